This design comes from an exercise in tuning for small area, a short achievable clock period and few clock cycles per item on the open sky130 flow, not from production work.
RTL that was checked went through simulation tests only; none was proved equivalent to the original.
Runs are listed by start time; runs that overlapped did not see each other's results, and the first one shown may already differ from the original design.
The series may have gaps, and a smaller design here may also do less where the tests do not look.
For runs 3 to 5, 7, 11, 16 and 18, only the layout was checked, not whether the RTL still works.
Power is estimated from default activity; no workload was simulated.

==> design.v <==
package alu_pkg;
    localparam int data_w  = 32;
    localparam int shamt_w = 5;
    localparam int op_w    = 6;
    localparam int queue_depth = 4;
    localparam int out_credits = 3;
    localparam int cnt_w       = 3;
    localparam int qptr_w      = 2;
    typedef enum logic [op_w-1:0] {
        alu_add   = 6'h00,
        alu_addu  = 6'h01,
        alu_sub   = 6'h02,
        alu_subu  = 6'h03,
        alu_and   = 6'h04,
        alu_or    = 6'h05,
        alu_xor   = 6'h06,
        alu_nor   = 6'h07,
        alu_slt   = 6'h08,
        alu_sltu  = 6'h09,
        alu_lui   = 6'h0a,
        alu_sll   = 6'h10,
        alu_srl   = 6'h11,
        alu_sra   = 6'h12,
        alu_sllv  = 6'h14,
        alu_srlv  = 6'h15,
        alu_srav  = 6'h16,
        alu_rotr  = 6'h18,
        alu_rotrv = 6'h19,
        alu_ins   = 6'h20,
        alu_ext   = 6'h21
    } alu_op_e;
endpackage
`timescale 1ns/1ps
import alu_pkg::*;
module alu_shift_unit
(
    input  alu_pkg::alu_op_e             op,
    input  logic [data_w-1:0]   b,
    input  logic [shamt_w-1:0]  shamt,
    input  logic [shamt_w-1:0]  a_low,
    output logic [data_w-1:0]   result
);
    logic                  variable;
    logic [shamt_w-1:0]    amount;
    logic [2*data_w-1:0]   rot_src;
    assign variable = (op == alu_sllv) || (op == alu_srlv) ||
                      (op == alu_srav) || (op == alu_rotrv);
    assign amount   = variable ? a_low : shamt;
    assign rot_src  = {b, b} >> amount;
    always_comb begin
        case (op)
            alu_sll,
            alu_sllv: begin
                result = b << amount;
            end
            alu_srl,
            alu_srlv: begin
                result = b >> amount;
            end
            alu_sra,
            alu_srav: begin
                result = $signed(b) >>> amount;
            end
            alu_rotr,
            alu_rotrv: begin
                result = rot_src[data_w-1:0];
            end
            default: begin
                result = '0;
            end
        endcase
    end
endmodule
`timescale 1ns/1ps
import alu_pkg::*;
module alu_bitfield_unit
(
    input  alu_pkg::alu_op_e             op,
    input  logic [data_w-1:0]   a,
    input  logic [data_w-1:0]   b,
    input  logic [shamt_w-1:0]  lsb,
    input  logic [shamt_w-1:0]  msb,
    output logic [data_w-1:0]   result
);
    logic [data_w-1:0] low_mask;
    logic [data_w-1:0] field_mask;
    logic [data_w-1:0] ins_word;
    assign low_mask   = ~({data_w{1'b1}} << msb << 1);
    assign field_mask = low_mask & ({data_w{1'b1}} << lsb);
    assign ins_word = (b & ~field_mask) | ((a << lsb) & field_mask);
    always_comb begin
        case (op)
            alu_ins: begin
                result = ins_word;
            end
            alu_ext: begin
                result = (a >> lsb) & low_mask;
            end
            default: begin
                result = '0;
            end
        endcase
    end
endmodule
`timescale 1ns/1ps
import alu_pkg::*;
module alu_arith_unit
(
    input  alu_pkg::alu_op_e            op,
    input  logic [data_w-1:0]  a,
    input  logic [data_w-1:0]  b,
    output logic [data_w-1:0]  result,
    output logic               overflow,
    output logic               great
);
    logic                subtract;
    logic [data_w-1:0]   b_eff;
    logic [data_w:0]     sum;
    logic                sum_ovf;
    logic                lt_signed;
    logic                lt_unsigned;
    assign subtract = (op == alu_sub) || (op == alu_subu) ||
                      (op == alu_slt) || (op == alu_sltu);
    assign b_eff    = subtract ? ~b : b;
    assign sum      = {1'b0, a} + {1'b0, b_eff} + {{data_w{1'b0}}, subtract};
    assign sum_ovf  = (a[data_w-1] == b_eff[data_w-1]) &&
                      (sum[data_w-1] != a[data_w-1]);
    assign lt_signed   = sum[data_w-1] ^ sum_ovf;
    assign lt_unsigned = ~sum[data_w];
    always_comb begin
        case (op)
            alu_slt:  result = {{(data_w-1){1'b0}}, lt_signed};
            alu_sltu: result = {{(data_w-1){1'b0}}, lt_unsigned};
            default:  result = sum[data_w-1:0];
        endcase
    end
    assign overflow = sum_ovf && ((op == alu_add) || (op == alu_sub));
    assign great    = $signed(a) > $signed(b);
endmodule
`timescale 1ns/1ps
import alu_pkg::*;
module alu_core
(
    input  logic                clk,
    input  logic                arst_n,
    input  logic                issue,
    input  alu_pkg::alu_op_e             op,
    input  logic [data_w-1:0]   a,
    input  logic [data_w-1:0]   b,
    input  logic [shamt_w-1:0]  shamt,
    input  logic [shamt_w-1:0]  rd,
    output logic                res_valid,
    output logic [data_w-1:0]   result,
    output logic                zero,
    output logic                great,
    output logic                overflow
);
    logic [data_w-1:0] shift_res;
    logic [data_w-1:0] field_res;
    logic [data_w-1:0] arith_res;
    logic              arith_ovf;
    logic              arith_great;
    logic [data_w-1:0] next_result;
    logic              op_known;
    alu_shift_unit shift_i (
        .op     (op),
        .b      (b),
        .shamt  (shamt),
        .a_low  (a[shamt_w-1:0]),
        .result (shift_res)
    );
    alu_bitfield_unit field_i (
        .op     (op),
        .a      (a),
        .b      (b),
        .lsb    (shamt),
        .msb    (rd),
        .result (field_res)
    );
    alu_arith_unit arith_i (
        .op       (op),
        .a        (a),
        .b        (b),
        .result   (arith_res),
        .overflow (arith_ovf),
        .great    (arith_great)
    );
    always_comb begin
        op_known    = 1'b1;
        next_result = '0;
        case (op)
            alu_and:  next_result = a & b;
            alu_or:   next_result = a | b;
            alu_xor:  next_result = a ^ b;
            alu_nor:  next_result = ~(a | b);
            alu_lui:  next_result = {b[15:0], 16'h0000};
            alu_add, alu_addu, alu_sub, alu_subu,
            alu_slt, alu_sltu: begin
                next_result = arith_res;
            end
            alu_sll, alu_srl, alu_sra, alu_sllv, alu_srlv, alu_srav,
            alu_rotr, alu_rotrv: begin
                next_result = shift_res;
            end
            alu_ins, alu_ext: begin
                next_result = field_res;
            end
            default: begin
                op_known = 1'b0;
            end
        endcase
    end
    always_ff @(posedge clk or negedge arst_n) begin
        if (!arst_n) begin
            res_valid <= 1'b0;
        end else begin
            res_valid <= issue;
        end
    end
    always_ff @(posedge clk) begin
        if (issue) begin
            result   <= next_result;
            zero     <= (next_result == '0);
            great    <= arith_great;
            overflow <= arith_ovf;
        end
    end
endmodule
`timescale 1ns/1ps
import alu_pkg::*;
module alu_issue_queue
(
    input  logic                clk,
    input  logic                arst_n,
    input  logic                in_valid,
    input  alu_pkg::alu_op_e             in_op,
    input  logic [data_w-1:0]   in_a,
    input  logic [data_w-1:0]   in_b,
    input  logic [shamt_w-1:0]  in_shamt,
    input  logic [shamt_w-1:0]  in_rd,
    output logic                in_credit,
    input  logic                out_credit,
    output logic                pop,
    output alu_pkg::alu_op_e             head_op,
    output logic [data_w-1:0]   head_a,
    output logic [data_w-1:0]   head_b,
    output logic [shamt_w-1:0]  head_shamt,
    output logic [shamt_w-1:0]  head_rd
);
    alu_pkg::alu_op_e             op_mem    [queue_depth];
    logic [data_w-1:0]   a_mem     [queue_depth];
    logic [data_w-1:0]   b_mem     [queue_depth];
    logic [shamt_w-1:0]  shamt_mem [queue_depth];
    logic [shamt_w-1:0]  rd_mem    [queue_depth];
    logic [qptr_w-1:0]   wr_ptr;
    logic [qptr_w-1:0]   rd_ptr;
    logic [cnt_w-1:0]    count;
    logic [cnt_w-1:0]    credits;
    always_ff @(posedge clk) begin
        if (in_valid) begin
            op_mem[wr_ptr]    <= in_op;
            a_mem[wr_ptr]     <= in_a;
            b_mem[wr_ptr]     <= in_b;
            shamt_mem[wr_ptr] <= in_shamt;
            rd_mem[wr_ptr]    <= in_rd;
        end
    end
    assign head_op    = op_mem[rd_ptr];
    assign head_a     = a_mem[rd_ptr];
    assign head_b     = b_mem[rd_ptr];
    assign head_shamt = shamt_mem[rd_ptr];
    assign head_rd    = rd_mem[rd_ptr];
    assign pop = (count != '0) && (credits != '0);
    always_ff @(posedge clk or negedge arst_n) begin
        if (!arst_n) begin
            wr_ptr    <= '0;
            rd_ptr    <= '0;
            count     <= '0;
            credits   <= cnt_w'(out_credits);
            in_credit <= 1'b0;
        end else begin
            if (in_valid) begin
                wr_ptr <= wr_ptr + qptr_w'(1);
            end
            if (pop) begin
                rd_ptr <= rd_ptr + qptr_w'(1);
            end
            case ({in_valid, pop})
                2'b10:   count <= count + cnt_w'(1);
                2'b01:   count <= count - cnt_w'(1);
                default: count <= count;
            endcase
            case ({out_credit, pop})
                2'b10:   credits <= credits + cnt_w'(1);
                2'b01:   credits <= credits - cnt_w'(1);
                default: credits <= credits;
            endcase
            in_credit <= pop;
        end
    end
endmodule
`timescale 1ns/1ps
import alu_pkg::*;
module alu_exec_top
(
    input  logic                clk,
    input  logic                arst_n,
    input  logic                in_valid,
    input  alu_pkg::alu_op_e             in_op,
    input  logic [data_w-1:0]   in_a,
    input  logic [data_w-1:0]   in_b,
    input  logic [shamt_w-1:0]  in_shamt,
    input  logic [shamt_w-1:0]  in_rd,
    output logic                in_credit,
    output logic                out_valid,
    output logic [data_w-1:0]   out_result,
    output logic                out_zero,
    output logic                out_great,
    output logic                out_overflow,
    input  logic                out_credit
);
    logic                pop;
    alu_pkg::alu_op_e             head_op;
    logic [data_w-1:0]   head_a;
    logic [data_w-1:0]   head_b;
    logic [shamt_w-1:0]  head_shamt;
    logic [shamt_w-1:0]  head_rd;
    alu_issue_queue queue_i (
        .clk        (clk),
        .arst_n     (arst_n),
        .in_valid   (in_valid),
        .in_op      (in_op),
        .in_a       (in_a),
        .in_b       (in_b),
        .in_shamt   (in_shamt),
        .in_rd      (in_rd),
        .in_credit  (in_credit),
        .out_credit (out_credit),
        .pop        (pop),
        .head_op    (head_op),
        .head_a     (head_a),
        .head_b     (head_b),
        .head_shamt (head_shamt),
        .head_rd    (head_rd)
    );
    alu_core core_i (
        .clk       (clk),
        .arst_n    (arst_n),
        .issue     (pop),
        .op        (head_op),
        .a         (head_a),
        .b         (head_b),
        .shamt     (head_shamt),
        .rd        (head_rd),
        .res_valid (out_valid),
        .result    (out_result),
        .zero      (out_zero),
        .great     (out_great),
        .overflow  (out_overflow)
    );
endmodule
==> run.sh <==
#!/bin/bash
# synth_recipe.tcl (not shown) runs the flow's synth.tcl, then flattens the netlist and writes it again
# the make line also repeats each setting of config.mk as NAME=value (left out here)
make -C /OpenROAD-flow-scripts/flow DESIGN_CONFIG=/design/flow/config.mk WORK_HOME=/design/flow/orfs CLKGATE_MAP_FILE= SYNTH_SCRIPT=/design/flow/synth_recipe.tcl finish
==> config.mk <==
export PLATFORM = sky130hd
export DESIGN_NAME = alu_exec_top
export DESIGN_NICKNAME = alu_exec_top
export VERILOG_FILES = /design/flow/design.v
export SDC_FILE = /design/flow/constraint.sdc
export NUM_CORES = 4
export LEC_CHECK = 0
export CAP_MARGIN = 20
export CORE_MARGIN = 2
export CORE_UTILIZATION = 40
export SLEW_MARGIN = 20
==> constraint.sdc <==
create_clock -name core_clock -period 7.0 [get_ports {clk}]
set_input_delay 1.4000 -clock core_clock [delete_from_list [all_inputs] [get_ports {clk}]]
set_output_delay 1.4000 -clock core_clock [all_outputs]
set_load 0.01 [all_outputs]
==> impl_metrics.toml, run 1 <==
[die]
start_util = 0.405
die_h_um = 268
design.core.area_um2 = 68800
ioPinCount = 121
rows = 96
die_area_um2 = 71800
die-width_um = 268

[final_layout]
multi_input_area_um2 = 15700
nets = 3299
seqCellArea_um2 = 10900
area_growth_pct = 16.7
drive_above_1_share = 0.156
fillerInstances = 6485

[clocking]
postCtsHoldBufs = 0
cts.htree.levels = 2
numCtsBuffers = 39
cts-resized-gates = 0
cts_buffer_depth = 3
clk_root_buffer_cell = "clkbuf_16"
clkLatencyLatePin_ns = 0.59
cts_setup_buffers = 0
cts_sinks = 366
cts_tree = "built"
clk_pin_slew_worst_paths_ns = 0.06

[critical_path]
r2r-start = "queue_i.rd_ptr[0]$_DFFE_PN0P_"
crit_path_frequent_cell = "buf_4"
worstPathMaxFanout = 32
crit_chain = "buf_4 > buf_4 > mux4_2 > inv_1 > ha_1 > inv_1 > nor2_1 > a21oi_1 > o22ai_1 > a222oi_1 > nand3_1 > a211o_1 > or4_1 > nor4_1 > buf_4 > nand4_1 > nor4_2"
path_delay_family = "simple AND/OR/NAND/NOR gates"
worst-path-buf-inv = 5
r2r_slack_ns = 0.33
r2r_cells = 17
crit_path_end_kind = "flop"
cp-start-kind = "flop"
r2r_end = "core_i.zero$_DFFE_PP_"
slowest_delay_ns = 0.81
worstPathRequired_ns = 7.39
cp_slowest_cell = "a222oi_1"
crit_arrival_ns = 7.06
crit_type = "reg -> reg"

[placed_design]
portBuffers = 120
dpl.hpwl_um = 114000
gp_congestion = 1.08

[sta]
rsz0062_at_grt = "no"
finClkSkew_ns = 0.0538
setup_violations = 0
timing.final.crit_share = 0.953
finalHoldViolCount = 0
max-slew-margin-rel = 0.240
tightestPinTransition_ns = 1.13
period_minus_slack_ns = 6.67
drv_slew = 0
timing.setup.tns_ns = 0
fmax_mhz = 150

[logic_synthesis]
ys_seq_elements = 366
ys.warnings.count = 5
synthFlopType = "edfxtp_1"
syn_area_um2 = 27900
synth_edf_count = 355
synthArstFlopShare = 0.0301
seq_area_frac_synth = 0.393
avgSynthCellArea_um2 = 9.66
synth.distinct_cells = 93
synthCells = 2885

[detailed_routing]
first_pass_iters = 10
ant_nets = 0
dr_total_vias = 27400
drt_iter0_markers = 4297
wire_per_inst_um = 36.0
post-route-drc-count = 0
wl_um = 146000
viasPerCell = 6.78

[outcome]
status = "complete, no violations"

[grt]
antenna_found_initial = 5
grt_max_degree = 53
grt_use_total = 0.399
grt_pass1_wl_um = 201000
grt_pass1_vias = 25800
gr-total-overflow = 0

[flow_run]
drv_cap = 0

[min_path]
min_path_cells = 1
hold_start = "queue_i.count[2]$_DFFE_PN0P_"
hold_path.class = "reg -> reg"
worstHoldEndpoint = "queue_i.count[2]$_DFFE_PN0P_"
[metal layers]
metal	part of all wire	vias up	global-route usage
met4	0.065	6	0.215
met3	0.12	425	0.123
met2	0.41	2006	0.565
li1	-	11500	-
met5	0.00082	-	0.00946
met1	0.40	13500	0.543
[cells by family after synthesis]
logic type	count (synthesis)	share of synthesized area
compound gates	904	0.216
xor+xnor	77	0.0242
fa+ha+maj	136	0.0619
buf+inv	307	0.0480
flops	366	0.393
mux	229	0.118
simple gates	866	0.140
[synthesized netlist by cell type, types with 10 or more instances]
| cell | count | area, um2 |
|---|---|---|
| xor2_1 | 19 | 166 |
| o31ai_1 | 13 | 97.6 |
| o32ai_1 | 23 | 201 |
| o22ai_1 | 90 | 563 |
| or4_1 | 12 | 90.1 |
| mux4_2 | 75 | 1690 |
| a21oi_1 | 234 | 1170 |
| o21a_1 | 10 | 75.1 |
| xnor2_1 | 58 | 508 |
| nand2_1 | 266 | 998 |
| a311oi_1 | 10 | 87.6 |
| or3_1 | 13 | 81.3 |
| a222oi_1 | 12 | 120 |
| buf_4 | 13 | 97.6 |
| nor3_1 | 85 | 425 |
| a211o_1 | 17 | 149 |
| a221oi_1 | 15 | 131 |
| clkbuf_1 | 100 | 375 |
| inv_1 | 90 | 338 |
| o211ai_1 | 41 | 308 |
| buf_1 | 30 | 113 |
| o21ai_1 | 17 | 85.1 |
| nand3_1 | 73 | 365 |
| a22oi_1 | 19 | 143 |
| nor4_1 | 31 | 194 |
| and2_1 | 21 | 131 |
| nand4_1 | 13 | 81.3 |
| a211oi_1 | 50 | 375 |
| edfxtp_1 | 355 | 10700 |
| o221ai_1 | 20 | 175 |
| nor2_1 | 293 | 1100 |
| a21o_1 | 40 | 300 |
| a31oi_1 | 30 | 188 |
| mux2i_1 | 115 | 1150 |
| nand2b_1 | 13 | 81.3 |
| mux2_2 | 39 | 439 |
| ha_1 | 133 | 1660 |
| and3_1 | 14 | 87.6 |
| o311ai_0 | 12 | 105 |
| o21ai_0 | 149 | 746 |
| buf_2 | 66 | 330 |
[worst max path at each step]
stage / start / to / slack, ns / cells after the start
after floorplan: queue_i.rd_ptr[0]$_DFFE_PN0P_ / core_i.zero$_DFFE_PP_ / 1.26 / 22
after global placement: queue_i.rd_ptr[0]$_DFFE_PN0P_ / core_i.zero$_DFFE_PP_ / 0.52 / 22
after detailed placement: queue_i.rd_ptr[0]$_DFFE_PN0P_ / core_i.zero$_DFFE_PP_ / 0.47 / 21
after CTS: queue_i.rd_ptr[0]$_DFFE_PN0P_ / core_i.zero$_DFFE_PP_ / 0.43 / 22
after global routing: queue_i.rd_ptr[0]$_DFFE_PN0P_ / core_i.zero$_DFFE_PP_ / 0.15 / 22
final: queue_i.rd_ptr[0]$_DFFE_PN0P_ / core_i.zero$_DFFE_PP_ / 0.33 / 17
[per-stage QoR]
stage	instances	worst slack (ns)	util	instance area, um2	hold slack (ns)
detailed placement	3969	0.466	0.454	31300	0.485
global route	4040	0.147	0.472	32500	0.511
floorplan	2885	1.26	-	27900	0.443
CTS	4040	0.426	0.472	32500	0.493
finish	4042	0.329	0.472	32500	0.490
global placement	3969	0.523	0.454	31200	0.457
[sequential cells by signal, summed over array words and instances (netlist names)]
register,cells
queue_i.a_mem,128
queue_i.b_mem,128
core_i.result,32
queue_i.op_mem,24
queue_i.rd_mem,20
queue_i.shamt_mem,20
queue_i.count,3
queue_i.credits,3
queue_i.rd_ptr,2
queue_i.wr_ptr,2
core_i.great,1
core_i.overflow,1
core_i.res_valid,1
core_i.zero,1
[area by class of cell]
| type | instances | area share |
|---|---|---|
| clock inverter | 19 | 0.00562 |
| multi-input combinational | 2212 | 0.482 |
| antenna | 2 | 0.000154 |
| inverter | 91 | 0.0105 |
| timing repair buffer | 369 | 0.0960 |
| sequential | 366 | 0.337 |
| clock buffer | 52 | 0.0328 |
| tap | 931 | 0.0358 |
[cell usage in the layout (no fill, tap or decap), types with 14 or more instances in the layout]
cell type / instances
mux2i_1: 113
a211oi_1: 50
clkbuf_16: 40
xor2_1: 19
o32ai_1: 23
nor4_1: 29
mux2_2: 39
nor2_1: 288
xnor2_1: 58
and3_1: 14
ha_1: 133
mux4_2: 74
a221oi_1: 15
o211ai_1: 41
o21ai_0: 146
edfxtp_1: 355
nand3_1: 73
o22ai_1: 90
nand2_1: 264
and2_1: 17
o21ai_1: 18
a22oi_1: 19
clkdlybuf4s50_1: 120
nor3_1: 84
a31oi_1: 30
a21oi_1: 233
a21o_1: 40
o221ai_1: 20
a211o_1: 17
buf_4: 245
inv_1: 90
Testbench counts, summed over its fixed seeds: cycles 9,616, items 9,600.
Power of run 1 is left out: the tool's default activity adds up to more than one toggle a clock period on the data nets, which glitch-free logic cannot reach.
==> run 2: changes to the inputs <==
==> design.v (replaced) <==
package alu_pkg;
    localparam int data_w  = 32;
    localparam int shamt_w = 5;
    localparam int op_w    = 6;
    localparam int queue_depth = 4;
    localparam int out_credits = 3;
    localparam int cnt_w       = 3;
    localparam int qptr_w      = 2;
    typedef enum logic [op_w-1:0] {
        alu_add   = 6'h00,
        alu_addu  = 6'h01,
        alu_sub   = 6'h02,
        alu_subu  = 6'h03,
        alu_and   = 6'h04,
        alu_or    = 6'h05,
        alu_xor   = 6'h06,
        alu_nor   = 6'h07,
        alu_slt   = 6'h08,
        alu_sltu  = 6'h09,
        alu_lui   = 6'h0a,
        alu_sll   = 6'h10,
        alu_srl   = 6'h11,
        alu_sra   = 6'h12,
        alu_sllv  = 6'h14,
        alu_srlv  = 6'h15,
        alu_srav  = 6'h16,
        alu_rotr  = 6'h18,
        alu_rotrv = 6'h19,
        alu_ins   = 6'h20,
        alu_ext   = 6'h21
    } alu_op_e;
endpackage
`timescale 1ns/1ps
import alu_pkg::*;
module alu_shift_unit
(
    input  logic [data_w-1:0]   src,
    input  logic [shamt_w-1:0]  amount,
    input  logic                left,
    input  logic                rotate,
    input  logic                arith,
    output logic [data_w-1:0]   result
);
    logic [data_w-1:0] rev_src;
    logic [data_w-1:0] stage [shamt_w+1];
    logic              fill;
    always_comb begin
        for (int i = 0; i < data_w; i++) begin
            rev_src[i] = src[data_w-1-i];
        end
    end
    assign fill     = arith & src[data_w-1];
    assign stage[0] = left ? rev_src : src;
    for (genvar k = 0; k < shamt_w; k++) begin : g_stage
        for (genvar i = 0; i < data_w; i++) begin : g_bit
            if (i + (1 << k) < data_w) begin : g_in
                assign stage[k+1][i] = amount[k] ? stage[k][i + (1 << k)] : stage[k][i];
            end else begin : g_wrap
                assign stage[k+1][i] = amount[k] ?
                    (rotate ? stage[k][i + (1 << k) - data_w] : fill) : stage[k][i];
            end
        end
    end
    always_comb begin
        for (int i = 0; i < data_w; i++) begin
            result[i] = left ? stage[shamt_w][data_w-1-i] : stage[shamt_w][i];
        end
    end
endmodule
`timescale 1ns/1ps
import alu_pkg::*;
module alu_bitfield_unit
(
    input  logic                is_ins,
    input  logic [data_w-1:0]   b,
    input  logic [shamt_w-1:0]  lsb,
    input  logic [shamt_w-1:0]  msb,
    input  logic [data_w-1:0]   shifted,
    output logic [data_w-1:0]   result
);
    logic [data_w-1:0] low_mask;
    logic [data_w-1:0] high_mask;
    logic [data_w-1:0] field_mask;
    always_comb begin
        for (int i = 0; i < data_w; i++) begin
            low_mask[i]  = (i <= msb);
            high_mask[i] = (i >= lsb);
        end
    end
    assign field_mask = low_mask & high_mask;
    assign result = is_ins ? ((b & ~field_mask) | (shifted & field_mask))
                           : (shifted & low_mask);
endmodule
`timescale 1ns/1ps
import alu_pkg::*;
module alu_arith_unit
(
    input  logic                subtract,
    input  logic [data_w-1:0]   a,
    input  logic [data_w-1:0]   b,
    output logic [data_w-1:0]   sum,
    output logic                sum_ovf,
    output logic                lt_signed,
    output logic                lt_unsigned,
    output logic                great
);
    logic [data_w-1:0]   b_eff;
    logic [data_w:0]     full;
    assign b_eff   = subtract ? ~b : b;
    assign full    = {1'b0, a} + {1'b0, b_eff} + {{data_w{1'b0}}, subtract};
    assign sum     = full[data_w-1:0];
    assign sum_ovf = (a[data_w-1] == b_eff[data_w-1]) &&
                     (full[data_w-1] != a[data_w-1]);
    assign lt_signed   = $signed(a) < $signed(b);
    assign lt_unsigned = a < b;
    assign great       = $signed(a) > $signed(b);
endmodule
`timescale 1ns/1ps
import alu_pkg::*;
module alu_core
(
    input  alu_pkg::alu_op_e    op,
    input  logic [data_w-1:0]   a,
    input  logic [data_w-1:0]   b,
    input  logic [shamt_w-1:0]  shamt,
    input  logic [shamt_w-1:0]  rd,
    output logic [data_w-1:0]   result,
    output logic                great,
    output logic                overflow
);
    logic [op_w-1:0]   code;
    logic              is_field;
    logic              is_shift;
    logic              is_ins;
    logic              is_cmp;
    logic              is_logic;
    logic              is_arith;
    logic              is_lui;
    logic              subtract;
    logic              variable;
    logic              left;
    logic              rotate;
    logic              arith_sh;
    logic [data_w-1:0] sum;
    logic              sum_ovf;
    logic              lt_signed;
    logic              lt_unsigned;
    logic [data_w-1:0] sh_src;
    logic [shamt_w-1:0] sh_amt;
    logic [data_w-1:0] shifted;
    logic [data_w-1:0] field_res;
    logic [data_w-1:0] logic_res;
    assign code     = op;
    assign is_field = code[5];
    assign is_ins   = code[5] & ~code[0];
    assign is_shift = ~code[5] & code[4];
    assign is_arith = ~code[5] & ~code[4] & ~code[3] & ~code[2];
    assign is_logic = ~code[5] & ~code[4] & ~code[3] &  code[2];
    assign is_cmp   = ~code[5] & ~code[4] &  code[3] & ~code[1];
    assign is_lui   = ~code[5] & ~code[4] &  code[3] &  code[1];
    assign subtract = code[1] | code[3];
    assign variable = ~code[5] & (code[2] | (code[3] & code[0]));
    assign left     = (code[5] & ~code[0]) | (~code[5] & ~code[3] & ~code[1] & ~code[0]);
    assign rotate   = ~code[5] & code[3];
    assign arith_sh = ~code[5] & ~code[3] & code[1];
    alu_arith_unit arith_i (
        .subtract    (subtract),
        .a           (a),
        .b           (b),
        .sum         (sum),
        .sum_ovf     (sum_ovf),
        .lt_signed   (lt_signed),
        .lt_unsigned (lt_unsigned),
        .great       (great)
    );
    assign sh_src = is_field ? a : b;
    assign sh_amt = variable ? a[shamt_w-1:0] : shamt;
    alu_shift_unit shift_i (
        .src    (sh_src),
        .amount (sh_amt),
        .left   (left),
        .rotate (rotate),
        .arith  (arith_sh),
        .result (shifted)
    );
    alu_bitfield_unit field_i (
        .is_ins  (is_ins),
        .b       (b),
        .lsb     (shamt),
        .msb     (rd),
        .shifted (shifted),
        .result  (field_res)
    );
    always_comb begin
        case (code[1:0])
            2'b00:   logic_res = a & b;
            2'b01:   logic_res = a | b;
            2'b10:   logic_res = a ^ b;
            default: logic_res = ~(a | b);
        endcase
    end
    assign result =
        ({data_w{is_arith}} & sum) |
        ({data_w{is_logic}} & logic_res) |
        ({data_w{is_shift}} & shifted) |
        ({data_w{is_field}} & field_res) |
        ({data_w{is_lui}}   & {b[15:0], 16'h0000}) |
        {{(data_w-1){1'b0}}, is_cmp & (code[0] ? lt_unsigned : lt_signed)};
    assign overflow = sum_ovf & is_arith & ~code[0];
endmodule
`timescale 1ns/1ps
import alu_pkg::*;
module alu_issue_queue
(
    input  logic                clk,
    input  logic                arst_n,
    input  logic                in_valid,
    output logic                in_credit,
    input  logic                out_credit,
    output logic                hold,
    output logic                out_valid
);
    logic              full;
    logic [cnt_w-2:0]  credits;
    assign out_valid = full & (credits != '0);
    assign hold      = ~in_valid;
    always_ff @(posedge clk or negedge arst_n) begin
        if (!arst_n) begin
            full      <= 1'b0;
            credits   <= (cnt_w-1)'(out_credits);
            in_credit <= 1'b0;
        end else begin
            full <= in_valid | (full & ~out_valid);
            case ({out_credit, out_valid})
                2'b10:   credits <= credits + (cnt_w-1)'(1);
                2'b01:   credits <= credits - (cnt_w-1)'(1);
                default: credits <= credits;
            endcase
            in_credit <= out_credit;
        end
    end
endmodule
`timescale 1ns/1ps
import alu_pkg::*;
module alu_exec_top
(
    input  logic                clk,
    input  logic                arst_n,
    input  logic                in_valid,
    input  alu_pkg::alu_op_e             in_op,
    input  logic [data_w-1:0]   in_a,
    input  logic [data_w-1:0]   in_b,
    input  logic [shamt_w-1:0]  in_shamt,
    input  logic [shamt_w-1:0]  in_rd,
    output logic                in_credit,
    output logic                out_valid,
    output logic [data_w-1:0]   out_result,
    output logic                out_zero,
    output logic                out_great,
    output logic                out_overflow,
    input  logic                out_credit
);
    logic                hold;
    logic [data_w-1:0]   next_result;
    logic                next_great;
    logic                next_overflow;
    alu_issue_queue ctrl_i (
        .clk        (clk),
        .arst_n     (arst_n),
        .in_valid   (in_valid),
        .in_credit  (in_credit),
        .out_credit (out_credit),
        .hold       (hold),
        .out_valid  (out_valid)
    );
    alu_core core_i (
        .op       (in_op),
        .a        (in_a),
        .b        (in_b),
        .shamt    (in_shamt),
        .rd       (in_rd),
        .result   (next_result),
        .great    (next_great),
        .overflow (next_overflow)
    );
    always_ff @(posedge clk) begin
        if (!hold) begin
            out_result   <= next_result;
            out_great    <= next_great;
            out_overflow <= next_overflow;
        end
    end
    assign out_zero = (out_result == '0);
endmodule
==> run 2 against run 1 <==
Compared with the run above: still clean; utilization decreased by 0.59 points; final area decreased by 59%; global-route usage decreased by 0.75 points; area after synthesis decreased by 58%; die area decreased by 57%; register-to-register slack improved by 5.3 ns; sequential share of layout area decreased by 25 points.
==> impl_metrics.toml, run 2 <==
[outcome]
status = "complete, no violations"

[critical_path]
crit_path_end_kind = "flop"
cp-start-kind = "input port"
crit_arrival_ns = 6.07
crit_start = "in_op[3]"
cp_slowest_cell = "clkdlybuf4s50_1"
endpoint = "out_result[28]$_DFFE_PP_"
r2r_slack_ns = 5.59
crit_chain = "clkdlybuf4s50_1 > nor2_4 > buf_4 > xnor2_1 > ha_1 > o211ai_1 > nor2_1 > o21ai_0 > o31ai_1 > o21ai_0 > a31oi_1 > xor2_1 > a221oi_1 > o21ai_1"
crit_path_frequent_cell = "o21ai_0"
crit_type = "in -> reg"
slowest_delay_ns = 0.68
r2r-start = "ctrl_i.credits[0]$_DFFE_PN1P_"
r2r_end = "ctrl_i.credits[1]$_DFFE_PN1P_"
r2r_cells = 5
worstPathMaxFanout = 24
worstPathRequired_ns = 6.99

[placed_design]
post_dp_cell_area_um2 = 13200
portBuffers = 120
gp_congestion = 1.02
post-place-ws_ns = 0.831
dpl.hpwl_um = 49400
placedCellCount = 2021

[die]
rows = 62
ioPinCount = 121
die_area_um2 = 30600
die-width_um = 175
start_util = 0.406
die_h_um = 175
design.core.area_um2 = 28800

[clocking]
postCtsHoldBufs = 0
cts.htree.levels = 2
numCtsBuffers = 5
clk_root_buffer_cell = "clkbuf_16"
cts_buffer_depth = 2
cts_tree = "built"
cts_setup_buffers = 0
cts_sinks = 38
clk_pin_slew_worst_paths_ns = 0.06
cts-resized-gates = 0
clkLatencyLatePin_ns = 0.28

[logic_synthesis]
synth_most_common_cell = "o21ai_0"
synth_top_area_share = 0.140
synth.distinct_cells = 92
synthFlopType = "edfxtp_1"
syn_area_um2 = 11700
ys_seq_elements = 38
synthArstFlopShare = 0.105
synth_largest_area_cell = "ha_1"
seq_area_frac_synth = 0.0961
ys.warnings.count = 6
synth_edf_count = 34
ys_top_cells_by_count = "137 x o21ai_0, 131 x ha_1, 128 x nand2_1"
avgSynthCellArea_um2 = 7.39
synthTopCellsByArea = "ha_1 14%, mux2i_1 8.9%, edfxtp_1 8.7%"
synthCells = 1582

[power_and_ir_drop]
leakage_nw = 5.50
power.total_mw = 2.05
power_per_cell_area_nw_per_um2 = 152
ir_drop_mv = 0.0865

[final_layout]
area_growth_pct = 14.8
nets = 1860
layout_common_cells = "137 x o21ai_0, 131 x ha_1, 128 x nand2_1, 118 x a21oi_1, 117 x clkdlybuf4s50_1"
drive_above_1_share = 0.0833
final_util = 0.466
largest_register_ffs = 32
final_area_um2 = 13400
fin_cells = 2031
regMostFlops = "out_result"
layout_commonest_cell = "o21ai_0"
reg_top3 = "out_result (32), ctrl_i.credits (2)"

[sta]
setup_ws_ns = 0.925
rsz0062_at_grt = "no"
fin_hold_ws_ns = 0.474
tightestPinTransition_ns = 1.05
period_minus_slack_ns = 6.07
fmax_mhz = 165
timing.final.crit_share = 0.868
timing.setup.tns_ns = 0
drv_slew = 0
finClkSkew_ns = 0.0000869
max-slew-margin-rel = 0.296
setup_violations = 0
finalHoldViolCount = 0

[detailed_routing]
ant_nets = 0
viasPerCell = 6.77
dr_total_vias = 13700
post-route-drc-count = 0
wire_per_inst_um = 30.3
drt_iter0_markers = 2101
first_pass_iters = 5
wl_um = 61500

[grt]
grt_max_degree = 53
grt_pass1_wl_um = 88400
grt_pass1_vias = 12600
gr-total-overflow = 0
antenna_found_initial = 1
grt_use_total = 0.392

[min_path]
hold_path.class = "reg -> reg"

[flow_run]
drv_cap = 0
[run 2: cell count changes after synthesis, sizes merged, moves of 55 or more]
cell    delta
mux4      -66
edfxtp   -321
nand2    -138
nor2     -178
buf       -71
o22ai     -72
nor3      -55
a21oi    -121
[run 2: worst min-delay path by stage]
stage	from	endpoint	slack, ns	depth (start not counted)
finish	ctrl_i.full$_DFF_PN0_	ctrl_i.full$_DFF_PN0_	0.47	1
global route	ctrl_i.full$_DFF_PN0_	ctrl_i.full$_DFF_PN0_	0.49	1
CTS	ctrl_i.full$_DFF_PN0_	ctrl_i.full$_DFF_PN0_	0.48	1
detailed placement	ctrl_i.full$_DFF_PN0_	ctrl_i.full$_DFF_PN0_	0.47	1
global placement	ctrl_i.full$_DFF_PN0_	ctrl_i.full$_DFF_PN0_	0.45	1
floorplan	ctrl_i.full$_DFF_PN0_	ctrl_i.full$_DFF_PN0_	0.44	1
[run 2: kinds of logic (layout without fill, tap and decap cells)]
logic type | after synthesis | count (layout) | share of synthesized area
xor gates and xnor gates | 64 | 64 | 0.0479
DFF | 38 | 38 | 0.0961
other | 0 | 2 | 0
and+or+nand+nor | 438 | 438 | 0.177
AOI/OAI and AO/OA | 559 | 559 | 0.325
buffers and inverters | 208 | 271 | 0.0760
adders and majority gates | 132 | 132 | 0.142
muxes | 143 | 143 | 0.136
[run 2: critical path: cells and delay by family]
kind                     cells  cell delay, ns
AO/OA/AOI/OAI                7            2.34
XOR/XNOR                     2            0.24
adder cells (fa/ha/maj)      1            0.38
buffers and inverters        2            1.13
AND/OR/NAND/NOR              2            0.54
[run 2: cell type report]
| cell class | instances | area [um2] |
|---|---|---|
| antenna | 2 | 5.00 |
| tap | 384 | 480 |
| clock inverter | 2 | 60.1 |
| multi-input combinational | 1336 | 9710 |
| sequential | 38 | 1120 |
| clock buffer | 6 | 139 |
| timing repair buffer | 166 | 1540 |
| fill | 2970 | 15400 |
| inverter | 97 | 364 |
[run 2: metal layers]
layer / global-route usage / vias to the layer above / share of wire
met5: 0 / - / 0.00018
met4: 0.143 / 2 / 0.044
met3: 0.0820 / 134 / 0.11
met2: 0.572 / 874 / 0.41
met1: 0.564 / 6661 / 0.44
li1: - / 6071 / -
[run 2: report_power, final]
group	internal [mW]	leakage, nW	switching, mW
logic	0.517	5.03	0.897
registers	0.302	0.373	0.0237
clock network	0.214	0.0971	0.0914
total	1.03	5.50	1.01
Testbench counts for the RTL of run 2, summed over its fixed seeds: cycles 9,608, items 9,600.
==> run 3: changes to the inputs <==
--- a/design.v
+++ b/design.v
@@ -111,8 +111,8 @@
     assign sum     = full[data_w-1:0];
     assign sum_ovf = (a[data_w-1] == b_eff[data_w-1]) &&
                      (full[data_w-1] != a[data_w-1]);
-    assign lt_signed   = $signed(a) < $signed(b);
-    assign lt_unsigned = a < b;
+    assign lt_signed   = full[data_w-1] ^ sum_ovf;
+    assign lt_unsigned = ~full[data_w];
     assign great       = $signed(a) > $signed(b);
 endmodule
 `timescale 1ns/1ps
--- a/config.mk
+++ b/config.mk
@@ -5,7 +5,9 @@
 export SDC_FILE = /design/flow/constraint.sdc
 export NUM_CORES = 4
 export LEC_CHECK = 0
+export ABC_AREA = 1
 export CAP_MARGIN = 20
 export CORE_MARGIN = 2
-export CORE_UTILIZATION = 40
+export CORE_UTILIZATION = 60
+export SETUP_SLACK_MARGIN = 2.5
 export SLEW_MARGIN = 20
==> run 3 against run 2 <==
Compared with the run above: still clean; utilization up 22 points; worst setup slack better by 1.6 ns; synthesized cell count up 24%; power fell by 7.2%; routed wire length down 14%; sequential cell count unchanged; critical path type unchanged; largest cell class unchanged; highest routed layer unchanged.
==> impl_metrics.toml, run 3 <==
[power_and_ir_drop]
pwr-share-seq = 0.171
power_per_cell_area_nw_per_um2 = 149
netSwitchingPower_mw = 0.982
ir_drop_mv = 0.0948
p_int_mw = 0.917
leakage_nw = 6.38
combPwrFrac = 0.662
pwr-share-clk = 0.167
p_sw_frac = 0.517

[clocking]
clkLatencyLatePin_ns = 0.29
cts_tree = "built"
cts_buffer_depth = 2
cts.htree.levels = 2
clk_pin_slew_worst_paths_ns = 0.07
numCtsBuffers = 5
clk_root_buffer_cell = "clkbuf_16"
cts_sinks = 38

[critical_path]
cp-start-kind = "input port"
cp_slowest_cell = "clkdlybuf4s50_1"
slowest_delay_ns = 0.60
crit_arrival_ns = 4.50
r2r_cells = 6
r2r_end = "ctrl_i.credits[1]$_DFFE_PN1P_"
crit_path_end_kind = "flop"
crit_chain = "clkdlybuf4s50_1 > inv_1 > xor2_1 > ha_1 > a21oi_1 > o21ai_0 > a21oi_1 > nand3_1 > nand2_1 > nand2_1 > nand3_1 > nand2_1 > o21ai_0 > nand3_1"
path_delay_family = "compound AO/OA/AOI/OAI gates"
worst-path-buf-inv = 2
worstPathRequired_ns = 7.01
r2r_slack_ns = 5.40
crit_type = "in -> reg"
r2r-start = "ctrl_i.credits[0]$_DFFE_PN1P_"
worstPathMaxFanout = 5

[final_layout]
area_growth_pct = 13.4
nets = 2232
largest_register_ffs = 32
regMostFlops = "out_result"
antenna_cells = 0
reg_top3 = "out_result (32), ctrl_i.credits (2)"
drive_above_1_share = 0.0416
final_util = 0.688
layout_commonest_cell = "nand2_1"
layout_common_cells = "584 x nand2_1, 362 x nand3_1, 195 x inv_1, 131 x ha_1, 114 x clkdlybuf4s50_1"

[detailed_routing]
wire_per_inst_um = 23.5
dr_total_vias = 15300
viasPerCell = 6.80
wl_um = 52900
drt_iter0_markers = 3158
ant_nets = 0
first_pass_iters = 10
post-route-drc-count = 0

[logic_synthesis]
ys_top_cells_by_count = "584 x nand2_1, 362 x nand3_1, 196 x inv_1"
avgSynthCellArea_um2 = 5.76
synthCells = 1957
synth_compound_area_frac = 0.192
synth_xor_area_frac = 0.0295
ys.warnings.count = 6
synthSimpleGateAreaFrac = 0.424
synth_edf_count = 34
synth-adder-area-share = 0.147
seq_area_frac_synth = 0.0997
syn_area_um2 = 11300
synthTopCellsByArea = "nand2_1 19%, nand3_1 16%, ha_1 15%"
synth.distinct_cells = 55
muxShareOfSynthArea = 0
synth_comb_area_leader = "simple AND/OR/NAND/NOR gates"
ys_seq_elements = 38
synthFlopType = "edfxtp_1"
synth_most_common_cell = "nand2_1"
synth_top_area_share = 0.195
synthArstFlopShare = 0.105
synth_largest_area_cell = "nand2_1"

[sta]
finalHoldViolCount = 0
timing.final.crit_share = 0.642
max-slew-margin-rel = 0.231
fin_hold_ws_ns = 0.507
setup_violations = 0
rsz0062_at_grt = "yes"
period_minus_slack_ns = 4.49
fmax_mhz = 222
drv_slew = 0
finClkSkew_ns = 0.000121
timing.setup.tns_ns = 0
tightestPinTransition_ns = 1.15

[die]
design.core.area_um2 = 18600
ioPinCount = 121
die_area_um2 = 19900
rows = 50
die_h_um = 141
start_util = 0.606
die-width_um = 141

[min_path]
hold_path.class = "reg -> reg"
min_path_cells = 1
hold_start = "ctrl_i.credits[0]$_DFFE_PN1P_"
worstHoldEndpoint = "ctrl_i.credits[0]$_DFFE_PN1P_"

[placed_design]
dpl.hpwl_um = 41300
gp_congestion = 1.19
portBuffers = 120

[grt]
grt_max_degree = 73
grt_pass1_vias = 13500
grt_use_total = 0.509
antenna_found_initial = 0
gr-total-overflow = 0
grt_pass1_wl_um = 77600

[flow_run]
drv_cap = 0

[outcome]
status = "complete, no violations"
## run 3: changes by cell type after synthesis, sizes merged, moves of 17 or more
cell and delta:
nand2 +466, nand3 +306, inv +109, mux2i -104, xnor2 -48, o21ai -41, mux2 -30, clkbuf -26
a21oi -24, o22ai +24, nor2 -23, xor2 +22, nor3 -21, a211oi -17
## run 3: worst max-delay path by stage
stage	slack, ns	depth (start not counted)	from	to
floorplan	2.86	18	in_op[1]	out_result[16]$_DFFE_PP_
global placement	1.56	15	in_op[1]	out_result[26]$_DFFE_PP_
detailed placement	1.55	15	in_op[1]	out_result[26]$_DFFE_PP_
CTS	2.47	13	in_op[1]	out_result[26]$_DFFE_PP_
global route	2.47	17	in_op[2]	out_result[29]$_DFFE_PP_
finish	2.51	14	in_b[13]	out_result[28]$_DFFE_PP_
## run 3: cell families after synthesis
family | count (synthesis)
XOR/XNOR | 38
AND/OR/NAND/NOR | 1102
adder cells (fa/ha/maj) | 132
AO/OA/AOI/OAI | 351
buffers and inverters | 296
flip-flops | 38
## run 3: routing by layer
layer  vias up  part of all wire  global-route usage
met5         -           0.00070                   0
met3       339              0.16               0.174
met4         2             0.093               0.335
li1       6819                 -                   -
met1      6771              0.34               0.625
met2      1377              0.40               0.755
## run 3: through the flow
stage | power [mW] | instances | instance area (um2) | setup slack, ns
after CTS | 1.81 | 2248 | 12700 | 2.47
final | 1.90 | 2251 | 12800 | 2.51
after floorplan | 1.08 | 1957 | 11300 | 2.86
after global routing | 1.98 | 2251 | 12800 | 2.47
after global placement | 1.48 | 2232 | 12400 | 1.56
after detailed placement | 1.49 | 2232 | 12400 | 1.55
## run 3: layout make-up
| cell class | instances | area [um2] |
|---|---|---|
| fill | 1754 | 5800 |
| multi-input combinational | 1624 | 9020 |
| tap | 234 | 293 |
| timing repair buffer | 142 | 1380 |
| clock inverter | 3 | 68.8 |
| clock buffer | 5 | 125 |
| sequential | 38 | 1120 |
| inverter | 205 | 772 |
## run 3: power groups by stage
| stage | Sequential (mW) | Combinational (mW) | Clock, mW |
|---|---|---|---|
| final | 0.324 | 1.26 | 0.318 |
| after global routing | 0.327 | 1.34 | 0.321 |
| after CTS | 0.323 | 1.18 | 0.313 |
| after detailed placement | 0.328 | 1.17 | 0 |
| after global placement | 0.326 | 1.15 | 0 |
| after floorplan | 0.335 | 0.746 | 0 |
## run 3: repair_timing
item,CTS,global route
gates resized for setup,10,20
setup buffers,7,3
endpoints found under the setup margin,33,33
pin swaps,1,2
hold buffers,0,0
gates cloned,1,0
endpoints found under the hold margin,0,0
==> run 4: changes to the inputs <==
--- a/config.mk
+++ b/config.mk
@@ -9,5 +9,4 @@
 export CAP_MARGIN = 20
 export CORE_MARGIN = 2
 export CORE_UTILIZATION = 60
-export SETUP_SLACK_MARGIN = 2.5
 export SLEW_MARGIN = 20
==> run 4 against run 3 <==
Compared with the run above: first-iteration DRC count rose by 0.85%; utilization fell by 0.92 points; sequential cell count did not move; combinational power barely moved; routed wire length fell by 1.8%; critical path type unchanged; sequential share of layout area rose by 0.12 points; still clean on timing, DRC and antenna; global-route usage fell by 0.46 points; worst setup slack got worse by 0.84 ns; via count fell by 0.61%; clock power barely moved; area after synthesis did not move; non-clock buffer count fell by 10.
==> impl_metrics.toml, run 4 <==
[outcome]
status = "complete, no violations"

[critical_path]
r2r_slack_ns = 5.40
worstPathMaxFanout = 34
crit_type = "in -> reg"
crit_arrival_ns = 5.35
crit_start = "in_op[1]"
r2r-start = "ctrl_i.credits[0]$_DFFE_PN1P_"
r2r_end = "ctrl_i.credits[1]$_DFFE_PN1P_"
worstPathRequired_ns = 7.02
r2r_cells = 6
crit_path_end_kind = "flop"
cp-start-kind = "input port"

[logic_synthesis]
avgSynthCellArea_um2 = 5.76
synth_largest_area_cell = "nand2_1"
synth_edf_count = 34
seq_area_frac_synth = 0.0997
ys_seq_elements = 38
synthTopCellsByArea = "nand2_1 19%, nand3_1 16%, ha_1 15%"
synth_top_area_share = 0.195
syn_area_um2 = 11300
synthFlopType = "edfxtp_1"
synthArstFlopShare = 0.105
synth.distinct_cells = 55
synthCells = 1957
ys_top_cells_by_count = "584 x nand2_1, 362 x nand3_1, 196 x inv_1"
ys.warnings.count = 6
synth_most_common_cell = "nand2_1"

[grt]
grt_pass1_vias = 13400
grt_pass1_wl_um = 76800
gr-total-overflow = 0
antenna_found_initial = 0
grt_use_total = 0.504
grt_max_degree = 73

[die]
rows = 50
die_h_um = 141
ioPinCount = 121
die-width_um = 141
die_area_um2 = 19900
start_util = 0.606
design.core.area_um2 = 18600

[sta]
period_minus_slack_ns = 5.33
tightestPinTransition_ns = 1.12
setup_violations = 0
drv_slew = 0
finalHoldViolCount = 0
timing.setup.tns_ns = 0
finClkSkew_ns = 0.0000301
timing.final.crit_share = 0.762
fmax_mhz = 188
max-slew-margin-rel = 0.242
rsz0062_at_grt = "no"

[clocking]
cts_sinks = 38
cts.htree.levels = 2
cts_buffer_depth = 2
clkLatencyLatePin_ns = 0.29
cts_tree = "built"
cts_setup_buffers = 0
cts-resized-gates = 0
numCtsBuffers = 5
postCtsHoldBufs = 0
clk_pin_slew_worst_paths_ns = 0.07
clk_root_buffer_cell = "clkbuf_16"

[final_layout]
largest_register_ffs = 32
area_growth_pct = 11.9
drive_above_1_share = 0.0299
regMostFlops = "out_result"
nets = 2221
final_util = 0.679
layout_common_cells = "584 x nand2_1, 362 x nand3_1, 196 x inv_1, 131 x ha_1, 119 x clkdlybuf4s50_1"
layout_commonest_cell = "nand2_1"
antenna_cells = 0
reg_top3 = "out_result (32), ctrl_i.credits (2)"
fin_cells = 2240
final_area_um2 = 12600

[placed_design]
dpl.hpwl_um = 41300
portBuffers = 120
placedCellCount = 2232
post_dp_cell_area_um2 = 12400
gp_congestion = 1.19

[detailed_routing]
wl_um = 52000
wire_per_inst_um = 23.2
drt_iter0_markers = 3185
dr_total_vias = 15200
ant_nets = 0
viasPerCell = 6.79
first_pass_iters = 10
post-route-drc-count = 0

[power_and_ir_drop]
leakage_nw = 6.29
power.total_mw = 1.88
power_per_cell_area_nw_per_um2 = 149
ir_drop_mv = 0.0931

[min_path]
hold_path.class = "reg -> reg"
hold_start = "ctrl_i.credits[0]$_DFFE_PN1P_"
worstHoldEndpoint = "ctrl_i.credits[0]$_DFFE_PN1P_"
min_path_cells = 1

[flow_run]
drv_cap = 0
## run 4: through the flow
step	hold slack, ns	setup slack [ns]
after floorplan	0.482	2.86
after global placement	0.491	1.56
after detailed placement	0.497	1.55
after CTS	0.506	1.86
after global routing	0.517	1.53
final	0.507	1.67
## run 4: layout make-up
| class | instances | area [um2] |
|---|---|---|
| Multi-Input combinational cell | 1623 | 8940 |
| Fill cell | 1798 | 5970 |
| Timing Repair Buffer | 132 | 1290 |
| Sequential cell | 38 | 1120 |
| Inverter | 205 | 772 |
| Tap cell | 234 | 293 |
| Clock buffer | 5 | 125 |
| Clock inverter | 3 | 68.8 |
## run 4: worst max-delay path by stage
stage | endpoint | slack [ns]
6_report | out_result[26]$_DFFE_PP_ | 1.67
5_1_grt | out_result[3]$_DFFE_PP_ | 1.53
4_1_cts | out_result[26]$_DFFE_PP_ | 1.86
3_5_place_dp | out_result[26]$_DFFE_PP_ | 1.55
3_3_place_gp | out_result[26]$_DFFE_PP_ | 1.56
2_1_floorplan | out_result[16]$_DFFE_PP_ | 2.86
## run 4: worst max-delay path, cell delays in order
cell and delay [ns]:
clkdlybuf4s50_1 0.77, nor2_8 0.25, o21ai_1 0.51, inv_1 0.16
fa_1 0.43, inv_1 0.07, nand2_1 0.04, a21oi_1 0.34
a21boi_0 0.27, o221ai_1 0.41, nand2_1 0.09, nand2_1 0.09
a21oi_1 0.05, o21ai_0 0.29, nand3_1 0.16
## run 4: kinds of logic after synthesis
group | count (synthesis) | share of synthesized area
AO/OA/AOI/OAI | 351 | 0.192
buffers and inverters | 296 | 0.107
flip-flops | 38 | 0.0997
XOR/XNOR | 38 | 0.0295
adder cells (fa/ha/maj) | 132 | 0.147
AND/OR/NAND/NOR | 1102 | 0.424
## run 4: power by group
part           switching [mW]  internal (mW)
Clock                   0.113          0.205
Combinational           0.830          0.404
Sequential             0.0252          0.299
Total                   0.968          0.909
## run 4: metal layers
| metal | GRT usage | wire length, um | vias up |
|---|---|---|---|
| met2 | 0.745 | 20900 | 1368 |
| met4 | 0.339 | 4780 | 0 |
| met3 | 0.169 | 8260 | 306 |
| met1 | 0.622 | 18000 | 6743 |
| met5 | 0 | 0 | - |
| li1 | - | - | 6797 |
==> run 5: changes to the inputs <==
--- a/design.v
+++ b/design.v
@@ -37,59 +37,45 @@
     input  logic [data_w-1:0]   src,
     input  logic [shamt_w-1:0]  amount,
     input  logic                left,
+    output logic [data_w-1:0]   result
+);
+    logic [data_w-1:0]  stage [shamt_w+1];
+    logic [shamt_w-1:0] amt_eff;
+    assign stage[0] = left ? {src[0], src[data_w-1:1]} : src;
+    assign amt_eff  = amount ^ {shamt_w{left}};
+    for (genvar k = 0; k < shamt_w; k++) begin : g_stage
+        for (genvar i = 0; i < data_w; i++) begin : g_bit
+            assign stage[k+1][i] = amt_eff[k] ? stage[k][(i + (1 << k)) % data_w] : stage[k][i];
+        end
+    end
+    assign result = stage[shamt_w];
+endmodule
+`timescale 1ns/1ps
+import alu_pkg::*;
+module alu_bitfield_unit
+(
     input  logic                rotate,
-    input  logic                arith,
+    input  logic                left,
+    input  logic                field,
+    input  logic                is_ins,
+    input  logic                sign_fill,
+    input  logic [data_w-1:0]   b,
+    input  logic [shamt_w-1:0]  amount,
+    input  logic [shamt_w-1:0]  msb,
+    input  logic [data_w-1:0]   rotated,
     output logic [data_w-1:0]   result
 );
-    logic [data_w-1:0] rev_src;
-    logic [data_w-1:0] stage [shamt_w+1];
-    logic              fill;
+    logic [data_w-1:0] from_amt;
+    logic [data_w-1:0] keep;
+    logic [data_w-1:0] fill;
     always_comb begin
         for (int i = 0; i < data_w; i++) begin
-            rev_src[i] = src[data_w-1-i];
-        end
-    end
-    assign fill     = arith & src[data_w-1];
-    assign stage[0] = left ? rev_src : src;
-    for (genvar k = 0; k < shamt_w; k++) begin : g_stage
-        for (genvar i = 0; i < data_w; i++) begin : g_bit
-            if (i + (1 << k) < data_w) begin : g_in
-                assign stage[k+1][i] = amount[k] ? stage[k][i + (1 << k)] : stage[k][i];
-            end else begin : g_wrap
-                assign stage[k+1][i] = amount[k] ?
-                    (rotate ? stage[k][i + (1 << k) - data_w] : fill) : stage[k][i];
-            end
-        end
-    end
-    always_comb begin
-        for (int i = 0; i < data_w; i++) begin
-            result[i] = left ? stage[shamt_w][data_w-1-i] : stage[shamt_w][i];
-        end
-    end
-endmodule
-`timescale 1ns/1ps
-import alu_pkg::*;
-module alu_bitfield_unit
-(
-    input  logic                is_ins,
-    input  logic [data_w-1:0]   b,
-    input  logic [shamt_w-1:0]  lsb,
-    input  logic [shamt_w-1:0]  msb,
-    input  logic [data_w-1:0]   shifted,
-    output logic [data_w-1:0]   result
-);
-    logic [data_w-1:0] low_mask;
-    logic [data_w-1:0] high_mask;
-    logic [data_w-1:0] field_mask;
-    always_comb begin
-        for (int i = 0; i < data_w; i++) begin
-            low_mask[i]  = (i <= msb);
-            high_mask[i] = (i >= lsb);
-        end
-    end
-    assign field_mask = low_mask & high_mask;
-    assign result = is_ins ? ((b & ~field_mask) | (shifted & field_mask))
-                           : (shifted & low_mask);
+            from_amt[i] = left ? (i >= amount) : ((data_w - 1 - i) >= amount);
+            keep[i]     = rotate | (from_amt[i] & (~field | (i <= msb)));
+            fill[i]     = is_ins ? b[i] : sign_fill;
+        end
+    end
+    assign result = (rotated & keep) | (fill & ~keep);
 endmodule
 `timescale 1ns/1ps
 import alu_pkg::*;
@@ -102,13 +88,17 @@
     output logic                sum_ovf,
     output logic                lt_signed,
     output logic                lt_unsigned,
-    output logic                great
+    output logic                great,
+    output logic [data_w-1:0]   prop,
+    output logic [data_w-1:0]   gen
 );
     logic [data_w-1:0]   b_eff;
     logic [data_w:0]     full;
     assign b_eff   = subtract ? ~b : b;
     assign full    = {1'b0, a} + {1'b0, b_eff} + {{data_w{1'b0}}, subtract};
     assign sum     = full[data_w-1:0];
+    assign prop    = a ^ b_eff;
+    assign gen     = a & b_eff;
     assign sum_ovf = (a[data_w-1] == b_eff[data_w-1]) &&
                      (full[data_w-1] != a[data_w-1]);
     assign lt_signed   = full[data_w-1] ^ sum_ovf;
@@ -147,21 +137,23 @@
     logic              lt_unsigned;
     logic [data_w-1:0] sh_src;
     logic [shamt_w-1:0] sh_amt;
-    logic [data_w-1:0] shifted;
-    logic [data_w-1:0] field_res;
+    logic [data_w-1:0] rotated;
+    logic [data_w-1:0] shift_res;
     logic [data_w-1:0] logic_res;
+    logic [data_w-1:0] prop;
+    logic [data_w-1:0] gen;
     assign code     = op;
     assign is_field = code[5];
     assign is_ins   = code[5] & ~code[0];
-    assign is_shift = ~code[5] & code[4];
+    assign is_shift = code[5] | code[4] | is_lui;
     assign is_arith = ~code[5] & ~code[4] & ~code[3] & ~code[2];
     assign is_logic = ~code[5] & ~code[4] & ~code[3] &  code[2];
     assign is_cmp   = ~code[5] & ~code[4] &  code[3] & ~code[1];
     assign is_lui   = ~code[5] & ~code[4] &  code[3] &  code[1];
-    assign subtract = code[1] | code[3];
+    assign subtract = ~code[2] & (code[1] | code[3]);
     assign variable = ~code[5] & (code[2] | (code[3] & code[0]));
-    assign left     = (code[5] & ~code[0]) | (~code[5] & ~code[3] & ~code[1] & ~code[0]);
-    assign rotate   = ~code[5] & code[3];
+    assign left     = (code[5] & ~code[0]) | (~code[5] & ~code[3] & ~code[1] & ~code[0]) | is_lui;
+    assign rotate   = ~code[5] & code[4] & code[3];
     assign arith_sh = ~code[5] & ~code[3] & code[1];
     alu_arith_unit arith_i (
         .subtract    (subtract),
@@ -171,40 +163,42 @@
         .sum_ovf     (sum_ovf),
         .lt_signed   (lt_signed),
         .lt_unsigned (lt_unsigned),
-        .great       (great)
+        .great       (great),
+        .prop        (prop),
+        .gen         (gen)
     );
     assign sh_src = is_field ? a : b;
-    assign sh_amt = variable ? a[shamt_w-1:0] : shamt;
+    assign sh_amt = is_lui ? shamt_w'(16) : (variable ? a[shamt_w-1:0] : shamt);
     alu_shift_unit shift_i (
         .src    (sh_src),
         .amount (sh_amt),
         .left   (left),
-        .rotate (rotate),
-        .arith  (arith_sh),
-        .result (shifted)
+        .result (rotated)
     );
     alu_bitfield_unit field_i (
-        .is_ins  (is_ins),
-        .b       (b),
-        .lsb     (shamt),
-        .msb     (rd),
-        .shifted (shifted),
-        .result  (field_res)
+        .rotate    (rotate),
+        .left      (left),
+        .field     (is_field),
+        .is_ins    (is_ins),
+        .sign_fill (arith_sh & b[data_w-1]),
+        .b         (b),
+        .amount    (sh_amt),
+        .msb       (rd),
+        .rotated   (rotated),
+        .result    (shift_res)
     );
     always_comb begin
         case (code[1:0])
-            2'b00:   logic_res = a & b;
-            2'b01:   logic_res = a | b;
-            2'b10:   logic_res = a ^ b;
-            default: logic_res = ~(a | b);
+            2'b00:   logic_res = gen;
+            2'b01:   logic_res = prop | gen;
+            2'b10:   logic_res = prop;
+            default: logic_res = ~(prop | gen);
         endcase
     end
     assign result =
         ({data_w{is_arith}} & sum) |
         ({data_w{is_logic}} & logic_res) |
-        ({data_w{is_shift}} & shifted) |
-        ({data_w{is_field}} & field_res) |
-        ({data_w{is_lui}}   & {b[15:0], 16'h0000}) |
+        ({data_w{is_shift}} & shift_res) |
         {{(data_w-1){1'b0}}, is_cmp & (code[0] ? lt_unsigned : lt_signed)};
     assign overflow = sum_ovf & is_arith & ~code[0];
 endmodule
--- a/config.mk
+++ b/config.mk
@@ -8,5 +8,6 @@
 export ABC_AREA = 1
 export CAP_MARGIN = 20
 export CORE_MARGIN = 2
-export CORE_UTILIZATION = 60
+export CORE_UTILIZATION = 45
+export SETUP_SLACK_MARGIN = 3.5
 export SLEW_MARGIN = 20
==> run 5 against run 4 <==
Compared with the run above: worst hold slack got worse by 0.0054 ns; critical path type unchanged; routed wire length increased by 8.5%; clock power decreased by 8.2%; still clean; fmax increased by 34%; non-clock buffer count increased by 118; utilization decreased by 0.55 points.
==> impl_metrics.toml, run 5 <==
[outcome]
status = "complete, no violations"

[final_layout]
fillerInstances = 2175
layout_common_cells = "399 x nand2_1, 264 x nand3_1, 186 x inv_1, 107 x o21ai_0, 89 x buf_4"
regMostFlops = "out_result"
area_growth_pct = 48.1
antenna_cells = 0
largest_register_ffs = 32
reg_top3 = "out_result (32), ctrl_i.credits (2)"
multi_input_area_um2 = 10400
layout_commonest_cell = "nand2_1"
nets = 2222
seqCellArea_um2 = 1120
drive_above_1_share = 0.264

[grt]
gr-total-overflow = 0
grt_max_degree = 52
antenna_found_initial = 0
grt_pass1_vias = 13400
grt_pass1_wl_um = 79700
grt_use_total = 0.425

[placed_design]
portBuffers = 120
post-place-ws_ns = 1.39
gp_congestion = 1.06
dpl.hpwl_um = 40800

[die]
design.core.area_um2 = 23300
die_h_um = 157
start_util = 0.454
ioPinCount = 121
die-width_um = 157
die_area_um2 = 24700
rows = 56

[detailed_routing]
ant_nets = 0
dr_total_vias = 15200
drt_iter0_markers = 2326
post-route-drc-count = 0
first_pass_iters = 8
wire_per_inst_um = 23.9
viasPerCell = 6.42
wl_um = 56400

[logic_synthesis]
synth_compound_area_frac = 0.211
seq_area_frac_synth = 0.106
ys_seq_elements = 38
syn_area_um2 = 10600
synthSimpleGateAreaFrac = 0.412
ys_top_cells_by_count = "456 x nand2_1, 351 x nand3_1, 223 x inv_1"
synthTopCellsByArea = "nand3_1 17%, nand2_1 16%, ha_1 11%"
synth.distinct_cells = 56
muxShareOfSynthArea = 0
synth-adder-area-share = 0.117
synthFlopType = "edfxtp_1"
synth_xor_area_frac = 0.0337
avgSynthCellArea_um2 = 5.67
synth_most_common_cell = "nand2_1"
synth_top_area_share = 0.166
ys.warnings.count = 6
synthCells = 1863
synth_largest_area_cell = "nand3_1"
synth_comb_area_leader = "simple AND/OR/NAND/NOR gates"
synthArstFlopShare = 0.105
synth_edf_count = 34

[critical_path]
crit_arrival_ns = 4.00
crit_chain = "buf_12 > nor2_4 > nor2_4 > buf_12 > buf_12 > nor2_4 > a21oi_4 > fa_2 > nand2_2 > o21ai_2 > a21boi_2 > o21bai_2 > nand2_1 > nand2_2 > or2_2 > nand3_1 > o21ai_1 > inv_1 > nand2_1"
crit_path_end_kind = "flop"
worst-path-buf-inv = 4
worstPathMaxFanout = 6
slowest_delay_ns = 0.42
crit_type = "in -> reg"
cp_slowest_cell = "fa_2"
cp-start-kind = "input port"
path_delay_family = "simple AND/OR/NAND/NOR gates"
worstPathRequired_ns = 7.03

[sta]
drv_slew = 0
tightestPinTransition_ns = 0.706
timing.setup.tns_ns = 0
timing.final.crit_share = 0.568
rsz0062_at_grt = "yes"
setup_ws_ns = 3.02
finClkSkew_ns = 0.0000802
period_minus_slack_ns = 3.98
fmax_mhz = 251
setup_violations = 0
finalHoldViolCount = 0
max-slew-margin-rel = 0.524

[clocking]
cts_sinks = 38
clk_pin_slew_worst_paths_ns = 0.05
clk_root_buffer_cell = "clkbuf_16"
postCtsHoldBufs = 0
cts_buffer_depth = 2
clkLatencyLatePin_ns = 0.28
cts.htree.levels = 2
cts_tree = "built"
numCtsBuffers = 5

[flow_run]
drv_cap = 0

[power_and_ir_drop]
power.total_mw = 2.64
ir_drop_mv = 0.0874
leakage_nw = 7.16
power_per_cell_area_nw_per_um2 = 169

[min_path]
hold_path.class = "reg -> reg"
## run 5: cell types whose count changed after synthesis, sizes merged, moves of 7 or more
cell and change:
nor2 +9, o211ai -17, ha -34, o22ai -20, o21ai +55, nand3 -8, a221oi -11, nand3b +12
a31oi +9, nand4 +11, nand2 -132, a21oi +15, inv +28, nor4 -7
## run 5: repair_timing
action / in CTS / in global routing
resized for setup: 371 / 261
gates cloned: 8 / 4
setup endpoints to repair: 34 / 34
setup buffers: 74 / 31
pin swaps: 85 / 82
## run 5: kinds of logic (layout without fill, tap and decap cells)
kind of cell	Yosys count	in the layout
buf+inv	322	496
simple gates	980	984
compound gates	386	386
flops	38	38
xor+xnor	39	39
fa+ha+maj	98	98
## run 5: through the flow
stage	std cells	hold WS [ns]	area [um2]	util
6_report	2360	0.501	15700	0.673
5_1_grt	2360	0.523	15700	0.673
4_1_cts	2325	0.504	14200	0.611
2_1_floorplan	1863	0.483	10800	-
3_3_place_gp	2235	0.491	12100	0.519
3_5_place_dp	2235	0.494	12100	0.519
## run 5: worst register-to-register path: stages (launching register included)
cell,delay [ns]
dfstp_2,0.55
inv_1,0.06
a21oi_1,0.20
ha_1,0.29
a21oi_1,0.11
o21ai_0,0.11
xor2_1,0.15
## run 5: layout make-up
class / instances / share of cell area
well taps: 319 / 0.0255
repair buffers: 250 / 0.164
clock buffers: 5 / 0.00799
flip-flops and latches: 38 / 0.0717
clock inverters: 3 / 0.00407
multi-input cells: 1507 / 0.664
inverters: 235 / 0.0614
repair inverters: 3 / 0.00192
## run 5: final timing paths
check	to	slack, ns	start	cells after the start
max	out_result[16]$_DFFE_PP_	3.02	in_op[3]	19
min	ctrl_i.credits[0]$_DFFE_PN1P_	0.50	ctrl_i.credits[0]$_DFFE_PN1P_	1
max reg2reg	ctrl_i.credits[1]$_DFFE_PN1P_	5.45	ctrl_i.credits[0]$_DFFE_PN1P_	6
min reg2reg	ctrl_i.credits[0]$_DFFE_PN1P_	0.50	ctrl_i.credits[0]$_DFFE_PN1P_	1
max in group asynchronous	ctrl_i.credits[0]$_DFFE_PN1P_	5.45	arst_n	1
min in group asynchronous	ctrl_i.in_credit$_DFF_PN0_	1.31	arst_n	1
## run 5: per-layer routing
layer  track usage  part of all wire  up-vias
li1              -                 -     6728
met1         0.568              0.38     6897
met2         0.643              0.42     1256
met3        0.0900              0.13      278
met4         0.215             0.071        0
met5             0                 0        -
## run 5: power breakdown
part | internal (mW) | total, mW | switching, mW
logic | 0.759 | 2.01 | 1.25
registers | 0.310 | 0.339 | 0.0288
clock network | 0.203 | 0.292 | 0.0890
total | 1.27 | 2.64 | 1.37
==> run 6: changes to the inputs <==
--- a/design.v
+++ b/design.v
@@ -92,18 +92,35 @@
     output logic [data_w-1:0]   prop,
     output logic [data_w-1:0]   gen
 );
-    logic [data_w-1:0]   b_eff;
-    logic [data_w:0]     full;
-    assign b_eff   = subtract ? ~b : b;
-    assign full    = {1'b0, a} + {1'b0, b_eff} + {{data_w{1'b0}}, subtract};
-    assign sum     = full[data_w-1:0];
-    assign prop    = a ^ b_eff;
-    assign gen     = a & b_eff;
-    assign sum_ovf = (a[data_w-1] == b_eff[data_w-1]) &&
-                     (full[data_w-1] != a[data_w-1]);
-    assign lt_signed   = full[data_w-1] ^ sum_ovf;
-    assign lt_unsigned = ~full[data_w];
-    assign great       = $signed(a) > $signed(b);
+    logic [data_w-1:0] b_eff, p, g;
+    logic [data_w:0] c;    
+    assign b_eff = b ^ {data_w{subtract}};
+    assign p = a ^ b_eff;
+    assign g = a & b_eff;
+    assign prop = p;
+    assign gen = g;
+    logic [data_w-1:0] G [6];
+    logic [data_w-1:0] P [6];
+    assign G[0] = {g[data_w-1:1], g[0] | (p[0] & subtract)};
+    assign P[0] = p;
+    for (genvar l = 0; l < 5; l++) begin : g_l
+        for (genvar i = 0; i < data_w; i++) begin : g_i
+            if ((i >> l) & 1) begin : g_c
+                localparam int j = ((i >> l) << l) - 1;
+                assign G[l+1][i] = G[l][i] | (P[l][i] & G[l][j]);
+                assign P[l+1][i] = P[l][i] & P[l][j];
+            end else begin : g_p
+                assign G[l+1][i] = G[l][i];
+                assign P[l+1][i] = P[l][i];
+            end
+        end
+    end
+    assign c = {G[5], subtract};
+    assign sum = p ^ c[data_w-1:0];
+    assign sum_ovf = c[data_w] ^ c[data_w-1];
+    assign lt_signed   = sum[data_w-1] ^ sum_ovf;
+    assign lt_unsigned = ~c[data_w];
+    assign great = $signed(a) > $signed(b);
 endmodule
 `timescale 1ns/1ps
 import alu_pkg::*;
==> run 6 against run 5 <==
Compared with the run above: combinational power is 16% lower; clock-buffer cell count unchanged; register-to-register slack gained 0.03 ns; critical path depth fell by 2; fmax shrank 1.9%; clock skew barely moved; still clean; utilization down 3.6 points; non-clock buffer count fell by 34; routed wire length is 9.5% lower; cell count fell by 8.1%.
==> impl_metrics.toml, run 6 <==
[outcome]
status = "complete, no violations"

[die]
die-width_um = 153
die_h_um = 153
die_area_um2 = 23500
design.core.area_um2 = 21900
start_util = 0.459
rows = 54
ioPinCount = 121

[placed_design]
gp_congestion = 1.06
placedCellCount = 2073
dpl.hpwl_um = 37000
portBuffers = 120

[grt]
grt_pass1_wl_um = 74400
gr-total-overflow = 0
grt_use_total = 0.407
grt_max_degree = 43
grt_pass1_vias = 12600
antenna_found_initial = 1

[logic_synthesis]
synth_compound_area_frac = 0.185
seq_area_frac_synth = 0.112
synthSimpleGateAreaFrac = 0.417
ys_top_cells_by_count = "441 x nand2_1, 346 x nand3_1, 215 x inv_1"
synth_top_area_share = 0.172
synthArstFlopShare = 0.105
muxShareOfSynthArea = 0
synth_xor_area_frac = 0.0320
synth.distinct_cells = 53
ys.warnings.count = 9
synth_comb_area_leader = "simple AND/OR/NAND/NOR gates"
ys_seq_elements = 38
synth-adder-area-share = 0.131
synth_largest_area_cell = "nand3_1"
synth_most_common_cell = "nand2_1"
avgSynthCellArea_um2 = 5.79
synthTopCellsByArea = "nand3_1 17%, nand2_1 16%, ha_1 12%"
synthFlopType = "edfxtp_1"
synthCells = 1734
synth_edf_count = 34
syn_area_um2 = 10000

[clocking]
cts.htree.levels = 2
clkLatencyLatePin_ns = 0.31
numCtsBuffers = 5
clk_pin_slew_worst_paths_ns = 0.07
clk_root_buffer_cell = "clkbuf_16"
postCtsHoldBufs = 0
cts_buffer_depth = 2
cts_sinks = 38
cts_tree = "built"

[critical_path]
cp-start-kind = "input port"
cp_slowest_cell = "clkdlybuf4s50_1"
crit_path_end_kind = "flop"
crit_type = "in -> reg"
crit_path_frequent_cell = "nand2_4"
worst-path-buf-inv = 2
path_delay_family = "simple AND/OR/NAND/NOR gates"
worstPathRequired_ns = 7.03
slowest_delay_ns = 0.64
crit_chain = "clkdlybuf4s50_1 > xor2_4 > fa_2 > nand3_2 > nand2_2 > nand3_2 > nand2_4 > nand3_4 > nand2_4 > nand3_4 > nand2_4 > buf_4 > nand4_1 > a21oi_1 > nor2_1 > nor2_2 > nand2_1"
crit_arrival_ns = 4.08
worstPathMaxFanout = 5

[final_layout]
area_growth_pct = 38.9
final_util = 0.637
fin_cells = 2169
drive_above_1_share = 0.191
nets = 2073
reg_top3 = "out_result (32), ctrl_i.credits (2)"
layout_common_cells = "406 x nand2_1, 295 x nand3_1, 195 x inv_1, 103 x o21ai_0, 95 x clkdlybuf4s50_1"
layout_commonest_cell = "nand2_1"
regMostFlops = "out_result"
largest_register_ffs = 32

[sta]
drv_slew = 0
timing.setup.tns_ns = 0
period_minus_slack_ns = 4.05
fmax_mhz = 247
timing.final.crit_share = 0.579
max-slew-margin-rel = 0.335
finalHoldViolCount = 0
tightestPinTransition_ns = 0.998
rsz0062_at_grt = "yes"
setup_violations = 0
finClkSkew_ns = 0.000193

[detailed_routing]
wire_per_inst_um = 23.5
post-route-drc-count = 0
wl_um = 51000
viasPerCell = 6.41
ant_nets = 0
drt_iter0_markers = 1850
dr_total_vias = 13900
first_pass_iters = 6

[min_path]
hold_path.class = "reg -> reg"

[flow_run]
drv_cap = 0

[power_and_ir_drop]
ir_drop_mv = 0.123
power_per_cell_area_nw_per_um2 = 163
leakage_nw = 6.50
## run 6: changes by cell type after synthesis, moves of 9 or more
cell / previous run / this run
a31oi_1: 22 / 9
o2111ai_1: 4 / 19
o21ai_0: 152 / 117
a21oi_1: 109 / 79
nand4_1: 18 / 9
nand2_1: 456 / 441
## run 6: final cells by class
class,instances,area [um2]
sequential,38,1120
clock inverter,3,16.3
timing repair buffer,216,2310
inverter,226,915
clock buffer,5,125
fill,2044,7940
timing repair inverter,1,11.3
tap,280,350
antenna,1,2.50
multi-input combinational,1399,9090
## run 6: kinds of logic (layout without fill, tap and decap cells)
family	Yosys count	count (layout)
buffers and inverters	306	451
XOR/XNOR	35	35
flip-flops	38	38
other	0	1
AND/OR/NAND/NOR	942	951
AO/OA/AOI/OAI	311	311
adder cells (fa/ha/maj)	102	102
## run 6: power by group
part	total (mW)	leakage [nW]	switching, mW	internal, mW
clock network	0.244	0.0672	0.113	0.131
logic	1.69	6.06	1.06	0.631
registers	0.342	0.374	0.0332	0.309
total	2.28	6.50	1.21	1.07
## run 6: what timing repair did
item                       in CTS  in global routing
setup buffers                  53                 17
setup endpoints to repair      35                 34
gates cloned                   12                  5
resized for setup             237                120
pin swaps                      47                 35
## run 6: metal layers
metal  share of wire  vias up  global-route usage
met5               0        -                   0
met4           0.072        0               0.230
met3            0.13      227              0.0859
met2            0.42     1078               0.611
met1            0.38     6365               0.542
li1                -     6225                   -
## run 6: final timing paths
| kind | end | cells after the start | from | slack, ns |
|---|---|---|---|---|
| worst max-delay path | out_result[19]$_DFFE_PP_ | 17 | in_b[1] | 2.95 |
| worst min-delay path | ctrl_i.credits[0]$_DFFE_PN1P_ | 1 | ctrl_i.credits[0]$_DFFE_PN1P_ | 0.50 |
| worst max register to register | ctrl_i.credits[1]$_DFFE_PN1P_ | 6 | ctrl_i.credits[0]$_DFFE_PN1P_ | 5.48 |
| worst min register to register | ctrl_i.credits[0]$_DFFE_PN1P_ | 1 | ctrl_i.credits[0]$_DFFE_PN1P_ | 0.50 |
| max in group asynchronous | ctrl_i.credits[1]$_DFFE_PN1P_ | 1 | arst_n | 5.47 |
| min in group asynchronous | ctrl_i.in_credit$_DFF_PN0_ | 1 | arst_n | 1.29 |
## run 6: through the flow
step                      setup WS (ns)  area [um2]  hold WS [ns]  total power, mW
after CTS                          3.07       13100         0.506             2.09
after detailed placement           1.27       11500         0.493             1.66
after global routing               2.88       13900         0.527             2.39
after global placement             1.33       11500         0.491             1.65
final                              2.95       13900         0.504             2.28
after floorplan                    2.86       10200         0.482             1.20
Testbench counts for the RTL of run 6, summed over its fixed seeds: cycles 9,608, items 9,600.
==> run 7: changes to the inputs <==
--- a/design.v
+++ b/design.v
@@ -92,35 +92,18 @@
     output logic [data_w-1:0]   prop,
     output logic [data_w-1:0]   gen
 );
-    logic [data_w-1:0] b_eff, p, g;
-    logic [data_w:0] c;    
-    assign b_eff = b ^ {data_w{subtract}};
-    assign p = a ^ b_eff;
-    assign g = a & b_eff;
-    assign prop = p;
-    assign gen = g;
-    logic [data_w-1:0] G [6];
-    logic [data_w-1:0] P [6];
-    assign G[0] = {g[data_w-1:1], g[0] | (p[0] & subtract)};
-    assign P[0] = p;
-    for (genvar l = 0; l < 5; l++) begin : g_l
-        for (genvar i = 0; i < data_w; i++) begin : g_i
-            if ((i >> l) & 1) begin : g_c
-                localparam int j = ((i >> l) << l) - 1;
-                assign G[l+1][i] = G[l][i] | (P[l][i] & G[l][j]);
-                assign P[l+1][i] = P[l][i] & P[l][j];
-            end else begin : g_p
-                assign G[l+1][i] = G[l][i];
-                assign P[l+1][i] = P[l][i];
-            end
-        end
-    end
-    assign c = {G[5], subtract};
-    assign sum = p ^ c[data_w-1:0];
-    assign sum_ovf = c[data_w] ^ c[data_w-1];
-    assign lt_signed   = sum[data_w-1] ^ sum_ovf;
-    assign lt_unsigned = ~c[data_w];
-    assign great = $signed(a) > $signed(b);
+    logic [data_w-1:0]   b_eff;
+    logic [data_w:0]     full;
+    assign b_eff   = subtract ? ~b : b;
+    assign full    = {1'b0, a} + {1'b0, b_eff} + {{data_w{1'b0}}, subtract};
+    assign sum     = full[data_w-1:0];
+    assign prop    = a ^ b_eff;
+    assign gen     = a & b_eff;
+    assign sum_ovf = (a[data_w-1] == b_eff[data_w-1]) &&
+                     (full[data_w-1] != a[data_w-1]);
+    assign lt_signed   = full[data_w-1] ^ sum_ovf;
+    assign lt_unsigned = ~full[data_w];
+    assign great       = $signed(a) > $signed(b);
 endmodule
 `timescale 1ns/1ps
 import alu_pkg::*;
==> flow/run.sh (new file) <==
#!/bin/bash
# Standard layout, with the port buffers the standard flow adds made
# from a plain buf_2 instead of the slow delay buffer buffer_ports picks.
set -euo pipefail
export BUFFER_PORTS_ARGS="-buffer_cell sky130_fd_sc_hd__buf_2"
bash standard.sh > standard_flow.log 2>&1
==> standard.sh (new file) <==
#!/bin/bash
# synth_recipe.tcl (not shown) runs the flow's synth.tcl, then flattens the netlist and writes it again
# the make line also repeats each setting of config.mk as NAME=value (left out here)
make -C /OpenROAD-flow-scripts/flow DESIGN_CONFIG=/design/flow/config.mk WORK_HOME=/design/flow/orfs CLKGATE_MAP_FILE= SYNTH_SCRIPT=/design/flow/synth_recipe.tcl "${@:-finish}"
removed: run.sh
==> run 7 against run 6 <==
Compared with the run above: still clean; global-route usage increased by 2.0 points; power is 8.7% higher; die area is 5.1% higher; final area up 3.2%.
==> impl_metrics.toml, run 7 <==
[logic_synthesis]
synthFlopType = "edfxtp_1"
synthTopCellsByArea = "nand3_1 17%, nand2_1 16%, ha_1 11%"
seq_area_frac_synth = 0.106
avgSynthCellArea_um2 = 5.67
synth_most_common_cell = "nand2_1"
synthCells = 1863
ys.warnings.count = 6
synth.distinct_cells = 56
synth_edf_count = 34
ys_top_cells_by_count = "456 x nand2_1, 351 x nand3_1, 223 x inv_1"
synth_top_area_share = 0.166
synthArstFlopShare = 0.105
syn_area_um2 = 10600
synth_largest_area_cell = "nand3_1"
ys_seq_elements = 38

[detailed_routing]
first_pass_iters = 8
wire_per_inst_um = 23.6
dr_total_vias = 14700
ant_nets = 0
wl_um = 55100
drt_iter0_markers = 2020
post-route-drc-count = 0
viasPerCell = 6.31

[final_layout]
regMostFlops = "out_result"
final_util = 0.619
fillerInstances = 2255
reg_top3 = "out_result (32), ctrl_i.credits (2)"
largest_register_ffs = 32
final_area_um2 = 14400
drive_above_1_share = 0.273
layout_common_cells = "397 x nand2_1, 305 x nand3_1, 201 x inv_1, 116 x o21ai_0, 116 x buf_2"
layout_commonest_cell = "nand2_1"
nets = 2192
area_growth_pct = 36.1

[clocking]
cts_buffer_depth = 2
cts_tree = "built"
clkLatencyLatePin_ns = 0.29
clk_root_buffer_cell = "clkbuf_16"
cts.htree.levels = 2
numCtsBuffers = 5
cts_sinks = 38
clk_pin_slew_worst_paths_ns = 0.06

[grt]
grt_pass1_vias = 13100
gr-total-overflow = 0
grt_pass1_wl_um = 78900
grt_use_total = 0.427
antenna_found_initial = 0
grt_max_degree = 50

[critical_path]
worstPathMaxFanout = 8
crit_type = "in -> reg"
crit_path_end_kind = "flop"
crit_arrival_ns = 4.10
cp-start-kind = "input port"
worstPathRequired_ns = 7.03

[sta]
timing.final.crit_share = 0.582
rsz0062_at_grt = "yes"
period_minus_slack_ns = 4.07
setup_violations = 0
drv_slew = 0
finClkSkew_ns = 0.00363
fmax_mhz = 246
tightestPinTransition_ns = 0.980
timing.setup.tns_ns = 0
finalHoldViolCount = 0
setup_ws_ns = 2.93
max-slew-margin-rel = 0.346

[die]
start_util = 0.454
rows = 56
die_area_um2 = 24700
design.core.area_um2 = 23300
die_h_um = 157
die-width_um = 157
ioPinCount = 121

[power_and_ir_drop]
ir_drop_mv = 0.109
power_per_cell_area_nw_per_um2 = 172
leakage_nw = 6.76
power.total_mw = 2.47

[placed_design]
dpl.hpwl_um = 42000
post_dp_cell_area_um2 = 11500
portBuffers = 120
post-place-ws_ns = 1.40
gp_congestion = 1.06

[min_path]
hold_path.class = "reg -> reg"

[outcome]
status = "complete, no violations"

[flow_run]
drv_cap = 0
==> run 7: kinds of logic (layout without fill, tap and decap cells) <==
kind of cell | after synthesis | after routing | share of synthesized area
DFF | 38 | 38 | 0.106
other | 0 | 1 | 0
xor gates and xnor gates | 39 | 39 | 0.0337
buffers and inverters | 322 | 463 | 0.121
AOI/OAI and AO/OA | 386 | 386 | 0.211
and+or+nand+nor | 980 | 987 | 0.412
adders and majority gates | 98 | 98 | 0.117
==> run 7: timing repair <==
item / 4_1_cts / 5_1_grt
pin swaps: 62 / 71
setup endpoints to repair: 34 / 34
gates cloned: 10 / 2
gates resized for setup: 259 / 167
hold buffers: 0 / 0
setup buffers: 50 / 28
==> run 7: metal layers <==
metal,GRT usage,vias up,routed length (um)
met5,0,-,64
met4,0.184,2,3180
met3,0.0950,196,7700
met2,0.664,1088,23700
met1,0.569,6759,20500
li1,-,6672,-
==> run 7: area by class of cell <==
class	count	area (um2)	share of cell area
Multi-Input combinational cell	1510	10000	0.696
Timing Repair Buffer	219	1690	0.117
Sequential cell	38	1120	0.0781
Inverter	235	961	0.0668
Tap cell	319	399	0.0277
Clock buffer	5	125	0.00869
Clock inverter	3	68.8	0.00478
Timing Repair inverter	1	5.00	0.000348
Antenna cell	1	2.50	0.000174
==> run 7: per-stage QoR <==
stage	cells	hold WS, ns
final	2331	0.508
after global routing	2330	0.535
after CTS	2299	0.511
after detailed placement	2231	0.498
after global placement	2229	0.493
after floorplan	1863	0.483
==> run 7: report_power, final <==
group          switching, mW  internal [mW]  total (mW)
Clock                 0.0959          0.205       0.301
Combinational           1.18          0.648        1.83
Sequential            0.0316          0.310       0.342
Total                   1.31           1.16        2.47
==> run 7: path summary, 6_finish.rpt <==
check                      slack [ns]                     startpoint  cells past startpoint                       endpoint
max                              2.93                       in_op[3]                     20       out_result[25]$_DFFE_PP_
min                              0.51  ctrl_i.credits[0]$_DFFE_PN1P_                      1  ctrl_i.credits[0]$_DFFE_PN1P_
max reg2reg                      5.49  ctrl_i.credits[0]$_DFFE_PN1P_                      6  ctrl_i.credits[1]$_DFFE_PN1P_
min reg2reg                      0.51  ctrl_i.credits[0]$_DFFE_PN1P_                      1  ctrl_i.credits[0]$_DFFE_PN1P_
max in group asynchronous        5.89                         arst_n                      1  ctrl_i.credits[0]$_DFFE_PN1P_
min in group asynchronous        0.90                         arst_n                      1          ctrl_i.full$_DFF_PN0_
==> run 7: worst max-delay path, stage by stage <==
cell	delay, ns
buf_12	0.10
nor2_4	0.12
nor2_4	0.06
buf_12	0.14
buf_6	0.12
buf_16	0.15
xor2_4	0.18
inv_2	0.06
ha_4	0.28
nand2_1	0.06
nor3_2	0.10
nand2_1	0.11
nand2_2	0.13
nand4_1	0.11
nand2_2	0.11
nand4_1	0.23
a21oi_1	0.24
nor2_1	0.07
nor2_2	0.22
nand2_1	0.09
==> run 8: changes to the inputs <==
--- a/design.v
+++ b/design.v
@@ -92,18 +92,35 @@
     output logic [data_w-1:0]   prop,
     output logic [data_w-1:0]   gen
 );
-    logic [data_w-1:0]   b_eff;
-    logic [data_w:0]     full;
-    assign b_eff   = subtract ? ~b : b;
-    assign full    = {1'b0, a} + {1'b0, b_eff} + {{data_w{1'b0}}, subtract};
-    assign sum     = full[data_w-1:0];
-    assign prop    = a ^ b_eff;
-    assign gen     = a & b_eff;
-    assign sum_ovf = (a[data_w-1] == b_eff[data_w-1]) &&
-                     (full[data_w-1] != a[data_w-1]);
-    assign lt_signed   = full[data_w-1] ^ sum_ovf;
-    assign lt_unsigned = ~full[data_w];
-    assign great       = $signed(a) > $signed(b);
+    logic [data_w-1:0] b_eff, p, g;
+    logic [data_w:0] c;    
+    assign b_eff = b ^ {data_w{subtract}};
+    assign p = a ^ b_eff;
+    assign g = a & b_eff;
+    assign prop = p;
+    assign gen = g;
+    logic [data_w-1:0] G [6];
+    logic [data_w-1:0] P [6];
+    assign G[0] = {g[data_w-1:1], g[0] | (p[0] & subtract)};
+    assign P[0] = p;
+    for (genvar l = 0; l < 5; l++) begin : g_l
+        for (genvar i = 0; i < data_w; i++) begin : g_i
+            if ((i >> l) & 1) begin : g_c
+                localparam int j = ((i >> l) << l) - 1;
+                assign G[l+1][i] = G[l][i] | (P[l][i] & G[l][j]);
+                assign P[l+1][i] = P[l][i] & P[l][j];
+            end else begin : g_p
+                assign G[l+1][i] = G[l][i];
+                assign P[l+1][i] = P[l][i];
+            end
+        end
+    end
+    assign c = {G[5], subtract};
+    assign sum = p ^ c[data_w-1:0];
+    assign sum_ovf = c[data_w] ^ c[data_w-1];
+    assign lt_signed   = sum[data_w-1] ^ sum_ovf;
+    assign lt_unsigned = ~c[data_w];
+    assign great = $signed(a) > $signed(b);
 endmodule
 `timescale 1ns/1ps
 import alu_pkg::*;
==> run.sh (new file) <==
#!/bin/bash
# synth_recipe.tcl (not shown) runs the flow's synth.tcl, then flattens the netlist and writes it again
# the make line also repeats each setting of config.mk as NAME=value (left out here)
make -C /OpenROAD-flow-scripts/flow DESIGN_CONFIG=/design/flow/config.mk WORK_HOME=/design/flow/orfs CLKGATE_MAP_FILE= SYNTH_SCRIPT=/design/flow/synth_recipe.tcl finish
--- a/config.mk
+++ b/config.mk
@@ -9,5 +9,5 @@
 export CAP_MARGIN = 20
 export CORE_MARGIN = 2
 export CORE_UTILIZATION = 45
-export SETUP_SLACK_MARGIN = 3.5
+export SETUP_SLACK_MARGIN = 2.5
 export SLEW_MARGIN = 20
removed: flow/run.sh
removed: standard.sh
==> run 8 against run 7 <==
Compared with the run above: combinational power is 25% lower; clock power is 4% higher; worst hold slack better by 0.0072 ns; via count is 12% lower; clock-buffer cell count stayed put; cell count is 9.7% lower; first-iteration DRC count is 25% lower; area after synthesis is 5.0% lower; worst setup slack worse by 0.37 ns; sequential power is 2% higher; routed wire length is 14% lower; non-clock buffer count is 56 lower; largest power group unchanged.
==> impl_metrics.toml, run 8 <==
[logic_synthesis]
ys_seq_elements = 38
ys.warnings.count = 9
syn_area_um2 = 10000
synth_edf_count = 34
avgSynthCellArea_um2 = 5.79
synthArstFlopShare = 0.105
synthTopCellsByArea = "nand3_1 17%, nand2_1 16%, ha_1 12%"
synth_most_common_cell = "nand2_1"
synth_top_area_share = 0.172
synthFlopType = "edfxtp_1"
synth_largest_area_cell = "nand3_1"
ys_top_cells_by_count = "441 x nand2_1, 346 x nand3_1, 215 x inv_1"
seq_area_frac_synth = 0.112
synth.distinct_cells = 53
synthCells = 1734

[final_layout]
final_area_um2 = 11900
nets = 2011
final_util = 0.542
area_growth_pct = 18.1
layout_commonest_cell = "nand2_1"
regMostFlops = "out_result"
antenna_cells = 0
fin_cells = 2106
layout_common_cells = "438 x nand2_1, 346 x nand3_1, 214 x inv_1, 117 x o21ai_0, 115 x clkdlybuf4s50_1"
drive_above_1_share = 0.0613
largest_register_ffs = 32
reg_top3 = "out_result (32), ctrl_i.credits (2)"

[detailed_routing]
ant_nets = 0
met3WireLength_um = 4990
post-route-drc-count = 0
dr_total_vias = 13000
first_pass_iters = 9
viasPerCell = 6.16
met1Wirelength_um = 18800
drt_iter0_markers = 1521
wl_um = 47300
wl_met2_um = 20600
wire_per_inst_um = 22.4
top_layer_used = "met4"

[clocking]
postCtsHoldBufs = 0
clkLatencyLatePin_ns = 0.29
clk_root_buffer_cell = "clkbuf_16"
cts_tree = "built"
cts_sinks = 38
numCtsBuffers = 5
cts_buffer_depth = 2
clk_pin_slew_worst_paths_ns = 0.06
cts.htree.levels = 2

[critical_path]
worstPathRequired_ns = 7.00
crit_path_end_kind = "flop"
path_delay_family = "simple AND/OR/NAND/NOR gates"
cp-start-kind = "input port"
crit_type = "in -> reg"
worst-path-buf-inv = 4
cp_slowest_cell = "clkdlybuf4s50_1"
slowest_delay_ns = 0.49
worstPathMaxFanout = 33
crit_path_frequent_cell = "nand3_1"
crit_arrival_ns = 4.45
crit_chain = "clkdlybuf4s50_1 > nor2_4 > nand3_4 > nand2_1 > nand2_1 > inv_1 > nor2_2 > buf_4 > inv_4 > nand3_1 > nand3_1 > nand3_1 > nand3_1 > nand2_1"

[placed_design]
gp_congestion = 0.975
dpl.hpwl_um = 37700
placedCellCount = 2074
portBuffers = 120
post_dp_cell_area_um2 = 11400

[power_and_ir_drop]
power_per_cell_area_nw_per_um2 = 172
ir_drop_mv = 0.103
leakage_nw = 5.77

[sta]
timing.final.crit_share = 0.635
timing.setup.tns_ns = 0
fmax_mhz = 225
setup_violations = 0
finalHoldViolCount = 0
period_minus_slack_ns = 4.45
drv_slew = 0
tightestPinTransition_ns = 1.01
finClkSkew_ns = 0.00251
rsz0062_at_grt = "yes"
max-slew-margin-rel = 0.327

[grt]
grt_use_total = 0.387
grt_pass1_vias = 11800
grt_pass1_wl_um = 70300
grt_max_degree = 58
antenna_found_initial = 0
gr-total-overflow = 0

[die]
ioPinCount = 121
design.core.area_um2 = 21900
die_area_um2 = 23500
die-width_um = 153
rows = 54
die_h_um = 153
start_util = 0.459

[flow_run]
drv_cap = 0

[outcome]
status = "complete, no violations"

[min_path]
hold_path.class = "reg -> reg"
[run 8: logic make-up after synthesis]
| group | Yosys count | synth area share |
|---|---|---|
| simple gates | 942 | 0.417 |
| buf+inv | 306 | 0.123 |
| fa+ha+maj | 102 | 0.131 |
| compound gates | 311 | 0.185 |
| flops | 38 | 0.112 |
| xor+xnor | 35 | 0.0320 |
[run 8: per-stage QoR]
stage	worst slack, ns	total power, mW	hold WS (ns)
floorplan	2.51	1.18	0.482
global placement	1.39	1.65	0.489
detailed placement	1.27	1.66	0.505
CTS	2.41	1.98	0.517
global route	2.46	2.18	0.535
finish	2.55	2.05	0.515
[run 8: layout make-up]
class                      instances  area (um2)
multi-input combinational       1391        7810
fill                            2336       10000
timing repair buffer             163        1530
tap                              280         350
clock inverter                     3        68.8
sequential                        38        1120
inverter                         226         853
clock buffer                       5         125
[run 8: what timing repair did]
action | in CTS | in global routing
setup buffers | 6 | 17
setup endpoints to repair | 33 | 33
pin swaps | 2 | 8
gates cloned | 0 | 1
gates resized for setup | 17 | 19
[run 8: worst paths after layout]
path | from | endpoint | slack (ns) | depth (start not counted)
hold reg to reg | ctrl_i.credits[0]$_DFFE_PN1P_ | ctrl_i.credits[0]$_DFFE_PN1P_ | 0.52 | 1
max in group asynchronous | arst_n | ctrl_i.credits[1]$_DFFE_PN1P_ | 5.45 | 1
hold / removal | ctrl_i.credits[0]$_DFFE_PN1P_ | ctrl_i.credits[0]$_DFFE_PN1P_ | 0.52 | 1
setup / recovery | in_op[4] | out_result[20]$_DFFE_PP_ | 2.55 | 14
min in group asynchronous | arst_n | ctrl_i.in_credit$_DFF_PN0_ | 1.31 | 1
setup reg to reg | ctrl_i.credits[0]$_DFFE_PN1P_ | ctrl_i.credits[1]$_DFFE_PN1P_ | 5.38 | 6
[run 8: routing by layer]
layer | up-vias | global-route usage
met5 | - | 0
met4 | 0 | 0.185
met3 | 160 | 0.0587
met1 | 5903 | 0.521
met2 | 837 | 0.607
li1 | 6079 | -
[run 8: report_power, final]
| part | internal (mW) | total (mW) | switching, mW |
|---|---|---|---|
| clock network | 0.205 | 0.312 | 0.107 |
| registers | 0.309 | 0.349 | 0.0394 |
| logic | 0.469 | 1.38 | 0.916 |
| total | 0.984 | 2.05 | 1.06 |
Testbench counts for the RTL of run 8, summed over its fixed seeds: cycles 9,608, items 9,600.
==> run 9: changes to the inputs <==
==> flow/run.sh (new file) <==
#!/bin/bash
# Standard layout, with the port buffers the standard flow adds made
# from a plain buf_2 instead of the slow delay buffer buffer_ports picks.
set -euo pipefail
export BUFFER_PORTS_ARGS="-buffer_cell sky130_fd_sc_hd__buf_2"
bash standard.sh > standard_flow.log 2>&1
==> standard.sh (new file) <==
#!/bin/bash
# synth_recipe.tcl (not shown) runs the flow's synth.tcl, then flattens the netlist and writes it again
# the make line also repeats each setting of config.mk as NAME=value (left out here)
make -C /OpenROAD-flow-scripts/flow DESIGN_CONFIG=/design/flow/config.mk WORK_HOME=/design/flow/orfs CLKGATE_MAP_FILE= SYNTH_SCRIPT=/design/flow/synth_recipe.tcl "${@:-finish}"
--- a/config.mk
+++ b/config.mk
@@ -9,5 +9,5 @@
 export CAP_MARGIN = 20
 export CORE_MARGIN = 2
 export CORE_UTILIZATION = 45
-export SETUP_SLACK_MARGIN = 2.5
+export SETUP_SLACK_MARGIN = 3.0
 export SLEW_MARGIN = 20
removed: run.sh
==> run 9 against run 8 <==
Compared with the run above: still clean; area after synthesis stayed put; cell count increased by 1.2%; sequential power about the same; worst setup slack improved by 0.36 ns; global-route usage grew 2.4 points; via count is 3.3% higher; fmax up 8.7%; utilization up 2.3 points; routed wire length grew 7.0%; sequential share of layout area decreased by 0.38 points; critical path depth is 4 higher; first-iteration DRC count grew 18%; critical path type unchanged.
==> impl_metrics.toml, run 9 <==
[clocking]
postCtsHoldBufs = 0
cts_buffer_depth = 2
numCtsBuffers = 5
clk_pin_slew_worst_paths_ns = 0.08
cts_tree = "built"
cts.htree.levels = 2
cts_sinks = 38
clk_root_buffer_cell = "clkbuf_16"
clkLatencyLatePin_ns = 0.30

[logic_synthesis]
ys.warnings.count = 9
avgSynthCellArea_um2 = 5.79
synth.distinct_cells = 53
synthArstFlopShare = 0.105
seq_area_frac_synth = 0.112
synth_most_common_cell = "nand2_1"
synth_largest_area_cell = "nand3_1"
synthFlopType = "edfxtp_1"
synthTopCellsByArea = "nand3_1 17%, nand2_1 16%, ha_1 12%"
synth_top_area_share = 0.172
ys_top_cells_by_count = "441 x nand2_1, 346 x nand3_1, 215 x inv_1"
synth_edf_count = 34
synthCells = 1734
ys_seq_elements = 38
syn_area_um2 = 10000

[sta]
fmax_mhz = 244
period_minus_slack_ns = 4.09
setup_violations = 0
tightestPinTransition_ns = 1.04
timing.final.crit_share = 0.585
setup_ws_ns = 2.91
drv_slew = 0
finalHoldViolCount = 0
rsz0062_at_grt = "yes"
timing.setup.tns_ns = 0
max-slew-margin-rel = 0.300
finClkSkew_ns = 0.0136

[min_path]
hold_path.class = "reg -> reg"

[power_and_ir_drop]
power.total_mw = 2.16
netSwitchingPower_mw = 1.15
pwr-share-seq = 0.162
p_sw_frac = 0.533
power_per_cell_area_nw_per_um2 = 175
ir_drop_mv = 0.0833
combPwrFrac = 0.686
p_int_mw = 1.01
pwr-share-clk = 0.151
leakage_nw = 6.01

[placed_design]
gp_congestion = 1.07
portBuffers = 120
dpl.hpwl_um = 38700
post-place-ws_ns = 1.80
placedCellCount = 2073

[grt]
grt_max_degree = 60
antenna_found_initial = 1
grt_pass1_vias = 12400
grt_pass1_wl_um = 74300
grt_use_total = 0.411
gr-total-overflow = 0

[final_layout]
reg_top3 = "out_result (32), ctrl_i.credits (2)"
drive_above_1_share = 0.195
area_growth_pct = 23.1
layout_commonest_cell = "nand2_1"
fin_cells = 2131
final_util = 0.565
largest_register_ffs = 32
nets = 2035
layout_common_cells = "409 x nand2_1, 340 x nand3_1, 202 x inv_1, 116 x buf_2, 110 x o21ai_0"
fillerInstances = 2269
regMostFlops = "out_result"

[critical_path]
cp-start-kind = "input port"
crit_arrival_ns = 4.13
worstPathRequired_ns = 7.04
worstPathMaxFanout = 10
crit_type = "in -> reg"
crit_path_end_kind = "flop"

[detailed_routing]
ant_nets = 0
drt_iter0_markers = 1789
post-route-drc-count = 0
viasPerCell = 6.29
wl_um = 50600
wire_per_inst_um = 23.7
first_pass_iters = 6
dr_total_vias = 13400

[die]
design.core.area_um2 = 21900
start_util = 0.459
die-width_um = 153
ioPinCount = 121
rows = 54
die_h_um = 153
die_area_um2 = 23500

[flow_run]
drv_cap = 0

[outcome]
status = "complete, no violations"
[run 9: cell counts after synthesis]
No cell type changed its count.
[run 9: stage by stage]
step	instance area, um2	hold WS, ns
floorplan	10200	0.482
global placement	10900	0.493
detailed placement	10900	0.496
CTS	11800	0.510
global route	12400	0.537
finish	12400	0.505
[run 9: path summary, 6_finish.rpt]
path / start / endpoint / slack [ns] / cells past startpoint
worst max-delay path: in_op[1] / out_result[9]$_DFFE_PP_ / 2.91 / 18
worst min-delay path: ctrl_i.credits[0]$_DFFE_PN1P_ / ctrl_i.credits[0]$_DFFE_PN1P_ / 0.50 / 1
worst max register to register: ctrl_i.credits[0]$_DFFE_PN1P_ / ctrl_i.credits[1]$_DFFE_PN1P_ / 5.44 / 6
worst min register to register: ctrl_i.credits[0]$_DFFE_PN1P_ / ctrl_i.credits[0]$_DFFE_PN1P_ / 0.50 / 1
max in group asynchronous: arst_n / ctrl_i.credits[1]$_DFFE_PN1P_ / 5.89 / 1
min in group asynchronous: arst_n / ctrl_i.in_credit$_DFF_PN0_ / 0.89 / 1
[run 9: power by group through the flow]
stage | Clock (mW) | Sequential [mW] | Combinational (mW)
after floorplan | 0 | 0.350 | 0.849
after global placement | 0 | 0.353 | 1.26
after detailed placement | 0 | 0.352 | 1.26
after CTS | 0.325 | 0.348 | 1.35
after global routing | 0.330 | 0.355 | 1.60
final | 0.328 | 0.351 | 1.49
[run 9: metal layers]
layer / part of all wire / GRT usage
met5: 0 / 0
met4: 0.075 / 0.230
met3: 0.12 / 0.0785
met2: 0.43 / 0.652
met1: 0.37 / 0.525
[run 9: logic make-up after synthesis]
group                    count (synthesis)  synth area share
XOR/XNOR                                35            0.0320
buffers and inverters                  306             0.123
flip-flops                              38             0.112
adder cells (fa/ha/maj)                102             0.131
AND/OR/NAND/NOR                        942             0.417
AO/OA/AOI/OAI                          311             0.185
[run 9: worst max-delay path, stage by stage]
cell,delay (ns)
buf_12,0.12
nor2_4,0.16
nor2_4,0.08
buf_12,0.13
buf_16,0.14
xor2_4,0.16
fa_2,0.38
nand3_2,0.08
nand2_2,0.07
nand3_2,0.08
nand2_4,0.07
nand3_4,0.08
nand2_4,0.07
buf_4,0.14
fa_2,0.35
or2_4,0.25
a32oi_4,0.27
nand2_1,0.07
[run 9: repair_timing]
item / 4_1_cts / 5_1_grt
setup buffers: 27 / 18
resized for setup: 81 / 103
cloned: 3 / 1
pin swaps: 21 / 27
endpoints found under the setup margin: 33 / 32
[run 9: area by class of cell]
class                   instances  area (um2)  share of cell area
repair buffers                185        1260               0.102
clock inverters                 3        68.8             0.00557
flip-flops and latches         38        1120              0.0909
clock buffers                   5         125              0.0101
inverters                     226         876              0.0708
multi-input cells            1393        8560               0.692
diodes                          1        2.50            0.000202
well taps                     280         350              0.0283
==> run 10: changes to the inputs <==
--- a/config.mk
+++ b/config.mk
@@ -9,5 +9,5 @@
 export CAP_MARGIN = 20
 export CORE_MARGIN = 2
 export CORE_UTILIZATION = 45
-export SETUP_SLACK_MARGIN = 3.0
+export SETUP_SLACK_MARGIN = 2.5
 export SLEW_MARGIN = 20
==> run 10 against run 9 <==
Compared with the run above: clock power down 4%; cell count shrank 1.5%; sequential power decreased by 2%; non-clock buffer count fell by 29; utilization shrank 4.3 points; critical path type unchanged.
==> impl_metrics.toml, run 10 <==
[outcome]
status = "complete, no violations"

[logic_synthesis]
synthFlopType = "edfxtp_1"
synthSimpleGateAreaFrac = 0.417
synth_largest_area_cell = "nand3_1"
syn_area_um2 = 10000
muxShareOfSynthArea = 0
synthArstFlopShare = 0.105
ys_top_cells_by_count = "441 x nand2_1, 346 x nand3_1, 215 x inv_1"
synth_xor_area_frac = 0.0320
synth_comb_area_leader = "simple AND/OR/NAND/NOR gates"
synth-adder-area-share = 0.131
ys_seq_elements = 38
synth_compound_area_frac = 0.185
avgSynthCellArea_um2 = 5.79
seq_area_frac_synth = 0.112
synthTopCellsByArea = "nand3_1 17%, nand2_1 16%, ha_1 12%"
ys.warnings.count = 9
synth_most_common_cell = "nand2_1"
synth.distinct_cells = 53
synthCells = 1734
synth_top_area_share = 0.172
synth_edf_count = 34

[die]
ioPinCount = 121
rows = 54
design.core.area_um2 = 21900
die_area_um2 = 23500
die_h_um = 153
die-width_um = 153
start_util = 0.459

[detailed_routing]
ant_nets = 0
wl_um = 46200
first_pass_iters = 6
drt_iter0_markers = 1597
post-route-drc-count = 0
viasPerCell = 6.21
dr_total_vias = 13000
wire_per_inst_um = 22.0

[critical_path]
cp.depth = 14
slowest_delay_ns = 0.48
crit_type = "in -> reg"
path_delay_family = "compound AO/OA/AOI/OAI gates"
cp-start-kind = "input port"
worst-path-buf-inv = 4
crit_chain = "clkbuf_4 > buf_12 > inv_2 > nand2_2 > nand2_1 > o21ai_1 > nand2_1 > inv_1 > o21ai_0 > o21ai_0 > a21oi_2 > nand3_1 > nand2_1 > nand3_1"
worstPathRequired_ns = 7.03
crit_path_end_kind = "flop"
r2r_cells = 6
crit_path_frequent_cell = "nand2_1"
cp_slowest_cell = "o21ai_0"
crit_arrival_ns = 4.45
worstPathMaxFanout = 61

[clocking]
cts_sinks = 38
cts_buffer_depth = 2
clkLatencyLatePin_ns = 0.30
postCtsHoldBufs = 0
cts.htree.levels = 2
numCtsBuffers = 5
cts_tree = "built"
clk_pin_slew_worst_paths_ns = 0.06
clk_root_buffer_cell = "clkbuf_16"

[placed_design]
gp_congestion = 1.04
portBuffers = 120
dpl.hpwl_um = 36300
post_dp_cell_area_um2 = 10700

[sta]
max-slew-margin-rel = 0.294
timing.final.crit_share = 0.631
drv_slew = 0
finalHoldViolCount = 0
tightestPinTransition_ns = 1.06
finClkSkew_ns = 0.000254
setup_violations = 0
timing.setup.tns_ns = 0
rsz0062_at_grt = "no"
period_minus_slack_ns = 4.41
fmax_mhz = 227

[final_layout]
reg_top3 = "out_result (32), ctrl_i.credits (2)"
fillerInstances = 2347
layout_commonest_cell = "nand2_1"
layout_common_cells = "435 x nand2_1, 345 x nand3_1, 214 x inv_1, 117 x buf_2, 116 x o21ai_0"
final_area_um2 = 11400
drive_above_1_share = 0.127
antenna_cells = 0
regMostFlops = "out_result"
nets = 2005
largest_register_ffs = 32
area_growth_pct = 13.6

[flow_run]
drv_cap = 0

[grt]
grt_pass1_vias = 11700
grt_pass1_wl_um = 68400
gr-total-overflow = 0
antenna_found_initial = 1
grt_use_total = 0.374
grt_max_degree = 62

[power_and_ir_drop]
leakage_nw = 5.77
ir_drop_mv = 0.0988
power_per_cell_area_nw_per_um2 = 174

[min_path]
hold_path.class = "reg -> reg"
min_path_cells = 1
-- run 10: worst paths after layout --
check | startpoint | to | slack, ns
hold / removal | ctrl_i.credits[0]$_DFFE_PN1P_ | ctrl_i.credits[0]$_DFFE_PN1P_ | 0.50
max in group asynchronous | arst_n | ctrl_i.credits[1]$_DFFE_PN1P_ | 5.90
setup reg to reg | ctrl_i.credits[0]$_DFFE_PN1P_ | ctrl_i.credits[1]$_DFFE_PN1P_ | 5.44
hold reg to reg | ctrl_i.credits[0]$_DFFE_PN1P_ | ctrl_i.credits[0]$_DFFE_PN1P_ | 0.50
min in group asynchronous | arst_n | ctrl_i.in_credit$_DFF_PN0_ | 0.89
setup / recovery | in_op[5] | out_result[10]$_DFFE_PP_ | 2.59
-- run 10: through the flow --
stage	utilization	hold WS, ns	worst slack [ns]	total power [mW]	cells
finish	0.521	0.503	2.59	1.99	2100
global route	0.521	0.519	2.47	2.12	2100
CTS	0.507	0.504	2.40	1.90	2083
detailed placement	0.491	0.495	1.25	1.57	2070
global placement	0.491	0.491	1.36	1.57	2070
floorplan	-	0.482	2.51	1.18	1734
-- run 10: power breakdown --
group	internal, mW	switching (mW)
Sequential	0.309	0.0346
Clock	0.205	0.110
Combinational	0.424	0.904
Total	0.939	1.05
-- run 10: area by class of cell --
cell class | instances | area, um2 | share of cell area
inverters | 226 | 858 | 0.0752
multi-input cells | 1392 | 7940 | 0.695
clock buffers | 5 | 125 | 0.0110
clock inverters | 3 | 68.8 | 0.00603
flip-flops and latches | 38 | 1120 | 0.0984
well taps | 280 | 350 | 0.0307
repair buffers | 156 | 951 | 0.0833
-- run 10: worst reg2reg max path, cell delays in order, from the launching register on --
cell     delay, ns
dfstp_2       0.56
inv_1         0.06
a21oi_1       0.21
ha_1          0.29
a21oi_1       0.11
o21ai_0       0.11
xor2_1        0.15
-- run 10: cell families (layout without fill, tap and decap cells) --
kind of cell / after synthesis / after routing
buffers and inverters: 306 / 390
AO/OA/AOI/OAI: 311 / 311
AND/OR/NAND/NOR: 942 / 944
XOR/XNOR: 35 / 35
adder cells (fa/ha/maj): 102 / 102
flip-flops: 38 / 38
-- run 10: repair_timing --
action	4_1_cts	5_1_grt
setup endpoints to repair	33	33
gates cloned	0	2
pin swaps	5	11
setup buffers	5	15
resized for setup	28	31
-- run 10: routing by layer --
| layer | track usage | routed length, um | vias to the layer above |
|---|---|---|---|
| met5 | 0 | 0 | - |
| met4 | 0.184 | 2880 | 0 |
| met3 | 0.0513 | 4940 | 176 |
| met2 | 0.600 | 20300 | 842 |
| met1 | 0.494 | 18000 | 5950 |
| li1 | - | - | 6077 |
==> run 11: changes to the inputs <==
--- a/design.v
+++ b/design.v
@@ -92,35 +92,62 @@
     output logic [data_w-1:0]   prop,
     output logic [data_w-1:0]   gen
 );
-    logic [data_w-1:0] b_eff, p, g;
-    logic [data_w:0] c;    
+    localparam int levels = $clog2(data_w);
+    logic [data_w-1:0] b_eff;
+    logic [data_w-1:0] p;
+    logic [data_w-1:0] g;
+    logic [data_w:0]   c;
     assign b_eff = b ^ {data_w{subtract}};
-    assign p = a ^ b_eff;
-    assign g = a & b_eff;
-    assign prop = p;
-    assign gen = g;
-    logic [data_w-1:0] G [6];
-    logic [data_w-1:0] P [6];
-    assign G[0] = {g[data_w-1:1], g[0] | (p[0] & subtract)};
-    assign P[0] = p;
-    for (genvar l = 0; l < 5; l++) begin : g_l
-        for (genvar i = 0; i < data_w; i++) begin : g_i
-            if ((i >> l) & 1) begin : g_c
+    assign p     = a ^ b_eff;
+    assign g     = a & b_eff;
+    assign prop  = p;
+    assign gen   = g;
+    logic [data_w-1:0] pg_g [levels+1];
+    logic [data_w-1:0] pg_p [levels+1];
+    assign pg_g[0] = {g[data_w-1:1], g[0] | (p[0] & subtract)};
+    assign pg_p[0] = p;
+    for (genvar l = 0; l < levels; l++) begin : g_lvl
+        for (genvar i = 0; i < data_w; i++) begin : g_bit
+            if ((i >> l) & 1) begin : g_join
                 localparam int j = ((i >> l) << l) - 1;
-                assign G[l+1][i] = G[l][i] | (P[l][i] & G[l][j]);
-                assign P[l+1][i] = P[l][i] & P[l][j];
-            end else begin : g_p
-                assign G[l+1][i] = G[l][i];
-                assign P[l+1][i] = P[l][i];
+                assign pg_g[l+1][i] = pg_g[l][i] | (pg_p[l][i] & pg_g[l][j]);
+                assign pg_p[l+1][i] = pg_p[l][i] & pg_p[l][j];
+            end else begin : g_pass
+                assign pg_g[l+1][i] = pg_g[l][i];
+                assign pg_p[l+1][i] = pg_p[l][i];
             end
         end
     end
-    assign c = {G[5], subtract};
-    assign sum = p ^ c[data_w-1:0];
+    assign c       = {pg_g[levels], subtract};
+    assign sum     = p ^ c[data_w-1:0];
     assign sum_ovf = c[data_w] ^ c[data_w-1];
-    assign lt_signed   = sum[data_w-1] ^ sum_ovf;
-    assign lt_unsigned = ~c[data_w];
-    assign great = $signed(a) > $signed(b);
+    logic [data_w-1:0] cmp_gt [levels+1];
+    logic [data_w-1:0] cmp_eq [levels+1];
+    logic              low_gt;
+    logic              low_eq;
+    logic              top_eq;
+    logic              gt_s;
+    logic              gt_u;
+    assign cmp_gt[0] = {1'b0, a[data_w-2:0] & ~b[data_w-2:0]};
+    assign cmp_eq[0] = {1'b1, ~(a[data_w-2:0] ^ b[data_w-2:0])};
+    for (genvar l = 0; l < levels; l++) begin : g_cmp
+        for (genvar i = 0; i < (data_w >> (l + 1)); i++) begin : g_node
+            assign cmp_gt[l+1][i] = cmp_gt[l][2*i+1] | (cmp_eq[l][2*i+1] & cmp_gt[l][2*i]);
+            assign cmp_eq[l+1][i] = cmp_eq[l][2*i+1] & cmp_eq[l][2*i];
+        end
+        for (genvar i = (data_w >> (l + 1)); i < data_w; i++) begin : g_unused
+            assign cmp_gt[l+1][i] = 1'b0;
+            assign cmp_eq[l+1][i] = 1'b0;
+        end
+    end
+    assign low_gt = cmp_gt[levels][0];
+    assign low_eq = cmp_eq[levels][0];
+    assign top_eq = ~(a[data_w-1] ^ b[data_w-1]);
+    assign gt_s   = (~a[data_w-1] & b[data_w-1]) | (top_eq & low_gt);
+    assign gt_u   = ( a[data_w-1] & ~b[data_w-1]) | (top_eq & low_gt);
+    assign great       = gt_s;
+    assign lt_signed   = ~gt_s & ~(top_eq & low_eq);
+    assign lt_unsigned = ~gt_u & ~(top_eq & low_eq);
 endmodule
 `timescale 1ns/1ps
 import alu_pkg::*;
@@ -167,7 +194,7 @@
     assign is_logic = ~code[5] & ~code[4] & ~code[3] &  code[2];
     assign is_cmp   = ~code[5] & ~code[4] &  code[3] & ~code[1];
     assign is_lui   = ~code[5] & ~code[4] &  code[3] &  code[1];
-    assign subtract = ~code[2] & (code[1] | code[3]);
+    assign subtract = code[1];
     assign variable = ~code[5] & (code[2] | (code[3] & code[0]));
     assign left     = (code[5] & ~code[0]) | (~code[5] & ~code[3] & ~code[1] & ~code[0]) | is_lui;
     assign rotate   = ~code[5] & code[4] & code[3];
@@ -208,8 +235,8 @@
         case (code[1:0])
             2'b00:   logic_res = gen;
             2'b01:   logic_res = prop | gen;
-            2'b10:   logic_res = prop;
-            default: logic_res = ~(prop | gen);
+            2'b10:   logic_res = ~prop;
+            default: logic_res = prop & ~a;
         endcase
     end
     assign result =
@@ -228,13 +255,11 @@
     input  logic                in_valid,
     output logic                in_credit,
     input  logic                out_credit,
-    output logic                hold,
     output logic                out_valid
 );
     logic              full;
     logic [cnt_w-2:0]  credits;
     assign out_valid = full & (credits != '0);
-    assign hold      = ~in_valid;
     always_ff @(posedge clk or negedge arst_n) begin
         if (!arst_n) begin
             full      <= 1'b0;
@@ -271,7 +296,6 @@
     output logic                out_overflow,
     input  logic                out_credit
 );
-    logic                hold;
     logic [data_w-1:0]   next_result;
     logic                next_great;
     logic                next_overflow;
@@ -281,7 +305,6 @@
         .in_valid   (in_valid),
         .in_credit  (in_credit),
         .out_credit (out_credit),
-        .hold       (hold),
         .out_valid  (out_valid)
     );
     alu_core core_i (
@@ -295,7 +318,7 @@
         .overflow (next_overflow)
     );
     always_ff @(posedge clk) begin
-        if (!hold) begin
+        if (in_valid) begin
             out_result   <= next_result;
             out_great    <= next_great;
             out_overflow <= next_overflow;
==> run 11 against run 10 <==
Compared with the run above: fmax is 1.5% lower; global-route usage is 1.7 points lower; clock power is about 20% lower; synthesized cell count is 8.8% higher; final area is 5.6% higher; die area is 8.3% higher; cell count is 8.1% higher; sequential share of layout area is 0.52 points lower; clock skew hardly changed; clock-buffer cell count is 1 higher; register-to-register slack hardly changed; sequential power hardly changed; critical path type unchanged.
==> impl_metrics.toml, run 11 <==
[sta]
rsz0062_at_grt = "yes"
drv_slew = 0
tightestPinTransition_ns = 0.957
timing.setup.tns_ns = 0
fmax_mhz = 223
finClkSkew_ns = 0.0000853
finalHoldViolCount = 0
timing.final.crit_share = 0.640
period_minus_slack_ns = 4.48
max-slew-margin-rel = 0.362
setup_violations = 0
setup_ws_ns = 2.52

[grt]
grtUsageMet3 = 0.0623
met1_usage = 0.480
grt_use_total = 0.357
grt_pass1_vias = 12200
grt_pass1_wl_um = 71100
met2_usage = 0.559
antenna_found_initial = 0
busiest_layer = "met2"
grt_max_degree = 63
gr-total-overflow = 0

[logic_synthesis]
ys_seq_elements = 38
synthFlopType = "edfxtp_1"
avgSynthCellArea_um2 = 5.78
synth.distinct_cells = 53
synth_top_area_share = 0.195
ys.warnings.count = 11
ys_top_cells_by_count = "426 x nand3_1, 422 x nand2_1, 244 x inv_1"
synthCells = 1886
synth_most_common_cell = "nand3_1"
synthArstFlopShare = 0.105
seq_area_frac_synth = 0.103
synthTopCellsByArea = "nand3_1 20%, ha_1 15%, nand2_1 15%"
syn_area_um2 = 10900
synth_largest_area_cell = "nand3_1"
synth_edf_count = 34

[clocking]
cts_tree = "built"
postCtsHoldBufs = 0
cts.htree.levels = 2
cts_sinks = 38
clk_pin_slew_worst_paths_ns = 0.07
clk_root_buffer_cell = "clkbuf_16"
clkLatencyLatePin_ns = 0.30
cts_buffer_depth = 2
numCtsBuffers = 5

[min_path]
hold_path.class = "reg -> reg"
hold_start = "ctrl_i.credits[0]$_DFFE_PN1P_"

[power_and_ir_drop]
p_int_mw = 0.876
pwr-share-clk = 0.130
leakage_nw = 6.31
pwr-share-seq = 0.179
p_sw_frac = 0.546
netSwitchingPower_mw = 1.05
power_per_cell_area_nw_per_um2 = 160
combPwrFrac = 0.691
ir_drop_mv = 0.0952

[die]
ioPinCount = 121
die_h_um = 160
rows = 56
design.core.area_um2 = 23600
start_util = 0.462
die-width_um = 160
die_area_um2 = 25500

[final_layout]
final_area_um2 = 12100
area_growth_pct = 10.5
regMostFlops = "out_result"
drive_above_1_share = 0.109
layout_common_cells = "426 x nand3_1, 420 x nand2_1, 243 x inv_1, 139 x o21ai_0, 130 x ha_1"
antenna_cells = 0
nets = 2170
layout_commonest_cell = "nand3_1"
final_util = 0.510
largest_register_ffs = 32
reg_top3 = "out_result (32), ctrl_i.credits (2)"
fin_cells = 2271

[critical_path]
crit_chain = "buf_2 > inv_2 > nand2_2 > nand3_2 > buf_12 > inv_2 > xor2_2 > buf_6 > inv_4 > nand3_1 > nand3_1 > nand3_1 > nand3_1 > nand2_1 > nand2_1"
crit_path_frequent_cell = "nand3_1"
crit_arrival_ns = 4.53
crit_start = "in_op[0]"
worstPathRequired_ns = 7.05
cp-start-kind = "input port"
slowest_delay_ns = 0.40
cp_slowest_cell = "inv_2"
crit_path_end_kind = "flop"
r2r-start = "ctrl_i.credits[0]$_DFFE_PN1P_"
worstPathMaxFanout = 62
crit_type = "in -> reg"

[outcome]
status = "complete, no violations"

[detailed_routing]
wire_per_inst_um = 20.8
ant_nets = 0
viasPerCell = 5.95
dr_total_vias = 13500
wl_um = 47200
post-route-drc-count = 0
first_pass_iters = 8
drt_iter0_markers = 1756

[placed_design]
dpl.hpwl_um = 36400
placedCellCount = 2246
gp_congestion = 0.980
post_dp_cell_area_um2 = 11600
portBuffers = 120
post-place-ws_ns = 1.22

[flow_run]
drv_cap = 0
[run 11: cell families (layout without fill, tap and decap cells)]
logic type | Yosys count | after routing | synth area share
flops | 38 | 38 | 0.103
fa+ha+maj | 135 | 135 | 0.158
xor+xnor | 34 | 34 | 0.0280
simple gates | 993 | 995 | 0.405
buf+inv | 351 | 415 | 0.131
compound gates | 335 | 335 | 0.175
[run 11: area by class of cell]
| type | instances | area (um2) |
|---|---|---|
| tap | 319 | 399 |
| inverter | 254 | 977 |
| fill | 2598 | 11600 |
| clock inverter | 2 | 12.5 |
| sequential | 38 | 1120 |
| timing repair inverter | 1 | 7.51 |
| timing repair buffer | 152 | 948 |
| clock buffer | 6 | 139 |
| multi-input combinational | 1499 | 8450 |
[run 11: through the flow]
| step | hold slack, ns | power (mW) |
|---|---|---|
| after global routing | 0.518 | 2.08 |
| after CTS | 0.510 | 1.87 |
| after global placement | 0.492 | 1.59 |
| after floorplan | 0.482 | 1.22 |
| final | 0.506 | 1.93 |
| after detailed placement | 0.497 | 1.59 |
[run 11: final timing paths]
kind                                                      end  cells past startpoint  slack, ns
worst min-delay path            ctrl_i.credits[0]$_DFFE_PN1P_                      1       0.51
worst max-delay path                 out_result[24]$_DFFE_PP_                     15       2.52
max in group asynchronous       ctrl_i.credits[0]$_DFFE_PN1P_                      1       5.89
min in group asynchronous               ctrl_i.full$_DFF_PN0_                      1       0.90
worst max register to register  ctrl_i.credits[1]$_DFFE_PN1P_                      6       5.44
worst min register to register  ctrl_i.credits[0]$_DFFE_PN1P_                      1       0.51
[run 11: power by group through the flow]
| stage | Clock, mW | Sequential [mW] | Combinational (mW) |
|---|---|---|---|
| final | 0.252 | 0.345 | 1.33 |
| after global routing | 0.258 | 0.348 | 1.47 |
| after CTS | 0.253 | 0.344 | 1.27 |
| after detailed placement | 0 | 0.347 | 1.25 |
| after global placement | 0 | 0.349 | 1.25 |
| after floorplan | 0 | 0.352 | 0.864 |
[run 11: timing repair]
| item | 4_1_cts | 5_1_grt |
|---|---|---|
| setup buffers | 3 | 9 |
| pin swaps | 0 | 3 |
| gates cloned | 4 | 1 |
| setup endpoints to repair | 33 | 33 |
| gates resized for setup | 17 | 15 |
[run 11: worst max-delay path, delay by kind of cell]
kind,cells,cell delay [ns]
xor gates and xnor gates,1,0.23
buffers and inverters,6,1.56
and+or+nand+nor,8,1.26
[run 11: metal layers]
metal  routed length [um]  share of wire
met1                19800           0.42
met2                20600           0.44
met3                 4430          0.094
met4                 2360          0.050
met5                    0              0
==> run 12: changes to the inputs <==
==> design.v: back to that of run 6 <==
--- a/config.mk
+++ b/config.mk
@@ -9,5 +9,5 @@
 export CAP_MARGIN = 20
 export CORE_MARGIN = 2
 export CORE_UTILIZATION = 45
-export SETUP_SLACK_MARGIN = 2.5
+export SETUP_SLACK_MARGIN = 2.75
 export SLEW_MARGIN = 20
==> run 12 against run 11 <==
Compared with the run above: register-to-register slack gained 0.02 ns; sequential power is essentially flat; synthesized cell count shrank 8.1%; die area shrank 7.7%; still clean; via count shrank 2.4%; worst hold slack gained 0.0040 ns.
==> impl_metrics.toml, run 12 <==
[die]
die-width_um = 153
rows = 54
design.core.area_um2 = 21900
die_area_um2 = 23500
die_h_um = 153
ioPinCount = 121
start_util = 0.459

[placed_design]
dpl.hpwl_um = 38100
post_dp_cell_area_um2 = 10800
post-place-ws_ns = 1.20
gp_congestion = 1.07
portBuffers = 120
placedCellCount = 2070

[power_and_ir_drop]
leakage_nw = 5.88
power_per_cell_area_nw_per_um2 = 174
pwr-share-clk = 0.151
p_sw_frac = 0.528
netSwitchingPower_mw = 1.08
ir_drop_mv = 0.0940
combPwrFrac = 0.680
pwr-share-seq = 0.169
power.total_mw = 2.05
p_int_mw = 0.967

[grt]
antenna_found_initial = 1
grt_pass1_vias = 11900
grt_pass1_wl_um = 71300
grt_max_degree = 70
gr-total-overflow = 0
grt_use_total = 0.395

[clocking]
cts_tree = "built"
clkLatencyLatePin_ns = 0.30
cts_sinks = 38
clk_pin_slew_worst_paths_ns = 0.07
cts_buffer_depth = 2
numCtsBuffers = 5
cts.htree.levels = 2
clk_root_buffer_cell = "clkbuf_16"
postCtsHoldBufs = 0

[logic_synthesis]
ys.warnings.count = 9
synthFlopType = "edfxtp_1"
ys_seq_elements = 38
synthArstFlopShare = 0.105
avgSynthCellArea_um2 = 5.79
synth_top_area_share = 0.172
synth_most_common_cell = "nand2_1"
synthCells = 1734
synth_edf_count = 34
synth_largest_area_cell = "nand3_1"
synth.distinct_cells = 53
syn_area_um2 = 10000
seq_area_frac_synth = 0.112
synthTopCellsByArea = "nand3_1 17%, nand2_1 16%, ha_1 12%"
ys_top_cells_by_count = "441 x nand2_1, 346 x nand3_1, 215 x inv_1"

[critical_path]
worst-path-buf-inv = 3
crit_chain = "buf_2 > inv_2 > nand2_1 > buf_4 > nand2_1 > nand4_2 > nand2_4 > nand2_1 > nand3_1 > nand3_1 > nand3_1 > nand3_1 > nand3b_1 > nand2_1 > nand2_1"
crit_path_frequent_cell = "nand2_1"
cp_slowest_cell = "nand4_2"
path_delay_family = "simple AND/OR/NAND/NOR gates"
crit_arrival_ns = 4.23
crit_path_end_kind = "flop"
crit_type = "in -> reg"
worstPathRequired_ns = 7.05
slowest_delay_ns = 0.35
worstPathMaxFanout = 32
cp-start-kind = "input port"

[detailed_routing]
ant_nets = 0
first_pass_iters = 7
drt_iter0_markers = 1729
dr_total_vias = 13200
post-route-drc-count = 0
viasPerCell = 6.23
wl_um = 48600
wire_per_inst_um = 23.0

[final_layout]
layout_common_cells = "433 x nand2_1, 343 x nand3_1, 207 x inv_1, 117 x buf_2, 112 x o21ai_0"
layout_commonest_cell = "nand2_1"
drive_above_1_share = 0.155
fin_cells = 2115
nets = 2020
largest_register_ffs = 32
area_growth_pct = 17.5
antenna_cells = 0
regMostFlops = "out_result"
reg_top3 = "out_result (32), ctrl_i.credits (2)"
final_area_um2 = 11800

[sta]
setup_violations = 0
drv_slew = 0
timing.setup.tns_ns = 0
period_minus_slack_ns = 4.18
timing.final.crit_share = 0.598
finClkSkew_ns = 0.000558
finalHoldViolCount = 0
fmax_mhz = 239
rsz0062_at_grt = "no"
tightestPinTransition_ns = 1.01
setup_ws_ns = 2.82
max-slew-margin-rel = 0.325

[min_path]
hold_path.class = "reg -> reg"

[flow_run]
drv_cap = 0

[outcome]
status = "complete, no violations"
## run 12: area by class of cell
type / count / area, um2
Clock inverter: 3 / 68.8
Timing Repair Buffer: 171 / 1130
Multi-Input combinational cell: 1392 / 8130
Inverter: 226 / 873
Clock buffer: 5 / 125
Sequential cell: 38 / 1120
Fill cell: 2272 / 10100
Tap cell: 280 / 350
## run 12: cell families after synthesis
group | count (synthesis) | synth area share
adder cells (fa/ha/maj) | 102 | 0.131
buffers and inverters | 306 | 0.123
AO/OA/AOI/OAI | 311 | 0.185
XOR/XNOR | 35 | 0.0320
AND/OR/NAND/NOR | 942 | 0.417
flip-flops | 38 | 0.112
## run 12: metal layers
metal	share of wire	global-route usage
met5	0.00037	0
met4	0.074	0.214
met3	0.11	0.0703
met2	0.43	0.622
met1	0.39	0.514
## run 12: metrics by stage
stage / hold WS [ns] / utilization
3_5_place_dp: 0.506 / 0.493
2_1_floorplan: 0.482 / -
6_report: 0.510 / 0.539
3_3_place_gp: 0.492 / 0.493
4_1_cts: 0.516 / 0.517
5_1_grt: 0.538 / 0.539
## run 12: final timing paths
kind / startpoint / to / slack (ns) / depth (start not counted)
setup / recovery: in_op[0] / out_result[9]$_DFFE_PP_ / 2.82 / 15
hold / removal: ctrl_i.credits[0]$_DFFE_PN1P_ / ctrl_i.credits[0]$_DFFE_PN1P_ / 0.51 / 1
setup reg to reg: ctrl_i.credits[0]$_DFFE_PN1P_ / ctrl_i.credits[1]$_DFFE_PN1P_ / 5.46 / 6
hold reg to reg: ctrl_i.credits[0]$_DFFE_PN1P_ / ctrl_i.credits[0]$_DFFE_PN1P_ / 0.51 / 1
max in group asynchronous: arst_n / ctrl_i.credits[1]$_DFFE_PN1P_ / 5.90 / 1
min in group asynchronous: arst_n / ctrl_i.in_credit$_DFF_PN0_ / 0.89 / 1
## run 12: worst register-to-register path: stages (launching register included)
cell     delay (ns)
dfstp_2        0.56
inv_1          0.06
a21oi_1        0.19
ha_1           0.28
a21oi_1        0.12
o21ai_0        0.11
xor2_1         0.15
## run 12: power groups by stage
stage | logic, mW | registers (mW) | clock network (mW)
2_1_floorplan | 0.838 | 0.350 | 0
3_3_place_gp | 1.25 | 0.348 | 0
3_5_place_dp | 1.25 | 0.350 | 0
4_1_cts | 1.29 | 0.345 | 0.308
5_1_grt | 1.51 | 0.351 | 0.318
6_report | 1.39 | 0.347 | 0.309
## run 12: what timing repair did
item	in CTS	in global routing
pin swaps	8	23
endpoints found under the hold margin	0	0
resized for setup	39	65
endpoints found under the setup margin	33	33
setup buffers	12	21
cloned	2	2
Testbench counts for the RTL of run 12, summed over its fixed seeds: cycles 9,608, items 9,600.
==> run 13: changes to the inputs <==
==> flow/run.sh (replaced) <==
#!/bin/bash
# Standard layout, with the port buffers the standard flow adds made
# from a plain buf_1 instead of the slow delay buffer buffer_ports picks.
set -euo pipefail
export BUFFER_PORTS_ARGS="-buffer_cell sky130_fd_sc_hd__buf_1"
bash standard.sh > standard_flow.log 2>&1
--- a/config.mk
+++ b/config.mk
@@ -8,6 +8,6 @@
 export ABC_AREA = 1
 export CAP_MARGIN = 20
 export CORE_MARGIN = 2
-export CORE_UTILIZATION = 45
-export SETUP_SLACK_MARGIN = 2.75
+export CORE_UTILIZATION = 50
+export SETUP_SLACK_MARGIN = 2.5
 export SLEW_MARGIN = 20
==> run 13 against run 12 <==
Compared with the run above: cell count shrank 1.7%; sequential share of layout area is 0.67 points higher; synthesized cell count did not move; final area shrank 6.6%.
==> impl_metrics.toml, run 13 <==
[outcome]
status = "complete, no violations"

[power_and_ir_drop]
power_per_cell_area_nw_per_um2 = 176
leakage_nw = 5.39
p_int_mw = 0.908
power.total_mw = 1.94
combPwrFrac = 0.666
netSwitchingPower_mw = 1.04
p_sw_frac = 0.533
pwr-share-clk = 0.155
ir_drop_mv = 0.0817
pwr-share-seq = 0.179

[final_layout]
drive_above_1_share = 0.0541
layout_commonest_cell = "nand2_1"
layout_common_cells = "438 x nand2_1, 346 x nand3_1, 215 x inv_1, 116 x o21ai_0, 115 x buf_1"
nets = 1998
largest_register_ffs = 32
regMostFlops = "out_result"
area_growth_pct = 9.77
reg_top3 = "out_result (32), ctrl_i.credits (2)"
antenna_cells = 0
fillerInstances = 2114

[placed_design]
dpl.hpwl_um = 35400
portBuffers = 120
gp_congestion = 1.08

[sta]
rsz0062_at_grt = "no"
tightestPinTransition_ns = 0.992
period_minus_slack_ns = 4.38
drv_slew = 0
timing.setup.tns_ns = 0
finalHoldViolCount = 0
timing.final.crit_share = 0.625
max-slew-margin-rel = 0.339
fmax_mhz = 228
finClkSkew_ns = 0.000323
setup_violations = 0

[detailed_routing]
post-route-drc-count = 0
first_pass_iters = 6
wl_um = 44100
ant_nets = 0
drt_iter0_markers = 1591
wire_per_inst_um = 21.2
dr_total_vias = 12800
viasPerCell = 6.18

[grt]
gr-total-overflow = 0
grt_max_degree = 77
grt_pass1_wl_um = 66300
grt_use_total = 0.400
antenna_found_initial = 1
grt_pass1_vias = 11300

[clocking]
clk_root_buffer_cell = "clkbuf_16"
numCtsBuffers = 5
clk_pin_slew_worst_paths_ns = 0.06
cts_buffer_depth = 2
cts.htree.levels = 2
clkLatencyLatePin_ns = 0.28
cts_tree = "built"
cts_sinks = 38

[logic_synthesis]
synthCells = 1734
syn_area_um2 = 10000
avgSynthCellArea_um2 = 5.79
ys_top_cells_by_count = "441 x nand2_1, 346 x nand3_1, 215 x inv_1"
synth_edf_count = 34
synth_most_common_cell = "nand2_1"
synth_largest_area_cell = "nand3_1"
ys.warnings.count = 9
synthArstFlopShare = 0.105
seq_area_frac_synth = 0.112
synthFlopType = "edfxtp_1"
ys_seq_elements = 38
synthTopCellsByArea = "nand3_1 17%, nand2_1 16%, ha_1 12%"
synth_top_area_share = 0.172
synth.distinct_cells = 53

[die]
die-width_um = 146
die_area_um2 = 21200
rows = 51
design.core.area_um2 = 19600
start_util = 0.513
die_h_um = 146
ioPinCount = 121

[critical_path]
crit_path_frequent_cell = "nand2_1"
crit_type = "in -> reg"
cp_slowest_cell = "a21oi_1"
crit_chain = "clkbuf_2 > buf_12 > inv_2 > nand2_2 > o21ai_1 > nand2_1 > inv_1 > nor2_4 > inv_1 > nor2_1 > nor2_1 > a21oi_1 > nand3_1 > nand2_1 > nand2_1"
worstPathRequired_ns = 7.02
crit_path_end_kind = "flop"
worst-path-buf-inv = 5
crit_arrival_ns = 4.39
cp-start-kind = "input port"
path_delay_family = "simple AND/OR/NAND/NOR gates"
r2r_slack_ns = 5.43
worstPathMaxFanout = 76
slowest_delay_ns = 0.42

[flow_run]
drv_cap = 0

[min_path]
hold_path.class = "reg -> reg"
-- run 13: logic make-up (layout without fill, tap and decap cells) --
kind of cell               count (synthesis)  in the layout  share of synthesized area
and+or+nand+nor                          942            943                      0.417
AOI/OAI and AO/OA                        311            311                      0.185
buffers and inverters                    306            384                      0.123
adders and majority gates                102            102                      0.131
DFF                                       38             38                      0.112
xor gates and xnor gates                  35             35                     0.0320
-- run 13: through the flow --
| stage | setup WS (ns) | util | hold WS (ns) | instances | cell area, um2 |
|---|---|---|---|---|---|
| after floorplan | 2.51 | - | 0.482 | 1734 | 10100 |
| after global placement | 1.81 | 0.541 | 0.495 | 2057 | 10600 |
| after detailed placement | 1.68 | 0.541 | 0.496 | 2057 | 10600 |
| after CTS | 2.50 | 0.553 | 0.508 | 2069 | 10800 |
| after global routing | 2.48 | 0.563 | 0.528 | 2078 | 11000 |
| final | 2.62 | 0.563 | 0.505 | 2078 | 11000 |
-- run 13: area by class of cell --
| type | count | area [um2] | share of cell area |
|---|---|---|---|
| Timing Repair Buffer | 150 | 722 | 0.0655 |
| Tap cell | 265 | 332 | 0.0301 |
| Multi-Input combinational cell | 1391 | 7800 | 0.708 |
| Inverter | 226 | 853 | 0.0774 |
| Clock inverter | 3 | 68.8 | 0.00624 |
| Clock buffer | 5 | 125 | 0.0113 |
| Sequential cell | 38 | 1120 | 0.102 |
-- run 13: worst paths after layout --
path	cells after the start	endpoint	start
worst max-delay path	15	out_result[31]$_DFFE_PP_	in_op[5]
worst min-delay path	1	ctrl_i.credits[0]$_DFFE_PN1P_	ctrl_i.credits[0]$_DFFE_PN1P_
worst max register to register	6	ctrl_i.credits[1]$_DFFE_PN1P_	ctrl_i.credits[0]$_DFFE_PN1P_
worst min register to register	1	ctrl_i.credits[0]$_DFFE_PN1P_	ctrl_i.credits[0]$_DFFE_PN1P_
max in group asynchronous	1	ctrl_i.credits[1]$_DFFE_PN1P_	arst_n
min in group asynchronous	1	ctrl_i.in_credit$_DFF_PN0_	arst_n
-- run 13: per-layer routing --
metal  vias to the layer above  routed length, um  part of all wire  GRT usage
met2                       863              18900              0.43      0.607
met5                         -                  0                 0          0
met4                         0               1800             0.041      0.154
met3                       118               5800              0.13      0.100
met1                      5802              17700              0.40      0.545
li1                       6066                  -                 -          -
-- run 13: repair_timing --
| item | CTS | global route |
|---|---|---|
| pin swaps | 1 | 7 |
| setup buffers | 3 | 9 |
| gates cloned | 1 | 0 |
| hold buffers | 0 | 0 |
| setup endpoints to repair | 33 | 33 |
| resized for setup | 6 | 28 |
-- run 13: power by group through the flow --
stage	Combinational [mW]	Clock, mW	Sequential (mW)
after floorplan	0.830	0	0.350
final	1.30	0.302	0.348
after global routing	1.41	0.312	0.351
after detailed placement	1.21	0	0.351
after global placement	1.20	0	0.350
after CTS	1.22	0.303	0.346
==> run 14: changes to the inputs <==
--- a/flow/run.sh
+++ b/flow/run.sh
@@ -3,4 +3,5 @@
 # from a plain buf_1 instead of the slow delay buffer buffer_ports picks.
 set -euo pipefail
 export BUFFER_PORTS_ARGS="-buffer_cell sky130_fd_sc_hd__buf_1"
+export REMOVE_ABC_BUFFERS=1
 bash standard.sh > standard_flow.log 2>&1
==> run 14 against run 13 <==
Compared with the run above: area after synthesis unchanged; final area down 1.3%; worst hold slack worse by 0.0039 ns; largest power group unchanged; largest cell class unchanged.
==> impl_metrics.toml, run 14 <==
[die]
design.core.area_um2 = 19600
die-width_um = 146
die_area_um2 = 21200
ioPinCount = 121
rows = 51
die_h_um = 146
start_util = 0.513

[final_layout]
regMostFlops = "out_result"
layout_common_cells = "438 x nand2_1, 346 x nand3_1, 215 x inv_1, 115 x o21ai_0, 115 x buf_1"
largest_register_ffs = 32
nets = 1991
multi_input_area_um2 = 7760
antenna_cells = 0
reg_top3 = "out_result (32), ctrl_i.credits (2)"
seqCellArea_um2 = 1120
fin_cells = 2071
area_growth_pct = 8.38
layout_commonest_cell = "nand2_1"
drive_above_1_share = 0.0465
fillerInstances = 2098

[sta]
tightestPinTransition_ns = 1.00
finalHoldViolCount = 0
timing.final.crit_share = 0.629
rsz0062_at_grt = "yes"
timing.setup.tns_ns = 0
setup_violations = 0
period_minus_slack_ns = 4.41
fin_hold_ws_ns = 0.501
max-slew-margin-rel = 0.330
drv_slew = 0
setup_ws_ns = 2.59
fmax_mhz = 227
finClkSkew_ns = 0.000122

[logic_synthesis]
syn_area_um2 = 10000
synth.distinct_cells = 53
ys_top_cells_by_count = "441 x nand2_1, 346 x nand3_1, 215 x inv_1"
synth_top_area_share = 0.172
synth_largest_area_cell = "nand3_1"
synth_edf_count = 34
synthCells = 1734
ys_seq_elements = 38
ys.warnings.count = 9
synth_most_common_cell = "nand2_1"
synthFlopType = "edfxtp_1"
seq_area_frac_synth = 0.112
synthTopCellsByArea = "nand3_1 17%, nand2_1 16%, ha_1 12%"
synthArstFlopShare = 0.105
avgSynthCellArea_um2 = 5.79

[critical_path]
r2r_end = "ctrl_i.credits[1]$_DFFE_PN1P_"
endpoint = "out_result[28]$_DFFE_PP_"
r2r_cells = 6
r2r-start = "ctrl_i.credits[0]$_DFFE_PN1P_"
crit_path_end_kind = "flop"
worstPathMaxFanout = 32
worstPathRequired_ns = 7.17
cp-start-kind = "input port"
crit_start = "in_op[5]"
r2r_slack_ns = 5.45
crit_arrival_ns = 4.58
crit_type = "in -> reg"

[placed_design]
portBuffers = 120
post-place-ws_ns = 1.36
dpl.hpwl_um = 33300
gp_congestion = 1.11
placedCellCount = 2057

[clocking]
cts_sinks = 38
cts_tree = "built"
clk_pin_slew_worst_paths_ns = 0.07
postCtsHoldBufs = 0
clkLatencyLatePin_ns = 0.30
cts_buffer_depth = 2
cts.htree.levels = 2
clk_root_buffer_cell = "clkbuf_16"
numCtsBuffers = 5

[power_and_ir_drop]
power_per_cell_area_nw_per_um2 = 170
netSwitchingPower_mw = 1.02
ir_drop_mv = 0.0941
power.total_mw = 1.85
p_sw_frac = 0.553
combPwrFrac = 0.686
pwr-share-clk = 0.134
p_int_mw = 0.826
leakage_nw = 5.33
pwr-share-seq = 0.180

[grt]
busiest_layer = "met2"
antenna_found_initial = 0
grt_use_total = 0.388
gr-total-overflow = 0
grt_pass1_vias = 11600
met1_usage = 0.534
grt_max_degree = 36
grtUsageMet3 = 0.0953
grt_pass1_wl_um = 64600
met2_usage = 0.580

[flow_run]
drv_cap = 0

[detailed_routing]
first_pass_iters = 6
viasPerCell = 6.10
ant_nets = 0
dr_total_vias = 12600
wire_per_inst_um = 20.5
drt_iter0_markers = 1566
post-route-drc-count = 0
wl_um = 42500

[outcome]
status = "complete, no violations"

[min_path]
hold_path.class = "reg -> reg"
## run 14: cell counts after synthesis
No cell type changed its count.
## run 14: logic make-up after synthesis
kind of cell | after synthesis | share of synthesized area
buf+inv | 306 | 0.123
compound gates | 311 | 0.185
fa+ha+maj | 102 | 0.131
xor+xnor | 35 | 0.0320
simple gates | 942 | 0.417
flops | 38 | 0.112
## run 14: stage by stage
step	area [um2]	util
floorplan	9650	-
global placement	10600	0.541
detailed placement	10600	0.541
CTS	10800	0.552
global route	10900	0.556
finish	10900	0.556
## run 14: critical path, stage by stage
cell      delay (ns)
clkbuf_2        0.42
nand2_1         0.10
buf_4           0.26
nand2_1         0.30
nand4_2         0.41
nand2_4         0.45
nand2_1         0.14
nand3_1         0.16
nand3_1         0.13
nand3_1         0.16
nand3_1         0.16
nand3_1         0.20
nand3_1         0.15
nand2_1         0.13
## run 14: cell type report
class                   count  share of cell area
clock inverters             2            0.000805
repair buffers            144              0.0616
well taps                 265              0.0305
multi-input cells        1390               0.713
inverters                 226              0.0793
flip-flops and latches     38               0.103
clock buffers               6              0.0118
## run 14: power by group through the flow
stage	clock, mW	sequential (mW)	combinational (mW)
detailed placement	0	0.338	1.20
global placement	0	0.338	1.19
floorplan	0	0.350	0.789
finish	0.247	0.333	1.27
CTS	0.248	0.334	1.21
global route	0.257	0.339	1.38
## run 14: what timing repair did
item,in CTS,in global routing
pin swaps,2,4
gates resized for setup,10,21
endpoints found under the hold margin,0,0
endpoints found under the setup margin,33,33
setup buffers,3,3
## run 14: how the worst min path moves through the flow
stage / from / end / slack [ns] / cells past startpoint
finish: ctrl_i.credits[0]$_DFFE_PN1P_ / ctrl_i.credits[0]$_DFFE_PN1P_ / 0.50 / 1
global route: ctrl_i.credits[0]$_DFFE_PN1P_ / ctrl_i.credits[0]$_DFFE_PN1P_ / 0.52 / 1
global placement: ctrl_i.credits[0]$_DFFE_PN1P_ / ctrl_i.credits[0]$_DFFE_PN1P_ / 0.50 / 1
CTS: ctrl_i.credits[0]$_DFFE_PN1P_ / ctrl_i.credits[0]$_DFFE_PN1P_ / 0.50 / 1
floorplan: ctrl_i.credits[0]$_DFFE_PN1P_ / ctrl_i.credits[0]$_DFFE_PN1P_ / 0.48 / 1
detailed placement: ctrl_i.credits[0]$_DFFE_PN1P_ / ctrl_i.credits[0]$_DFFE_PN1P_ / 0.49 / 1
## run 14: routing by layer
layer	routed length, um	vias up	part of all wire
li1	-	6047	-
met1	17500	5673	0.41
met2	17800	814	0.42
met3	5490	104	0.13
met4	1780	0	0.042
met5	0	-	0
==> run 15: changes to the inputs <==
==> flow/run.sh (replaced) <==
#!/bin/bash
# Standard layout, with the port buffers the standard flow adds made
# from a plain buf_1 instead of the slow delay buffer buffer_ports picks.
set -euo pipefail
export BUFFER_PORTS_ARGS="-buffer_cell sky130_fd_sc_hd__buf_1"

bash standard.sh > standard_flow.log 2>&1
--- a/config.mk
+++ b/config.mk
@@ -8,6 +8,6 @@
 export ABC_AREA = 1
 export CAP_MARGIN = 20
 export CORE_MARGIN = 2
-export CORE_UTILIZATION = 50
+export CORE_UTILIZATION = 55
 export SETUP_SLACK_MARGIN = 2.5
 export SLEW_MARGIN = 20
==> run 15 against run 14 <==
Compared with the run above: sequential power up 5%; register-to-register slack about the same; cell count down 1.3%; worst hold slack better by 0.0033 ns; largest power group unchanged; via count up 4.1%; clock-buffer cell count down 1; critical path depth up 1; sequential share of layout area down 0.13 points; die area down 8.8%; largest cell class unchanged; fmax up 0.47%; power up 3.7%; combinational power about the same.
==> impl_metrics.toml, run 15 <==
[clocking]
cts_tree = "built"
clkLatencyLatePin_ns = 0.29
clk_pin_slew_worst_paths_ns = 0.07
postCtsHoldBufs = 0
clk_root_buffer_cell = "clkbuf_16"
cts_sinks = 38
cts_buffer_depth = 2
numCtsBuffers = 5
cts.htree.levels = 2

[grt]
antenna_found_initial = 0
grt_use_total = 0.425
grt_max_degree = 45
grt_pass1_wl_um = 64800
grt_pass1_vias = 11500
gr-total-overflow = 0

[sta]
period_minus_slack_ns = 4.38
finalHoldViolCount = 0
rsz0062_at_grt = "yes"
timing.setup.tns_ns = 0
finClkSkew_ns = 0.000888
drv_slew = 0
tightestPinTransition_ns = 1.02
setup_violations = 0
timing.final.crit_share = 0.626
fmax_mhz = 228
setup_ws_ns = 2.62
max-slew-margin-rel = 0.318

[detailed_routing]
dr_total_vias = 13200
wl_um = 43100
post-route-drc-count = 0
wire_per_inst_um = 21.1
ant_nets = 0
viasPerCell = 6.44
drt_iter0_markers = 1782
first_pass_iters = 7

[power_and_ir_drop]
pwr-share-clk = 0.142
p_sw_frac = 0.544
power.total_mw = 1.92
pwr-share-seq = 0.182
p_int_mw = 0.874
ir_drop_mv = 0.143
power_per_cell_area_nw_per_um2 = 174
netSwitchingPower_mw = 1.04
combPwrFrac = 0.677
leakage_nw = 5.39

[die]
die-width_um = 139
die_h_um = 139
rows = 49
start_util = 0.559
design.core.area_um2 = 18000
ioPinCount = 121
die_area_um2 = 19400

[placed_design]
gp_congestion = 1.11
post-place-ws_ns = 1.53
dpl.hpwl_um = 34200
portBuffers = 120

[logic_synthesis]
avgSynthCellArea_um2 = 5.79
synth_most_common_cell = "nand2_1"
ys_seq_elements = 38
synthArstFlopShare = 0.105
synth_edf_count = 34
synth.distinct_cells = 53
synthCells = 1734
synthTopCellsByArea = "nand3_1 17%, nand2_1 16%, ha_1 12%"
ys.warnings.count = 9
synth_largest_area_cell = "nand3_1"
synth_top_area_share = 0.172
ys_top_cells_by_count = "441 x nand2_1, 346 x nand3_1, 215 x inv_1"
seq_area_frac_synth = 0.112
synthFlopType = "edfxtp_1"
syn_area_um2 = 10000

[critical_path]
crit_path_end_kind = "flop"
crit_arrival_ns = 4.42
crit_type = "in -> reg"
worstPathMaxFanout = 40
cp-start-kind = "input port"
worstPathRequired_ns = 7.04

[final_layout]
layout_commonest_cell = "nand2_1"
area_growth_pct = 9.73
fillerInstances = 1843
largest_register_ffs = 32
final_util = 0.614
layout_common_cells = "438 x nand2_1, 346 x nand3_1, 215 x inv_1, 116 x o21ai_0, 114 x buf_1"
drive_above_1_share = 0.0567
regMostFlops = "out_result"
reg_top3 = "out_result (32), ctrl_i.credits (2)"
antenna_cells = 0
nets = 2000

[min_path]
hold_path.class = "reg -> reg"

[outcome]
status = "complete, no violations"

[flow_run]
drv_cap = 0
## run 15: changes by cell type in the layout (fill, tap and decap cells not counted), sizes merged
| cell | before | now |
|---|---|---|
| buf | 141 | 146 |
| clkbuf | 9 | 11 |
| nor2 | 99 | 100 |
| bufinv | 0 | 1 |
| clkinv | 5 | 3 |
| clkinvlp | 0 | 2 |
## run 15: stage by stage
step	area (um2)	hold WS, ns	cells
after floorplan	10100	0.482	1734
after global placement	10500	0.492	2020
after detailed placement	10500	0.492	2020
after CTS	10800	0.502	2032
after global routing	11000	0.516	2044
final	11000	0.504	2044
## run 15: power groups by stage
stage / Clock [mW] / Sequential [mW] / Combinational (mW)
CTS: 0.270 / 0.346 / 1.21
finish: 0.271 / 0.348 / 1.30
detailed placement: 0 / 0.350 / 1.20
floorplan: 0 / 0.350 / 0.830
global placement: 0 / 0.349 / 1.19
global route: 0.279 / 0.350 / 1.41
## run 15: per-layer routing
layer / global-route usage / vias up / part of all wire
li1: - / 6073 / -
met1: 0.571 / 5915 / 0.39
met2: 0.658 / 994 / 0.42
met3: 0.103 / 175 / 0.14
met4: 0.164 / 0 / 0.053
met5: 0 / - / 0
## run 15: worst paths after layout
kind / from / end / slack, ns / cells after the start
max reg2reg: ctrl_i.credits[0]$_DFFE_PN1P_ / ctrl_i.credits[1]$_DFFE_PN1P_ / 5.44 / 6
max: in_op[5] / out_result[10]$_DFFE_PP_ / 2.62 / 15
max in group asynchronous: arst_n / ctrl_i.credits[1]$_DFFE_PN1P_ / 5.82 / 1
min: ctrl_i.credits[0]$_DFFE_PN1P_ / ctrl_i.credits[0]$_DFFE_PN1P_ / 0.50 / 1
min reg2reg: ctrl_i.credits[0]$_DFFE_PN1P_ / ctrl_i.credits[0]$_DFFE_PN1P_ / 0.50 / 1
min in group asynchronous: arst_n / ctrl_i.in_credit$_DFF_PN0_ / 0.92 / 1
## run 15: cell type report
class | count | area [um2] | area share
Clock inverter | 3 | 45.0 | 0.00409
Sequential cell | 38 | 1120 | 0.102
Clock buffer | 5 | 125 | 0.0114
Timing Repair Buffer | 152 | 742 | 0.0673
Tap cell | 229 | 287 | 0.0260
Multi-Input combinational cell | 1391 | 7840 | 0.711
Inverter | 226 | 861 | 0.0781
## run 15: cell families after synthesis
family / Yosys count / synth area share
buf+inv: 306 / 0.123
flops: 38 / 0.112
simple gates: 942 / 0.417
fa+ha+maj: 102 / 0.131
xor+xnor: 35 / 0.0320
compound gates: 311 / 0.185
## run 15: critical path: stages
cell	delay (ns)
clkbuf_4	0.28
nor2_4	0.21
nand3_4	0.29
nand2_8	0.29
buf_6	0.32
nand2_1	0.09
nand2_1	0.07
buf_4	0.33
nand3_1	0.17
nand3_1	0.16
nand3_1	0.14
nand3_1	0.17
nand3_1	0.15
nand2_1	0.20
nand3_1	0.10
## run 15: what timing repair did
action / in CTS / in global routing
setup endpoints to repair: 33 / 33
cloned: 1 / 0
setup buffers: 3 / 12
resized for setup: 10 / 32
endpoints found under the hold margin: 0 / 0
pin swaps: 1 / 6
==> run 16: changes to the inputs <==
--- a/design.v
+++ b/design.v
@@ -162,16 +162,16 @@
     assign code     = op;
     assign is_field = code[5];
     assign is_ins   = code[5] & ~code[0];
+    assign is_lui   = ~code[4] & code[3] & code[1];
     assign is_shift = code[5] | code[4] | is_lui;
     assign is_arith = ~code[5] & ~code[4] & ~code[3] & ~code[2];
-    assign is_logic = ~code[5] & ~code[4] & ~code[3] &  code[2];
-    assign is_cmp   = ~code[5] & ~code[4] &  code[3] & ~code[1];
-    assign is_lui   = ~code[5] & ~code[4] &  code[3] &  code[1];
+    assign is_logic = ~code[4] & ~code[3] & code[2];
+    assign is_cmp   = ~code[4] & code[3] & ~code[1];
     assign subtract = ~code[2] & (code[1] | code[3]);
-    assign variable = ~code[5] & (code[2] | (code[3] & code[0]));
-    assign left     = (code[5] & ~code[0]) | (~code[5] & ~code[3] & ~code[1] & ~code[0]) | is_lui;
-    assign rotate   = ~code[5] & code[4] & code[3];
-    assign arith_sh = ~code[5] & ~code[3] & code[1];
+    assign variable = code[2] | (code[3] & code[0]);
+    assign left     = (~code[3] & ~code[1] & ~code[0]) | (code[3] & code[1]);
+    assign rotate   = code[4] & code[3];
+    assign arith_sh = ~code[3] & code[1];
     alu_arith_unit arith_i (
         .subtract    (subtract),
         .a           (a),
--- a/flow/run.sh
+++ b/flow/run.sh
@@ -3,5 +3,5 @@
 # from a plain buf_1 instead of the slow delay buffer buffer_ports picks.
 set -euo pipefail
 export BUFFER_PORTS_ARGS="-buffer_cell sky130_fd_sc_hd__buf_1"
-
+export REMOVE_ABC_BUFFERS=1
 bash standard.sh > standard_flow.log 2>&1
--- a/config.mk
+++ b/config.mk
@@ -8,6 +8,6 @@
 export ABC_AREA = 1
 export CAP_MARGIN = 20
 export CORE_MARGIN = 2
-export CORE_UTILIZATION = 55
+export CORE_UTILIZATION = 50
 export SETUP_SLACK_MARGIN = 2.5
 export SLEW_MARGIN = 20
==> run 16 against run 15 <==
Compared with the run above: final area up 4.6%; worst hold slack better by 0.021 ns; cell count up 8.9%; worst setup slack better by 0.012 ns; synthesized cell count up 8.3%; utilization down 4.7 points; sequential cell count unchanged; critical endpoint is now out_result[21]$_DFFE_PP_.
==> impl_metrics.toml, run 16 <==
[logic_synthesis]
avgSynthCellArea_um2 = 5.58
ys_top_cells_by_count = "598 x nand2_1, 331 x nand3_1, 256 x inv_1"
ys_seq_elements = 38
syn_area_um2 = 10500
synth_top_area_share = 0.214
synthCells = 1878
synth.distinct_cells = 50
synth_most_common_cell = "nand2_1"
synthFlopType = "edfxtp_1"
synthArstFlopShare = 0.105
ys.warnings.count = 9
synth_edf_count = 34
seq_area_frac_synth = 0.107
synth_largest_area_cell = "nand2_1"
synthTopCellsByArea = "nand2_1 21%, nand3_1 16%, ha_1 12%"

[die]
die-width_um = 149
rows = 52
die_area_um2 = 22100
start_util = 0.514
design.core.area_um2 = 20400
ioPinCount = 121
die_h_um = 149

[grt]
grt_max_degree = 78
grt_pass1_wl_um = 68000
antenna_found_initial = 0
grt_use_total = 0.398
met1_usage = 0.519
gr-total-overflow = 0
busiest_layer = "met2"
met2_usage = 0.637
grtUsageMet3 = 0.0678
grt_pass1_vias = 12000

[sta]
period_minus_slack_ns = 4.37
setup_violations = 0
tightestPinTransition_ns = 1.08
setup_ws_ns = 2.63
max-slew-margin-rel = 0.277
finalHoldViolCount = 0
rsz0062_at_grt = "no"
drv_slew = 0
finClkSkew_ns = 0.00514
fmax_mhz = 229
timing.final.crit_share = 0.625
timing.setup.tns_ns = 0

[critical_path]
cp-start-kind = "input port"
crit_arrival_ns = 4.43
r2r-start = "ctrl_i.credits[0]$_DFFE_PN1P_"
worstPathRequired_ns = 7.06
crit_path_end_kind = "flop"
crit_type = "in -> reg"
r2r_end = "ctrl_i.credits[1]$_DFFE_PN1P_"
r2r_cells = 6
worstPathMaxFanout = 19
r2r_slack_ns = 5.42

[detailed_routing]
wire_per_inst_um = 20.2
viasPerCell = 6.04
post-route-drc-count = 0
wl_um = 44900
dr_total_vias = 13400
first_pass_iters = 6
drt_iter0_markers = 1607
ant_nets = 0

[final_layout]
largest_register_ffs = 32
layout_commonest_cell = "nand2_1"
fillerInstances = 2202
reg_top3 = "out_result (32), ctrl_i.credits (2)"
drive_above_1_share = 0.0527
nets = 2139
regMostFlops = "out_result"
layout_common_cells = "595 x nand2_1, 329 x nand3_1, 252 x inv_1, 129 x o21ai_0, 116 x buf_1"
area_growth_pct = 10.1

[clocking]
postCtsHoldBufs = 0
cts_buffer_depth = 2
cts_tree = "built"
cts_sinks = 38
clk_pin_slew_worst_paths_ns = 0.06
cts.htree.levels = 2
clkLatencyLatePin_ns = 0.30
numCtsBuffers = 5
clk_root_buffer_cell = "clkbuf_16"

[min_path]
min_path_cells = 1
hold_path.class = "reg -> reg"
hold_start = "ctrl_i.full$_DFF_PN0_"
worstHoldEndpoint = "ctrl_i.full$_DFF_PN0_"

[placed_design]
portBuffers = 120
dpl.hpwl_um = 34600
gp_congestion = 1.05
post-place-ws_ns = 1.16

[power_and_ir_drop]
ir_drop_mv = 0.102
leakage_nw = 5.93
power_per_cell_area_nw_per_um2 = 171

[flow_run]
drv_cap = 0

[outcome]
status = "complete, no violations"
run 16: cell count changes after synthesis, moves of 13 or more:
cell	before	now
clkbuf_1	35	50
o22ai_1	22	9
nor2_1	91	60
nand3_1	346	331
nand2_1	441	598
o221ai_1	1	14
o21ai_0	117	132
inv_1	215	256
run 16: timing repair:
action	in CTS	in global routing
resized for setup	15	38
setup buffers	6	6
gates cloned	0	3
pin swaps	2	6
setup endpoints to repair	33	33
run 16: final cells by class:
cell class | count | area (um2) | share of cell area
antenna | 1 | 2.50 | 0.000217
clock inverter | 1 | 5.00 | 0.000434
clock buffer | 7 | 143 | 0.0124
tap | 270 | 338 | 0.0293
inverter | 265 | 1010 | 0.0879
timing repair inverter | 1 | 7.51 | 0.000651
sequential | 38 | 1120 | 0.0974
multi-input combinational | 1488 | 8130 | 0.705
timing repair buffer | 154 | 768 | 0.0666
run 16: kinds of logic (layout without fill, tap and decap cells):
logic type      count (synthesis)  count (layout)  synth area share
compound gates                302             302             0.171
xor+xnor                       35              36            0.0318
fa+ha+maj                     102             102             0.125
buf+inv                       354             428             0.133
flops                          38              38             0.107
other cells                     0               1                 0
simple gates                 1047            1048             0.432
run 16: per-layer routing:
| layer | up-vias | share of wire | routed length (um) |
|---|---|---|---|
| li1 | 6394 | - | - |
| met1 | 6082 | 0.40 | 17800 |
| met2 | 835 | 0.44 | 19900 |
| met3 | 135 | 0.11 | 4730 |
| met4 | 0 | 0.057 | 2560 |
| met5 | - | 0 | 0 |
run 16: worst max path at each step:
stage | startpoint | to | slack [ns] | cells past startpoint
after CTS | in_op[0] | out_result[21]$_DFFE_PP_ | 2.43 | 16
after global routing | in_op[1] | out_result[17]$_DFFE_PP_ | 2.46 | 19
after detailed placement | in_op[1] | out_result[17]$_DFFE_PP_ | 1.16 | 18
after global placement | in_op[1] | out_result[17]$_DFFE_PP_ | 1.27 | 18
final | in_op[0] | out_result[21]$_DFFE_PP_ | 2.63 | 17
after floorplan | in_op[1] | out_result[17]$_DFFE_PP_ | 0.52 | 18
run 16: through the flow:
step / power, mW / std cells / hold WS (ns) / area, um2 / util
5_1_grt: 2.12 / 2224 / 0.551 / 11500 / 0.566
2_1_floorplan: 1.19 / 1789 / 0.482 / 10100 / -
4_1_cts: 1.89 / 2215 / 0.527 / 11300 / 0.555
6_report: 1.97 / 2225 / 0.525 / 11500 / 0.566
3_5_place_dp: 1.63 / 2201 / 0.514 / 11000 / 0.543
3_3_place_gp: 1.62 / 2201 / 0.497 / 11000 / 0.543
run 16: critical path: stages:
cell	delay, ns
buf_1	0.33
nand2_1	0.22
nand2_2	0.25
nand2_2	0.14
nand3_2	0.25
nand2_1	0.14
nand2_2	0.26
buf_4	0.30
nand2_1	0.07
nand2_1	0.11
nand2_1	0.08
nand3_1	0.13
nand3_1	0.15
nand3_1	0.13
nand3_1	0.20
nand2_1	0.19
nand2_1	0.07
run 16: power breakdown:
part | total, mW | switching [mW] | leakage [nW] | internal [mW]
logic | 1.38 | 0.956 | 5.49 | 0.424
registers | 0.341 | 0.0276 | 0.375 | 0.314
clock network | 0.247 | 0.105 | 0.0739 | 0.142
total | 1.97 | 1.09 | 5.93 | 0.879
==> run 17: changes to the inputs <==
--- a/design.v
+++ b/design.v
@@ -162,16 +162,16 @@
     assign code     = op;
     assign is_field = code[5];
     assign is_ins   = code[5] & ~code[0];
-    assign is_lui   = ~code[4] & code[3] & code[1];
     assign is_shift = code[5] | code[4] | is_lui;
     assign is_arith = ~code[5] & ~code[4] & ~code[3] & ~code[2];
-    assign is_logic = ~code[4] & ~code[3] & code[2];
-    assign is_cmp   = ~code[4] & code[3] & ~code[1];
+    assign is_logic = ~code[5] & ~code[4] & ~code[3] &  code[2];
+    assign is_cmp   = ~code[5] & ~code[4] &  code[3] & ~code[1];
+    assign is_lui   = ~code[5] & ~code[4] &  code[3] &  code[1];
     assign subtract = ~code[2] & (code[1] | code[3]);
-    assign variable = code[2] | (code[3] & code[0]);
-    assign left     = (~code[3] & ~code[1] & ~code[0]) | (code[3] & code[1]);
-    assign rotate   = code[4] & code[3];
-    assign arith_sh = ~code[3] & code[1];
+    assign variable = ~code[5] & (code[2] | (code[3] & code[0]));
+    assign left     = (code[5] & ~code[0]) | (~code[5] & ~code[3] & ~code[1] & ~code[0]) | is_lui;
+    assign rotate   = ~code[5] & code[4] & code[3];
+    assign arith_sh = ~code[5] & ~code[3] & code[1];
     alu_arith_unit arith_i (
         .subtract    (subtract),
         .a           (a),
--- a/config.mk
+++ b/config.mk
@@ -9,5 +9,5 @@
 export CAP_MARGIN = 20
 export CORE_MARGIN = 2
 export CORE_UTILIZATION = 50
-export SETUP_SLACK_MARGIN = 2.5
+export SETUP_SLACK_MARGIN = 2.25
 export SLEW_MARGIN = 20
==> run 17 against run 16 <==
Compared with the run above: final area decreased by 6.2%; utilization decreased by 1.4 points; highest routed layer unchanged; register-to-register slack gained 0.03 ns; still clean on timing, DRC and antenna; routed wire length shrank 5.9%; synthesized cell count decreased by 7.7%; first-iteration DRC count shrank 7.1%; non-clock buffer count is 14 lower; fmax decreased by 3.8%.
==> impl_metrics.toml, run 17 <==
[outcome]
status = "complete, no violations"

[logic_synthesis]
synth.distinct_cells = 53
ys_seq_elements = 38
synth_top_area_share = 0.172
synth_largest_area_cell = "nand3_1"
synth_most_common_cell = "nand2_1"
synthTopCellsByArea = "nand3_1 17%, nand2_1 16%, ha_1 12%"
seq_area_frac_synth = 0.112
syn_area_um2 = 10000
ys_top_cells_by_count = "441 x nand2_1, 346 x nand3_1, 215 x inv_1"
synthCells = 1734
synth_compound_area_frac = 0.185
ys.warnings.count = 9
synthFlopType = "edfxtp_1"
synth_comb_area_leader = "simple AND/OR/NAND/NOR gates"
synthSimpleGateAreaFrac = 0.417
synth_xor_area_frac = 0.0320
muxShareOfSynthArea = 0
synthArstFlopShare = 0.105
avgSynthCellArea_um2 = 5.79
synth_edf_count = 34
synth-adder-area-share = 0.131

[detailed_routing]
wire_per_inst_um = 20.4
dr_total_vias = 12600
first_pass_iters = 6
ant_nets = 0
post-route-drc-count = 0
drt_iter0_markers = 1493
wl_um = 42300
viasPerCell = 6.09

[critical_path]
worstPathMaxFanout = 12
crit_chain = "clkbuf_4 > nor2_4 > nor2_4 > buf_12 > buf_12 > xor2_1 > inv_1 > ha_1 > a21oi_1 > o21ai_0 > a211oi_2 > nand2_4 > nand2_1 > nand2_1 > nand2_1 > nand2_1 > nand3_1 > o21ai_0 > inv_1 > nand2_1"
cp_slowest_cell = "a211oi_2"
crit_type = "in -> reg"
slowest_delay_ns = 0.35
crit_start = "in_op[1]"
r2r-start = "ctrl_i.credits[0]$_DFFE_PN1P_"
crit_path_frequent_cell = "nand2_1"
cp-start-kind = "input port"
worstPathRequired_ns = 7.06
crit_arrival_ns = 4.61
crit_path_end_kind = "flop"

[die]
start_util = 0.513
die_h_um = 146
rows = 51
die_area_um2 = 21200
design.core.area_um2 = 19600
die-width_um = 146
ioPinCount = 121

[final_layout]
multi_input_area_um2 = 7740
layout_common_cells = "440 x nand2_1, 346 x nand3_1, 215 x inv_1, 117 x o21ai_0, 116 x buf_1"
layout_commonest_cell = "nand2_1"
area_growth_pct = 7.76
antenna_cells = 0
largest_register_ffs = 32
reg_top3 = "out_result (32), ctrl_i.credits (2)"
seqCellArea_um2 = 1120
nets = 1987
regMostFlops = "out_result"
drive_above_1_share = 0.0416
fin_cells = 2067
fillerInstances = 2111

[flow_run]
drv_cap = 0

[sta]
tightestPinTransition_ns = 1.08
finalHoldViolCount = 0
fmax_mhz = 220
timing.setup.tns_ns = 0
finClkSkew_ns = 0.0000461
max-slew-margin-rel = 0.271
rsz0062_at_grt = "no"
setup_violations = 0
timing.final.crit_share = 0.649
setup_ws_ns = 2.46
drv_slew = 0
period_minus_slack_ns = 4.54

[grt]
grt_pass1_vias = 11600
grt_max_degree = 36
grt_pass1_wl_um = 64500
grt_use_total = 0.387
gr-total-overflow = 0
antenna_found_initial = 0

[min_path]
hold_path.class = "reg -> reg"
hold_start = "ctrl_i.credits[0]$_DFFE_PN1P_"

[clocking]
clk_pin_slew_worst_paths_ns = 0.07
postCtsHoldBufs = 0
clk_root_buffer_cell = "clkbuf_16"
cts.htree.levels = 2
cts_buffer_depth = 2
cts_tree = "built"
cts_sinks = 38
clkLatencyLatePin_ns = 0.30
numCtsBuffers = 5

[placed_design]
post-place-ws_ns = 1.36
portBuffers = 120
gp_congestion = 1.11
placedCellCount = 2057
dpl.hpwl_um = 33300

[power_and_ir_drop]
power.total_mw = 1.84
leakage_nw = 5.30
power_per_cell_area_nw_per_um2 = 170
ir_drop_mv = 0.0932
==> run 17: cell count changes in the layout (fill, tap and decap cells not counted), moves of 13 or more <==
| cell | delta |
|---|---|
| nor2_1 | +30 |
| inv_1 | -37 |
| nand3_1 | +17 |
| o221ai_1 | -13 |
| o22ai_1 | +13 |
| nand2_1 | -155 |
==> run 17: path summary, 6_finish.rpt <==
| kind | endpoint | slack [ns] | depth (start not counted) |
|---|---|---|---|
| hold reg to reg | ctrl_i.credits[0]$_DFFE_PN1P_ | 0.50 | 1 |
| setup / recovery | out_result[27]$_DFFE_PP_ | 2.46 | 20 |
| hold / removal | ctrl_i.credits[0]$_DFFE_PN1P_ | 0.50 | 1 |
| max in group asynchronous | ctrl_i.credits[0]$_DFFE_PN1P_ | 5.84 | 1 |
| setup reg to reg | ctrl_i.credits[1]$_DFFE_PN1P_ | 5.45 | 6 |
| min in group asynchronous | ctrl_i.in_credit$_DFF_PN0_ | 0.91 | 1 |
==> run 17: worst max-delay path, delay by kind of cell <==
kind / cells / cell delay (ns)
AOI/OAI and AO/OA: 4 / 0.88
xor gates and xnor gates: 1 / 0.18
adders and majority gates: 1 / 0.33
buffers and inverters: 5 / 0.64
and+or+nand+nor: 9 / 1.13
==> run 17: what timing repair did <==
action / 4_1_cts / 5_1_grt
setup buffers: 2 / 0
gates cloned: 0 / 0
endpoints found under the hold margin: 0 / 0
gates resized for setup: 2 / 16
pin swaps: 1 / 0
setup endpoints to repair: 31 / 25
==> run 17: cell type report <==
type,count,area share
Tap cell,265,0.0306
Clock inverter,2,0.000809
Multi-Input combinational cell,1390,0.715
Timing Repair Buffer,140,0.0588
Inverter,226,0.0793
Sequential cell,38,0.104
Clock buffer,6,0.0119
==> run 17: power breakdown <==
| group | total, mW | internal (mW) | switching [mW] |
|---|---|---|---|
| clock network | 0.247 | 0.131 | 0.116 |
| registers | 0.333 | 0.308 | 0.0248 |
| logic | 1.26 | 0.382 | 0.874 |
==> run 17: kinds of logic (layout without fill, tap and decap cells) <==
| group | Yosys count | count (layout) |
|---|---|---|
| AO/OA/AOI/OAI | 311 | 311 |
| XOR/XNOR | 35 | 35 |
| flip-flops | 38 | 38 |
| buffers and inverters | 306 | 374 |
| adder cells (fa/ha/maj) | 102 | 102 |
| AND/OR/NAND/NOR | 942 | 942 |
==> run 17: metrics by stage <==
step	util	hold slack, ns	cell area [um2]
floorplan	-	0.482	9650
global placement	0.541	0.495	10600
detailed placement	0.541	0.493	10600
CTS	0.550	0.502	10800
global route	0.553	0.518	10800
finish	0.553	0.500	10800
==> run 17: layer usage <==
metal,global-route usage,wire [um],vias up
li1,-,-,6031
met1,0.529,17800,5660
met2,0.579,17600,794
met3,0.100,5050,103
met4,0.158,1810,0
met5,0,0,-
Testbench counts for the RTL of run 17, summed over its fixed seeds: cycles 9,608, items 9,600.
==> run 18: changes to the inputs <==
--- a/design.v
+++ b/design.v
@@ -65,16 +65,20 @@
     input  logic [data_w-1:0]   rotated,
     output logic [data_w-1:0]   result
 );
-    logic [data_w-1:0] from_amt;
-    logic [data_w-1:0] keep;
-    logic [data_w-1:0] fill;
+    logic [data_w-1:0]  from_amt;
+    logic [data_w-1:0]  keep;
+    logic [data_w-1:0]  fill;
+    logic [shamt_w-1:0] amt_m;
+    logic [shamt_w-1:0] msb_m;
+    assign amt_m = amount & ~{shamt_w{rotate}};
+    assign msb_m = msb | ~{shamt_w{field}};
     always_comb begin
         for (int i = 0; i < data_w; i++) begin
-            from_amt[i] = left ? (i >= amount) : ((data_w - 1 - i) >= amount);
-            keep[i]     = rotate | (from_amt[i] & (~field | (i <= msb)));
-            fill[i]     = is_ins ? b[i] : sign_fill;
+            from_amt[i] = left ? (i >= amt_m) : ((data_w - 1 - i) >= amt_m);
+            keep[i]     = from_amt[i] & (i <= msb_m);
         end
     end
+    assign fill   = ({data_w{is_ins}} & b) | {data_w{sign_fill}};
     assign result = (rotated & keep) | (fill & ~keep);
 endmodule
 `timescale 1ns/1ps
--- a/config.mk
+++ b/config.mk
@@ -9,5 +9,5 @@
 export CAP_MARGIN = 20
 export CORE_MARGIN = 2
 export CORE_UTILIZATION = 50
-export SETUP_SLACK_MARGIN = 2.25
+export SETUP_SLACK_MARGIN = 2.5
 export SLEW_MARGIN = 20
==> run 18 against run 17 <==
Compared with the run above: sequential power about the same; via count up 2.0%; non-clock buffer count up 22; largest cell class unchanged; sequential cell count unchanged; still clean; final area up 3.9%; first-iteration DRC count up 3.1%; power up 9.0%; critical path depth up 2.
==> impl_metrics.toml, run 18 <==
[logic_synthesis]
synthFlopType = "edfxtp_1"
synth.distinct_cells = 54
synth_largest_area_cell = "nand3_1"
avgSynthCellArea_um2 = 5.90
synth_xor_area_frac = 0.0372
synth_comb_area_leader = "simple AND/OR/NAND/NOR gates"
syn_area_um2 = 10100
synth_compound_area_frac = 0.189
ys.warnings.count = 9
seq_area_frac_synth = 0.111
synthArstFlopShare = 0.105
synth-adder-area-share = 0.130
synthSimpleGateAreaFrac = 0.410
synthTopCellsByArea = "nand3_1 17%, nand2_1 15%, ha_1 12%"
synthCells = 1717
synth_most_common_cell = "nand2_1"
muxShareOfSynthArea = 0
ys_top_cells_by_count = "398 x nand2_1, 345 x nand3_1, 203 x inv_1"
ys_seq_elements = 38
synth_edf_count = 34
synth_top_area_share = 0.171

[power_and_ir_drop]
pwr-share-seq = 0.168
leakage_nw = 5.26
pwr-share-clk = 0.165
power_per_cell_area_nw_per_um2 = 178
p_sw_frac = 0.533
p_int_mw = 0.934
ir_drop_mv = 0.0983
combPwrFrac = 0.668
netSwitchingPower_mw = 1.07

[sta]
fmax_mhz = 224
max-slew-margin-rel = 0.296
finClkSkew_ns = 0.0000761
period_minus_slack_ns = 4.46
drv_slew = 0
tightestPinTransition_ns = 1.05
setup_violations = 0
finalHoldViolCount = 0
timing.setup.tns_ns = 0
timing.final.crit_share = 0.637
rsz0062_at_grt = "yes"

[clocking]
clk_pin_slew_worst_paths_ns = 0.08
cts.htree.levels = 2
cts_tree = "built"
postCtsHoldBufs = 0
cts_buffer_depth = 2
numCtsBuffers = 5
clk_root_buffer_cell = "clkbuf_16"
clkLatencyLatePin_ns = 0.31
cts_sinks = 38

[die]
ioPinCount = 121
rows = 52
start_util = 0.505
design.core.area_um2 = 20000
die-width_um = 146
die_h_um = 146
die_area_um2 = 21400

[final_layout]
largest_register_ffs = 32
nets = 1989
drive_above_1_share = 0.0732
regMostFlops = "out_result"
reg_top3 = "out_result (32), ctrl_i.credits (2)"
final_area_um2 = 11300
layout_common_cells = "392 x nand2_1, 343 x nand3_1, 198 x inv_1, 116 x buf_1, 97 x o21ai_0"
area_growth_pct = 11.1
layout_commonest_cell = "nand2_1"
final_util = 0.561

[grt]
grt_pass1_wl_um = 64700
grt_use_total = 0.387
antenna_found_initial = 1
gr-total-overflow = 0
grt_max_degree = 62
grt_pass1_vias = 11400

[placed_design]
post_dp_cell_area_um2 = 10700
dpl.hpwl_um = 33000
portBuffers = 120
gp_congestion = 1.05

[min_path]
hold_path.class = "reg -> reg"

[detailed_routing]
post-route-drc-count = 0
viasPerCell = 6.19
dr_total_vias = 12800
wl_um = 43400
ant_nets = 0
wire_per_inst_um = 20.9
first_pass_iters = 6
drt_iter0_markers = 1539

[critical_path]
crit_path_end_kind = "flop"
cp-start-kind = "input port"
worstPathMaxFanout = 7
worstPathRequired_ns = 7.07
crit_arrival_ns = 4.53
crit_type = "in -> reg"

[flow_run]
drv_cap = 0

[outcome]
status = "complete, no violations"
[run 18: changes by cell type in the layout (fill, tap and decap cells not counted), moves of 7 or more]
cell	before	now
inv_1	215	198
a31oi_1	9	18
o21ai_1	5	31
buf_4	17	36
nand2_2	4	11
o221ai_1	1	8
o2111ai_1	19	11
o21bai_1	7	14
nand2_1	440	392
nand3b_1	12	21
o21ai_0	117	97
[run 18: timing repair]
action	CTS	global route
gates resized for setup	14	32
pin swaps	1	10
setup buffers	4	15
setup endpoints to repair	33	33
gates cloned	0	3
[run 18: area by class of cell]
class	count	area, um2
Inverter	213	803
Timing Repair inverter	1	7.51
Multi-Input combinational cell	1382	7950
Clock buffer	5	125
Antenna cell	1	2.50
Clock inverter	3	68.8
Fill cell	2126	8790
Sequential cell	38	1120
Timing Repair Buffer	162	828
Tap cell	270	338
[run 18: through the flow]
stage	hold WS, ns	worst slack, ns	power (mW)	instances
after floorplan	0.482	0.987	1.16	1632
after global placement	0.497	1.33	1.57	2043
after detailed placement	0.501	1.22	1.57	2043
after CTS	0.515	2.34	1.92	2055
after global routing	0.544	2.40	2.13	2074
final	0.511	2.54	2.00	2075
[run 18: worst paths after layout]
kind,slack [ns],startpoint,to,cells past startpoint
min reg2reg,0.51,ctrl_i.credits[0]$_DFFE_PN1P_,ctrl_i.credits[0]$_DFFE_PN1P_,1
min in group asynchronous,0.91,arst_n,ctrl_i.in_credit$_DFF_PN0_,1
max,2.54,in_op[1],out_result[17]$_DFFE_PP_,22
min,0.51,ctrl_i.credits[0]$_DFFE_PN1P_,ctrl_i.credits[0]$_DFFE_PN1P_,1
max in group asynchronous,5.84,arst_n,ctrl_i.credits[0]$_DFFE_PN1P_,1
max reg2reg,5.41,ctrl_i.credits[0]$_DFFE_PN1P_,ctrl_i.credits[1]$_DFFE_PN1P_,6
[run 18: per-layer routing]
layer  vias to the layer above  wire, um  GRT usage
li1                       6053         -          -
met1                      5931     18100      0.530
met2                       739     19200      0.611
met3                       121      4250     0.0584
met4                         0      1880      0.159
met5                         -         0          0
[run 18: logic make-up (layout without fill, tap and decap cells)]
group	Yosys count	after routing
AND/OR/NAND/NOR	916	917
AO/OA/AOI/OAI	323	323
buffers and inverters	298	384
adder cells (fa/ha/maj)	102	102
XOR/XNOR	40	40
flip-flops	38	38
other	0	1
[run 18: worst max-delay path, stage by stage]
cell,delay (ns)
buf_1,0.11
buf_6,0.16
nor2_4,0.05
nor2_4,0.11
buf_12,0.15
buf_6,0.12
xor2_4,0.18
inv_1,0.08
ha_1,0.30
nand3_1,0.09
nand2_2,0.11
nand3_1,0.10
nand2_2,0.13
a21oi_4,0.07
inv_2,0.10
nand3_2,0.11
nand2_4,0.20
inv_2,0.06
fa_2,0.35
or2_2,0.30
a32oi_1,0.19
nand2_1,0.07
[run 18: power by group through the flow]
stage | sequential [mW] | clock [mW] | combinational [mW]
6_report | 0.335 | 0.329 | 1.34
3_5_place_dp | 0.340 | 0 | 1.24
5_1_grt | 0.341 | 0.337 | 1.46
3_3_place_gp | 0.339 | 0 | 1.23
4_1_cts | 0.335 | 0.331 | 1.25
2_1_floorplan | 0.352 | 0 | 0.806
==> run 19: changes to the inputs <==
--- a/design.v
+++ b/design.v
@@ -65,20 +65,16 @@
     input  logic [data_w-1:0]   rotated,
     output logic [data_w-1:0]   result
 );
-    logic [data_w-1:0]  from_amt;
-    logic [data_w-1:0]  keep;
-    logic [data_w-1:0]  fill;
-    logic [shamt_w-1:0] amt_m;
-    logic [shamt_w-1:0] msb_m;
-    assign amt_m = amount & ~{shamt_w{rotate}};
-    assign msb_m = msb | ~{shamt_w{field}};
+    logic [data_w-1:0] from_amt;
+    logic [data_w-1:0] keep;
+    logic [data_w-1:0] fill;
     always_comb begin
         for (int i = 0; i < data_w; i++) begin
-            from_amt[i] = left ? (i >= amt_m) : ((data_w - 1 - i) >= amt_m);
-            keep[i]     = from_amt[i] & (i <= msb_m);
+            from_amt[i] = left ? (i >= amount) : ((data_w - 1 - i) >= amount);
+            keep[i]     = rotate | (from_amt[i] & (~field | (i <= msb)));
+            fill[i]     = is_ins ? b[i] : sign_fill;
         end
     end
-    assign fill   = ({data_w{is_ins}} & b) | {data_w{sign_fill}};
     assign result = (rotated & keep) | (fill & ~keep);
 endmodule
 `timescale 1ns/1ps
--- a/config.mk
+++ b/config.mk
@@ -9,5 +9,5 @@
 export CAP_MARGIN = 20
 export CORE_MARGIN = 2
 export CORE_UTILIZATION = 50
-export SETUP_SLACK_MARGIN = 2.5
+export SETUP_SLACK_MARGIN = 2.75
 export SLEW_MARGIN = 20
==> run 19 against run 18 <==
Compared with the run above: non-clock buffer count shrank 11; synthesized cell count rose by 0.99%; clock-buffer cell count up 1; sequential power is essentially flat; routed wire length shrank 0.73%; worst hold slack worse by 0.011 ns; clock power decreased by 25%; sequential share of layout area about the same; highest routed layer unchanged; critical path depth fell by 8; via count shrank 0.54%.
==> impl_metrics.toml, run 19 <==
[logic_synthesis]
ys_seq_elements = 38
synthArstFlopShare = 0.105
ys_top_cells_by_count = "441 x nand2_1, 346 x nand3_1, 215 x inv_1"
ys.warnings.count = 9
synth_edf_count = 34
synthFlopType = "edfxtp_1"
synth_top_area_share = 0.172
syn_area_um2 = 10000
synthCells = 1734
synth.distinct_cells = 53
synth_most_common_cell = "nand2_1"
synth_largest_area_cell = "nand3_1"
seq_area_frac_synth = 0.112
synthTopCellsByArea = "nand3_1 17%, nand2_1 16%, ha_1 12%"
avgSynthCellArea_um2 = 5.79

[clocking]
cts.htree.levels = 2
cts_tree = "built"
clk_root_buffer_cell = "clkbuf_16"
clkLatencyLatePin_ns = 0.30
cts_buffer_depth = 2
cts_sinks = 38
postCtsHoldBufs = 0
clk_pin_slew_worst_paths_ns = 0.07
numCtsBuffers = 5

[critical_path]
worst-path-buf-inv = 2
crit_type = "in -> reg"
slowest_delay_ns = 0.44
cp-start-kind = "input port"
cp_slowest_cell = "nand2_4"
crit_chain = "clkbuf_4 > nand2_1 > buf_4 > nand2_1 > nand4_2 > nand2_4 > nand2_1 > nand3_1 > nand3_1 > nand3_1 > nand3_1 > nand3_1 > nand3_1 > nand2_1"
path_delay_family = "simple AND/OR/NAND/NOR gates"
crit_path_end_kind = "flop"
crit_arrival_ns = 4.38
worstPathRequired_ns = 7.17
worstPathMaxFanout = 32
crit_path_frequent_cell = "nand3_1"

[sta]
finClkSkew_ns = 0.000122
max-slew-margin-rel = 0.313
tightestPinTransition_ns = 1.03
finalHoldViolCount = 0
drv_slew = 0
timing.setup.tns_ns = 0
rsz0062_at_grt = "yes"
setup_violations = 0
period_minus_slack_ns = 4.21
timing.final.crit_share = 0.602
fmax_mhz = 237

[placed_design]
portBuffers = 120
gp_congestion = 1.11
dpl.hpwl_um = 33300

[power_and_ir_drop]
leakage_nw = 5.40
power.total_mw = 1.90
ir_drop_mv = 0.0942
power_per_cell_area_nw_per_um2 = 168

[detailed_routing]
dr_total_vias = 12800
wl_um = 43100
post-route-drc-count = 0
viasPerCell = 6.15
drt_iter0_markers = 1558
first_pass_iters = 6
wire_per_inst_um = 20.7
ant_nets = 0

[final_layout]
regMostFlops = "out_result"
largest_register_ffs = 32
layout_common_cells = "435 x nand2_1, 345 x nand3_1, 211 x inv_1, 115 x buf_1, 114 x o21ai_0"
drive_above_1_share = 0.0689
reg_top3 = "out_result (32), ctrl_i.credits (2)"
layout_commonest_cell = "nand2_1"
final_util = 0.575
area_growth_pct = 12.1
antenna_cells = 0
nets = 1998

[die]
start_util = 0.513
ioPinCount = 121
die_h_um = 146
rows = 51
die_area_um2 = 21200
design.core.area_um2 = 19600
die-width_um = 146

[outcome]
status = "complete, no violations"

[grt]
grt_pass1_wl_um = 64600
gr-total-overflow = 0
grt_pass1_vias = 11600
grt_max_degree = 36
grt_use_total = 0.388
antenna_found_initial = 0

[flow_run]
drv_cap = 0

[min_path]
hold_path.class = "reg -> reg"
[run 19: kinds of logic (layout without fill, tap and decap cells)]
kind of cell,count (synthesis),after routing,share of synthesized area
AOI/OAI and AO/OA,311,311,0.185
buffers and inverters,306,385,0.123
and+or+nand+nor,942,942,0.417
DFF,38,38,0.112
xor gates and xnor gates,35,35,0.0320
adders and majority gates,102,102,0.131
[run 19: repair_timing]
| item | 4_1_cts | 5_1_grt |
|---|---|---|
| endpoints found under the setup margin | 33 | 33 |
| gates cloned | 0 | 1 |
| resized for setup | 23 | 58 |
| setup buffers | 4 | 8 |
| pin swaps | 5 | 10 |
[run 19: per-stage QoR]
stage / std cells / instance area [um2] / worst slack, ns / hold slack (ns)
after CTS: 2069 / 10800 / 2.75 / 0.502
after floorplan: 1654 / 9650 / 1.10 / 0.482
after global placement: 2057 / 10600 / 1.53 / 0.495
after global routing: 2078 / 11300 / 2.66 / 0.518
final: 2078 / 11300 / 2.79 / 0.500
after detailed placement: 2057 / 10600 / 1.36 / 0.493
[run 19: area by class of cell]
type / count / area, um2
Clock inverter: 2 / 8.76
Timing Repair Buffer: 151 / 771
Sequential cell: 38 / 1120
Clock buffer: 6 / 129
Inverter: 226 / 866
Tap cell: 265 / 332
Fill cell: 2050 / 8330
Multi-Input combinational cell: 1390 / 8030
[run 19: report_power, final]
group / switching [mW] / leakage (nW) / total, mW / internal, mW
sequential: 0.0249 / 0.374 / 0.333 / 0.308
combinational: 0.904 / 4.96 / 1.32 / 0.413
clock: 0.116 / 0.0683 / 0.247 / 0.131
[run 19: worst register-to-register path, stage by stage (launching register included)]
cell	delay, ns
dfstp_2	0.55
inv_1	0.06
a21oi_1	0.20
ha_1	0.29
a21oi_1	0.12
o21ai_0	0.11
xor2_1	0.15
[run 19: routing by layer]
| metal | GRT usage | vias up | share of wire |
|---|---|---|---|
| li1 | - | 6044 | - |
| met1 | 0.532 | 5753 | 0.41 |
| met2 | 0.582 | 860 | 0.42 |
| met3 | 0.0994 | 118 | 0.13 |
| met4 | 0.158 | 0 | 0.046 |
| met5 | 0 | - | 0 |
[run 19: worst paths after layout]
check,start,slack [ns],end,cells after the start
worst min register to register,ctrl_i.credits[0]$_DFFE_PN1P_,0.50,ctrl_i.credits[0]$_DFFE_PN1P_,1
worst min-delay path,ctrl_i.credits[0]$_DFFE_PN1P_,0.50,ctrl_i.credits[0]$_DFFE_PN1P_,1
worst max register to register,ctrl_i.credits[0]$_DFFE_PN1P_,5.46,ctrl_i.credits[1]$_DFFE_PN1P_,6
max in group asynchronous,arst_n,5.84,ctrl_i.credits[0]$_DFFE_PN1P_,1
worst max-delay path,in_op[5],2.79,out_result[28]$_DFFE_PP_,14
min in group asynchronous,arst_n,0.91,ctrl_i.in_credit$_DFF_PN0_,1
Testbench counts for the RTL of run 19, summed over its fixed seeds: cycles 9,608, items 9,600.
==> run 20: changes to the inputs <==
--- a/config.mk
+++ b/config.mk
@@ -9,5 +9,5 @@
 export CAP_MARGIN = 20
 export CORE_MARGIN = 2
 export CORE_UTILIZATION = 50
-export SETUP_SLACK_MARGIN = 2.75
+export SETUP_SLACK_MARGIN = 3.0
 export SLEW_MARGIN = 20
==> run 20 against run 19 <==
Compared with the run above: routed wire length is 3.5% higher; clock-buffer cell count stayed put; combinational power up 7%; die area unchanged; global-route usage is 0.59 points higher; still clean on timing, DRC and antenna; worst setup slack better by 0.12 ns; highest routed layer unchanged; power increased by 4.9%; area after synthesis did not move.
==> impl_metrics.toml, run 20 <==
[outcome]
status = "complete, no violations"

[min_path]
worstHoldEndpoint = "ctrl_i.credits[0]$_DFFE_PN1P_"
hold_start = "ctrl_i.credits[0]$_DFFE_PN1P_"
hold_path.class = "reg -> reg"
min_path_cells = 1

[die]
ioPinCount = 121
die_area_um2 = 21200
die_h_um = 146
rows = 51
start_util = 0.513
die-width_um = 146
design.core.area_um2 = 19600

[sta]
timing.final.crit_share = 0.585
setup_ws_ns = 2.90
finalHoldViolCount = 0
rsz0062_at_grt = "yes"
fin_hold_ws_ns = 0.500
tightestPinTransition_ns = 1.02
drv_slew = 0
period_minus_slack_ns = 4.10
fmax_mhz = 244
timing.setup.tns_ns = 0
setup_violations = 0
finClkSkew_ns = 0.0000459
max-slew-margin-rel = 0.319

[detailed_routing]
drt_iter0_markers = 1523
met1Wirelength_um = 17800
met3WireLength_um = 5920
dr_total_vias = 13100
top_layer_used = "met4"
viasPerCell = 6.23
wl_um = 44600
wl_met2_um = 18800
ant_nets = 0
wire_per_inst_um = 21.2
first_pass_iters = 8
post-route-drc-count = 0

[placed_design]
post_dp_cell_area_um2 = 10600
gp_congestion = 1.11
dpl.hpwl_um = 33300
post-place-ws_ns = 1.36
portBuffers = 120
placedCellCount = 2057

[logic_synthesis]
avgSynthCellArea_um2 = 5.79
ys.warnings.count = 9
synth_top_area_share = 0.172
synthCells = 1734
syn_area_um2 = 10000
synth_largest_area_cell = "nand3_1"
synth.distinct_cells = 53
ys_top_cells_by_count = "441 x nand2_1, 346 x nand3_1, 215 x inv_1"
ys_seq_elements = 38
synthSimpleGateAreaFrac = 0.417
synth_comb_area_leader = "simple AND/OR/NAND/NOR gates"
synth-adder-area-share = 0.131
synthTopCellsByArea = "nand3_1 17%, nand2_1 16%, ha_1 12%"
synth_edf_count = 34
synth_compound_area_frac = 0.185
synthArstFlopShare = 0.105
muxShareOfSynthArea = 0
synth_most_common_cell = "nand2_1"
synthFlopType = "edfxtp_1"
seq_area_frac_synth = 0.112
synth_xor_area_frac = 0.0320

[clocking]
cts_sinks = 38
numCtsBuffers = 5
cts_buffer_depth = 2
cts.htree.levels = 2
clk_pin_slew_worst_paths_ns = 0.07
clkLatencyLatePin_ns = 0.30
cts_tree = "built"
clk_root_buffer_cell = "clkbuf_16"

[final_layout]
regMostFlops = "out_result"
layout_common_cells = "420 x nand2_1, 336 x nand3_1, 205 x inv_1, 114 x buf_1, 107 x o21ai_0"
area_growth_pct = 18.4
drive_above_1_share = 0.112
nets = 2020
layout_commonest_cell = "nand2_1"
final_area_um2 = 11900
final_util = 0.607
reg_top3 = "out_result (32), ctrl_i.credits (2)"
fin_cells = 2100
largest_register_ffs = 32
antenna_cells = 0

[critical_path]
r2r-start = "ctrl_i.credits[0]$_DFFE_PN1P_"
crit_type = "in -> reg"
crit_arrival_ns = 4.15
cp_slowest_cell = "a211oi_2"
r2r_cells = 6
crit_chain = "buf_12 > nor2_4 > nor2_4 > buf_12 > buf_16 > xor2_4 > inv_2 > ha_4 > a21oi_4 > nor2_2 > nor2_2 > nor2_2 > a211oi_2 > nand2_4 > buf_6 > buf_6 > buf_4 > nand3_2 > nand3_2 > nand3_2 > o21ai_2 > inv_1 > nand2_1"
cp.depth = 23
cp-start-kind = "input port"
slowest_delay_ns = 0.27
worstPathMaxFanout = 7
crit_path_end_kind = "flop"
worst-path-buf-inv = 8
r2r_slack_ns = 5.45
worstPathRequired_ns = 7.06
path_delay_family = "buffers and inverters"
r2r_end = "ctrl_i.credits[1]$_DFFE_PN1P_"

[grt]
grt_pass1_wl_um = 65600
antenna_found_initial = 0
grt_use_total = 0.394
grt_pass1_vias = 11800
grt_max_degree = 36
gr-total-overflow = 0

[power_and_ir_drop]
leakage_nw = 5.63
ir_drop_mv = 0.0946
power.total_mw = 1.99
power_per_cell_area_nw_per_um2 = 167

[flow_run]
drv_cap = 0
==> run 20: cell counts after synthesis <==
Identical to the previous run, type by type.
==> run 20: layout make-up <==
cell class | instances | area [um2]
sequential | 38 | 1120
clock buffer | 6 | 129
clock inverter | 2 | 8.76
tap | 265 | 332
multi-input combinational | 1391 | 8420
timing repair buffer | 172 | 1000
fill | 1980 | 7690
inverter | 226 | 880
==> run 20: kinds of logic (layout without fill, tap and decap cells) <==
logic type,count (synthesis),count (layout)
simple gates,942,943
compound gates,311,311
buf+inv,306,406
fa+ha+maj,102,102
flops,38,38
xor+xnor,35,35
==> run 20: power breakdown <==
| group | total [mW] | switching [mW] | internal (mW) |
|---|---|---|---|
| Combinational | 1.41 | 0.950 | 0.460 |
| Clock | 0.247 | 0.116 | 0.131 |
| Sequential | 0.334 | 0.0252 | 0.308 |
==> run 20: routing by layer <==
metal | global-route usage | vias to the layer above
met2 | 0.592 | 901
li1 | - | 6092
met4 | 0.167 | 0
met5 | 0 | -
met3 | 0.106 | 133
met1 | 0.534 | 5965
==> run 20: worst max-delay path by stage <==
| stage | start | to | slack, ns |
|---|---|---|---|
| 2_1_floorplan | in_op[1] | out_result[17]$_DFFE_PP_ | 1.10 |
| 3_3_place_gp | in_op[1] | out_result[16]$_DFFE_PP_ | 1.53 |
| 3_5_place_dp | in_op[1] | out_result[16]$_DFFE_PP_ | 1.36 |
| 4_1_cts | in_op[1] | out_result[22]$_DFFE_PP_ | 2.98 |
| 5_1_grt | in_op[1] | out_result[23]$_DFFE_PP_ | 2.80 |
| 6_report | in_op[1] | out_result[23]$_DFFE_PP_ | 2.90 |
==> run 20: worst reg2reg max path: stages (launching register included) <==
cell,delay (ns)
dfstp_2,0.55
inv_1,0.06
a21oi_1,0.20
ha_1,0.29
a21oi_1,0.12
o21ai_0,0.11
xor2_1,0.15
==> run 20: timing repair <==
action / 4_1_cts / 5_1_grt
setup buffers: 15 / 18
setup endpoints to repair: 33 / 33
pin swaps: 14 / 40
cloned: 1 / 1
resized for setup: 82 / 107
hold buffers: 0 / 0
==> run 21: changes to the inputs <==
--- a/design.v
+++ b/design.v
@@ -2,6 +2,7 @@
     localparam int data_w  = 32;
     localparam int shamt_w = 5;
     localparam int op_w    = 6;
+    localparam int ctl_w   = 12;
     localparam int queue_depth = 4;
     localparam int out_credits = 3;
     localparam int cnt_w       = 3;
@@ -35,14 +36,12 @@
 module alu_shift_unit
 (
     input  logic [data_w-1:0]   src,
-    input  logic [shamt_w-1:0]  amount,
+    input  logic [shamt_w-1:0]  amt_eff,
     input  logic                left,
     output logic [data_w-1:0]   result
 );
     logic [data_w-1:0]  stage [shamt_w+1];
-    logic [shamt_w-1:0] amt_eff;
     assign stage[0] = left ? {src[0], src[data_w-1:1]} : src;
-    assign amt_eff  = amount ^ {shamt_w{left}};
     for (genvar k = 0; k < shamt_w; k++) begin : g_stage
         for (genvar i = 0; i < data_w; i++) begin : g_bit
             assign stage[k+1][i] = amt_eff[k] ? stage[k][(i + (1 << k)) % data_w] : stage[k][i];
@@ -124,16 +123,14 @@
 endmodule
 `timescale 1ns/1ps
 import alu_pkg::*;
-module alu_core
+module alu_decode
 (
     input  alu_pkg::alu_op_e    op,
-    input  logic [data_w-1:0]   a,
-    input  logic [data_w-1:0]   b,
+    input  logic [shamt_w-1:0]  a_low,
     input  logic [shamt_w-1:0]  shamt,
-    input  logic [shamt_w-1:0]  rd,
-    output logic [data_w-1:0]   result,
-    output logic                great,
-    output logic                overflow
+    output logic [ctl_w-1:0]    ctl,
+    output logic [shamt_w-1:0]  sh_amt,
+    output logic [shamt_w-1:0]  amt_eff
 );
     logic [op_w-1:0]   code;
     logic              is_field;
@@ -148,17 +145,6 @@
     logic              left;
     logic              rotate;
     logic              arith_sh;
-    logic [data_w-1:0] sum;
-    logic              sum_ovf;
-    logic              lt_signed;
-    logic              lt_unsigned;
-    logic [data_w-1:0] sh_src;
-    logic [shamt_w-1:0] sh_amt;
-    logic [data_w-1:0] rotated;
-    logic [data_w-1:0] shift_res;
-    logic [data_w-1:0] logic_res;
-    logic [data_w-1:0] prop;
-    logic [data_w-1:0] gen;
     assign code     = op;
     assign is_field = code[5];
     assign is_ins   = code[5] & ~code[0];
@@ -172,6 +158,46 @@
     assign left     = (code[5] & ~code[0]) | (~code[5] & ~code[3] & ~code[1] & ~code[0]) | is_lui;
     assign rotate   = ~code[5] & code[4] & code[3];
     assign arith_sh = ~code[5] & ~code[3] & code[1];
+    assign sh_amt  = is_lui ? shamt_w'(16) : (variable ? a_low : shamt);
+    assign amt_eff = sh_amt ^ {shamt_w{left}};
+    assign ctl = {is_field, is_ins, is_shift, is_arith, is_logic, is_cmp,
+                  subtract, left, rotate, arith_sh, code[1:0]};
+endmodule
+module alu_core
+(
+    input  logic [ctl_w-1:0]    ctl,
+    input  logic [data_w-1:0]   a,
+    input  logic [data_w-1:0]   b,
+    input  logic [shamt_w-1:0]  sh_amt,
+    input  logic [shamt_w-1:0]  amt_eff,
+    input  logic [shamt_w-1:0]  rd,
+    output logic [data_w-1:0]   result,
+    output logic                great,
+    output logic                overflow
+);
+    logic              is_field;
+    logic              is_shift;
+    logic              is_ins;
+    logic              is_cmp;
+    logic              is_logic;
+    logic              is_arith;
+    logic              subtract;
+    logic              left;
+    logic              rotate;
+    logic              arith_sh;
+    logic [1:0]        logic_op;
+    logic [data_w-1:0] sum;
+    logic              sum_ovf;
+    logic              lt_signed;
+    logic              lt_unsigned;
+    logic [data_w-1:0] sh_src;
+    logic [data_w-1:0] rotated;
+    logic [data_w-1:0] shift_res;
+    logic [data_w-1:0] logic_res;
+    logic [data_w-1:0] prop;
+    logic [data_w-1:0] gen;
+    assign {is_field, is_ins, is_shift, is_arith, is_logic, is_cmp,
+            subtract, left, rotate, arith_sh, logic_op} = ctl;
     alu_arith_unit arith_i (
         .subtract    (subtract),
         .a           (a),
@@ -185,11 +211,10 @@
         .gen         (gen)
     );
     assign sh_src = is_field ? a : b;
-    assign sh_amt = is_lui ? shamt_w'(16) : (variable ? a[shamt_w-1:0] : shamt);
     alu_shift_unit shift_i (
         .src    (sh_src),
-        .amount (sh_amt),
-        .left   (left),
+        .amt_eff (amt_eff),
+        .left    (left),
         .result (rotated)
     );
     alu_bitfield_unit field_i (
@@ -205,7 +230,7 @@
         .result    (shift_res)
     );
     always_comb begin
-        case (code[1:0])
+        case (logic_op)
             2'b00:   logic_res = gen;
             2'b01:   logic_res = prop | gen;
             2'b10:   logic_res = prop;
@@ -216,8 +241,8 @@
         ({data_w{is_arith}} & sum) |
         ({data_w{is_logic}} & logic_res) |
         ({data_w{is_shift}} & shift_res) |
-        {{(data_w-1){1'b0}}, is_cmp & (code[0] ? lt_unsigned : lt_signed)};
-    assign overflow = sum_ovf & is_arith & ~code[0];
+        {{(data_w-1){1'b0}}, is_cmp & (logic_op[0] ? lt_unsigned : lt_signed)};
+    assign overflow = sum_ovf & is_arith & ~logic_op[0];
 endmodule
 `timescale 1ns/1ps
 import alu_pkg::*;
@@ -225,29 +250,26 @@
 (
     input  logic                clk,
     input  logic                arst_n,
-    input  logic                in_valid,
+    input  logic                op_valid,
     output logic                in_credit,
     input  logic                out_credit,
-    output logic                hold,
     output logic                out_valid
 );
     logic              full;
     logic [cnt_w-2:0]  credits;
     assign out_valid = full & (credits != '0);
-    assign hold      = ~in_valid;
+    assign in_credit = out_credit;
     always_ff @(posedge clk or negedge arst_n) begin
         if (!arst_n) begin
-            full      <= 1'b0;
-            credits   <= (cnt_w-1)'(out_credits);
-            in_credit <= 1'b0;
+            full    <= 1'b0;
+            credits <= (cnt_w-1)'(out_credits);
         end else begin
-            full <= in_valid | (full & ~out_valid);
+            full <= op_valid | (full & ~out_valid);
             case ({out_credit, out_valid})
                 2'b10:   credits <= credits + (cnt_w-1)'(1);
                 2'b01:   credits <= credits - (cnt_w-1)'(1);
                 default: credits <= credits;
             endcase
-            in_credit <= out_credit;
         end
     end
 endmodule
@@ -271,31 +293,63 @@
     output logic                out_overflow,
     input  logic                out_credit
 );
-    logic                hold;
+    logic [ctl_w-1:0]    in_ctl;
+    logic [shamt_w-1:0]  in_sh_amt;
+    logic [shamt_w-1:0]  in_amt_eff;
+    logic                op_valid;
+    logic [ctl_w-1:0]    op_ctl;
+    logic [data_w-1:0]   op_a;
+    logic [data_w-1:0]   op_b;
+    logic [shamt_w-1:0]  op_sh_amt;
+    logic [shamt_w-1:0]  op_amt_eff;
+    logic [shamt_w-1:0]  op_rd;
     logic [data_w-1:0]   next_result;
     logic                next_great;
     logic                next_overflow;
+    alu_decode decode_i (
+        .op      (in_op),
+        .a_low   (in_a[shamt_w-1:0]),
+        .shamt   (in_shamt),
+        .ctl     (in_ctl),
+        .sh_amt  (in_sh_amt),
+        .amt_eff (in_amt_eff)
+    );
+    always_ff @(posedge clk or negedge arst_n) begin
+        if (!arst_n) begin
+            op_valid <= 1'b0;
+        end else begin
+            op_valid <= in_valid;
+        end
+    end
+    always_ff @(posedge clk) begin
+        op_ctl     <= in_ctl;
+        op_a       <= in_a;
+        op_b       <= in_b;
+        op_sh_amt  <= in_sh_amt;
+        op_amt_eff <= in_amt_eff;
+        op_rd      <= in_rd;
+    end
     alu_issue_queue ctrl_i (
         .clk        (clk),
         .arst_n     (arst_n),
-        .in_valid   (in_valid),
+        .op_valid   (op_valid),
         .in_credit  (in_credit),
         .out_credit (out_credit),
-        .hold       (hold),
         .out_valid  (out_valid)
     );
     alu_core core_i (
-        .op       (in_op),
-        .a        (in_a),
-        .b        (in_b),
-        .shamt    (in_shamt),
-        .rd       (in_rd),
+        .ctl      (op_ctl),
+        .a        (op_a),
+        .b        (op_b),
+        .sh_amt   (op_sh_amt),
+        .amt_eff  (op_amt_eff),
+        .rd       (op_rd),
         .result   (next_result),
         .great    (next_great),
         .overflow (next_overflow)
     );
     always_ff @(posedge clk) begin
-        if (!hold) begin
+        if (op_valid) begin
             out_result   <= next_result;
             out_great    <= next_great;
             out_overflow <= next_overflow;
==> flow/run.sh (replaced) <==
#!/bin/bash
# Standard layout, with two changes: the port buffers the standard flow
# adds are a plain buf_1 instead of the slow delay buffer buffer_ports
# picks, and the buffers ABC adds are removed before timing repair.
set -euo pipefail
export BUFFER_PORTS_ARGS="-buffer_cell sky130_fd_sc_hd__buf_1"
export REMOVE_ABC_BUFFERS=1
bash standard.sh > standard_flow.log 2>&1
--- a/config.mk
+++ b/config.mk
@@ -9,5 +9,5 @@
 export CAP_MARGIN = 20
 export CORE_MARGIN = 2
 export CORE_UTILIZATION = 50
-export SETUP_SLACK_MARGIN = 3.0
+export SETUP_SLACK_MARGIN = 3.5
 export SLEW_MARGIN = 20
==> run 21 against run 20 <==
Compared with the run above: synthesized cell count up 7.6%; via count is 3.1% higher; fmax is 19% higher; register-to-register slack worse by 1.7 ns; critical path depth fell by 19; combinational power fell by 3%; critical endpoint is now out_zero; largest power group unchanged.
==> impl_metrics.toml, run 21 <==
[clocking]
postCtsHoldBufs = 0
cts_tree = "built"
numCtsBuffers = 17
cts_setup_buffers = 0
cts_buffer_depth = 2
cts_sinks = 129
clk_pin_slew_worst_paths_ns = 0.07
clkLatencyLatePin_ns = 0.44
clk_root_buffer_cell = "clkbuf_16"
cts-resized-gates = 4
cts.htree.levels = 4

[sta]
setup_violations = 0
setup_ws_ns = 3.57
tightestPinTransition_ns = 1.13
finalHoldViolCount = 0
drv_slew = 0
timing.setup.tns_ns = 0
fin_hold_ws_ns = 0.479
max-slew-margin-rel = 0.243
fmax_mhz = 292
finClkSkew_ns = 0.0144
timing.final.crit_share = 0.490
period_minus_slack_ns = 3.43
rsz0062_at_grt = "no"

[min_path]
worstHoldEndpoint = "ctrl_i.full$_DFF_PN0_"
min_path_cells = 1
hold_path.class = "reg -> reg"
hold_start = "op_valid$_DFF_PN0_"

[grt]
grt_max_degree = 55
grt_use_total = 0.357
gr-total-overflow = 0
antenna_found_initial = 0
grt_pass1_wl_um = 71000
grt_pass1_vias = 12600

[final_layout]
final_area_um2 = 13300
final_util = 0.551
layout_commonest_cell = "nand3_1"
reg_top3 = "op_a (32), op_b (32), out_result (32)"
antenna_cells = 0
drive_above_1_share = 0.0531
fillerInstances = 2471
area_growth_pct = 9.24
nets = 2113
fin_cells = 2264
layout_common_cells = "503 x nand3_1, 370 x nand2_1, 227 x inv_1, 120 x buf_1, 97 x ha_1"

[detailed_routing]
post-route-drc-count = 0
ant_nets = 0
wire_per_inst_um = 20.2
dr_total_vias = 13500
viasPerCell = 5.96
drt_iter0_markers = 1737
wl_um = 45700
first_pass_iters = 8

[logic_synthesis]
syn_area_um2 = 12200
synth_comb_area_leader = "simple AND/OR/NAND/NOR gates"
synth_xor_area_frac = 0.0281
synthArstFlopShare = 0.0310
synth_largest_area_cell = "nand3_1"
synth_edf_count = 34
avgSynthCellArea_um2 = 6.52
seq_area_frac_synth = 0.242
muxShareOfSynthArea = 0
ys_top_cells_by_count = "503 x nand3_1, 370 x nand2_1, 227 x inv_1"
synthTopCellsByArea = "nand3_1 21%, dfxtp_1 15%, nand2_1 11%"
synth_most_common_cell = "nand3_1"
synth_top_area_share = 0.207
ys.warnings.count = 9
synth.distinct_cells = 57
synthFlopType = "dfxtp_1"
synth_compound_area_frac = 0.127
synthSimpleGateAreaFrac = 0.383
ys_seq_elements = 129
synth-adder-area-share = 0.108
synthCells = 1865

[placed_design]
portBuffers = 120
gp_congestion = 0.987
post_dp_cell_area_um2 = 12700
placedCellCount = 2232
post-place-ws_ns = 3.53
dpl.hpwl_um = 34500

[critical_path]
worstPathRequired_ns = 5.60
crit_path_end_kind = "output port"
r2r_cells = 16
r2r-start = "op_ctl[5]$_DFF_P_"
slowest_delay_ns = 0.55
r2r_slack_ns = 3.77
cp_slowest_cell = "nor4_2"
crit_arrival_ns = 2.03
worstPathMaxFanout = 2
crit_type = "reg -> out"
r2r_end = "out_result[17]$_DFFE_PP_"
cp-start-kind = "flop"
crit_chain = "nor4_2 > nand4_1 > nor2_1 > buf_1"

[power_and_ir_drop]
power.total_mw = 3.21
ir_drop_mv = 0.143
leakage_nw = 6.30
power_per_cell_area_nw_per_um2 = 242

[die]
die-width_um = 160
die_h_um = 160
start_util = 0.504
design.core.area_um2 = 24100
die_area_um2 = 25600
ioPinCount = 121
rows = 57

[flow_run]
drv_cap = 0

[outcome]
status = "complete, no violations"
-- run 21: cell types whose count changed after synthesis, moves of 12 or more --
cell	change
nand2_2	+17
xor2_1	-25
xnor2_1	+31
o21ai_0	-51
a221oi_1	-13
o22ai_1	-14
dfxtp_1	+91
inv_1	+12
nor2_1	-16
nand3_1	+157
nand2_1	-71
-- run 21: where the power goes --
part	total (mW)	leakage, nW	switching [mW]	internal, mW
clock network	0.890	0.275	0.420	0.471
logic	1.37	4.89	0.940	0.433
registers	0.948	1.14	0.0833	0.865
total	3.21	6.30	1.44	1.77
-- run 21: kinds of logic (layout without fill, tap and decap cells) --
family / Yosys count / in the layout
compound gates: 249 / 249
xor+xnor: 39 / 39
fa+ha+maj: 102 / 102
buf+inv: 327 / 402
flops: 129 / 129
simple gates: 1019 / 1019
-- run 21: worst max path at each step --
| stage | startpoint | to |
|---|---|---|
| after floorplan | op_ctl[5]$_DFF_P_ | out_result[17]$_DFFE_PP_ |
| after global placement | out_result[0]$_DFFE_PP_ | out_zero |
| final | out_result[9]$_DFFE_PP_ | out_zero |
| after detailed placement | op_ctl[5]$_DFF_P_ | out_result[17]$_DFFE_PP_ |
| after CTS | op_ctl[5]$_DFF_P_ | out_result[17]$_DFFE_PP_ |
| after global routing | out_result[9]$_DFFE_PP_ | out_zero |
-- run 21: layout make-up --
type                            count  area, um2  area share
Multi-Input combinational cell   1409       7900       0.594
Clock inverter                     15        139      0.0105
Tap cell                          324        405      0.0305
Clock buffer                       17        425      0.0320
Sequential cell                   129       2950       0.222
Timing Repair Buffer              138        586      0.0441
Inverter                          232        881      0.0663
-- run 21: critical path: cells and delay by family (launching register included) --
family        cells  cell delay [ns]
simple gates      3             0.99
buf+inv           1             0.16
flops             1             0.44
-- run 21: metal layers --
metal,GRT usage,share of wire,vias to the layer above
li1,-,-,6486
met1,0.479,0.43,6180
met2,0.579,0.45,710
met3,0.0392,0.078,121
met4,0.164,0.046,0
met5,0,0,-
Testbench counts for the RTL of run 21, summed over its fixed seeds: cycles 9,616, items 9,600.
==> run 22: changes to the inputs <==
--- a/config.mk
+++ b/config.mk
@@ -9,5 +9,5 @@
 export CAP_MARGIN = 20
 export CORE_MARGIN = 2
 export CORE_UTILIZATION = 50
-export SETUP_SLACK_MARGIN = 3.5
+export SETUP_SLACK_MARGIN = 3.9
 export SLEW_MARGIN = 20
==> run 22 against run 21 <==
Compared with the run above: first-iteration DRC count grew 0.40%; still clean on timing, DRC and antenna; sequential power about the same; largest power group unchanged; non-clock buffer count up 2; routed wire length is 1.1% higher; area after synthesis stayed put; largest cell class unchanged; critical path depth did not move; worst hold slack barely moved; die area stayed put.
==> impl_metrics.toml, run 22 <==
[logic_synthesis]
synthCells = 1865
ys.warnings.count = 9
seq_area_frac_synth = 0.242
synth_most_common_cell = "nand3_1"
synthTopCellsByArea = "nand3_1 21%, dfxtp_1 15%, nand2_1 11%"
synth.distinct_cells = 57
ys_seq_elements = 129
synth_largest_area_cell = "nand3_1"
synth_top_area_share = 0.207
ys_top_cells_by_count = "503 x nand3_1, 370 x nand2_1, 227 x inv_1"
synthFlopType = "dfxtp_1"
synth_edf_count = 34
avgSynthCellArea_um2 = 6.52
synthArstFlopShare = 0.0310
syn_area_um2 = 12200

[critical_path]
crit_arrival_ns = 1.87
crit_path_end_kind = "output port"
cp-start-kind = "flop"
worstPathMaxFanout = 2
r2r-start = "op_ctl[5]$_DFF_P_"
worstPathRequired_ns = 5.60
crit_start = "out_result[0]$_DFFE_PP_"
crit_type = "reg -> out"

[detailed_routing]
wl_um = 46100
wire_per_inst_um = 20.4
first_pass_iters = 6
post-route-drc-count = 0
drt_iter0_markers = 1744
dr_total_vias = 13600
ant_nets = 0
viasPerCell = 6.00

[grt]
gr-total-overflow = 0
grt_pass1_wl_um = 71200
grt_pass1_vias = 12600
grt_max_degree = 55
met2_usage = 0.580
antenna_found_initial = 0
grtUsageMet3 = 0.0379
met1_usage = 0.481
busiest_layer = "met2"
grt_use_total = 0.358

[final_layout]
final_util = 0.555
drive_above_1_share = 0.0592
seqCellArea_um2 = 2950
layout_common_cells = "503 x nand3_1, 370 x nand2_1, 226 x inv_1, 119 x buf_1, 97 x ha_1"
area_growth_pct = 10.1
multi_input_area_um2 = 7950
layout_commonest_cell = "nand3_1"
fin_cells = 2267
antenna_cells = 0
nets = 2116
reg_top3 = "op_a (32), op_b (32), out_result (32)"
fillerInstances = 2467

[die]
design.core.area_um2 = 24100
start_util = 0.504
die-width_um = 160
die_h_um = 160
die_area_um2 = 25600
rows = 57
ioPinCount = 121

[sta]
finalHoldViolCount = 0
timing.final.crit_share = 0.468
rsz0062_at_grt = "yes"
setup_violations = 0
fmax_mhz = 305
tightestPinTransition_ns = 1.09
max-slew-margin-rel = 0.272
period_minus_slack_ns = 3.27
finClkSkew_ns = 0.0141
drv_slew = 0
timing.setup.tns_ns = 0

[power_and_ir_drop]
leakage_nw = 6.33
power_per_cell_area_nw_per_um2 = 242
ir_drop_mv = 0.145

[clocking]
cts.htree.levels = 4
numCtsBuffers = 17
clk_root_buffer_cell = "clkbuf_16"
cts_tree = "built"
cts_sinks = 129
clkLatencyLatePin_ns = 0.44
cts_buffer_depth = 2
clk_pin_slew_worst_paths_ns = 0.07

[placed_design]
portBuffers = 120
gp_congestion = 0.987
placedCellCount = 2232
dpl.hpwl_um = 34500

[min_path]
hold_start = "op_valid$_DFF_PN0_"
hold_path.class = "reg -> reg"

[outcome]
status = "complete, no violations"

[flow_run]
drv_cap = 0
run 22: cell types whose count changed in the layout (fill, tap and decap cells not counted), sizes merged:
cell / change
clkinvlp: +3
inv: -1
buf: +2
clkinv: -1
run 22: per-layer routing:
metal / vias up / wire length, um
met5: - / 0
met4: 0 / 2280
met3: 135 / 3660
met2: 722 / 20700
met1: 6240 / 19500
li1: 6495 / -
run 22: layout make-up:
type / count / area share
Multi-Input combinational cell: 1409 / 0.594
Tap cell: 324 / 0.0303
Sequential cell: 129 / 0.221
Timing Repair inverter: 1 / 0.000561
Clock buffer: 17 / 0.0318
Clock inverter: 15 / 0.0104
Inverter: 232 / 0.0665
Timing Repair Buffer: 140 / 0.0462
run 22: final timing paths:
| kind | to | slack [ns] | cells after the start |
|---|---|---|---|
| max | out_zero | 3.73 | 4 |
| min in group asynchronous | ctrl_i.full$_DFF_PN0_ | 0.77 | 1 |
| max reg2reg | out_result[17]$_DFFE_PP_ | 3.93 | 14 |
| max in group asynchronous | ctrl_i.credits[1]$_DFFE_PN1P_ | 5.99 | 1 |
| min | ctrl_i.full$_DFF_PN0_ | 0.48 | 1 |
| min reg2reg | ctrl_i.full$_DFF_PN0_ | 0.48 | 1 |
run 22: cell families (layout without fill, tap and decap cells):
group,after synthesis,after routing,share of synthesized area
adders and majority gates,102,102,0.108
and+or+nand+nor,1019,1019,0.383
AOI/OAI and AO/OA,249,249,0.127
buffers and inverters,327,405,0.111
xor gates and xnor gates,39,39,0.0281
DFF,129,129,0.242
run 22: critical path: stages (launching register included):
cell and delay (ns):
edfxtp_1 0.54, nor4_4 0.35, nand4_1 0.25, nor2_1 0.15, buf_2 0.14
run 22: metrics by stage:
step / area [um2] / power, mW / setup slack (ns) / hold slack (ns)
6_report: 13400 / 3.24 / 3.73 / 0.480
5_1_grt: 13400 / 3.43 / 3.68 / 0.512
4_1_cts: 13300 / 3.20 / 3.75 / 0.486
3_5_place_dp: 12700 / 2.29 / 3.53 / 0.469
3_3_place_gp: 12700 / 2.28 / 3.51 / 0.454
2_1_floorplan: 11700 / 1.85 / 3.28 / 0.482
run 22: report_power, final:
part / total, mW / internal (mW) / switching (mW)
clock: 0.893 / 0.471 / 0.423
combinational: 1.39 / 0.439 / 0.955
sequential: 0.951 / 0.865 / 0.0859
total: 3.24 / 1.77 / 1.46
run 22: timing repair:
action / CTS / global route
setup endpoints to repair: 14 / 15
pin swaps: 3 / 1
hold buffers: 0 / 0
setup buffers: 2 / 0
gates resized for setup: 11 / 11
gates cloned: 0 / 1
==> run 23: changes to the inputs <==
--- a/config.mk
+++ b/config.mk
@@ -9,5 +9,5 @@
 export CAP_MARGIN = 20
 export CORE_MARGIN = 2
 export CORE_UTILIZATION = 50
-export SETUP_SLACK_MARGIN = 3.9
+export SETUP_SLACK_MARGIN = 4.3
 export SLEW_MARGIN = 20
==> run 23 against run 22 <==
Compared with the run above: still clean; worst setup slack gained 0.0051 ns; clock-buffer cell count is the same; first-iteration DRC count grew 8.5%; utilization grew 7.8 points; fmax grew 0.16%; die area is the same; area after synthesis is the same; critical path depth is the same; sequential power grew 0.5%; largest cell class unchanged; largest power group unchanged; highest routed layer is now met5.
==> impl_metrics.toml, run 23 <==
[outcome]
status = "complete, no violations"

[grt]
grt_max_degree = 55
grt_pass1_wl_um = 73000
grt_use_total = 0.367
gr-total-overflow = 0
grt_pass1_vias = 13000
antenna_found_initial = 1

[final_layout]
final_area_um2 = 15300
reg_top3 = "op_a (32), op_b (32), out_result (32)"
antenna_cells = 0
nets = 2178
layout_commonest_cell = "nand3_1"
drive_above_1_share = 0.174
fillerInstances = 2168
area_growth_pct = 25.5
layout_common_cells = "465 x nand3_1, 333 x nand2_1, 208 x inv_1, 117 x buf_1, 87 x dfxtp_1"

[logic_synthesis]
synth_xor_area_frac = 0.0281
ys_top_cells_by_count = "503 x nand3_1, 370 x nand2_1, 227 x inv_1"
muxShareOfSynthArea = 0
synth.distinct_cells = 57
synthSimpleGateAreaFrac = 0.383
synth_compound_area_frac = 0.127
avgSynthCellArea_um2 = 6.52
seq_area_frac_synth = 0.242
synthArstFlopShare = 0.0310
synth_comb_area_leader = "simple AND/OR/NAND/NOR gates"
synth_top_area_share = 0.207
synth_largest_area_cell = "nand3_1"
synthFlopType = "dfxtp_1"
synth_most_common_cell = "nand3_1"
synth-adder-area-share = 0.108
synthTopCellsByArea = "nand3_1 21%, dfxtp_1 15%, nand2_1 11%"
synthCells = 1865
ys_seq_elements = 129
synth_edf_count = 34
ys.warnings.count = 9
syn_area_um2 = 12200

[placed_design]
portBuffers = 120
post-place-ws_ns = 3.53
dpl.hpwl_um = 34500
gp_congestion = 0.987
post_dp_cell_area_um2 = 12700

[detailed_routing]
dr_total_vias = 14300
first_pass_iters = 7
wire_per_inst_um = 21.6
wl_um = 50400
post-route-drc-count = 0
viasPerCell = 6.14
drt_iter0_markers = 1892
ant_nets = 0

[min_path]
min_path_cells = 1
hold_path.class = "reg -> reg"
worstHoldEndpoint = "ctrl_i.full$_DFF_PN0_"
hold_start = "op_valid$_DFF_PN0_"

[sta]
rsz0062_at_grt = "yes"
tightestPinTransition_ns = 1.13
max-slew-margin-rel = 0.245
timing.final.crit_share = 0.467
timing.setup.tns_ns = 0
finClkSkew_ns = 0.0139
fmax_mhz = 306
drv_slew = 0
setup_ws_ns = 3.73
period_minus_slack_ns = 3.27
setup_violations = 0
finalHoldViolCount = 0

[die]
design.core.area_um2 = 24100
rows = 57
die-width_um = 160
start_util = 0.504
die_area_um2 = 25600
die_h_um = 160
ioPinCount = 121

[critical_path]
cp-start-kind = "flop"
worstPathMaxFanout = 2
r2r-start = "op_ctl[5]$_DFF_P_"
crit_arrival_ns = 1.87
crit_path_end_kind = "output port"
crit_type = "reg -> out"
r2r_slack_ns = 4.13
worstPathRequired_ns = 5.60
r2r_end = "out_result[17]$_DFFE_PP_"
crit_start = "out_result[1]$_DFFE_PP_"
r2r_cells = 13

[clocking]
cts.htree.levels = 4
cts_buffer_depth = 2
cts_sinks = 129
clkLatencyLatePin_ns = 0.44
clk_root_buffer_cell = "clkbuf_16"
numCtsBuffers = 17
clk_pin_slew_worst_paths_ns = 0.07
cts_tree = "built"

[flow_run]
drv_cap = 0

[power_and_ir_drop]
power_per_cell_area_nw_per_um2 = 234
leakage_nw = 7.04
ir_drop_mv = 0.183
run 23: cell counts after synthesis:
Identical to the previous run, type by type.
run 23: worst max-delay path, cell delays in order, from the launching register on:
cell      delay (ns)
edfxtp_1        0.43
nor4_4          0.45
nand4_1         0.26
nor2_1          0.15
buf_2           0.14
run 23: final cells by class:
cell class | instances | area, um2 | area share
Sequential cell | 129 | 2950 | 0.193
Clock inverter | 15 | 139 | 0.00910
Tap cell | 324 | 405 | 0.0266
Clock buffer | 17 | 425 | 0.0279
Timing Repair inverter | 3 | 22.5 | 0.00148
Inverter | 232 | 915 | 0.0599
Multi-Input combinational cell | 1409 | 9170 | 0.601
Timing Repair Buffer | 200 | 1230 | 0.0807
run 23: how the worst max path moves through the flow:
stage	end	slack (ns)	cells past startpoint
global route	out_zero	3.68	4
detailed placement	out_result[17]$_DFFE_PP_	3.53	16
CTS	out_zero	3.75	4
global placement	out_zero	3.51	4
floorplan	out_result[17]$_DFFE_PP_	3.28	13
finish	out_zero	3.73	4
run 23: metal layers:
metal / track usage / routed length [um] / vias to the layer above
met5: 0 / 12 / -
met1: 0.481 / 19700 / 6597
met4: 0.179 / 3170 / 2
met2: 0.597 / 22900 / 847
met3: 0.0486 / 4600 / 219
li1: - / - / 6631
run 23: per-stage QoR:
stage | utilization | total power [mW] | hold WS, ns | std cells
global route | 0.633 | 3.75 | 0.512 | 2329
CTS | 0.573 | 3.28 | 0.486 | 2293
detailed placement | 0.526 | 2.29 | 0.469 | 2232
floorplan | - | 1.85 | 0.482 | 1770
global placement | 0.526 | 2.28 | 0.454 | 2232
finish | 0.633 | 3.57 | 0.480 | 2329
run 23: cells by family after synthesis:
family | count (synthesis)
buf+inv | 327
compound gates | 249
fa+ha+maj | 102
flops | 129
xor+xnor | 39
simple gates | 1019
run 23: power breakdown:
group / internal [mW] / total (mW) / switching [mW]
Clock: 0.471 / 0.899 / 0.428
Combinational: 0.614 / 1.72 / 1.10
Sequential: 0.865 / 0.956 / 0.0912
run 23: what timing repair did:
action,CTS,global route
gates resized for setup,76,211
hold buffers,0,0
setup buffers,28,32
pin swaps,27,110
setup endpoints to repair,35,36
gates cloned,1,4
==> run 24: changes to the inputs <==
--- a/config.mk
+++ b/config.mk
@@ -9,5 +9,7 @@
 export CAP_MARGIN = 20
 export CORE_MARGIN = 2
 export CORE_UTILIZATION = 50
-export SETUP_SLACK_MARGIN = 4.3
+export CTS_CLUSTER_DIAMETER = 150
+export CTS_CLUSTER_SIZE = 40
+export SETUP_SLACK_MARGIN = 3.9
 export SLEW_MARGIN = 20
==> run 24 against run 23 <==
Compared with the run above: synthesized cell count is the same; critical path depth is the same; register-to-register slack lost 0.20 ns; power shrank 9.3%; sequential cell count is the same; utilization shrank 7.8 points; critical path type unchanged.
==> impl_metrics.toml, run 24 <==
[grt]
grt_pass1_wl_um = 71200
gr-total-overflow = 0
grt_pass1_vias = 12600
grt_max_degree = 55
antenna_found_initial = 0
grt_use_total = 0.358

[logic_synthesis]
synth.distinct_cells = 57
synth_top_area_share = 0.207
synthCells = 1865
synth_most_common_cell = "nand3_1"
ys_top_cells_by_count = "503 x nand3_1, 370 x nand2_1, 227 x inv_1"
synthArstFlopShare = 0.0310
avgSynthCellArea_um2 = 6.52
synthTopCellsByArea = "nand3_1 21%, dfxtp_1 15%, nand2_1 11%"
synthFlopType = "dfxtp_1"
ys_seq_elements = 129
ys.warnings.count = 9
synth_edf_count = 34
syn_area_um2 = 12200
synth_largest_area_cell = "nand3_1"
seq_area_frac_synth = 0.242

[min_path]
hold_start = "op_valid$_DFF_PN0_"
hold_path.class = "reg -> reg"
worstHoldEndpoint = "ctrl_i.full$_DFF_PN0_"
min_path_cells = 1

[clocking]
clk_root_buffer_cell = "clkbuf_16"
cts_sinks = 129
clkLatencyLatePin_ns = 0.44
numCtsBuffers = 17
cts_tree = "built"
postCtsHoldBufs = 0
cts.htree.levels = 4
cts_buffer_depth = 2
clk_pin_slew_worst_paths_ns = 0.07

[detailed_routing]
wire_per_inst_um = 20.4
wl_um = 46100
viasPerCell = 6.00
first_pass_iters = 6
ant_nets = 0
post-route-drc-count = 0
drt_iter0_markers = 1744
dr_total_vias = 13600

[final_layout]
reg_top3 = "op_a (32), op_b (32), out_result (32)"
layout_commonest_cell = "nand3_1"
drive_above_1_share = 0.0592
antenna_cells = 0
nets = 2116
layout_common_cells = "503 x nand3_1, 370 x nand2_1, 226 x inv_1, 119 x buf_1, 97 x ha_1"
fin_cells = 2267
area_growth_pct = 10.1

[sta]
finalHoldViolCount = 0
finClkSkew_ns = 0.0141
tightestPinTransition_ns = 1.09
rsz0062_at_grt = "yes"
fmax_mhz = 305
timing.final.crit_share = 0.468
setup_violations = 0
timing.setup.tns_ns = 0
drv_slew = 0
period_minus_slack_ns = 3.27
max-slew-margin-rel = 0.272

[die]
start_util = 0.504
die_h_um = 160
die_area_um2 = 25600
rows = 57
die-width_um = 160
ioPinCount = 121
design.core.area_um2 = 24100

[placed_design]
gp_congestion = 0.987
portBuffers = 120
dpl.hpwl_um = 34500
placedCellCount = 2232

[power_and_ir_drop]
pwr-share-seq = 0.294
p_int_mw = 1.77
pwr-share-clk = 0.276
ir_drop_mv = 0.145
leakage_nw = 6.33
combPwrFrac = 0.430
p_sw_frac = 0.452
netSwitchingPower_mw = 1.46
power_per_cell_area_nw_per_um2 = 242
power.total_mw = 3.24

[critical_path]
r2r_cells = 14
crit_arrival_ns = 1.87
r2r_end = "out_result[17]$_DFFE_PP_"
worstPathRequired_ns = 5.60
crit_path_end_kind = "output port"
worstPathMaxFanout = 2
cp-start-kind = "flop"
r2r-start = "op_ctl[5]$_DFF_P_"
crit_type = "reg -> out"
r2r_slack_ns = 3.93

[flow_run]
drv_cap = 0

[outcome]
status = "complete, no violations"
run 24: per-stage QoR:
step / hold WS, ns / setup slack [ns] / area, um2 / util
floorplan: 0.482 / 3.28 / 11700 / -
global placement: 0.454 / 3.51 / 12700 / 0.526
detailed placement: 0.469 / 3.53 / 12700 / 0.526
CTS: 0.486 / 3.75 / 13300 / 0.553
global route: 0.512 / 3.68 / 13400 / 0.555
finish: 0.480 / 3.73 / 13400 / 0.555
run 24: worst max-delay path by stage:
stage,start,endpoint,slack [ns]
after floorplan,op_ctl[5]$_DFF_P_,out_result[17]$_DFFE_PP_,3.28
after global placement,out_result[0]$_DFFE_PP_,out_zero,3.51
after detailed placement,op_ctl[5]$_DFF_P_,out_result[17]$_DFFE_PP_,3.53
after CTS,out_result[1]$_DFFE_PP_,out_zero,3.75
after global routing,out_result[10]$_DFFE_PP_,out_zero,3.68
final,out_result[0]$_DFFE_PP_,out_zero,3.73
run 24: timing repair:
action                     CTS  global route
gates cloned                 0             1
resized for setup           11            11
setup endpoints to repair   14            15
pin swaps                    3             1
setup buffers                2             0
run 24: logic make-up (layout without fill, tap and decap cells):
family | after synthesis | count (layout) | share of synthesized area
buf+inv | 327 | 405 | 0.111
simple gates | 1019 | 1019 | 0.383
fa+ha+maj | 102 | 102 | 0.108
xor+xnor | 39 | 39 | 0.0281
flops | 129 | 129 | 0.242
compound gates | 249 | 249 | 0.127
run 24: layout make-up:
type / instances / area [um2]
Multi-Input combinational cell: 1409 / 7950
Sequential cell: 129 / 2950
Timing Repair inverter: 1 / 7.51
Clock inverter: 15 / 139
Fill cell: 2467 / 10700
Clock buffer: 17 / 425
Inverter: 232 / 891
Tap cell: 324 / 405
Timing Repair Buffer: 140 / 618
run 24: layer usage:
| layer | global-route usage | part of all wire |
|---|---|---|
| met3 | 0.0379 | 0.079 |
| met2 | 0.580 | 0.45 |
| met1 | 0.481 | 0.42 |
| met4 | 0.170 | 0.049 |
| met5 | 0 | 0 |
run 24: critical path, cell delays in order (launching register included):
cell	delay [ns]
edfxtp_1	0.54
nor4_4	0.35
nand4_1	0.25
nor2_1	0.15
buf_2	0.14
run 24: power groups by stage:
stage	registers (mW)	logic, mW	clock network [mW]
after floorplan	0.996	0.855	0
after global placement	0.958	1.33	0
after detailed placement	0.958	1.34	0
after CTS	0.948	1.35	0.901
after global routing	0.960	1.53	0.933
final	0.951	1.39	0.893
==> run 25: changes to the inputs <==
--- a/config.mk
+++ b/config.mk
@@ -9,7 +9,5 @@
 export CAP_MARGIN = 20
 export CORE_MARGIN = 2
 export CORE_UTILIZATION = 50
-export CTS_CLUSTER_DIAMETER = 150
-export CTS_CLUSTER_SIZE = 40
-export SETUP_SLACK_MARGIN = 3.9
+export SETUP_SLACK_MARGIN = 4.05
 export SLEW_MARGIN = 20
==> run 25 against run 24 <==
Compared with the run above: still clean on timing, DRC and antenna; largest power group unchanged; area after synthesis stayed put; global-route usage increased by 0.13 points; largest cell class unchanged; final area is 2.4% higher; worst setup slack improved by 0.0074 ns; worst hold slack improved by 0.0013 ns; non-clock buffer count grew 16; critical endpoint unchanged.
==> impl_metrics.toml, run 25 <==
[critical_path]
crit_type = "reg -> out"
cp-start-kind = "flop"
worstPathRequired_ns = 5.60
crit_arrival_ns = 1.87
crit_path_end_kind = "output port"
worstPathMaxFanout = 2

[logic_synthesis]
synth_top_area_share = 0.207
ys_seq_elements = 129
synth.distinct_cells = 57
synthArstFlopShare = 0.0310
synthFlopType = "dfxtp_1"
syn_area_um2 = 12200
ys.warnings.count = 9
avgSynthCellArea_um2 = 6.52
ys_top_cells_by_count = "503 x nand3_1, 370 x nand2_1, 227 x inv_1"
synth_edf_count = 34
synth_largest_area_cell = "nand3_1"
synthTopCellsByArea = "nand3_1 21%, dfxtp_1 15%, nand2_1 11%"
synth_most_common_cell = "nand3_1"
synthCells = 1865
seq_area_frac_synth = 0.242

[final_layout]
fillerInstances = 2428
layout_commonest_cell = "nand3_1"
area_growth_pct = 12.8
antenna_cells = 0
nets = 2132
reg_top3 = "op_a (32), op_b (32), out_result (32)"
drive_above_1_share = 0.0832
layout_common_cells = "503 x nand3_1, 365 x nand2_1, 221 x inv_1, 118 x buf_1, 94 x ha_1"
final_util = 0.569
fin_cells = 2283

[clocking]
clkLatencyLatePin_ns = 0.44
cts_buffer_depth = 2
cts.htree.levels = 4
clk_root_buffer_cell = "clkbuf_16"
numCtsBuffers = 17
postCtsHoldBufs = 0
clk_pin_slew_worst_paths_ns = 0.07
cts_tree = "built"
cts_sinks = 129

[placed_design]
placedCellCount = 2232
gp_congestion = 0.987
portBuffers = 120
dpl.hpwl_um = 34500
post-place-ws_ns = 3.53

[grt]
grt_pass1_vias = 12700
grt_use_total = 0.360
gr-total-overflow = 0
grt_max_degree = 55
grt_pass1_wl_um = 71600
antenna_found_initial = 0

[min_path]
hold_path.class = "reg -> reg"

[sta]
tightestPinTransition_ns = 1.08
setup_violations = 0
timing.final.crit_share = 0.467
timing.setup.tns_ns = 0
max-slew-margin-rel = 0.276
setup_ws_ns = 3.73
period_minus_slack_ns = 3.27
rsz0062_at_grt = "yes"
drv_slew = 0
finalHoldViolCount = 0
fmax_mhz = 306
finClkSkew_ns = 0.0144

[detailed_routing]
wl_met2_um = 21100
met3WireLength_um = 3770
post-route-drc-count = 0
ant_nets = 0
dr_total_vias = 13700
met1Wirelength_um = 19600
viasPerCell = 5.99
drt_iter0_markers = 1650
wire_per_inst_um = 20.5
top_layer_used = "met4"
wl_um = 46800
first_pass_iters = 8

[die]
ioPinCount = 121
start_util = 0.504
die_h_um = 160
rows = 57
die-width_um = 160
design.core.area_um2 = 24100
die_area_um2 = 25600

[flow_run]
drv_cap = 0

[power_and_ir_drop]
ir_drop_mv = 0.142
power_per_cell_area_nw_per_um2 = 240
power.total_mw = 3.29
leakage_nw = 6.47

[outcome]
status = "complete, no violations"
[run 25: logic make-up after synthesis]
family / count (synthesis) / synth area share
buf+inv: 327 / 0.111
flops: 129 / 0.242
compound gates: 249 / 0.127
simple gates: 1019 / 0.383
xor+xnor: 39 / 0.0281
fa+ha+maj: 102 / 0.108
[run 25: worst max-delay path, cell delays in order (launching register included)]
cell      delay, ns
edfxtp_1       0.54
nor4_4         0.35
nand4_1        0.25
nor2_1         0.15
buf_2          0.14
[run 25: final timing paths]
check,cells past startpoint,from,slack (ns),endpoint
setup / recovery,4,out_result[0]$_DFFE_PP_,3.73,out_zero
hold / removal,1,op_valid$_DFF_PN0_,0.48,ctrl_i.full$_DFF_PN0_
setup reg to reg,10,op_amt_eff[0]$_DFF_P_,4.11,out_result[18]$_DFFE_PP_
hold reg to reg,1,op_valid$_DFF_PN0_,0.48,ctrl_i.full$_DFF_PN0_
max in group asynchronous,1,arst_n,5.99,ctrl_i.credits[1]$_DFFE_PN1P_
min in group asynchronous,1,arst_n,0.77,op_valid$_DFF_PN0_
[run 25: report_power, final]
group | internal [mW] | switching (mW) | total [mW] | leakage (nW)
clock | 0.471 | 0.420 | 0.891 | 0.275
sequential | 0.865 | 0.0876 | 0.953 | 1.14
combinational | 0.472 | 0.978 | 1.45 | 5.05
total | 1.81 | 1.49 | 3.29 | 6.47
[run 25: metrics by stage]
stage | instance area [um2] | hold slack (ns)
2_1_floorplan | 11700 | 0.482
3_3_place_gp | 12700 | 0.454
3_5_place_dp | 12700 | 0.469
4_1_cts | 13400 | 0.486
5_1_grt | 13700 | 0.512
6_report | 13700 | 0.481
[run 25: layer usage]
| metal | GRT usage | vias up |
|---|---|---|
| li1 | - | 6536 |
| met1 | 0.482 | 6282 |
| met2 | 0.584 | 734 |
| met3 | 0.0382 | 129 |
| met4 | 0.167 | 0 |
| met5 | 0 | - |
[run 25: final cells by class]
| cell class | count | area [um2] | share of cell area |
|---|---|---|---|
| inverter | 232 | 895 | 0.0652 |
| tap | 324 | 405 | 0.0296 |
| sequential | 129 | 2950 | 0.215 |
| multi-input combinational | 1409 | 8120 | 0.592 |
| timing repair inverter | 1 | 7.51 | 0.000547 |
| clock buffer | 17 | 425 | 0.0310 |
| timing repair buffer | 156 | 769 | 0.0561 |
| clock inverter | 15 | 139 | 0.0101 |
[run 25: repair_timing]
item                                    CTS  global route
pin swaps                                 8            18
gates cloned                              0             2
gates resized for setup                  19            45
endpoints found under the setup margin   22            30
setup buffers                             9             8
==> run 26: changes to the inputs <==
--- a/config.mk
+++ b/config.mk
@@ -9,5 +9,5 @@
 export CAP_MARGIN = 20
 export CORE_MARGIN = 2
 export CORE_UTILIZATION = 50
-export SETUP_SLACK_MARGIN = 4.05
+export SETUP_SLACK_MARGIN = 3.7
 export SLEW_MARGIN = 20
==> run 26 against run 25 <==
Compared with the run above: clock skew is 0.0010 ns higher; worst setup slack worse by 0.021 ns; sequential share of layout area increased by 0.60 points; area after synthesis is the same; synthesized cell count unchanged; critical path depth unchanged; first-iteration DRC count is 2.4% higher; die area unchanged; global-route usage fell by 0.23 points; routed wire length is 2.1% lower.
==> impl_metrics.toml, run 26 <==
[critical_path]
cp_slowest_cell = "edfxtp_1"
crit_type = "reg -> out"
crit_arrival_ns = 1.89
cp-start-kind = "flop"
slowest_delay_ns = 0.54
crit_chain = "nor4_4 > nand4_1 > nor2_1 > buf_2"
worstPathMaxFanout = 2
r2r_slack_ns = 3.87
crit_path_end_kind = "output port"
worstPathRequired_ns = 5.60

[clocking]
clk_pin_slew_worst_paths_ns = 0.07
clkLatencyLatePin_ns = 0.44
cts.htree.levels = 4
postCtsHoldBufs = 0
cts_sinks = 129
cts_tree = "built"
numCtsBuffers = 17
cts_buffer_depth = 2
clk_root_buffer_cell = "clkbuf_16"

[final_layout]
layout_common_cells = "503 x nand3_1, 370 x nand2_1, 227 x inv_1, 119 x buf_1, 97 x ha_1"
area_growth_pct = 9.73
drive_above_1_share = 0.0561
antenna_cells = 0
nets = 2115
reg_top3 = "op_a (32), op_b (32), out_result (32)"
layout_commonest_cell = "nand3_1"
fillerInstances = 2467

[logic_synthesis]
synth_most_common_cell = "nand3_1"
synth_top_area_share = 0.207
synth_comb_area_leader = "simple AND/OR/NAND/NOR gates"
ys_top_cells_by_count = "503 x nand3_1, 370 x nand2_1, 227 x inv_1"
synth_largest_area_cell = "nand3_1"
synth_xor_area_frac = 0.0281
synthCells = 1865
syn_area_um2 = 12200
synthTopCellsByArea = "nand3_1 21%, dfxtp_1 15%, nand2_1 11%"
synth-adder-area-share = 0.108
muxShareOfSynthArea = 0
synth_edf_count = 34
synthFlopType = "dfxtp_1"
synth.distinct_cells = 57
seq_area_frac_synth = 0.242
ys_seq_elements = 129
synthArstFlopShare = 0.0310
synthSimpleGateAreaFrac = 0.383
synth_compound_area_frac = 0.127
ys.warnings.count = 9
avgSynthCellArea_um2 = 6.52

[sta]
finalHoldViolCount = 0
tightestPinTransition_ns = 1.13
setup_violations = 0
fmax_mhz = 304
timing.setup.tns_ns = 0
max-slew-margin-rel = 0.248
rsz0062_at_grt = "yes"
period_minus_slack_ns = 3.29
finClkSkew_ns = 0.0154
fin_hold_ws_ns = 0.480
timing.final.crit_share = 0.470
drv_slew = 0

[power_and_ir_drop]
pwr-share-clk = 0.277
ir_drop_mv = 0.144
combPwrFrac = 0.429
netSwitchingPower_mw = 1.45
p_int_mw = 1.77
p_sw_frac = 0.450
pwr-share-seq = 0.295
power_per_cell_area_nw_per_um2 = 241
leakage_nw = 6.33

[grt]
antenna_found_initial = 0
grt_pass1_wl_um = 71000
grt_max_degree = 55
grt_pass1_vias = 12600
grt_use_total = 0.357
gr-total-overflow = 0

[die]
start_util = 0.504
die-width_um = 160
die_h_um = 160
die_area_um2 = 25600
ioPinCount = 121
rows = 57
design.core.area_um2 = 24100

[detailed_routing]
first_pass_iters = 14
wl_um = 45800
dr_total_vias = 13500
viasPerCell = 5.95
wire_per_inst_um = 20.2
drt_iter0_markers = 1690
post-route-drc-count = 0
ant_nets = 0

[outcome]
status = "complete, no violations"

[flow_run]
drv_cap = 0

[min_path]
hold_path.class = "reg -> reg"

[placed_design]
portBuffers = 120
dpl.hpwl_um = 34500
gp_congestion = 0.987
==> run 26: changes by cell type in the layout (fill, tap and decap cells not counted), sizes merged <==
cell,change
buf,-15
clkinvlp,-4
inv,+2
clkbuf,-1
clkinv,+1
==> run 26: final cells by class <==
cell class                 instances  area, um2  area share
clock buffer                      17        425      0.0319
clock inverter                    15        139      0.0104
inverter                         232        881      0.0660
multi-input combinational       1409       7930       0.594
sequential                       129       2950       0.221
tap                              324        405      0.0304
timing repair buffer             140        614      0.0460
==> run 26: stage by stage <==
stage	cells	cell area, um2	setup slack, ns	power (mW)	utilization
3_3_place_gp	2232	12700	3.51	2.28	0.526
3_5_place_dp	2232	12700	3.53	2.29	0.526
4_1_cts	2264	13300	3.61	3.19	0.551
5_1_grt	2266	13300	3.65	3.42	0.554
2_1_floorplan	1770	11700	3.28	1.85	-
6_report	2266	13300	3.71	3.22	0.554
==> run 26: cells by family after synthesis <==
| family | after synthesis |
|---|---|
| AO/OA/AOI/OAI | 249 |
| XOR/XNOR | 39 |
| flip-flops | 129 |
| adder cells (fa/ha/maj) | 102 |
| buffers and inverters | 327 |
| AND/OR/NAND/NOR | 1019 |
==> run 26: timing repair <==
action / CTS / global route
gates resized for setup: 5 / 8
endpoints found under the setup margin: 2 / 3
pin swaps: 0 / 4
setup buffers: 0 / 2
==> run 26: critical path: cells and delay by family, from the launching register on <==
| kind | cells | cell delay [ns] |
|---|---|---|
| DFF | 1 | 0.54 |
| and+or+nand+nor | 3 | 0.77 |
| buffers and inverters | 1 | 0.14 |
==> run 26: path summary, 6_finish.rpt <==
kind,start,depth (start not counted),endpoint
worst max-delay path,out_result[0]$_DFFE_PP_,4,out_zero
worst min-delay path,op_valid$_DFF_PN0_,1,ctrl_i.full$_DFF_PN0_
worst max register to register,op_ctl[5]$_DFF_P_,16,out_result[17]$_DFFE_PP_
worst min register to register,op_valid$_DFF_PN0_,1,ctrl_i.full$_DFF_PN0_
max in group asynchronous,arst_n,1,ctrl_i.credits[1]$_DFFE_PN1P_
min in group asynchronous,arst_n,1,ctrl_i.full$_DFF_PN0_
==> run 26: power groups by stage <==
stage | registers (mW) | logic (mW) | clock network (mW)
after floorplan | 0.996 | 0.855 | 0
after global placement | 0.958 | 1.33 | 0
after detailed placement | 0.958 | 1.34 | 0
after CTS | 0.946 | 1.35 | 0.901
after global routing | 0.959 | 1.52 | 0.933
final | 0.950 | 1.38 | 0.891
==> run 26: metal layers <==
layer,vias to the layer above,track usage,share of wire
li1,6493,-,-
met5,-,0,0
met2,679,0.578,0.45
met1,6197,0.479,0.42
met4,0,0.168,0.047
met3,125,0.0392,0.077

## static timing again, ports no longer ideal
Ports are ideal in the flow. The routed layouts listed here were re-timed in OpenROAD.
Step 1: set_driving_cell puts a clkbuf_16 on clk and a buf_2 on each other input, an assumption about the parent block.
Step 2 moves the port delays by t, midway between the first and last clock arrival at a register: inputs arrive t later, outputs are due t later. That takes back most of the time a late clock gives input paths.
Three values: ideal ports, drivers, drivers and shift; two values: the first two.
run | t (ns) | slack for setup (ns) | hold slack, ns | latest minus earliest clock arrival (ns) | pins driven straight from the clock port
run 1 | 0.633 | 0.329 / 0.329 / 0.329 | 0.490 / 0.490 / 0.490 | 0.057 / 0.057 | 1
run 2 | 0.321 | 0.925 / 0.935 / 0.614 | 0.474 / 0.474 / 0.474 | 0.008 / 0.008 | 1
run 3 | 0.334 | 2.505 / 2.516 / 2.182 | 0.507 / 0.507 / 0.507 | 0.012 / 0.012 | 1
run 4 | 0.333 | 1.669 / 1.661 / 1.328 | 0.507 / 0.507 / 0.507 | 0.010 / 0.010 | 1
run 5 | 0.312 | 3.023 / 3.002 / 2.690 | 0.501 / 0.501 / 0.501 | 0.007 / 0.008 | 1
run 6 | 0.350 | 2.948 / 2.965 / 2.615 | 0.504 / 0.504 / 0.504 | 0.010 / 0.010 | 1
run 7 | 0.317 | 2.927 / 2.900 / 2.584 | 0.508 / 0.508 / 0.508 | 0.007 / 0.007 | 1
run 8 | 0.331 | 2.552 / 2.570 / 2.240 | 0.515 / 0.515 / 0.515 | 0.016 / 0.015 | 1
run 9 | 0.341 | 2.907 / 2.903 / 2.562 | 0.505 / 0.505 / 0.505 | 0.019 / 0.018 | 1
run 10 | 0.337 | 2.585 / 2.604 / 2.268 | 0.503 / 0.503 / 0.503 | 0.018 / 0.019 | 1
run 11 | 0.335 | 2.519 / 2.536 / 2.202 | 0.506 / 0.506 / 0.506 | 0.009 / 0.009 | 1
run 12 | 0.327 | 2.816 / 2.815 / 2.488 | 0.510 / 0.510 / 0.510 | 0.010 / 0.010 | 1
run 13 | 0.325 | 2.622 / 2.636 / 2.311 | 0.505 / 0.505 / 0.505 | 0.006 / 0.006 | 1
run 14 | 0.349 | 2.594 / 2.617 / 2.268 | 0.501 / 0.501 / 0.501 | 0.010 / 0.009 | 1
run 15 | 0.326 | 2.615 / 2.630 / 2.305 | 0.504 / 0.504 / 0.504 | 0.010 / 0.009 | 1
run 16 | 0.344 | 2.627 / 2.651 / 2.307 | 0.525 / 0.525 / 0.525 | 0.011 / 0.012 | 1
run 17 | 0.349 | 2.456 / 2.480 / 2.131 | 0.500 / 0.500 / 0.500 | 0.010 / 0.011 | 1
run 18 | 0.354 | 2.543 / 2.559 / 2.205 | 0.511 / 0.511 / 0.511 | 0.010 / 0.011 | 1
run 19 | 0.350 | 2.786 / 2.808 / 2.458 | 0.500 / 0.500 / 0.500 | 0.011 / 0.010 | 1
run 20 | 0.352 | 2.903 / 2.899 / 2.547 | 0.500 / 0.500 / 0.500 | 0.012 / 0.012 | 1
run 21 | 0.481 | 3.571 / 3.519 / 3.772 | 0.479 / 0.479 / 0.479 | 0.014 / 0.014 | 1
run 22 | 0.479 | 3.726 / 3.675 / 3.934 | 0.480 / 0.480 / 0.480 | 0.015 / 0.015 | 1
run 23 | 0.481 | 3.731 / 3.680 / 3.966 | 0.480 / 0.480 / 0.480 | 0.015 / 0.014 | 1
run 24 | 0.479 | 3.726 / 3.675 / 3.934 | 0.480 / 0.480 / 0.480 | 0.015 / 0.015 | 1
run 25 | 0.478 | 3.733 / 3.683 / 3.966 | 0.481 / 0.481 / 0.481 | 0.015 / 0.015 | 1
run 26 | 0.481 | 3.713 / 3.659 / 3.873 | 0.480 / 0.480 / 0.480 | 0.015 / 0.016 | 1
After both steps setup and hold are still met in every run listed. For run 20, which loses most, drivers alone change the setup slack by -0.004 ns; drivers and shift together by -0.356 ns.
